Source: an optimization exercise on an open RTL-to-GDS flow (aim: small area). Production flows keep margins and buffers that such runs may drop. RTL that was checked went through simulation tests only; none was proved equivalent to the original. Runs are listed by start time; runs that overlapped did not see each other's results, and the first one shown may already differ from the original design. The series may have gaps, and a smaller design here may also do less where the tests do not look. Only the layout flow was run in runs 2 to 4 and 6; the RTL was not checked for function there. No activity file was given, so power comes from the tool's default toggle rates.

**config.mk**
```make
export PLATFORM = sky130hd
export DESIGN_NAME = cpu_top
export DESIGN_NICKNAME = cpu_top
export VERILOG_FILES = /design/flow/design.v
export SDC_FILE = /design/flow/constraint.sdc
export NUM_CORES = 4
export LEC_CHECK = 0
export CAP_MARGIN = 20
export CORE_MARGIN = 2
export CORE_UTILIZATION = 40
export SLEW_MARGIN = 20
```
**run.sh**
```bash
#!/bin/bash
# synth_recipe.tcl (not shown) runs the flow's synth.tcl, then flattens the netlist and writes it again
# the make line also repeats each setting of config.mk as NAME=value (left out here)
make -C /OpenROAD-flow-scripts/flow DESIGN_CONFIG=/design/flow/config.mk WORK_HOME=/design/flow/orfs CLKGATE_MAP_FILE= SYNTH_SCRIPT=/design/flow/synth_recipe.tcl finish
```
**constraint.sdc**
```tcl
create_clock -name core_clock -period 12.0 [get_ports {clk}]
set_input_delay 2.4000 -clock core_clock [delete_from_list [all_inputs] [get_ports {clk}]]
set_output_delay 2.4000 -clock core_clock [all_outputs]
set_load 0.01 [all_outputs]
```
**design.v**
```verilog
`timescale 1ns/100ps
package isa_pkg;
   typedef struct packed {
      logic [3:0]              op;
      logic [4-1:0] f_s;   
      logic [4-1:0] f_a;
      logic [4-1:0] f_b;
   } instr_t;
   localparam logic [3:0] OP_JZ    = 4'b1000;
   localparam logic [3:0] OP_JNZ   = 4'b1001;
   localparam logic [3:0] OP_LOADI = 4'b1010;
   localparam logic [3:0] OP_STOP  = 4'b1111;
   typedef enum logic [2:0] {
      ALU_SLL  = 3'b000,
      ALU_SRL  = 3'b001,
      ALU_ADD  = 3'b010,
      ALU_SUB  = 3'b011,
      ALU_AND  = 3'b100,
      ALU_XNOR = 3'b101
   } alu_op_e;
   typedef struct packed {
      alu_op_e                 alu_op;
      logic                    wr_en;
      logic                    imm_sel;
      logic                    jz;
      logic                    jnz;
      logic                    stop;
      logic [4-1:0] rd;
      logic [4-1:0] ra;
      logic [4-1:0] rb;
      logic [8-1:0]   imm;
      logic [8-1:0]    target;
   } ctrl_t;
endpackage
`timescale 1ns/100ps
package core_pkg;
   typedef logic [32-1:0]    word_t;
   typedef logic [8-1:0]    pc_t;
   typedef logic [4-1:0] raddr_t;
   typedef struct packed {
      word_t a;
      word_t b;
   } operands_t;
   typedef struct packed {
      logic   en;
      raddr_t addr;
      word_t  data;
   } wr_req_t;
endpackage
`timescale 1ns/100ps
module instr_decoder (
   input  isa_pkg::instr_t code,
   output isa_pkg::ctrl_t  ctrl
);
   logic is_alu;
   logic alu_valid;
   assign is_alu    = ~code.op[3];
   assign alu_valid = code.op[2:1] != 2'b11;    
   always_comb begin
      ctrl.alu_op  = isa_pkg::alu_op_e'(code.op[2:0]);
      ctrl.imm_sel = code.op == isa_pkg::OP_LOADI;
      ctrl.jz      = code.op == isa_pkg::OP_JZ;
      ctrl.jnz     = code.op == isa_pkg::OP_JNZ;
      ctrl.stop    = code.op == isa_pkg::OP_STOP;
      ctrl.wr_en   = (is_alu && alu_valid) || ctrl.imm_sel;
      ctrl.rd      = code.f_s;
      ctrl.ra      = code.f_a;
      ctrl.rb      = code.f_b;
      ctrl.imm     = {code.f_a, code.f_b};
      ctrl.target  = {code.f_s, code.f_b};    
   end
endmodule
`timescale 1ns/100ps
module pc_unit (
   input  logic  clk,
   input  logic  rst_n,
   input  isa_pkg::ctrl_t ctrl,
   input  core_pkg::word_t ra_val,
   output core_pkg::pc_t   pc,
   output core_pkg::pc_t   next_pc,
   output logic  branch_en
);
   logic a_zero;
   assign a_zero    = ra_val[8-1:0] == '0;
   assign branch_en = (ctrl.jz && a_zero) || (ctrl.jnz && !a_zero);
   always_comb begin
      if (!rst_n)
         next_pc = '0;
      else if (ctrl.stop)
         next_pc = pc;             
      else if (branch_en)
         next_pc = ctrl.target;
      else
         next_pc = pc + 1'b1;
   end
   always_ff @(posedge clk) begin
      if (!rst_n)
         pc <= '0;
      else
         pc <= next_pc;
   end
endmodule
`timescale 1ns/100ps
module reg_file (
   input  logic      clk,
   input  logic      rst_n,
   input  core_pkg::raddr_t    ra,
   input  core_pkg::raddr_t    rb,
   input  core_pkg::wr_req_t   wr,
   output core_pkg::operands_t ops
);
   core_pkg::word_t regs [16];
   always_ff @(posedge clk) begin
      if (rst_n && wr.en)    
         regs[wr.addr] <= wr.data;
   end
   assign ops.a = regs[ra];
   assign ops.b = regs[rb];
endmodule
`timescale 1ns/100ps
module barrel_shifter (
   input  core_pkg::word_t                   a,
   input  logic [5-1:0] shamt,
   input  logic                    left,
   output core_pkg::word_t                   y
);
   core_pkg::word_t stage [5+1];
   assign stage[0] = a;
   for (genvar i = 0; i < 5; i++) begin : g_stage
      core_pkg::word_t moved;
      assign moved        = left ? stage[i] << (2 ** i) : stage[i] >> (2 ** i);
      assign stage[i + 1] = shamt[i] ? moved : stage[i];
   end
   assign y = stage[5];
endmodule
`timescale 1ns/100ps
module exec_unit (
   input  isa_pkg::ctrl_t     ctrl,
   input  core_pkg::operands_t ops,
   output core_pkg::word_t     result
);
   logic  sub;
   core_pkg::word_t b_in;
   core_pkg::word_t sum;
   core_pkg::word_t shifted;
   core_pkg::word_t alu_y;
   assign sub  = ctrl.alu_op == isa_pkg::ALU_SUB;
   assign b_in = ops.b ^ {32{sub}};    
   assign sum  = ops.a + b_in + {{(32-1){1'b0}}, sub};
   barrel_shifter u_shifter (
      .a     (ops.a),
      .shamt (ops.b[5-1:0]),
      .left  (ctrl.alu_op == isa_pkg::ALU_SLL),
      .y     (shifted)
   );
   always_comb begin
      case (ctrl.alu_op)
         isa_pkg::ALU_SLL, isa_pkg::ALU_SRL: alu_y = shifted;
         isa_pkg::ALU_ADD, isa_pkg::ALU_SUB: alu_y = sum;
         isa_pkg::ALU_AND:          alu_y = ops.a & ops.b;
         isa_pkg::ALU_XNOR:         alu_y = ops.a ~^ ops.b;
         default:          alu_y = '0;    
      endcase
   end
   assign result = ctrl.imm_sel ? {{(32-8){1'b0}}, ctrl.imm} : alu_y;
endmodule
`timescale 1ns/100ps
module cpu_top (
   input  logic   clk,
   input  logic   rst_n,
   input  isa_pkg::instr_t code,
   output core_pkg::pc_t    pc,
   output core_pkg::pc_t    next_pc,
   output core_pkg::word_t  result,
   output logic   write_en,
   output logic   imm_en,
   output logic   branch_en
);
   isa_pkg::ctrl_t     ctrl;
   core_pkg::operands_t ops;
   core_pkg::wr_req_t   wr;
   assign wr       = {ctrl.wr_en, ctrl.rd, result};
   assign write_en = ctrl.wr_en;
   assign imm_en   = ctrl.imm_sel;
   instr_decoder u_decoder (.code(code), .ctrl(ctrl));
   pc_unit u_pc (
      .clk       (clk),
      .rst_n     (rst_n),
      .ctrl      (ctrl),
      .ra_val    (ops.a),
      .pc        (pc),
      .next_pc   (next_pc),
      .branch_en (branch_en)
   );
   reg_file u_regs (.clk(clk), .rst_n(rst_n), .ra(ctrl.ra), .rb(ctrl.rb), .wr(wr), .ops(ops));
   exec_unit u_exec (.ctrl(ctrl), .ops(ops), .result(result));
endmodule
```
==> impl_metrics.py, run 1 <==
metrics = {
    "place": {
        "place_area_mm2": 0.0330,
        "place_hpwl_um": 68600,
        "dp.cells": 3233,
        "gp_congestion": 1.01,
        "port_buffers": 68,
    },
    "timing": {
        "rsz0062_at_grt": "no",
        "skew_ps": 24.3,
        "slew_violations": 0,
        "max_freq_mhz": 92.0,
        "worst_pin_slew_ps": 1020,
        "relSlewSlack_pct": 31.4,
        "tns_ps": 0,
        "hold_ws_ps": 604,
        "finalSetupViolations": 0,
        "timing.final.crit_period_ps": 10870,
        "period_share_pct": 90.6,
        "hold_viol": 0,
    },
    "power_and_ir_drop": {
        "seqPwrFrac_pct": 42.7,
        "sw_frac_of_total_pct": 30.3,
        "p_sw_uw": 1500,
        "p_leak_uw": 0.0114,
        "p_comb_share_pct": 25.0,
        "power.share.clock_pct": 32.3,
        "ir_drop_mv": 0.104,
        "p_per_area_mw_per_mm2": 144,
        "finalPower_uw": 4970,
        "p_int_uw": 3470,
    },
    "synth": {
        "synth-simple-area-share_pct": 7.62,
        "syn_area_mm2": 0.0309,
        "synth_enable_flop_cells": 512,
        "synth_cell_types": 87,
        "synth_comb_area_leader": "multiplexers",
        "synth-seq-area-share_pct": 50.2,
        "synthXorXnorAreaFrac_pct": 2.09,
        "yosysTopAreaCellShare_pct": 49.7,
        "synth.top_cells.by_area": "edfxtp_1 (50%), mux4_2 (22%), ha_1 (2.5%)",
        "syn-num-nets": 2293,
        "synthFlopType": "edfxtp_1",
        "yosysMostFrequentCell": "edfxtp_1",
        "async_reset_ff_share_pct": 0,
        "synth_common_cells": "edfxtp_1 (512), mux4_2 (296), nand2_1 (195)",
        "synth_compound_area_share_pct": 10.3,
        "synth_fa_ha_area_share_pct": 2.61,
        "synth.avg_cell_area_um2": 14.0,
        "syn_inst": 2211,
        "ys_seq_elements": 520,
        "synth_top_area_cell": "edfxtp_1",
        "yosysWarnings": 6,
        "synth_mux_area_share_pct": 24.3,
    },
    "die": {
        "die_w_um": 282,
        "fp-row-count": 101,
        "pin_count": 69,
        "dieArea_mm2": 0.0796,
        "die_y_um": 282,
        "initial_core_util_pct": 40.6,
        "core_mm2": 0.0762,
    },
    "flow_run": {
        "cap_violations": 0,
    },
    "route": {
        "wire_per_inst_um": 31.0,
        "drt_wl_total_um": 103000,
        "vias": 21700,
        "drtIter0Drc": 2652,
        "viasPerCell": 6.54,
        "drc": 0,
        "final_antenna_net_count": 0,
        "firstDrtPassIters": 6,
    },
    "global_route": {
        "use_met2_pct": 41.4,
        "antenna_found_initial": 0,
        "track_usage_pct": 26.0,
        "grt_use_met1_pct": 36.3,
        "grt_pass1_vias": 21600,
        "grt_max_degree": 96,
        "grt_use_met3_pct": 3.56,
        "grt_pass1_wl_um": 150000,
        "top_usage_layer": "met2",
        "overflow": 0,
    },
    "cells_and_area": {
        "postLayoutCellArea_mm2": 0.0346,
        "layout.cells.non_filler": 3325,
        "drive_gt1_share_pct": 23.6,
        "syn_to_final_growth_pct": 11.9,
        "fill_cells": 6647,
        "final_net_count": 2339,
    },
    "critical_path": {
        "worstPathMaxFanout": 46,
        "critPathTopFamily": "compound AO/OA/AOI/OAI gates",
        "critPathArrivalTime_ps": 8470,
        "cp_cell_sequence": "clkbuf_8 -> buf_4 -> mux4_2 -> mux4_2 -> nor3_1 -> a31o_2 -> nor2_1 -> o31a_1 -> o211ai_1 -> o311ai_0 -> o21ai_0 -> o221ai_1 -> a41oi_1 -> o41ai_2 -> buf_4 -> clkdlybuf4s50_1",
        "crit_slowest_cell": "buf_4",
        "critPathRequiredTime_ps": 9600,
        "cp_num_buf_inv": 4,
        "critPathCaptureType": "primary output",
        "cpPeakStageDelay_ps": 730,
        "worst-setup-path-type": "in2out",
        "start_kind": "input pin",
    },
    "cts": {
        "cts_tree": "done",
        "cts_buffer_depth": 3,
        "clock-sinks": 520,
        "cts_buffers": 52,
        "post-cts-setup-buffer-count": 0,
        "path_clk_slew_ps": 60,
        "cts_root_buffer": "clkbuf_16",
        "cts_hold_buf": 0,
        "htreeDepth": 2,
        "clk_latency_ps": 620,
        "cts_resized": 0,
    },
    "status": {
        "outcome": "complete, no violations",
    },
    "hold_path": {
        "hold_class": "reg2reg",
    },
}
-- sequential cells by signal, indices dropped and copies added (netlist names) --
name and cells:
u_pc.pc 8, u_regs.regs 512
-- power by group through the flow --
stage               Sequential [uW]  Clock, uW  Combinational (uW)
floorplan                      2160          0                 773
global placement               2160          0                1210
finish                         2120       1600                1240
CTS                            2120       1630                1220
global route                   2120       1700                1320
detailed placement             2160          0                1220
-- stage by stage --
stage	setup slack [ps]	util, %
after floorplan	1120	-
after global placement	1220	43.3
after detailed placement	1130	43.3
after CTS	1100	45.4
after global routing	783	45.4
final	1130	45.4
-- kinds of logic (layout without fill, tap and decap cells) --
logic type,Yosys count,after routing
buffers and inverters,197,280
other,0,1
flip-flops,520,520
AO/OA/AOI/OAI,482,482
AND/OR/NAND/NOR,519,519
adder cells (fa/ha/maj),64,64
XOR/XNOR,66,66
multiplexers,363,363
-- area by class of cell --
type | count | area (um2) | share of cell area [%]
antenna | 1 | 2.50 | 0.00723
clock buffer | 62 | 1360 | 3.93
clock inverter | 29 | 285 | 0.824
inverter | 29 | 109 | 0.314
multi-input combinational | 1494 | 14700 | 42.4
sequential | 520 | 15500 | 44.9
tap | 1030 | 1290 | 3.72
timing repair buffer | 160 | 1370 | 3.96
-- worst min-delay path, stage by stage (launching register included) --
cell and delay (ps):
dfxtp_1 390, a22oi_1 100, nor2_1 80
-- placed cells by master, fill, tap and decap left out, types with 14 or more instances in the layout --
master / netlist / routed
xnor2_1: 48 / 48
a31oi_1: 25 / 25
clkbuf_16: 0 / 53
a22oi_1: 32 / 32
a21oi_1: 98 / 98
o22ai_1: 24 / 24
inv_1: 26 / 26
nor2_1: 146 / 131
and2_1: 15 / 15
nand3_1: 29 / 29
o211ai_1: 25 / 25
buf_4: 6 / 92
a211oi_1: 23 / 23
nor3_1: 33 / 28
o21ai_0: 108 / 101
mux4_2: 296 / 296
nand2_1: 195 / 195
mux2i_1: 46 / 46
a21o_1: 20 / 20
and3_1: 16 / 16
edfxtp_1: 512 / 512
or3_1: 15 / 14
clkdlybuf4s50_1: 0 / 59
ha_1: 63 / 63
-- layer usage --
| layer | vias up | share of wire (%) |
|---|---|---|
| met5 | - | 0 |
| met4 | 0 | 4.1 |
| met3 | 171 | 7.5 |
| met2 | 1141 | 47 |
| met1 | 11300 | 41 |
| li1 | 9103 | - |
-- worst paths after layout --
path              slack [ps]                  to  cells past startpoint              start
setup / recovery        1130          result[18]                     16            code[4]
hold / removal           600          u_pc.pc[3]                      2         u_pc.pc[3]
setup reg to reg        6620  u_regs.regs[0][14]                     16  u_regs.regs[7][0]
hold reg to reg          600          u_pc.pc[3]                      2         u_pc.pc[3]
==> run 2: changes to the inputs <==
==> design.v (replaced) <==
`timescale 1ns/100ps
package isa_pkg;
   typedef struct packed {
      logic [3:0] op;
      logic [3:0] f_s;   
      logic [3:0] f_a;
      logic [3:0] f_b;
   } instr_t;
   localparam logic [3:0] OP_JZ    = 4'b1000;
   localparam logic [3:0] OP_JNZ   = 4'b1001;
   localparam logic [3:0] OP_LOADI = 4'b1010;
   localparam logic [3:0] OP_STOP  = 4'b1111;
endpackage
`timescale 1ns/100ps
package core_pkg;
   typedef logic [31:0] word_t;
   typedef logic [7:0]  pc_t;
endpackage
`timescale 1ns/100ps
module instr_decoder (
   input  logic [15:0] code,
   input  logic        rst_n,
   output logic [15:0] sel_a,      
   output logic [15:0] sel_b,      
   output logic [15:0] wr_sel,     
   output logic        write_en,
   output logic        imm_en,
   output logic        jz,
   output logic        jnz,
   output logic        stop
);
   logic [3:0] op;
   assign op = code[15:12];
   assign imm_en   = op == isa_pkg::OP_LOADI;
   assign write_en = (~op[3] & ~(op[2] & op[1])) | imm_en;
   assign jz       = op == isa_pkg::OP_JZ;
   assign jnz      = op == isa_pkg::OP_JNZ;
   assign stop     = op == isa_pkg::OP_STOP;
   for (genvar r = 0; r < 16; r++) begin : g_dec
      assign sel_a[r]  = code[7:4]  == 4'(r);
      assign sel_b[r]  = code[3:0]  == 4'(r);
      assign wr_sel[r] = (code[11:8] == 4'(r)) & write_en & rst_n;
   end
endmodule
`timescale 1ns/100ps
module pc_unit (
   input  logic       clk,
   input  logic       rst_n,
   input  logic       jz,
   input  logic       jnz,
   input  logic       stop,
   input  logic [7:0] target,
   input  logic [7:0] a_low,
   output logic [7:0] pc,
   output logic [7:0] next_pc,
   output logic       branch_en
);
   logic a_zero;
   assign a_zero    = a_low == 8'd0;
   assign branch_en = (jz & a_zero) | (jnz & ~a_zero);
   always_comb begin
      if (!rst_n)
         next_pc = 8'd0;
      else if (stop)
         next_pc = pc;
      else if (branch_en)
         next_pc = target;
      else
         next_pc = pc + 8'd1;
   end
   always_ff @(posedge clk)
      pc <= next_pc;
endmodule
`timescale 1ns/100ps
module reg_file (
   input  logic        clk,
   input  logic [15:0] sel_a,
   input  logic [15:0] sel_b,
   input  logic [15:0] wr_sel,
   input  logic [31:0] wdata,
   output logic [31:0] a,
   output logic [31:0] b
);
   logic [15:0][31:0] regs;
   for (genvar r = 0; r < 16; r++) begin : g_reg
      always_ff @(posedge clk)
         if (wr_sel[r])
            regs[r] <= wdata;
   end
   always_comb begin
      a = '0;
      b = '0;
      for (int r = 0; r < 16; r++) begin
         a = a | (regs[r] & {32{sel_a[r]}});
         b = b | (regs[r] & {32{sel_b[r]}});
      end
   end
endmodule
`timescale 1ns/100ps
module barrel_shifter (
   input  logic [31:0] a,
   input  logic [4:0]  shamt,
   output logic [31:0] y
);
   assign y = a >> shamt;
endmodule
`timescale 1ns/100ps
module exec_unit (
   input  logic [3:0]  op,
   input  logic [7:0]  imm,
   input  logic [31:0] a,
   input  logic [31:0] b,
   output logic [31:0] result
);
   logic [31:0] b_in, p, g, sum, a_rev, sh_in, sh, sh_rev;
   logic        left;
   assign b_in = b ^ {32{op[0]}};
   assign p    = a ^ b_in;
   assign g    = a & b_in;
   assign sum  = a + b_in + {31'd0, op[0]};
   assign left = ~op[0];
   for (genvar i = 0; i < 32; i++) begin : g_rev
      assign a_rev[i]  = a[31 - i];
      assign sh_rev[i] = sh[31 - i];
   end
   assign sh_in = left ? a_rev : a;
   barrel_shifter u_shifter (.a(sh_in), .shamt(b[4:0]), .y(sh));
   always_comb begin
      if (op[3])
         result = {24'd0, imm};
      else
         case (op[2:0])
            3'b000:  result = sh_rev;
            3'b001:  result = sh;
            3'b010,
            3'b011:  result = sum;
            3'b100:  result = g;
            default: result = p;
         endcase
   end
endmodule
`timescale 1ns/100ps
module cpu_top (
   input  logic                 clk,
   input  logic                 rst_n,
   input  isa_pkg::instr_t      code,
   output core_pkg::pc_t        pc,
   output core_pkg::pc_t        next_pc,
   output core_pkg::word_t      result,
   output logic                 write_en,
   output logic                 imm_en,
   output logic                 branch_en
);
   logic [15:0] sel_a, sel_b, wr_sel;
   logic        jz, jnz, stop;
   logic [31:0] a, b;
   instr_decoder u_decoder (
      .code     (code),
      .rst_n    (rst_n),
      .sel_a    (sel_a),
      .sel_b    (sel_b),
      .wr_sel   (wr_sel),
      .write_en (write_en),
      .imm_en   (imm_en),
      .jz       (jz),
      .jnz      (jnz),
      .stop     (stop)
   );
   reg_file u_regs (
      .clk    (clk),
      .sel_a  (sel_a),
      .sel_b  (sel_b),
      .wr_sel (wr_sel),
      .wdata  (result),
      .a      (a),
      .b      (b)
   );
   exec_unit u_exec (
      .op     (code.op),
      .imm    ({code.f_a, code.f_b}),
      .a      (a),
      .b      (b),
      .result (result)
   );
   pc_unit u_pc (
      .clk       (clk),
      .rst_n     (rst_n),
      .jz        (jz),
      .jnz       (jnz),
      .stop      (stop),
      .target    ({code.f_s, code.f_b}),
      .a_low     (a[7:0]),
      .pc        (pc),
      .next_pc   (next_pc),
      .branch_en (branch_en)
   );
endmodule
==> flow/run.sh (new file) <==
#!/bin/bash
# Standard ORFS layout; only the ABC mapping script used by synthesis is
# replaced by flow/abc.script (area-oriented &nf mapping with choices).
set -euo pipefail
W=$PWD
{
  echo "proc abc {args} {"
  echo "  set i [lsearch -exact \$args -script]"
  echo "  if {\$i >= 0} { lset args [expr {\$i + 1}] $W/flow/abc.script }"
  echo "  yosys abc {*}\$args"
  echo "}"
  cat synth_recipe.tcl
} > my_synth.tcl
bash standard.sh SYNTH_SCRIPT=$W/my_synth.tcl synth > synth.log 2>&1
bash standard.sh SYNTH_SCRIPT=$W/my_synth.tcl > layout.log 2>&1
==> flow/abc.script (new file) <==
strash
&get -n
&dch -f
&nf -R 1000
&put
==> standard.sh (new file) <==
#!/bin/bash
# synth_recipe.tcl (not shown) runs the flow's synth.tcl, then flattens the netlist and writes it again
# the make line also repeats each setting of config.mk as NAME=value (left out here)
make -C /OpenROAD-flow-scripts/flow DESIGN_CONFIG=/design/flow/config.mk WORK_HOME=/design/flow/orfs CLKGATE_MAP_FILE= SYNTH_SCRIPT=/design/flow/synth_recipe.tcl "${@:-finish}"
removed: run.sh
==> run 2 against run 1 <==
Utilization is 3.5 points higher; clock skew decreased by 2.9 ps; die area fell by 17%; wire length shrank 9.1%; still clean; synthesized cell count decreased by 10%; hold slack better by 26 ps; global-route usage rose by 1.7 points; register-to-register slack got worse by 1200 ps.
==> impl_metrics.py, run 2 <==
metrics = {
    "status": {
        "outcome": "complete, no violations",
    },
    "synth": {
        "async_reset_ff_share_pct": 0,
        "syn_inst": 1979,
        "synth_cell_types": 45,
        "synth_enable_flop_cells": 512,
        "ys_seq_elements": 520,
        "synthFlopType": "edfxtp_1",
        "syn-num-nets": 2031,
        "synth_top_area_cell": "edfxtp_1",
        "synth.top_cells.by_area": "edfxtp_1 (60%), a221o_1 (6.6%), a222oi_1 (4.2%)",
        "yosysTopAreaCellShare_pct": 60.3,
        "synth.avg_cell_area_um2": 12.9,
        "yosysWarnings": 3,
        "synth_common_cells": "edfxtp_1 (512), nand2_1 (268), a221o_1 (168)",
        "synth-seq-area-share_pct": 61.0,
        "syn_area_mm2": 0.0255,
        "yosysMostFrequentCell": "edfxtp_1",
    },
    "critical_path": {
        "cpMostUsedCell": "buf_4",
        "worst-setup-path-type": "in2out",
        "start_kind": "input pin",
        "r2r_start": "u_regs.regs[32]",
        "critPathCaptureType": "primary output",
        "worst-r2r-setup-slack_ps": 5420,
        "critPathRequiredTime_ps": 9600,
        "worstPathMaxFanout": 16,
        "critPathArrivalTime_ps": 9180,
        "crit_slowest_cell": "clkdlybuf4s50_1",
        "reg2reg_to": "u_regs.regs[316]",
        "reg2regPathDepth": 33,
        "cpPeakStageDelay_ps": 570,
    },
    "cells_and_area": {
        "syn_to_final_growth_pct": 21.1,
        "n_antenna_cell": 0,
        "final_common_cell": "edfxtp_1",
        "drive_gt1_share_pct": 14.5,
        "largest_reg_flops": 512,
        "final_net_count": 2352,
        "final_cell_mix": "edfxtp_1 (512), nand2_1 (267), buf_4 (193)",
        "reg_top3": "u_regs.regs (512), u_pc.pc (8)",
        "layout.cells.non_filler": 3185,
        "regMostFlops": "u_regs.regs",
    },
    "cts": {
        "clock-sinks": 520,
        "htreeDepth": 2,
        "cts_root_buffer": "clkbuf_16",
        "cts_buffer_depth": 3,
        "path_clk_slew_ps": 60,
        "cts_tree": "done",
        "cts_hold_buf": 0,
        "clk_latency_ps": 580,
        "cts_buffers": 52,
    },
    "global_route": {
        "grt_pass1_vias": 20000,
        "antenna_found_initial": 2,
        "grt_pass1_wl_um": 137000,
        "track_usage_pct": 27.7,
        "overflow": 0,
        "grt_max_degree": 47,
    },
    "die": {
        "initial_core_util_pct": 40.4,
        "core_mm2": 0.0631,
        "pin_count": 69,
        "dieArea_mm2": 0.0657,
        "fp-row-count": 92,
        "die_w_um": 256,
        "die_y_um": 256,
    },
    "timing": {
        "tns_ps": 0,
        "worst_pin_slew_ps": 1140,
        "period_share_pct": 96.5,
        "timing.final.ws_setup_ps": 424,
        "slew_violations": 0,
        "hold_ws_ps": 630,
        "skew_ps": 21.3,
        "hold_viol": 0,
        "timing.final.crit_period_ps": 11580,
        "relSlewSlack_pct": 24.0,
        "max_freq_mhz": 86.4,
        "rsz0062_at_grt": "no",
        "finalSetupViolations": 0,
    },
    "route": {
        "firstDrtPassIters": 10,
        "drtIter0Drc": 3861,
        "wire_per_inst_um": 29.4,
        "vias": 21100,
        "drt_wl_total_um": 93800,
        "drc": 0,
        "viasPerCell": 6.63,
        "final_antenna_net_count": 0,
    },
    "hold_path": {
        "min_from": "u_pc.pc[3]",
        "hold_depth": 2,
        "min_to": "u_pc.pc[3]",
        "hold_class": "reg2reg",
    },
    "flow_run": {
        "cap_violations": 0,
    },
    "power_and_ir_drop": {
        "p_leak_uw": 0.0105,
        "ir_drop_mv": 0.0949,
        "finalPower_uw": 4850,
        "p_per_area_mw_per_mm2": 157,
    },
    "place": {
        "place_hpwl_um": 65500,
        "gp_congestion": 1.00,
        "port_buffers": 68,
        "dp_slack_ps": 22.9,
        "dp.cells": 3091,
    },
}
-- run 2: cell count changes in the layout (fill, tap and decap cells not counted), moves of 26 or more --
| cell | before | now |
|---|---|---|
| a221o_1 | 4 | 168 |
| a221oi_1 | 10 | 65 |
| a222oi_1 | 2 | 108 |
| a22oi_1 | 32 | 77 |
| buf_4 | 92 | 193 |
| clkinv_1 | 11 | 49 |
| ha_1 | 63 | 33 |
| inv_1 | 26 | 0 |
| mux2i_1 | 46 | 97 |
| mux4_2 | 296 | 0 |
| nand2_1 | 195 | 267 |
| nand4_1 | 3 | 62 |
| nor2_1 | 131 | 93 |
-- run 2: repair_timing --
action,in CTS,in global routing
endpoints found under the setup margin,1,6
hold endpoints to repair,0,0
pin swaps,0,2
setup buffers,0,1
resized for setup,1,11
-- run 2: critical path: cells and delay by family --
| family | cells | cell delay [ps] |
|---|---|---|
| compound gates | 11 | 2960 |
| xor+xnor | 1 | 120 |
| fa+ha+maj | 1 | 320 |
| simple gates | 8 | 1050 |
| buf+inv | 9 | 2270 |
-- run 2: cell families after synthesis --
kind of cell | share of synthesized area, %
simple gates | 9.80
buf+inv | 0.501
flops | 61.0
compound gates | 20.7
mux | 4.21
fa+ha+maj | 1.70
xor+xnor | 2.10
-- run 2: cell type report --
cell class / count / area [um2]
Clock buffer: 59 / 1350
Fill cell: 5668 / 32200
Clock inverter: 34 / 318
Multi-Input combinational cell: 1425 / 10200
Sequential cell: 520 / 15500
Inverter: 34 / 128
Timing Repair Buffer: 267 / 2270
Tap cell: 846 / 1060
-- run 2: where the power goes --
group,total (uW),switching (uW),internal (uW)
logic,1160,737,426
clock network,1600,673,932
registers,2090,9.72,2080
-- run 2: worst max-delay path by stage --
stage	depth (start not counted)	end	startpoint
2_1_floorplan	25	result[26]	code[0]
3_3_place_gp	35	result[30]	code[6]
3_5_place_dp	35	result[28]	code[6]
4_1_cts	34	result[28]	code[6]
5_1_grt	30	result[27]	code[7]
6_report	30	result[27]	code[7]
-- run 2: routing by layer --
metal | GRT usage (%) | part of all wire, % | vias to the layer above
li1 | - | - | 9132
met1 | 40.7 | 42 | 10500
met2 | 42.6 | 45 | 1338
met3 | 4.53 | 10 | 135
met4 | 7.38 | 2.6 | 0
met5 | 0 | 0 | -
-- run 2: metrics by stage --
step | util [%] | instance area [um2]
5_1_grt | 48.9 | 30900
4_1_cts | 48.8 | 30800
3_5_place_dp | 46.2 | 29100
2_1_floorplan | - | 25500
6_report | 48.9 | 30900
3_3_place_gp | 46.1 | 29100
==> run 3: changes to the inputs <==
--- a/design.v
+++ b/design.v
@@ -103,5 +103,14 @@
    output logic [31:0] y
 );
-   assign y = a >> shamt;
+   logic [31:0] s1, s2;
+   always_comb begin
+      s1 = '0;
+      s2 = '0;
+      for (int k = 0; k < 4; k++)
+         s1 = s1 | ((a >> k) & {32{shamt[1:0] == 2'(k)}});
+      for (int k = 0; k < 4; k++)
+         s2 = s2 | ((s1 >> (4 * k)) & {32{shamt[3:2] == 2'(k)}});
+      y = shamt[4] ? s2 >> 16 : s2;
+   end
 endmodule
 `timescale 1ns/100ps
@@ -113,16 +122,29 @@
    output logic [31:0] result
 );
-   logic [31:0] b_in, p, g, sum, a_rev, sh_in, sh, sh_rev;
-   logic        left;
+   logic [31:0] b_in, p, g, gc, pc, sum, sh_in, sh;
+   logic        cin;
+   assign cin  = op[0];
    assign b_in = b ^ {32{op[0]}};
    assign p    = a ^ b_in;
    assign g    = a & b_in;
-   assign sum  = a + b_in + {31'd0, op[0]};
-   assign left = ~op[0];
-   for (genvar i = 0; i < 32; i++) begin : g_rev
-      assign a_rev[i]  = a[31 - i];
-      assign sh_rev[i] = sh[31 - i];
-   end
-   assign sh_in = left ? a_rev : a;
+   always_comb begin
+      gc    = g;
+      pc    = p;
+      gc[0] = g[0] | (p[0] & cin);
+      for (int d = 1; d < 32; d = d * 2)
+         for (int i = 2 * d - 1; i < 32; i = i + 2 * d) begin
+            gc[i] = gc[i] | (pc[i] & gc[i - d]);
+            pc[i] = pc[i] & pc[i - d];
+         end
+      for (int d = 8; d >= 1; d = d / 2)
+         for (int i = 3 * d - 1; i < 32; i = i + 2 * d) begin
+            gc[i] = gc[i] | (pc[i] & gc[i - d]);
+            pc[i] = pc[i] & pc[i - d];
+         end
+   end
+   assign sum = p ^ {gc[30:0], cin};
+   always_comb
+      for (int i = 0; i < 32; i++)
+         sh_in[i] = op[0] ? a[i] : a[31 - i];
    barrel_shifter u_shifter (.a(sh_in), .shamt(b[4:0]), .y(sh));
    always_comb begin
@@ -130,12 +152,13 @@
          result = {24'd0, imm};
       else
-         case (op[2:0])
-            3'b000:  result = sh_rev;
-            3'b001:  result = sh;
-            3'b010,
-            3'b011:  result = sum;
-            3'b100:  result = g;
-            default: result = p;
-         endcase
+         for (int i = 0; i < 32; i++)
+            case (op[2:0])
+               3'b000:  result[i] = sh[31 - i];
+               3'b001:  result[i] = sh[i];
+               3'b010,
+               3'b011:  result[i] = sum[i];
+               3'b100:  result[i] = g[i];
+               default: result[i] = p[i];
+            endcase
    end
 endmodule
--- a/config.mk
+++ b/config.mk
@@ -6,6 +6,8 @@
 export NUM_CORES = 4
 export LEC_CHECK = 0
-export CAP_MARGIN = 20
+export CAP_MARGIN = 0
 export CORE_MARGIN = 2
-export CORE_UTILIZATION = 40
-export SLEW_MARGIN = 20
+export CORE_UTILIZATION = 55
+export CTS_BUF_LIST = sky130_fd_sc_hd__clkbuf_4 sky130_fd_sc_hd__clkbuf_8
+export PLACE_DENSITY = 0.65
+export SLEW_MARGIN = 0
==> run 3 against run 2 <==
Now fails the layout checks on setup timing; utilization rose by 19 points; largest cell class unchanged; power is 2.9% lower; first-iteration DRC count up 32%; via count increased by 6.8%.
==> impl_metrics.py, run 3 <==
metrics = {
    "power_and_ir_drop": {
        "ir_drop_mv": 0.181,
        "p_int_uw": 3300,
        "p_comb_share_pct": 22.4,
        "p_per_area_mw_per_mm2": 154,
        "sw_frac_of_total_pct": 30.0,
        "p_leak_uw": 0.0104,
        "seqPwrFrac_pct": 44.3,
        "power.share.clock_pct": 33.3,
        "finalPower_uw": 4710,
        "p_sw_uw": 1410,
    },
    "global_route": {
        "overflow": 0,
        "grt_pass1_vias": 21600,
        "grt_max_degree": 57,
        "grt_pass1_wl_um": 148000,
        "antenna_found_initial": 3,
        "track_usage_pct": 43.9,
    },
    "route": {
        "drt_wl_total_um": 104000,
        "wire_per_inst_um": 34.9,
        "drtIter0Drc": 5100,
        "final_antenna_net_count": 0,
        "drc": 0,
        "viasPerCell": 7.57,
        "vias": 22500,
        "firstDrtPassIters": 11,
    },
    "timing": {
        "finalSetupViolations": 1,
        "period_share_pct": 100,
        "hold_viol": 0,
        "relSlewSlack_pct": 17.2,
        "timing.final.ws_setup_ps": -44.0,
        "max_freq_mhz": 83.0,
        "slew_violations": 0,
        "worst_pin_slew_ps": 1240,
        "timing.final.crit_period_ps": 12040,
        "skew_ps": 53.2,
        "rsz0062_at_grt": "yes",
    },
    "cts": {
        "cts_buffers": 86,
        "cts_hold_buf": 0,
        "clock-sinks": 520,
        "cts_buffer_depth": 3,
        "path_clk_slew_ps": 60,
        "cts_root_buffer": "clkbuf_8",
        "htreeDepth": 3,
        "cts_tree": "done",
        "clk_latency_ps": 700,
    },
    "place": {
        "port_buffers": 68,
        "place_area_mm2": 0.0287,
        "gp_congestion": 1.03,
        "place_hpwl_um": 67500,
        "dp_slack_ps": -655,
    },
    "die": {
        "die_w_um": 217,
        "pin_count": 69,
        "die_y_um": 217,
        "fp-row-count": 78,
        "dieArea_mm2": 0.0471,
        "initial_core_util_pct": 55.3,
        "core_mm2": 0.0451,
    },
    "critical_path": {
        "start_kind": "input pin",
        "cpMostUsedCell": "buf_4",
        "worstPathMaxFanout": 8,
        "worst-setup-path-type": "in2out",
        "critPathCaptureType": "primary output",
        "crit_slowest_cell": "nor3_2",
        "critPathArrivalTime_ps": 9640,
        "reg2regPathDepth": 34,
        "cpPeakStageDelay_ps": 500,
        "critPathRequiredTime_ps": 9600,
    },
    "synth": {
        "yosysTopAreaCellShare_pct": 61.7,
        "syn_area_mm2": 0.0249,
        "async_reset_ff_share_pct": 0,
        "synth_enable_flop_cells": 512,
        "yosysMostFrequentCell": "edfxtp_1",
        "syn_inst": 1932,
        "synth.avg_cell_area_um2": 12.9,
        "synth_cell_types": 50,
        "synthFlopType": "edfxtp_1",
        "synth-seq-area-share_pct": 62.3,
        "synth_top_area_cell": "edfxtp_1",
        "syn-num-nets": 1999,
        "synth_common_cells": "edfxtp_1 (512), nand2_1 (282), a222oi_1 (174)",
        "synth.top_cells.by_area": "edfxtp_1 (62%), a222oi_1 (7.0%), nand2_1 (4.2%)",
        "ys_seq_elements": 520,
        "yosysWarnings": 4,
    },
    "hold_path": {
        "hold_class": "reg2reg",
        "hold_depth": 2,
    },
    "cells_and_area": {
        "drive_gt1_share_pct": 19.1,
        "reg_top3": "u_regs.regs (512), u_pc.pc (8)",
        "final_cell_mix": "edfxtp_1 (512), nand2_1 (281), buf_4 (218)",
        "largest_reg_flops": 512,
        "final_common_cell": "edfxtp_1",
        "regMostFlops": "u_regs.regs",
        "syn_to_final_growth_pct": 22.5,
        "postLayoutCellArea_mm2": 0.0305,
        "fill_cells": 3330,
        "final_net_count": 2384,
    },
    "flow_run": {
        "cap_violations": 0,
    },
    "status": {
        "outcome": "failed layout checks",
        "violations": "setup timing",
    },
}
## run 3: cell types whose count changed after synthesis, sizes merged, moves of 9 or more
| cell | previous run | this run |
|---|---|---|
| nand3 | 29 | 50 |
| a22oi | 77 | 128 |
| a222oi | 108 | 174 |
| o22ai | 1 | 22 |
| nand4 | 62 | 48 |
| a211oi | 19 | 28 |
| o21ai | 94 | 78 |
| a221o | 168 | 64 |
| a221oi | 69 | 55 |
| mux2i | 97 | 1 |
| fa | 1 | 16 |
| nand2 | 268 | 282 |
| a22o | 6 | 18 |
## run 3: repair_timing
action / in CTS / in global routing
endpoints found under the setup margin: 10 / 12
resized for setup: 22 / 28
endpoints found under the hold margin: 0 / 0
setup buffers: 2 / 0
gates cloned: 0 / 0
pin swaps: 7 / 9
## run 3: power groups by stage
| stage | sequential [uW] | combinational, uW | clock (uW) |
|---|---|---|---|
| after global routing | 2090 | 1110 | 1650 |
| after detailed placement | 2130 | 988 | 0 |
| after CTS | 2090 | 1010 | 1570 |
| final | 2090 | 1050 | 1570 |
| after global placement | 2120 | 975 | 0 |
| after floorplan | 2130 | 518 | 0 |
## run 3: final timing paths
| path | to | start | slack [ps] |
|---|---|---|---|
| min reg2reg | u_pc.pc[6] | u_pc.pc[6] | 630 |
| min | u_pc.pc[6] | u_pc.pc[6] | 630 |
| max | result[31] | code[3] | -40 |
| max reg2reg | u_regs.regs[383] | u_regs.regs[34] | 5050 |
## run 3: worst max-delay path: cells and delay by family
kind	cells	cell delay, ps
AO/OA/AOI/OAI	14	2990
buffers and inverters	8	1710
XOR/XNOR	1	110
adder cells (fa/ha/maj)	2	780
AND/OR/NAND/NOR	12	1630
## run 3: per-stage QoR
step	std cells	util (%)	hold WS (ps)	setup TNS (ps)
finish	2980	67.7	629	-44.0
global route	2979	67.7	664	-1070
CTS	2979	67.6	620	0
detailed placement	2827	63.6	613	-3320
global placement	2827	63.6	595	-2200
floorplan	1932	-	629	0
## run 3: cells by family (layout without fill, tap and decap cells)
family	after synthesis	count (layout)	synth area share, %
compound gates	707	707	22.3
xor+xnor	46	46	1.62
fa+ha+maj	49	49	2.94
buf+inv	27	474	0.406
flops	520	520	62.3
mux	4	4	0.176
other cells	0	1	0
simple gates	579	579	10.2
## run 3: cell type report
class / count / area (um2) / share of cell area (%)
flip-flops and latches: 520 / 15500 / 50.9
multi-input cells: 1385 / 9910 / 32.5
diodes: 1 / 2.50 / 0.00819
clock inverters: 32 / 275 / 0.901
clock buffers: 118 / 1440 / 4.70
inverters: 27 / 101 / 0.332
well taps: 600 / 751 / 2.46
repair buffers: 297 / 2530 / 8.29
## run 3: layer usage
metal  vias up  share of wire [%]  GRT usage, %
met5         -                  0             0
met4         0                6.5          24.8
li1       9149                  -             -
met2      2154                 43          64.5
met3       435                 16          15.3
met1     10800                 35          57.0
==> run 4: changes to the inputs <==
==> flow/run.sh (replaced) <==
#!/bin/bash
# Standard ORFS layout with two changes: the ABC mapping script used by
# synthesis is flow/abc.script (area-oriented &nf mapping with choices),
# and the port buffers are the smallest buffer cell.
set -euo pipefail
W=$PWD
{
  echo "proc abc {args} {"
  echo "  set i [lsearch -exact \$args -script]"
  echo "  if {\$i >= 0} { lset args [expr {\$i + 1}] $W/flow/abc.script }"
  echo "  yosys abc {*}\$args"
  echo "}"
  cat synth_recipe.tcl
} > my_synth.tcl
bash standard.sh SYNTH_SCRIPT=$W/my_synth.tcl synth > synth.log 2>&1
bash standard.sh SYNTH_SCRIPT=$W/my_synth.tcl "BUFFER_PORTS_ARGS=-buffer_cell sky130_fd_sc_hd__buf_1" > layout.log 2>&1
--- a/config.mk
+++ b/config.mk
@@ -6,8 +6,8 @@
 export NUM_CORES = 4
 export LEC_CHECK = 0
-export CAP_MARGIN = 0
+export CAP_MARGIN = 20
 export CORE_MARGIN = 2
 export CORE_UTILIZATION = 55
-export CTS_BUF_LIST = sky130_fd_sc_hd__clkbuf_4 sky130_fd_sc_hd__clkbuf_8
+export GPL_TIMING_DRIVEN = 0
 export PLACE_DENSITY = 0.65
-export SLEW_MARGIN = 0
+export SLEW_MARGIN = 20
==> run 4 against run 3 <==
Now clean on timing, DRC and antenna; power fell by 0.65%; non-clock buffer count fell by 99; wire length shrank 11%; worst setup slack improved by 250 ps; combinational power fell by 11%; synthesized area unchanged.
==> impl_metrics.py, run 4 <==
metrics = {
    "global_route": {
        "grt_max_degree": 43,
        "use_met2_pct": 58.2,
        "grt_use_met1_pct": 53.2,
        "grt_use_met3_pct": 10.7,
        "overflow": 0,
        "track_usage_pct": 38.8,
        "grt_pass1_vias": 20700,
        "grt_pass1_wl_um": 134000,
        "antenna_found_initial": 0,
        "top_usage_layer": "met2",
    },
    "synth": {
        "synth-seq-area-share_pct": 62.3,
        "synth_top_area_cell": "edfxtp_1",
        "synthFlopType": "edfxtp_1",
        "synth_common_cells": "edfxtp_1 (512), nand2_1 (282), a222oi_1 (174)",
        "syn-num-nets": 1999,
        "synth.avg_cell_area_um2": 12.9,
        "synth_enable_flop_cells": 512,
        "yosysWarnings": 4,
        "async_reset_ff_share_pct": 0,
        "syn_inst": 1932,
        "synth.top_cells.by_area": "edfxtp_1 (62%), a222oi_1 (7.0%), nand2_1 (4.2%)",
        "synth_cell_types": 50,
        "syn_area_mm2": 0.0249,
        "ys_seq_elements": 520,
        "yosysMostFrequentCell": "edfxtp_1",
        "yosysTopAreaCellShare_pct": 61.7,
    },
    "cts": {
        "cts_buffers": 53,
        "cts_root_buffer": "clkbuf_16",
        "path_clk_slew_ps": 60,
        "cts_buffer_depth": 3,
        "clk_latency_ps": 620,
        "cts_tree": "done",
        "clock-sinks": 520,
        "htreeDepth": 2,
        "cts_hold_buf": 0,
    },
    "die": {
        "pin_count": 69,
        "die_y_um": 217,
        "dieArea_mm2": 0.0471,
        "die_w_um": 217,
        "initial_core_util_pct": 55.3,
        "core_mm2": 0.0451,
        "fp-row-count": 78,
    },
    "cells_and_area": {
        "drive_gt1_share_pct": 14.8,
        "final_net_count": 2254,
        "largest_reg_flops": 512,
        "postLayoutCellArea_mm2": 0.0304,
        "multi_input_area_mm2": 0.0101,
        "n_antenna_cell": 0,
        "final_common_cell": "edfxtp_1",
        "ff_latch_area_mm2": 0.0155,
        "syn_to_final_growth_pct": 22.1,
        "final_cell_mix": "edfxtp_1 (512), nand2_1 (280), a222oi_1 (174)",
        "reg_top3": "u_regs.regs (512), u_pc.pc (8)",
        "final_util_pct": 67.5,
        "regMostFlops": "u_regs.regs",
        "fill_cells": 3199,
    },
    "place": {
        "port_buffers": 68,
        "dp_slack_ps": -3150,
        "gp_congestion": 0.982,
        "place_hpwl_um": 63500,
        "place_area_mm2": 0.0282,
    },
    "route": {
        "drc": 0,
        "wire_per_inst_um": 32.8,
        "drtIter0Drc": 4963,
        "vias": 21800,
        "final_antenna_net_count": 0,
        "drt_wl_total_um": 92900,
        "viasPerCell": 7.69,
        "firstDrtPassIters": 10,
    },
    "timing": {
        "hold_ws_ps": 620,
        "finalSetupViolations": 0,
        "timing.final.ws_setup_ps": 204,
        "worst_pin_slew_ps": 1150,
        "period_share_pct": 98.3,
        "max_freq_mhz": 84.8,
        "relSlewSlack_pct": 23.5,
        "hold_viol": 0,
        "skew_ps": 25.8,
        "timing.final.crit_period_ps": 11800,
        "slew_violations": 0,
    },
    "critical_path": {
        "crit_slowest_cell": "fa_2",
        "cpMostUsedCell": "nand3_1",
        "cpPeakStageDelay_ps": 420,
        "critPathTopFamily": "compound AO/OA/AOI/OAI gates",
        "worstPathMaxFanout": 13,
        "critPathRequiredTime_ps": 9600,
        "worst-setup-path-type": "in2out",
        "cp_num_buf_inv": 4,
        "critPathArrivalTime_ps": 9400,
        "start_kind": "input pin",
        "critPathCaptureType": "primary output",
    },
    "status": {
        "outcome": "complete, no violations",
    },
    "hold_path": {
        "hold_class": "reg2reg",
    },
    "flow_run": {
        "cap_violations": 0,
    },
    "power_and_ir_drop": {
        "finalPower_uw": 4680,
        "p_leak_uw": 0.00985,
        "ir_drop_mv": 0.140,
        "p_per_area_mw_per_mm2": 154,
    },
}
==> run 4: cell count changes in the layout (fill, tap and decap cells not counted), sizes merged, moves of 3 or more <==
cell,delta
buf,-36
bufinv,+3
clkinvlp,+3
inv,-3
clkbuf,-54
dlygate4sd2,-3
dlymetal6s2s,-6
clkdlybuf4s50,-55
==> run 4: layout make-up <==
cell class | instances | share of cell area (%)
sequential | 520 | 51.0
clock buffer | 62 | 4.54
tap | 600 | 2.47
timing repair buffer | 198 | 7.39
multi-input combinational | 1387 | 33.1
inverter | 27 | 0.333
clock inverter | 36 | 1.11
==> run 4: cells by family after synthesis <==
| logic type | after synthesis | share of synthesized area, % |
|---|---|---|
| buf+inv | 27 | 0.406 |
| simple gates | 579 | 10.2 |
| flops | 520 | 62.3 |
| mux | 4 | 0.176 |
| compound gates | 707 | 22.3 |
| fa+ha+maj | 49 | 2.94 |
| xor+xnor | 46 | 1.62 |
==> run 4: path summary, 6_finish.rpt <==
| kind | start | endpoint | slack [ps] | cells past startpoint |
|---|---|---|---|---|
| min | u_pc.pc[7] | u_pc.pc[7] | 620 | 2 |
| min reg2reg | u_pc.pc[7] | u_pc.pc[7] | 620 | 2 |
| max reg2reg | u_regs.regs[4] | u_regs.regs[127] | 4850 | 32 |
| max | code[0] | result[30] | 200 | 37 |
==> run 4: power by group <==
group | internal [uW] | leakage (uW) | switching, uW
Sequential | 2080 | 0.00476 | 10.7
Clock | 951 | 0.000836 | 707
Combinational | 318 | 0.00426 | 617
==> run 4: through the flow <==
stage	std cells	setup TNS, ps
finish	2830	0
detailed placement	2703	-90950
global placement	2600	-960610
floorplan	1932	0
CTS	2812	-56.5
global route	2830	-134
==> run 4: what timing repair did <==
action / CTS / global route
pin swaps: 8 / 23
gates cloned: 0 / 2
resized for setup: 46 / 29
setup buffers: 11 / 16
endpoints found under the setup margin: 72 / 11
==> run 4: worst min-delay path: cells and delay by family (launching register included) <==
kind           cells  cell delay, ps
AO/OA/AOI/OAI      2             230
flip-flops         1             330
==> run 4: routing by layer <==
metal  part of all wire (%)  wire length (um)
met5                      0                 0
met1                     37             34700
met4                    4.9              4560
met3                     14             12900
met2                     44             40700
==> run 5: changes to the inputs <==
--- a/design.v
+++ b/design.v
@@ -122,29 +122,16 @@
    output logic [31:0] result
 );
-   logic [31:0] b_in, p, g, gc, pc, sum, sh_in, sh;
-   logic        cin;
-   assign cin  = op[0];
+   logic [31:0] b_in, p, g, sum, a_rev, sh_in, sh, sh_rev;
+   logic        left;
    assign b_in = b ^ {32{op[0]}};
    assign p    = a ^ b_in;
    assign g    = a & b_in;
-   always_comb begin
-      gc    = g;
-      pc    = p;
-      gc[0] = g[0] | (p[0] & cin);
-      for (int d = 1; d < 32; d = d * 2)
-         for (int i = 2 * d - 1; i < 32; i = i + 2 * d) begin
-            gc[i] = gc[i] | (pc[i] & gc[i - d]);
-            pc[i] = pc[i] & pc[i - d];
-         end
-      for (int d = 8; d >= 1; d = d / 2)
-         for (int i = 3 * d - 1; i < 32; i = i + 2 * d) begin
-            gc[i] = gc[i] | (pc[i] & gc[i - d]);
-            pc[i] = pc[i] & pc[i - d];
-         end
-   end
-   assign sum = p ^ {gc[30:0], cin};
-   always_comb
-      for (int i = 0; i < 32; i++)
-         sh_in[i] = op[0] ? a[i] : a[31 - i];
+   assign sum  = a + b_in + {31'd0, op[0]};
+   assign left = ~op[0];
+   for (genvar i = 0; i < 32; i++) begin : g_rev
+      assign a_rev[i]  = a[31 - i];
+      assign sh_rev[i] = sh[31 - i];
+   end
+   assign sh_in = left ? a_rev : a;
    barrel_shifter u_shifter (.a(sh_in), .shamt(b[4:0]), .y(sh));
    always_comb begin
@@ -152,13 +139,12 @@
          result = {24'd0, imm};
       else
-         for (int i = 0; i < 32; i++)
-            case (op[2:0])
-               3'b000:  result[i] = sh[31 - i];
-               3'b001:  result[i] = sh[i];
-               3'b010,
-               3'b011:  result[i] = sum[i];
-               3'b100:  result[i] = g[i];
-               default: result[i] = p[i];
-            endcase
+         case (op[2:0])
+            3'b000:  result = sh_rev;
+            3'b001:  result = sh;
+            3'b010,
+            3'b011:  result = sum;
+            3'b100:  result = g;
+            default: result = p;
+         endcase
    end
 endmodule
==> flow/abc.script (replaced) <==
strash
&get -n
&dch -f
&nf -R 1000
&put
topo
stime -c
buffer -c
upsize -c
dnsize -c
--- a/config.mk
+++ b/config.mk
@@ -9,5 +9,7 @@
 export CORE_MARGIN = 2
 export CORE_UTILIZATION = 55
-export GPL_TIMING_DRIVEN = 0
+export CTS_BUF_LIST = sky130_fd_sc_hd__clkbuf_8
+export CTS_CLUSTER_DIAMETER = 50
+export CTS_CLUSTER_SIZE = 16
 export PLACE_DENSITY = 0.65
 export SLEW_MARGIN = 20
==> run 5 against run 4 <==
Register-to-register slack better by 530 ps; final area down 6.0%; fmax up 1.4%; synthesized area up 4.0%; combinational power up 13%; worst setup slack better by 170 ps; critical path type unchanged; critical endpoint is now result[22]; highest routed layer is now met5.
==> impl_metrics.py, run 5 <==
metrics = {
    "cells_and_area": {
        "reg_top3": "u_regs.regs (512), u_pc.pc (8)",
        "largest_reg_flops": 512,
        "fill_cells": 3674,
        "final_cell_mix": "edfxtp_1 (512), nand2_1 (247), a222oi_1 (166)",
        "final_net_count": 2282,
        "drive_gt1_share_pct": 12.8,
        "syn_to_final_growth_pct": 10.4,
        "final_common_cell": "edfxtp_1",
        "regMostFlops": "u_regs.regs",
    },
    "route": {
        "vias": 22400,
        "drt_wl_total_um": 103000,
        "wire_per_inst_um": 35.9,
        "viasPerCell": 7.82,
        "final_antenna_net_count": 0,
        "drc": 0,
        "drtIter0Drc": 5142,
        "firstDrtPassIters": 13,
    },
    "power_and_ir_drop": {
        "p_int_uw": 2850,
        "p_comb_share_pct": 25.1,
        "p_per_area_mw_per_mm2": 147,
        "seqPwrFrac_pct": 49.3,
        "sw_frac_of_total_pct": 32.5,
        "finalPower_uw": 4220,
        "p_sw_uw": 1370,
        "p_leak_uw": 0.00926,
        "ir_drop_mv": 0.109,
        "power.share.clock_pct": 25.6,
    },
    "critical_path": {
        "critPathTopFamily": "compound AO/OA/AOI/OAI gates",
        "crit_slowest_cell": "nor3_2",
        "cpPeakStageDelay_ps": 850,
        "cpMostUsedCell": "a221o_1",
        "crit_path_start": "code[4]",
        "start_kind": "input pin",
        "r2r_start": "u_regs.regs[67]",
        "critPathRequiredTime_ps": 9600,
        "worst-setup-path-type": "in2out",
        "critPathArrivalTime_ps": 9230,
        "worstPathMaxFanout": 17,
        "cp_num_buf_inv": 3,
        "critPathCaptureType": "primary output",
    },
    "die": {
        "dieArea_mm2": 0.0489,
        "initial_core_util_pct": 55.7,
        "die_w_um": 221,
        "core_mm2": 0.0466,
        "pin_count": 69,
        "die_y_um": 221,
        "fp-row-count": 79,
    },
    "cts": {
        "cts_hold_buf": 0,
        "clock-sinks": 520,
        "cts_buffer_depth": 3,
        "cts_root_buffer": "clkbuf_8",
        "path_clk_slew_ps": 80,
        "cts_tree": "done",
        "clk_latency_ps": 680,
        "htreeDepth": 2,
        "cts_buffers": 46,
        "post-cts-setup-buffer-count": 0,
    },
    "timing": {
        "worst_pin_slew_ps": 1050,
        "timing.final.crit_period_ps": 11630,
        "hold_viol": 0,
        "max_freq_mhz": 86.0,
        "finalSetupViolations": 0,
        "tns_ps": 0,
        "slew_violations": 0,
        "rsz0062_at_grt": "no",
        "period_share_pct": 96.9,
        "relSlewSlack_pct": 29.3,
        "skew_ps": 31.7,
    },
    "synth": {
        "ys_seq_elements": 520,
        "async_reset_ff_share_pct": 0,
        "synth.avg_cell_area_um2": 12.0,
        "synth_cell_types": 65,
        "yosysWarnings": 4,
        "synth-seq-area-share_pct": 59.9,
        "synth_enable_flop_cells": 512,
        "yosysMostFrequentCell": "edfxtp_1",
        "synthFlopType": "edfxtp_1",
        "synth.top_cells.by_area": "edfxtp_1 (59%), a222oi_1 (6.4%), nand2_1 (3.6%)",
        "syn_area_mm2": 0.0259,
        "synth_top_area_cell": "edfxtp_1",
        "syn_inst": 2154,
        "yosysTopAreaCellShare_pct": 59.3,
        "syn-num-nets": 2206,
        "synth_common_cells": "edfxtp_1 (512), nand2_1 (247), a222oi_1 (166)",
    },
    "place": {
        "gp_congestion": 0.987,
        "place_hpwl_um": 67000,
        "port_buffers": 68,
    },
    "global_route": {
        "grt_max_degree": 67,
        "overflow": 0,
        "grt_pass1_vias": 21000,
        "track_usage_pct": 40.8,
        "antenna_found_initial": 3,
        "grt_pass1_wl_um": 146000,
    },
    "status": {
        "outcome": "complete, no violations",
    },
    "hold_path": {
        "hold_class": "reg2reg",
        "min_from": "u_pc.pc[3]",
    },
    "flow_run": {
        "cap_violations": 0,
    },
}
-- run 5: cell count changes after synthesis, sizes merged, moves of 23 or more --
cell    before  now
a21oi       81  104
clkinv      27    0
clkbuf       0  146
nand2      282  247
nor2       113  139
buf          0   24
-- run 5: cell type report --
| type | count | area [um2] | share of cell area, % |
|---|---|---|---|
| multi-input cells | 1447 | 10100 | 35.2 |
| flip-flops and latches | 520 | 15500 | 54.3 |
| clock inverters | 24 | 278 | 0.970 |
| diodes | 3 | 7.51 | 0.0262 |
| clock buffers | 47 | 647 | 2.26 |
| inverters | 17 | 63.8 | 0.223 |
| well taps | 607 | 759 | 2.65 |
| repair buffers | 198 | 1260 | 4.40 |
-- run 5: logic make-up (layout without fill, tap and decap cells) --
family / count (synthesis) / count (layout) / share of synthesized area, %
AO/OA/AOI/OAI: 762 / 762 / 23.1
adder cells (fa/ha/maj): 34 / 34 / 1.67
flip-flops: 520 / 520 / 59.9
multiplexers: 8 / 8 / 0.391
buffers and inverters: 187 / 286 / 2.78
other: 0 / 3 / 0
XOR/XNOR: 65 / 65 / 2.20
AND/OR/NAND/NOR: 578 / 578 / 9.92
-- run 5: per-layer routing --
metal	routed length (um)	global-route usage, %
met1	36700	54.7
met2	44700	61.3
met3	15200	11.6
met4	5930	20.0
met5	138	0
-- run 5: worst paths after layout --
kind	end	cells after the start	slack, ps
max	result[22]	29	370
min	u_pc.pc[3]	2	630
max reg2reg	u_regs.regs[254]	27	5380
min reg2reg	u_pc.pc[3]	2	630
-- run 5: repair_timing --
| action | CTS | global route |
|---|---|---|
| setup endpoints to repair | 0 | 3 |
| hold endpoints to repair | 0 | 0 |
| resized for setup | 0 | 3 |
-- run 5: power groups by stage --
| stage | clock (uW) | combinational [uW] | sequential, uW |
|---|---|---|---|
| 2_1_floorplan | 0 | 626 | 2120 |
| 3_3_place_gp | 0 | 1010 | 2120 |
| 3_5_place_dp | 0 | 1010 | 2120 |
| 4_1_cts | 1080 | 1020 | 2080 |
| 5_1_grt | 1150 | 1120 | 2080 |
| 6_report | 1080 | 1060 | 2080 |
-- run 5: stage by stage --
step	std cells	worst slack (ps)	util (%)	hold slack [ps]	instance area, um2
CTS	2860	458	61.4	616	28600
detailed placement	2789	496	59.5	602	27700
finish	2863	371	61.5	626	28600
global route	2860	79.1	61.5	680	28600
floorplan	2154	1260	-	632	25900
global placement	2789	573	59.5	577	27700
-- run 5: tightest hold or removal path, stage by stage (launching register included) --
cell     delay, ps
dfxtp_1        340
o21ai_0        170
a31oi_1         70
==> run 6: changes to the inputs <==
--- a/design.v
+++ b/design.v
@@ -88,12 +88,14 @@
             regs[r] <= wdata;
    end
-   always_comb begin
-      a = '0;
-      b = '0;
-      for (int r = 0; r < 16; r++) begin
-         a = a | (regs[r] & {32{sel_a[r]}});
-         b = b | (regs[r] & {32{sel_b[r]}});
+   always_comb
+      for (int i = 0; i < 32; i++) begin
+         logic [15:0] ta, tb;
+         for (int r = 0; r < 16; r++) begin
+            ta[r] = regs[r][i] & sel_a[r];
+            tb[r] = regs[r][i] & sel_b[r];
+         end
+         a[i] = |ta;
+         b[i] = |tb;
       end
-   end
 endmodule
 `timescale 1ns/100ps
@@ -122,30 +124,47 @@
    output logic [31:0] result
 );
-   logic [31:0] b_in, p, g, sum, a_rev, sh_in, sh, sh_rev;
-   logic        left;
+   logic [31:0] b_in, p, g, gc, pc, sum, sh_in, sh;
+   logic        cin;
+   assign cin  = op[0];
    assign b_in = b ^ {32{op[0]}};
    assign p    = a ^ b_in;
    assign g    = a & b_in;
-   assign sum  = a + b_in + {31'd0, op[0]};
-   assign left = ~op[0];
-   for (genvar i = 0; i < 32; i++) begin : g_rev
-      assign a_rev[i]  = a[31 - i];
-      assign sh_rev[i] = sh[31 - i];
-   end
-   assign sh_in = left ? a_rev : a;
+   always_comb begin
+      logic [31:0] gn, pn;
+      gc    = g;
+      pc    = p;
+      gc[0] = g[0] | (p[0] & cin);
+      for (int d = 1; d < 32; d = d * 2) begin
+         gn = gc;
+         pn = pc;
+         for (int i = 0; i < 32; i++)
+            if ((i / d) % 2 == 1) begin
+               gn[i] = gc[i] | (pc[i] & gc[(i / d) * d - 1]);
+               pn[i] = pc[i] & pc[(i / d) * d - 1];
+            end
+         gc = gn;
+         pc = pn;
+      end
+   end
+   assign sum = p ^ {gc[30:0], cin};
+   always_comb
+      for (int i = 0; i < 32; i++)
+         sh_in[i] = op[0] ? a[i] : a[31 - i];
    barrel_shifter u_shifter (.a(sh_in), .shamt(b[4:0]), .y(sh));
-   always_comb begin
-      if (op[3])
-         result = {24'd0, imm};
-      else
-         case (op[2:0])
-            3'b000:  result = sh_rev;
-            3'b001:  result = sh;
-            3'b010,
-            3'b011:  result = sum;
-            3'b100:  result = g;
-            default: result = p;
-         endcase
-   end
+   logic sel_sll, sel_srl, sel_sum, sel_and, sel_xnor, sel_imm;
+   assign sel_imm  = op[3];
+   assign sel_sll  = ~op[3] & ~op[2] & ~op[1] & ~op[0];
+   assign sel_srl  = ~op[3] & ~op[2] & ~op[1] &  op[0];
+   assign sel_sum  = ~op[3] & ~op[2] &  op[1];
+   assign sel_and  = ~op[3] &  op[2] & ~op[0];
+   assign sel_xnor = ~op[3] &  op[2] &  op[0];
+   always_comb
+      for (int i = 0; i < 32; i++)
+         result[i] = (sel_sll  & sh[31 - i]) |
+                     (sel_srl  & sh[i])      |
+                     (sel_sum  & sum[i])     |
+                     (sel_and  & g[i])       |
+                     (sel_xnor & p[i])       |
+                     (sel_imm  & (i < 8 ? imm[i % 8] : 1'b0));
 endmodule
 `timescale 1ns/100ps
==> run 6 against run 5 <==
Clock skew decreased by 13 ps; largest power group unchanged; utilization is 0.33 points higher; register-to-register slack improved by 350 ps; cell count down 5.7%; global-route usage is 0.59 points higher; worst setup slack better by 64 ps; clock power is 16% higher; count of clock-buffer cells in the layout is 2 higher.
==> impl_metrics.py, run 6 <==
metrics = {
    "synth": {
        "synth-simple-area-share_pct": 8.78,
        "yosysTopAreaCellShare_pct": 60.4,
        "synthFlopType": "edfxtp_1",
        "yosysMostFrequentCell": "edfxtp_1",
        "synth_enable_flop_cells": 512,
        "syn_area_mm2": 0.0255,
        "syn_inst": 1989,
        "ys_seq_elements": 520,
        "synth_comb_area_leader": "compound AO/OA/AOI/OAI gates",
        "synth_mux_area_share_pct": 1.10,
        "syn-num-nets": 2045,
        "synth_compound_area_share_pct": 22.1,
        "yosysWarnings": 4,
        "synth_top_area_cell": "edfxtp_1",
        "synth.avg_cell_area_um2": 12.8,
        "synth_common_cells": "edfxtp_1 (512), a222oi_1 (213), nand2_1 (141)",
        "async_reset_ff_share_pct": 0,
        "synth-seq-area-share_pct": 61.0,
        "synth_cell_types": 68,
        "synthXorXnorAreaFrac_pct": 1.89,
        "synth.top_cells.by_area": "edfxtp_1 (60%), a222oi_1 (8.4%), a22oi_1 (2.8%)",
        "synth_fa_ha_area_share_pct": 2.02,
    },
    "timing": {
        "max_freq_mhz": 86.5,
        "tns_ps": 0,
        "relSlewSlack_pct": 22.5,
        "timing.final.crit_period_ps": 11560,
        "rsz0062_at_grt": "no",
        "timing.final.ws_setup_ps": 435,
        "slew_violations": 0,
        "period_share_pct": 96.4,
        "worst_pin_slew_ps": 1160,
        "finalSetupViolations": 0,
        "skew_ps": 18.5,
        "hold_viol": 0,
    },
    "cells_and_area": {
        "regMostFlops": "u_regs.regs",
        "reg_top3": "u_regs.regs (512), u_pc.pc (8)",
        "drive_gt1_share_pct": 13.1,
        "postLayoutCellArea_mm2": 0.0282,
        "final_cell_mix": "edfxtp_1 (512), a222oi_1 (213), nand2_1 (141)",
        "fill_cells": 3533,
        "syn_to_final_growth_pct": 10.7,
        "n_antenna_cell": 0,
        "final_util_pct": 61.8,
        "largest_reg_flops": 512,
        "final_net_count": 2123,
        "final_common_cell": "edfxtp_1",
    },
    "global_route": {
        "grt_max_degree": 53,
        "grt_use_met1_pct": 55.8,
        "track_usage_pct": 41.4,
        "top_usage_layer": "met2",
        "antenna_found_initial": 3,
        "use_met2_pct": 61.3,
        "overflow": 0,
        "grt_pass1_vias": 19800,
        "grt_pass1_wl_um": 140000,
        "grt_use_met3_pct": 12.7,
    },
    "cts": {
        "path_clk_slew_ps": 80,
        "clk_latency_ps": 680,
        "cts_buffers": 48,
        "clock-sinks": 520,
        "cts_root_buffer": "clkbuf_8",
        "cts_buffer_depth": 3,
        "cts_resized": 0,
        "post-cts-setup-buffer-count": 0,
        "cts_hold_buf": 0,
        "htreeDepth": 2,
        "cts_tree": "done",
    },
    "hold_path": {
        "hold_depth": 2,
        "hold_class": "reg2reg",
    },
    "critical_path": {
        "critPathRequiredTime_ps": 9600,
        "critPathArrivalTime_ps": 9160,
        "r2r_start": "u_regs.regs[225]",
        "start_kind": "input pin",
        "reg2reg_to": "u_regs.regs[253]",
        "cp-endpoint": "result[29]",
        "reg2regPathDepth": 21,
        "worstPathMaxFanout": 17,
        "critPathCaptureType": "primary output",
        "worst-setup-path-type": "in2out",
        "crit_path_start": "code[0]",
        "worst-r2r-setup-slack_ps": 5730,
    },
    "route": {
        "drt_wl_total_um": 100000,
        "viasPerCell": 7.92,
        "drtIter0Drc": 5302,
        "wire_per_inst_um": 37.1,
        "firstDrtPassIters": 14,
        "final_antenna_net_count": 0,
        "vias": 21400,
        "drc": 0,
    },
    "power_and_ir_drop": {
        "ir_drop_mv": 0.130,
        "p_comb_share_pct": 21.6,
        "p_leak_uw": 0.00922,
        "p_int_uw": 2960,
        "power.share.clock_pct": 29.2,
        "sw_frac_of_total_pct": 30.9,
        "p_per_area_mw_per_mm2": 152,
        "p_sw_uw": 1320,
        "seqPwrFrac_pct": 49.2,
    },
    "place": {
        "gp_congestion": 1.03,
        "port_buffers": 68,
        "place_area_mm2": 0.0271,
        "place_hpwl_um": 63500,
        "dp_slack_ps": 614,
    },
    "die": {
        "die_y_um": 219,
        "initial_core_util_pct": 55.8,
        "core_mm2": 0.0456,
        "die_w_um": 219,
        "fp-row-count": 78,
        "pin_count": 69,
        "dieArea_mm2": 0.0480,
    },
    "flow_run": {
        "cap_violations": 0,
    },
    "status": {
        "outcome": "complete, no violations",
    },
}
## run 6: changes by cell type in the layout (fill, tap and decap cells not counted), moves of 28 or more
cell      before  now
a221o_1       84   11
a22o_1        18   57
nand2_1      247  141
a21oi_1      101   45
o21ai_0       68   40
a222oi_1     166  213
## run 6: cell type report
type	instances	area (um2)	share of cell area (%)
repair buffers	184	1140	4.05
inverters	39	146	0.519
clock buffers	49	674	2.39
flip-flops and latches	520	15500	55.1
multi-input cells	1274	9480	33.6
clock inverters	33	455	1.62
well taps	600	751	2.66
## run 6: worst max-delay path, stage by stage
cell      delay [ps]
buf_1            430
nand2b_1         400
nor2_4           150
a22o_1           210
a221oi_1         240
nand3_1          280
nor2_2           320
xnor2_1          190
inv_1             90
fa_1             440
o21ai_0          330
and3_1           240
o21ai_1          130
nand2_1           90
o21ai_1          160
o31ai_1          550
a31oi_1          320
o41ai_4          660
and3_1           260
a211oi_1          60
xnor2_1          150
nand2_1           70
o221ai_1         130
a221o_1          610
buf_1            230
## run 6: worst min-delay path by stage
stage / from / end / slack, ps
after floorplan: u_pc.pc[7] / u_pc.pc[7] / 630
after global placement: u_pc.pc[7] / u_pc.pc[7] / 580
after detailed placement: u_pc.pc[7] / u_pc.pc[7] / 600
after CTS: u_pc.pc[7] / u_pc.pc[7] / 620
after global routing: u_pc.pc[3] / u_pc.pc[3] / 670
final: u_pc.pc[7] / u_pc.pc[7] / 620
## run 6: metal layers
layer / share of wire (%) / routed length (um)
met5: 0.029 / 29
met4: 5.4 / 5380
met3: 15 / 15300
met2: 43 / 43400
met1: 36 / 36000
## run 6: logic make-up (layout without fill, tap and decap cells)
| group | Yosys count | after routing |
|---|---|---|
| AOI/OAI and AO/OA | 681 | 681 |
| DFF | 520 | 520 |
| and+or+nand+nor | 472 | 472 |
| buffers and inverters | 195 | 305 |
| xor gates and xnor gates | 55 | 55 |
| adders and majority gates | 38 | 38 |
| muxes | 28 | 28 |
## run 6: stage by stage
step | hold WS [ps] | cells | power, uW
5_1_grt | 667 | 2699 | 4390
6_report | 624 | 2699 | 4280
3_5_place_dp | 602 | 2617 | 3030
4_1_cts | 617 | 2699 | 4240
3_3_place_gp | 577 | 2617 | 3020
2_1_floorplan | 633 | 1989 | 2690
## run 6: power by group through the flow
stage | sequential, uW | clock, uW | combinational (uW)
floorplan | 2140 | 0 | 542
global placement | 2140 | 0 | 878
detailed placement | 2140 | 0 | 884
CTS | 2100 | 1250 | 888
global route | 2100 | 1320 | 972
finish | 2100 | 1250 | 925
==> run 7: changes to the inputs <==
--- a/design.v
+++ b/design.v
@@ -88,4 +88,13 @@
             regs[r] <= wdata;
    end
+   function automatic logic pick(input logic [15:0] t);
+      logic [5:0] grp;
+      logic       y;
+      for (int k = 0; k < 5; k++)
+         grp[k] = t[3 * k] | t[3 * k + 1] | t[3 * k + 2];
+      grp[5] = t[15];
+      y = (grp[0] | grp[1] | grp[2]) | (grp[3] | grp[4] | grp[5]);
+      pick = y;
+   endfunction
    always_comb
       for (int i = 0; i < 32; i++) begin
@@ -95,6 +104,6 @@
             tb[r] = regs[r][i] & sel_b[r];
          end
-         a[i] = |ta;
-         b[i] = |tb;
+         a[i] = pick(ta);
+         b[i] = pick(tb);
       end
 endmodule
@@ -131,19 +140,17 @@
    assign g    = a & b_in;
    always_comb begin
-      logic [31:0] gn, pn;
       gc    = g;
       pc    = p;
       gc[0] = g[0] | (p[0] & cin);
-      for (int d = 1; d < 32; d = d * 2) begin
-         gn = gc;
-         pn = pc;
-         for (int i = 0; i < 32; i++)
-            if ((i / d) % 2 == 1) begin
-               gn[i] = gc[i] | (pc[i] & gc[(i / d) * d - 1]);
-               pn[i] = pc[i] & pc[(i / d) * d - 1];
-            end
-         gc = gn;
-         pc = pn;
-      end
+      for (int d = 1; d < 32; d = d * 2)
+         for (int i = 2 * d - 1; i < 32; i = i + 2 * d) begin
+            gc[i] = gc[i] | (pc[i] & gc[i - d]);
+            pc[i] = pc[i] & pc[i - d];
+         end
+      for (int d = 8; d >= 1; d = d / 2)
+         for (int i = 3 * d - 1; i < 32; i = i + 2 * d) begin
+            gc[i] = gc[i] | (pc[i] & gc[i - d]);
+            pc[i] = pc[i] & pc[i - d];
+         end
    end
    assign sum = p ^ {gc[30:0], cin};
@@ -161,10 +168,10 @@
    always_comb
       for (int i = 0; i < 32; i++)
-         result[i] = (sel_sll  & sh[31 - i]) |
-                     (sel_srl  & sh[i])      |
-                     (sel_sum  & sum[i])     |
-                     (sel_and  & g[i])       |
-                     (sel_xnor & p[i])       |
-                     (sel_imm  & (i < 8 ? imm[i % 8] : 1'b0));
+         result[i] = (sel_sum & sum[i]) |
+                     (((sel_sll  & sh[31 - i]) |
+                       (sel_srl  & sh[i])      |
+                       (sel_and  & g[i]))      |
+                      ((sel_xnor & p[i])       |
+                       (sel_imm  & (i < 8 ? imm[i % 8] : 1'b0))));
 endmodule
 `timescale 1ns/100ps
==> flow/abc.script (replaced) <==
strash
&get -n
&dch -f
&nf -R 1000
&put
topo
stime -c
upsize -c
dnsize -c
==> run 7 against run 6 <==
Die area decreased by 5.1%; combinational power decreased by 4.3%; cell count decreased by 4.9%; register-to-register slack got worse by 360 ps; power decreased by 5.9%; synthesized area decreased by 5.1%; still clean on timing, DRC and antenna.
==> impl_metrics.py, run 7 <==
metrics = {
    "route": {
        "final_antenna_net_count": 0,
        "vias": 20700,
        "viasPerCell": 8.05,
        "wire_per_inst_um": 36.8,
        "drt_wl_total_um": 94500,
        "drtIter0Drc": 5808,
        "firstDrtPassIters": 14,
        "drc": 0,
    },
    "flow_run": {
        "cap_violations": 0,
    },
    "place": {
        "place_hpwl_um": 60500,
        "dp.cells": 2490,
        "gp_congestion": 1.01,
        "port_buffers": 68,
        "place_area_mm2": 0.0265,
    },
    "die": {
        "dieArea_mm2": 0.0456,
        "core_mm2": 0.0432,
        "die_w_um": 214,
        "fp-row-count": 76,
        "pin_count": 69,
        "initial_core_util_pct": 55.9,
        "die_y_um": 214,
    },
    "cells_and_area": {
        "fill_cells": 3285,
        "final_cell_mix": "edfxtp_1 (512), a222oi_1 (335), nand2_1 (139)",
        "reg_top3": "u_regs.regs (512), u_pc.pc (8)",
        "final_util_pct": 63.5,
        "final_common_cell": "edfxtp_1",
        "largest_reg_flops": 512,
        "postLayoutCellArea_mm2": 0.0274,
        "drive_gt1_share_pct": 13.7,
        "regMostFlops": "u_regs.regs",
        "ff_latch_area_mm2": 0.0155,
        "syn_to_final_growth_pct": 13.5,
        "layout.cells.non_filler": 2566,
        "multi_input_area_mm2": 0.00888,
        "final_net_count": 2020,
    },
    "synth": {
        "synthFlopType": "edfxtp_1",
        "yosysTopAreaCellShare_pct": 63.7,
        "synth_top_area_cell": "edfxtp_1",
        "async_reset_ff_share_pct": 0,
        "syn-num-nets": 1771,
        "synth.top_cells.by_area": "edfxtp_1 (64%), a222oi_1 (14%), o22ai_1 (2.6%)",
        "syn_inst": 1704,
        "synth_enable_flop_cells": 512,
        "synth_cell_types": 49,
        "yosysWarnings": 4,
        "syn_area_mm2": 0.0241,
        "yosysMostFrequentCell": "edfxtp_1",
        "synth-seq-area-share_pct": 64.3,
        "synth_common_cells": "edfxtp_1 (512), a222oi_1 (335), nand2_1 (139)",
        "synth.avg_cell_area_um2": 14.2,
        "ys_seq_elements": 520,
    },
    "power_and_ir_drop": {
        "power.share.clock_pct": 25.7,
        "p_comb_share_pct": 22.0,
        "finalPower_uw": 4020,
        "p_per_area_mw_per_mm2": 147,
        "sw_frac_of_total_pct": 31.6,
        "p_sw_uw": 1270,
        "p_leak_uw": 0.00880,
        "ir_drop_mv": 0.105,
        "seqPwrFrac_pct": 52.3,
        "p_int_uw": 2750,
    },
    "hold_path": {
        "min_to": "u_pc.pc[3]",
        "hold_depth": 2,
        "hold_class": "reg2reg",
        "min_from": "u_pc.pc[3]",
    },
    "global_route": {
        "grt_pass1_wl_um": 133000,
        "track_usage_pct": 41.3,
        "overflow": 0,
        "grt_max_degree": 50,
        "grt_pass1_vias": 19400,
        "antenna_found_initial": 5,
    },
    "critical_path": {
        "critPathCaptureType": "primary output",
        "worst-setup-path-type": "in2out",
        "cpPeakStageDelay_ps": 690,
        "r2r_start": "u_regs.regs[69]",
        "crit_slowest_cell": "a222oi_1",
        "worstPathMaxFanout": 16,
        "start_kind": "input pin",
        "reg2reg_to": "u_regs.regs[414]",
        "worst-r2r-setup-slack_ps": 5370,
        "reg2regPathDepth": 25,
        "critPathArrivalTime_ps": 9250,
        "critPathRequiredTime_ps": 9600,
        "crit_path_start": "code[4]",
    },
    "timing": {
        "period_share_pct": 97.1,
        "timing.final.crit_period_ps": 11650,
        "rsz0062_at_grt": "no",
        "hold_viol": 0,
        "relSlewSlack_pct": 26.1,
        "finalSetupViolations": 0,
        "worst_pin_slew_ps": 1110,
        "slew_violations": 0,
        "tns_ps": 0,
        "max_freq_mhz": 85.8,
        "skew_ps": 38.7,
    },
    "cts": {
        "cts_root_buffer": "clkbuf_8",
        "cts_buffer_depth": 3,
        "cts_hold_buf": 0,
        "clock-sinks": 520,
        "clk_latency_ps": 710,
        "htreeDepth": 2,
        "cts_tree": "done",
        "cts_buffers": 46,
        "path_clk_slew_ps": 80,
    },
    "status": {
        "outcome": "complete, no violations",
    },
}
[run 7: cell types whose count changed after synthesis, moves of 21 or more]
cell | before | now
a222oi_1 | 213 | 335
clkbuf_1 | 110 | 0
a22oi_1 | 94 | 6
o22ai_1 | 28 | 102
a22o_1 | 57 | 0
a221oi_1 | 58 | 12
inv_1 | 37 | 0
a211oi_1 | 9 | 43
nor2_1 | 124 | 94
nand4_1 | 49 | 20
clkinv_1 | 0 | 26
buf_2 | 22 | 0
xor2_1 | 32 | 11
[run 7: logic make-up (layout without fill, tap and decap cells)]
| logic type | after synthesis | in the layout | synth area share, % |
|---|---|---|---|
| AO/OA/AOI/OAI | 672 | 672 | 22.9 |
| XOR/XNOR | 53 | 53 | 1.92 |
| adder cells (fa/ha/maj) | 49 | 49 | 3.04 |
| buffers and inverters | 26 | 300 | 0.404 |
| flip-flops | 520 | 520 | 64.3 |
| multiplexers | 9 | 9 | 0.373 |
| other | 0 | 3 | 0 |
| AND/OR/NAND/NOR | 375 | 375 | 7.02 |
[run 7: per-stage QoR]
step / hold WS, ps / setup slack (ps)
2_1_floorplan: 629 / 156
3_3_place_gp: 581 / 305
3_5_place_dp: 603 / 141
4_1_cts: 619 / 109
5_1_grt: 665 / 20.5
6_report: 627 / 346
[run 7: layout make-up]
| class | count | area share (%) |
|---|---|---|
| sequential | 520 | 56.7 |
| multi-input combinational | 1158 | 32.4 |
| timing repair buffer | 201 | 4.70 |
| tap | 585 | 2.67 |
| clock buffer | 47 | 2.36 |
| clock inverter | 26 | 0.808 |
| inverter | 26 | 0.356 |
| antenna | 3 | 0.0274 |
[run 7: power by group through the flow]
stage	Clock, uW	Combinational, uW	Sequential [uW]
after floorplan	0	493	2150
after global placement	0	835	2140
after detailed placement	0	844	2140
after CTS	1030	847	2100
after global routing	1100	944	2100
final	1030	885	2100
[run 7: what timing repair did]
action / 4_1_cts / 5_1_grt
resized for setup: 0 / 17
endpoints found under the setup margin: 0 / 4
setup buffers: 0 / 0
[run 7: worst max-delay path by stage]
stage            endpoint  slack [ps]
2_1_floorplan  result[29]         160
3_3_place_gp   result[30]         300
3_5_place_dp   result[30]         140
4_1_cts        result[30]         110
5_1_grt        result[30]          20
6_report       result[30]         350
[run 7: per-layer routing]
layer  vias up  global-route usage, %  wire, um  part of all wire, %
met4         4                   20.2      5200                  5.5
met3       385                   15.3     16900                   18
met2      2043                   59.7     39500                   42
met5         -                      0        57                0.060
met1      9950                   55.3     32900                   35
li1       8284                      -         -                    -
[run 7: critical path, delay by kind of cell]
kind | cells | cell delay [ps]
AOI/OAI and AO/OA | 15 | 3940
adders and majority gates | 2 | 830
buffers and inverters | 5 | 1020
and+or+nand+nor | 7 | 1030
==> run 8: changes to the inputs <==
==> flow/abc.script (replaced) <==
strash
&get -n
&dch -f
&nf -R 1000
&put
topo
stime -c
buffer -c
upsize -c
dnsize -c
==> run 8 against run 7 <==
Highest routed layer is now met4; worst setup slack better by 57 ps; count of clock-buffer cells in the layout is 1 higher; flip-flop and latch count stayed put; cell count is 0.58% lower; clock skew is 8.4 ps higher; fmax is 0.50% higher; sequential power hardly changed; still clean; register-to-register slack worse by 40 ps; via count is 0.16% higher; clock power is 14% higher; power is 3.2% higher.
==> impl_metrics.py, run 8 <==
metrics = {
    "cts": {
        "cts_buffers": 47,
        "cts_buffer_depth": 3,
        "clock-sinks": 520,
        "htreeDepth": 2,
        "cts_hold_buf": 0,
        "cts_tree": "done",
        "path_clk_slew_ps": 100,
        "cts_root_buffer": "clkbuf_8",
        "clk_latency_ps": 700,
    },
    "place": {
        "port_buffers": 68,
        "place_hpwl_um": 59700,
        "dp_slack_ps": 408,
        "place_area_mm2": 0.0263,
        "gp_congestion": 1.03,
    },
    "route": {
        "final_antenna_net_count": 0,
        "firstDrtPassIters": 13,
        "drc": 0,
        "viasPerCell": 8.11,
        "drtIter0Drc": 5599,
        "wire_per_inst_um": 37.6,
        "drt_wl_total_um": 96000,
        "vias": 20700,
    },
    "status": {
        "outcome": "complete, no violations",
    },
    "synth": {
        "synth_common_cells": "edfxtp_1 (512), a222oi_1 (335), nand2_1 (139)",
        "ys_seq_elements": 520,
        "syn_area_mm2": 0.0248,
        "yosysWarnings": 4,
        "synth.top_cells.by_area": "edfxtp_1 (62%), a222oi_1 (13%), o22ai_1 (2.6%)",
        "synthFlopType": "edfxtp_1",
        "synth-seq-area-share_pct": 62.5,
        "synth_cell_types": 56,
        "syn-num-nets": 1930,
        "synth_top_area_cell": "edfxtp_1",
        "yosysTopAreaCellShare_pct": 61.9,
        "synth.avg_cell_area_um2": 13.3,
        "synth_enable_flop_cells": 512,
        "syn_inst": 1863,
        "async_reset_ff_share_pct": 0,
        "yosysMostFrequentCell": "edfxtp_1",
    },
    "cells_and_area": {
        "reg_top3": "u_regs.regs (512), u_pc.pc (8)",
        "postLayoutCellArea_mm2": 0.0274,
        "final_cell_mix": "edfxtp_1 (512), a222oi_1 (335), nand2_1 (139)",
        "drive_gt1_share_pct": 13.4,
        "final_net_count": 1997,
        "n_antenna_cell": 0,
        "syn_to_final_growth_pct": 10.3,
        "final_util_pct": 61.7,
        "largest_reg_flops": 512,
        "regMostFlops": "u_regs.regs",
        "final_common_cell": "edfxtp_1",
    },
    "die": {
        "initial_core_util_pct": 55.9,
        "pin_count": 69,
        "dieArea_mm2": 0.0469,
        "die_y_um": 217,
        "fp-row-count": 77,
        "die_w_um": 217,
        "core_mm2": 0.0444,
    },
    "timing": {
        "rsz0062_at_grt": "no",
        "hold_viol": 0,
        "timing.final.crit_period_ps": 11600,
        "slew_violations": 0,
        "worst_pin_slew_ps": 1100,
        "finalSetupViolations": 0,
        "skew_ps": 47.1,
        "period_share_pct": 96.6,
        "max_freq_mhz": 86.2,
        "timing.final.ws_setup_ps": 404,
        "tns_ps": 0,
        "relSlewSlack_pct": 26.7,
    },
    "critical_path": {
        "critPathRequiredTime_ps": 9600,
        "crit_slowest_cell": "o21ai_1",
        "cp_num_buf_inv": 4,
        "start_kind": "input pin",
        "critPathArrivalTime_ps": 9200,
        "worst-setup-path-type": "in2out",
        "worstPathMaxFanout": 15,
        "cpMostUsedCell": "a31oi_1",
        "critPathCaptureType": "primary output",
        "critPathTopFamily": "compound AO/OA/AOI/OAI gates",
        "worst-r2r-setup-slack_ps": 5330,
        "cpPeakStageDelay_ps": 440,
    },
    "global_route": {
        "track_usage_pct": 40.3,
        "grt_max_degree": 56,
        "overflow": 0,
        "use_met2_pct": 58.6,
        "top_usage_layer": "met2",
        "grt_use_met3_pct": 10.9,
        "grt_pass1_wl_um": 135000,
        "antenna_found_initial": 0,
        "grt_use_met1_pct": 54.8,
        "grt_pass1_vias": 19800,
    },
    "power_and_ir_drop": {
        "finalPower_uw": 4150,
        "ir_drop_mv": 0.121,
        "p_leak_uw": 0.00886,
        "p_per_area_mw_per_mm2": 151,
    },
    "flow_run": {
        "cap_violations": 0,
    },
    "hold_path": {
        "hold_class": "reg2reg",
    },
}
run 8: cell types whose count changed in the layout (fill, tap and decap cells not counted), sizes merged, moves of 2 or more:
cell	delta
buf	-24
clkinv	-28
nand2b	+2
inv	+26
diode	-3
or2b	-2
bufinv	+5
run 8: cell type report:
| type | instances | area [um2] |
|---|---|---|
| fillers | 3409 | 17000 |
| flip-flops and latches | 520 | 15500 |
| multi-input cells | 1158 | 8910 |
| repair buffers | 177 | 1080 |
| inverters | 26 | 100 |
| well taps | 592 | 741 |
| clock inverters | 30 | 365 |
| clock buffers | 48 | 661 |
run 8: worst paths after layout:
check,depth (start not counted),to,startpoint
worst max register to register,26,u_regs.regs[510],u_regs.regs[1]
worst min-delay path,2,u_pc.pc[6],u_pc.pc[6]
worst max-delay path,28,result[31],code[4]
worst min register to register,2,u_pc.pc[6],u_pc.pc[6]
run 8: worst reg2reg max path: cells and delay by family, from the launching register on:
family / cells / cell delay (ps)
buffers and inverters: 3 / 510
DFF: 1 / 430
adders and majority gates: 2 / 860
xor gates and xnor gates: 1 / 210
and+or+nand+nor: 5 / 690
AOI/OAI and AO/OA: 15 / 3730
run 8: cell families (layout without fill, tap and decap cells):
| family | count (synthesis) | count (layout) | share of synthesized area [%] |
|---|---|---|---|
| flip-flops | 520 | 520 | 62.5 |
| AND/OR/NAND/NOR | 375 | 375 | 6.78 |
| buffers and inverters | 185 | 281 | 3.00 |
| multiplexers | 9 | 9 | 0.363 |
| XOR/XNOR | 53 | 53 | 1.87 |
| adder cells (fa/ha/maj) | 49 | 49 | 2.95 |
| AO/OA/AOI/OAI | 672 | 672 | 22.5 |
run 8: power by group:
part	internal (uW)	switching, uW	leakage (uW)
Clock	505	660	0.000519
Sequential	2090	10.6	0.00475
Combinational	267	614	0.00359
run 8: stage by stage:
step           cells  hold slack [ps]
2_1_floorplan   1863              632
3_3_place_gp    2472              577
3_5_place_dp    2472              604
4_1_cts         2550              621
5_1_grt         2551              692
6_report        2551              636
run 8: layer usage:
| layer | wire [um] | vias to the layer above | part of all wire (%) |
|---|---|---|---|
| met5 | 0 | - | 0 |
| met4 | 5830 | 0 | 6.1 |
| met3 | 14900 | 348 | 16 |
| met2 | 41300 | 1961 | 43 |
| met1 | 34000 | 10200 | 35 |
| li1 | - | 8238 | - |
run 8: what timing repair did:
item | CTS | global route
endpoints found under the setup margin | 0 | 2
gates resized for setup | 0 | 10
setup buffers | 0 | 1
==> run 9: changes to the inputs <==
--- a/config.mk
+++ b/config.mk
@@ -9,7 +9,7 @@
 export CORE_MARGIN = 2
 export CORE_UTILIZATION = 55
-export CTS_BUF_LIST = sky130_fd_sc_hd__clkbuf_8
-export CTS_CLUSTER_DIAMETER = 50
-export CTS_CLUSTER_SIZE = 16
+export CTS_BUF_LIST = sky130_fd_sc_hd__clkbuf_16
+export CTS_CLUSTER_DIAMETER = 80
+export CTS_CLUSTER_SIZE = 30
 export PLACE_DENSITY = 0.65
 export SLEW_MARGIN = 20
==> run 9 against run 8 <==
Sequential share of layout area increased by 0.14 points; synthesized cell count unchanged; clock skew decreased by 10 ps; fmax increased by 0.18%; first-iteration DRC count decreased by 2.9%; count of clock-buffer cells in the layout decreased by 21; worst setup slack improved by 21 ps; non-clock buffer count unchanged; cell count decreased by 1.3%.
==> impl_metrics.py, run 9 <==
metrics = {
    "status": {
        "outcome": "complete, no violations",
    },
    "cells_and_area": {
        "reg_top3": "u_regs.regs (512), u_pc.pc (8)",
        "regMostFlops": "u_regs.regs",
        "syn_to_final_growth_pct": 10.0,
        "largest_reg_flops": 512,
        "final_cell_mix": "edfxtp_1 (512), a222oi_1 (335), nand2_1 (139)",
        "drive_gt1_share_pct": 12.2,
        "final_net_count": 1977,
        "n_antenna_cell": 0,
        "postLayoutCellArea_mm2": 0.0273,
        "final_common_cell": "edfxtp_1",
    },
    "global_route": {
        "grt_pass1_wl_um": 135000,
        "track_usage_pct": 39.9,
        "grt_pass1_vias": 19700,
        "antenna_found_initial": 0,
        "grt_max_degree": 56,
        "overflow": 0,
    },
    "critical_path": {
        "crit_slowest_cell": "fa_1",
        "start_kind": "input pin",
        "cpPeakStageDelay_ps": 460,
        "critPathCaptureType": "primary output",
        "cpMostUsedCell": "a31oi_1",
        "critPathArrivalTime_ps": 9180,
        "worstPathMaxFanout": 7,
        "worst-setup-path-type": "in2out",
        "critPathRequiredTime_ps": 9600,
    },
    "synth": {
        "async_reset_ff_share_pct": 0,
        "synth_common_cells": "edfxtp_1 (512), a222oi_1 (335), nand2_1 (139)",
        "yosysTopAreaCellShare_pct": 61.9,
        "yosysWarnings": 4,
        "syn-num-nets": 1930,
        "synth-seq-area-share_pct": 62.5,
        "syn_area_mm2": 0.0248,
        "yosysMostFrequentCell": "edfxtp_1",
        "synth_top_area_cell": "edfxtp_1",
        "synth.top_cells.by_area": "edfxtp_1 (62%), a222oi_1 (13%), o22ai_1 (2.6%)",
        "syn_inst": 1863,
        "synth_enable_flop_cells": 512,
        "ys_seq_elements": 520,
        "synthFlopType": "edfxtp_1",
        "synth.avg_cell_area_um2": 13.3,
        "synth_cell_types": 56,
    },
    "cts": {
        "cts_tree": "done",
        "cts_buffers": 27,
        "cts_root_buffer": "clkbuf_16",
        "clk_latency_ps": 640,
        "path_clk_slew_ps": 110,
        "htreeDepth": 1,
        "clock-sinks": 520,
        "cts_buffer_depth": 3,
    },
    "die": {
        "pin_count": 69,
        "fp-row-count": 77,
        "die_y_um": 217,
        "dieArea_mm2": 0.0469,
        "initial_core_util_pct": 55.9,
        "die_w_um": 217,
        "core_mm2": 0.0444,
    },
    "place": {
        "gp_congestion": 1.03,
        "port_buffers": 68,
        "place_area_mm2": 0.0263,
        "dp_slack_ps": 408,
        "place_hpwl_um": 59700,
    },
    "power_and_ir_drop": {
        "p_comb_share_pct": 21.5,
        "power.share.clock_pct": 27.3,
        "seqPwrFrac_pct": 51.3,
        "p_int_uw": 2830,
        "ir_drop_mv": 0.152,
        "p_sw_uw": 1270,
        "p_leak_uw": 0.00881,
        "p_per_area_mw_per_mm2": 150,
        "sw_frac_of_total_pct": 30.9,
    },
    "timing": {
        "timing.final.crit_period_ps": 11580,
        "tns_ps": 0,
        "timing.final.ws_setup_ps": 425,
        "rsz0062_at_grt": "no",
        "hold_ws_ps": 646,
        "skew_ps": 36.9,
        "slew_violations": 0,
        "hold_viol": 0,
        "finalSetupViolations": 0,
        "relSlewSlack_pct": 25.7,
        "worst_pin_slew_ps": 1110,
        "period_share_pct": 96.5,
        "max_freq_mhz": 86.4,
    },
    "route": {
        "firstDrtPassIters": 13,
        "wire_per_inst_um": 37.8,
        "viasPerCell": 8.16,
        "vias": 20500,
        "drtIter0Drc": 5436,
        "drc": 0,
        "drt_wl_total_um": 95200,
        "final_antenna_net_count": 0,
    },
    "flow_run": {
        "cap_violations": 0,
    },
    "hold_path": {
        "hold_class": "reg2reg",
    },
}
[run 9: cell types whose count changed in the layout (fill, tap and decap cells not counted), sizes merged]
cell / before / now
bufinv: 5 / 1
clkbuf: 53 / 32
clkinv: 8 / 6
clkinvlp: 5 / 0
inv: 38 / 37
[run 9: worst paths after layout]
check / from / to / depth (start not counted) / slack, ps
worst max-delay path: code[3] / result[30] / 30 / 420
worst max register to register: u_regs.regs[1] / u_regs.regs[94] / 26 / 5280
worst min-delay path: u_pc.pc[6] / u_pc.pc[6] / 2 / 650
worst min register to register: u_pc.pc[6] / u_pc.pc[6] / 2 / 650
[run 9: through the flow]
| step | util (%) | total power, uW | std cells |
|---|---|---|---|
| after global placement | 59.3 | 2980 | 2472 |
| after detailed placement | 59.3 | 2990 | 2472 |
| after floorplan | - | 2670 | 1863 |
| after global routing | 61.5 | 4230 | 2518 |
| after CTS | 61.5 | 4070 | 2517 |
| final | 61.5 | 4100 | 2518 |
[run 9: worst max-delay path, delay by kind of cell]
family          cells  cell delay (ps)
buf+inv             5              870
simple gates        7             1060
compound gates     15             3760
fa+ha+maj           2              860
xor+xnor            1              200
[run 9: what timing repair did]
action	CTS	global route
gates resized for setup	0	10
setup buffers	0	1
setup endpoints to repair	0	2
hold buffers	0	0
[run 9: power groups by stage]
| stage | clock network [uW] | registers [uW] | logic (uW) |
|---|---|---|---|
| final | 1120 | 2100 | 880 |
| after global routing | 1190 | 2100 | 936 |
| after CTS | 1120 | 2100 | 850 |
| after detailed placement | 0 | 2140 | 847 |
| after global placement | 0 | 2140 | 835 |
| after floorplan | 0 | 2150 | 522 |
[run 9: logic make-up after synthesis]
| group | after synthesis | share of synthesized area (%) |
|---|---|---|
| AOI/OAI and AO/OA | 672 | 22.5 |
| muxes | 9 | 0.363 |
| adders and majority gates | 49 | 2.95 |
| buffers and inverters | 185 | 3.00 |
| xor gates and xnor gates | 53 | 1.87 |
| and+or+nand+nor | 375 | 6.78 |
| DFF | 520 | 62.5 |
[run 9: area by class of cell]
type                            count  area [um2]
Fill cell                        3407       17100
Sequential cell                   520       15500
Multi-Input combinational cell   1158        8910
Timing Repair Buffer              177        1080
Tap cell                          592         741
Clock buffer                       27         676
Clock inverter                     18         284
Inverter                           26         100
[run 9: routing by layer]
metal / up-vias / GRT usage (%) / share of wire (%)
met5: - / 0 / 0
met1: 10100 / 54.6 / 35
li1: 8185 / - / -
met2: 1951 / 58.5 / 43
met4: 0 / 21.4 / 6.1
met3: 346 / 10.8 / 16
==> run 10: changes to the inputs <==
--- a/config.mk
+++ b/config.mk
@@ -12,4 +12,5 @@
 export CTS_CLUSTER_DIAMETER = 80
 export CTS_CLUSTER_SIZE = 30
+export GPL_ROUTABILITY_DRIVEN = 0
 export PLACE_DENSITY = 0.65
 export SLEW_MARGIN = 20
==> run 10 against run 9 <==
Clock skew shrank 11 ps; worst setup slack got worse by 12 ps; synthesized area unchanged; power is 0.61% lower; wire length shrank 6.9%; count of clock-buffer cells in the layout stayed put; combinational power down 4.1%; register-to-register slack got worse by 40 ps; synthesized cell count is the same; sequential power about the same; flip-flop and latch count unchanged; critical path type unchanged; largest cell class unchanged; largest power group unchanged; highest routed layer unchanged.
==> impl_metrics.py, run 10 <==
metrics = {
    "synth": {
        "synthFlopType": "edfxtp_1",
        "synth_comb_area_leader": "compound AO/OA/AOI/OAI gates",
        "yosysWarnings": 4,
        "syn_area_mm2": 0.0248,
        "synth_enable_flop_cells": 512,
        "synth_compound_area_share_pct": 22.5,
        "yosysMostFrequentCell": "edfxtp_1",
        "synth-simple-area-share_pct": 6.78,
        "synth_top_area_cell": "edfxtp_1",
        "synthXorXnorAreaFrac_pct": 1.87,
        "yosysTopAreaCellShare_pct": 61.9,
        "syn-num-nets": 1930,
        "synth_common_cells": "edfxtp_1 (512), a222oi_1 (335), nand2_1 (139)",
        "syn_inst": 1863,
        "synth.top_cells.by_area": "edfxtp_1 (62%), a222oi_1 (13%), o22ai_1 (2.6%)",
        "synth_cell_types": 56,
        "ys_seq_elements": 520,
        "synth_mux_area_share_pct": 0.363,
        "synth_fa_ha_area_share_pct": 2.95,
        "async_reset_ff_share_pct": 0,
        "synth.avg_cell_area_um2": 13.3,
        "synth-seq-area-share_pct": 62.5,
    },
    "die": {
        "core_mm2": 0.0444,
        "fp-row-count": 77,
        "die_y_um": 217,
        "dieArea_mm2": 0.0469,
        "initial_core_util_pct": 55.9,
        "pin_count": 69,
        "die_w_um": 217,
    },
    "critical_path": {
        "critPathArrivalTime_ps": 9190,
        "cpMostUsedCell": "a31oi_1",
        "start_kind": "input pin",
        "crit_slowest_cell": "fa_1",
        "worstPathMaxFanout": 11,
        "cpPeakStageDelay_ps": 450,
        "critPathCaptureType": "primary output",
        "worst-setup-path-type": "in2out",
        "critPathRequiredTime_ps": 9600,
    },
    "timing": {
        "hold_ws_ps": 647,
        "relSlewSlack_pct": 25.8,
        "finalSetupViolations": 0,
        "slew_violations": 0,
        "timing.final.crit_period_ps": 11590,
        "max_freq_mhz": 86.3,
        "rsz0062_at_grt": "no",
        "worst_pin_slew_ps": 1110,
        "tns_ps": 0,
        "hold_viol": 0,
        "period_share_pct": 96.6,
        "skew_ps": 25.5,
    },
    "route": {
        "viasPerCell": 8.04,
        "wire_per_inst_um": 35.2,
        "vias": 20200,
        "drc": 0,
        "firstDrtPassIters": 14,
        "drtIter0Drc": 5829,
        "drt_wl_total_um": 88600,
        "final_antenna_net_count": 0,
    },
    "power_and_ir_drop": {
        "p_per_area_mw_per_mm2": 149,
        "finalPower_uw": 4080,
        "p_leak_uw": 0.00879,
        "ir_drop_mv": 0.114,
    },
    "cts": {
        "cts_buffers": 27,
        "clock-sinks": 520,
        "cts_root_buffer": "clkbuf_16",
        "clk_latency_ps": 620,
        "path_clk_slew_ps": 90,
        "htreeDepth": 1,
        "cts_buffer_depth": 3,
        "cts_tree": "done",
    },
    "global_route": {
        "track_usage_pct": 36.8,
        "grt_max_degree": 50,
        "overflow": 0,
        "antenna_found_initial": 0,
        "grt_pass1_wl_um": 126000,
        "grt_pass1_vias": 18900,
    },
    "cells_and_area": {
        "reg_top3": "u_regs.regs (512), u_pc.pc (8)",
        "syn_to_final_growth_pct": 10.0,
        "final_util_pct": 61.6,
        "final_cell_mix": "edfxtp_1 (512), a222oi_1 (335), nand2_1 (139)",
        "final_net_count": 1972,
        "largest_reg_flops": 512,
        "drive_gt1_share_pct": 12.1,
        "postLayoutCellArea_mm2": 0.0273,
        "final_common_cell": "edfxtp_1",
        "regMostFlops": "u_regs.regs",
    },
    "flow_run": {
        "cap_violations": 0,
    },
    "place": {
        "place_area_mm2": 0.0263,
        "port_buffers": 68,
        "place_hpwl_um": 56400,
    },
    "hold_path": {
        "hold_class": "reg2reg",
    },
    "status": {
        "outcome": "complete, no violations",
    },
}
==> run 10: cell counts after synthesis <==
No cell type changed its count.
==> run 10: path summary, 6_finish.rpt <==
path,startpoint,end,slack [ps],cells past startpoint
setup / recovery,code[3],result[30],410,30
hold / removal,u_pc.pc[7],u_pc.pc[7],650,2
setup reg to reg,u_regs.regs[1],u_regs.regs[414],5240,26
hold reg to reg,u_pc.pc[7],u_pc.pc[7],650,2
==> run 10: cell type report <==
class                   count  area (um2)
inverters                  26         100
flip-flops and latches    520       15500
clock inverters            18         313
well taps                 592         741
clock buffers              27         676
diodes                      1        2.50
fillers                  3391       17100
multi-input cells        1159        8930
repair buffers            171        1040
==> run 10: kinds of logic after synthesis <==
logic type / Yosys count
adders and majority gates: 49
and+or+nand+nor: 375
DFF: 520
xor gates and xnor gates: 53
buffers and inverters: 185
muxes: 9
AOI/OAI and AO/OA: 672
==> run 10: what timing repair did <==
action,CTS,global route
hold buffers,0,0
setup buffers,0,0
setup endpoints to repair,0,6
gates resized for setup,0,13
==> run 10: report_power, final <==
part	internal [uW]	switching, uW
combinational	263	581
sequential	2090	10.2
clock	507	625
total	2860	1220
==> run 10: layer usage <==
layer  global-route usage, %  wire length (um)  vias to the layer above
li1                        -                 -                     8169
met1                    49.3             31200                     9786
met2                    57.6             39900                     1941
met3                    8.70             13100                      317
met4                    16.0              4410                        0
met5                       0                 0                        -
==> run 10: through the flow <==
| stage | setup slack [ps] | std cells |
|---|---|---|
| 6_report | 413 | 2514 |
| 5_1_grt | 8.59 | 2513 |
| 4_1_cts | 224 | 2512 |
| 3_5_place_dp | 265 | 2467 |
| 3_3_place_gp | 424 | 2467 |
| 2_1_floorplan | 1010 | 1863 |
==> run 10: worst max-delay path, delay by kind of cell <==
family | cells | cell delay [ps]
AOI/OAI and AO/OA | 15 | 3820
xor gates and xnor gates | 1 | 190
adders and majority gates | 2 | 830
buffers and inverters | 5 | 630
and+or+nand+nor | 7 | 1290
==> run 11: changes to the inputs <==
==> flow/run.sh (replaced) <==
#!/bin/bash
# Standard ORFS layout with three changes: the ABC mapping script used by
# synthesis is flow/abc.script (area-oriented &nf mapping with choices),
# the port buffers are the smallest buffer cell, and after global routing
# the resizer downsizes gates off the critical paths (RECOVER_POWER).
set -euo pipefail
W=$PWD
{
  echo "proc abc {args} {"
  echo "  set i [lsearch -exact \$args -script]"
  echo "  if {\$i >= 0} { lset args [expr {\$i + 1}] $W/flow/abc.script }"
  echo "  yosys abc {*}\$args"
  echo "}"
  cat synth_recipe.tcl
} > my_synth.tcl
bash standard.sh SYNTH_SCRIPT=$W/my_synth.tcl synth > synth.log 2>&1
bash standard.sh SYNTH_SCRIPT=$W/my_synth.tcl \
  "BUFFER_PORTS_ARGS=-buffer_cell sky130_fd_sc_hd__buf_1" \
  RECOVER_POWER=100 > layout.log 2>&1
--- a/config.mk
+++ b/config.mk
@@ -12,5 +12,4 @@
 export CTS_CLUSTER_DIAMETER = 80
 export CTS_CLUSTER_SIZE = 30
-export GPL_ROUTABILITY_DRIVEN = 0
 export PLACE_DENSITY = 0.65
 export SLEW_MARGIN = 20
==> run 11 against run 10 <==
The layout now fails its checks (capacitance limit, slew limit); hold slack gained 11 ps; critical path depth shrank 2; power grew 0.28%; via count grew 1.6%; synthesized area is the same; fmax grew 0.25%; utilization shrank 0.50 points; register-to-register slack lost 90 ps; flip-flop and latch count is the same; first-iteration DRC count grew 2.0%; combinational power grew 2%.
==> impl_metrics.py, run 11 <==
metrics = {
    "status": {
        "outcome": "failed layout checks",
        "violations": "capacitance limit, slew limit",
    },
    "power_and_ir_drop": {
        "p_leak_uw": 0.00862,
        "ir_drop_mv": 0.152,
        "finalPower_uw": 4090,
        "p_per_area_mw_per_mm2": 151,
    },
    "timing": {
        "timing.final.ws_setup_ps": 441,
        "timing.final.crit_period_ps": 11560,
        "hold_viol": 0,
        "max_freq_mhz": 86.5,
        "period_share_pct": 96.3,
        "finalSetupViolations": 0,
        "relSlewSlack_pct": -130,
        "rsz0062_at_grt": "no",
        "tns_ps": 0,
        "worst_pin_slew_ps": 3450,
        "slew_violations": 506,
        "skew_ps": 35.0,
    },
    "route": {
        "drc": 0,
        "final_antenna_net_count": 0,
        "drtIter0Drc": 5947,
        "drt_wl_total_um": 95200,
        "wire_per_inst_um": 37.8,
        "viasPerCell": 8.15,
        "vias": 20500,
        "firstDrtPassIters": 12,
    },
    "synth": {
        "synth_mux_area_share_pct": 0.363,
        "synth_compound_area_share_pct": 22.5,
        "synth_top_area_cell": "edfxtp_1",
        "synth_fa_ha_area_share_pct": 2.95,
        "synth.avg_cell_area_um2": 13.3,
        "synth_comb_area_leader": "compound AO/OA/AOI/OAI gates",
        "async_reset_ff_share_pct": 0,
        "ys_seq_elements": 520,
        "synthXorXnorAreaFrac_pct": 1.87,
        "synth.top_cells.by_area": "edfxtp_1 (62%), a222oi_1 (13%), o22ai_1 (2.6%)",
        "syn-num-nets": 1930,
        "syn_inst": 1863,
        "yosysTopAreaCellShare_pct": 61.9,
        "synth_enable_flop_cells": 512,
        "syn_area_mm2": 0.0248,
        "synth-simple-area-share_pct": 6.78,
        "yosysWarnings": 4,
        "synth-seq-area-share_pct": 62.5,
        "synth_cell_types": 56,
        "yosysMostFrequentCell": "edfxtp_1",
        "synth_common_cells": "edfxtp_1 (512), a222oi_1 (335), nand2_1 (139)",
        "synthFlopType": "edfxtp_1",
    },
    "die": {
        "die_y_um": 217,
        "initial_core_util_pct": 55.9,
        "fp-row-count": 77,
        "core_mm2": 0.0444,
        "dieArea_mm2": 0.0469,
        "pin_count": 69,
        "die_w_um": 217,
    },
    "critical_path": {
        "worst-setup-path-type": "in2out",
        "critPathArrivalTime_ps": 9160,
        "critPathRequiredTime_ps": 9600,
        "critPathCaptureType": "primary output",
        "worstPathMaxFanout": 15,
        "start_kind": "input pin",
    },
    "cells_and_area": {
        "regMostFlops": "u_regs.regs",
        "final_util_pct": 61.1,
        "syn_to_final_growth_pct": 9.14,
        "drive_gt1_share_pct": 9.40,
        "final_net_count": 1977,
        "final_cell_mix": "edfxtp_1 (512), a222oi_1 (335), nand2_1 (139)",
        "reg_top3": "u_regs.regs (512), u_pc.pc (8)",
        "largest_reg_flops": 512,
        "final_common_cell": "edfxtp_1",
    },
    "cts": {
        "cts_buffers": 27,
        "htreeDepth": 1,
        "cts_hold_buf": 0,
        "cts_root_buffer": "clkbuf_16",
        "clk_latency_ps": 640,
        "path_clk_slew_ps": 120,
        "clock-sinks": 520,
        "cts_buffer_depth": 3,
        "cts_tree": "done",
    },
    "global_route": {
        "grt_pass1_wl_um": 135000,
        "overflow": 0,
        "grt_pass1_vias": 19700,
        "track_usage_pct": 39.9,
        "antenna_found_initial": 0,
        "grt_max_degree": 56,
    },
    "place": {
        "gp_congestion": 1.03,
        "port_buffers": 68,
        "dp_slack_ps": 408,
        "place_hpwl_um": 59700,
    },
    "hold_path": {
        "hold_class": "reg2reg",
    },
    "flow_run": {
        "cap_violations": 16,
    },
}
run 11: cell counts after synthesis:
No cell type changed its count.
run 11: per-layer routing:
metal  GRT usage, %  wire length (um)
met5              0                 0
met4           21.4              6140
met3           10.8             15000
met2           58.5             41000
met1           54.6             33100
run 11: path summary, 6_finish.rpt:
| kind | start | slack [ps] | end | cells past startpoint |
|---|---|---|---|---|
| setup / recovery | code[4] | 440 | result[31] | 28 |
| hold / removal | u_pc.pc[3] | 660 | u_pc.pc[3] | 2 |
| setup reg to reg | u_regs.regs[1] | 5150 | u_regs.regs[30] | 26 |
| hold reg to reg | u_pc.pc[3] | 660 | u_pc.pc[3] | 2 |
run 11: area by class of cell:
| type | count | area (um2) |
|---|---|---|
| diodes | 2 | 5.00 |
| clock buffers | 27 | 676 |
| clock inverters | 18 | 284 |
| fillers | 3455 | 17300 |
| inverters | 26 | 98.8 |
| multi-input cells | 1158 | 8860 |
| flip-flops and latches | 520 | 15500 |
| well taps | 592 | 741 |
| repair buffers | 177 | 921 |
run 11: what timing repair did:
item	4_1_cts	5_1_grt
gates resized for setup	0	10
setup buffers	0	1
setup endpoints to repair	0	2
endpoints found under the hold margin	0	0
run 11: report_power, final:
| group | internal [uW] | switching, uW | total, uW |
|---|---|---|---|
| Sequential | 2100 | 10.6 | 2110 |
| Combinational | 251 | 608 | 858 |
| Clock | 475 | 650 | 1120 |
| Total | 2820 | 1270 | 4090 |
run 11: worst max-delay path, cell delays in order:
cell and delay [ps]:
clkbuf_1 350, nand2b_1 410, nor3_2 140, buf_4 250
a222oi_1 350, nand3_1 140, a211oi_2 280, inv_1 70
ha_1 360, a21o_1 190, a31oi_1 330, o21ai_0 230
a31oi_1 410, o21ai_1 190, nand3_1 130, nand2_1 110
a21o_1 220, nand3_1 90, nand2_1 90, a31oi_1 290
o31a_1 220, o21ai_0 160, a31oi_1 280, o21ai_0 180
fa_1 420, xnor2_1 140, o21ai_1 410, buf_1 290
run 11: logic make-up (layout without fill, tap and decap cells):
family	Yosys count	count (layout)
flops	520	520
simple gates	375	375
compound gates	672	672
other cells	0	2
buf+inv	185	248
xor+xnor	53	53
mux	9	9
fa+ha+maj	49	49
run 11: per-stage QoR:
step                hold slack (ps)  cell area, um2  cells
floorplan                       632           24800   1863
global placement                577           26300   2472
detailed placement              604           26300   2472
CTS                             623           27300   2517
global route                    693           27100   2518
finish                          658           27100   2520
==> run 12: changes to the inputs <==
==> flow/run.sh (replaced) <==
#!/bin/bash
# Standard ORFS layout with these changes: the ABC mapping script used by
# synthesis is flow/abc.script (area-oriented &nf mapping with choices),
# the port buffers are the smallest buffer cell, after global routing the
# resizer downsizes gates off the critical paths (RECOVER_POWER), and
# flow/post_grt.tcl then repairs slew and capacitance again.
set -euo pipefail
W=$PWD
{
  echo "proc abc {args} {"
  echo "  set i [lsearch -exact \$args -script]"
  echo "  if {\$i >= 0} { lset args [expr {\$i + 1}] $W/flow/abc.script }"
  echo "  yosys abc {*}\$args"
  echo "}"
  cat synth_recipe.tcl
} > my_synth.tcl
bash standard.sh SYNTH_SCRIPT=$W/my_synth.tcl synth > synth.log 2>&1
bash standard.sh SYNTH_SCRIPT=$W/my_synth.tcl \
  "BUFFER_PORTS_ARGS=-buffer_cell sky130_fd_sc_hd__buf_1" \
  RECOVER_POWER=100 POST_GLOBAL_ROUTE_TCL=$W/flow/post_grt.tcl > layout.log 2>&1
==> flow/post_grt.tcl (new file) <==
# After the power-recovery downsizing at the end of global routing, fix
# any slew or capacitance it broke, then legalise and reroute the nets
# that changed.
global_route -start_incremental
repair_design_helper
log_cmd detailed_placement
global_route -end_incremental
log_cmd estimate_parasitics -global_routing
report_check_types -max_slew -max_capacitance -violators
==> run 12 against run 11 <==
Now clean on timing, DRC and antenna; critical path depth is 1 higher; wire length stayed put; clock skew is 0.78 ps higher; critical path type unchanged; largest cell class unchanged.
==> impl_metrics.py, run 12 <==
metrics = {
    "status": {
        "outcome": "complete, no violations",
    },
    "timing": {
        "slew_violations": 0,
        "max_freq_mhz": 86.5,
        "period_share_pct": 96.3,
        "tns_ps": 0,
        "timing.final.crit_period_ps": 11560,
        "skew_ps": 35.8,
        "hold_ws_ps": 649,
        "relSlewSlack_pct": 26.1,
        "hold_viol": 0,
        "finalSetupViolations": 0,
        "worst_pin_slew_ps": 1110,
    },
    "cts": {
        "post-cts-setup-buffer-count": 0,
        "cts_root_buffer": "clkbuf_16",
        "cts_resized": 0,
        "htreeDepth": 1,
        "path_clk_slew_ps": 110,
        "cts_hold_buf": 0,
        "clk_latency_ps": 640,
        "cts_buffers": 27,
        "cts_tree": "done",
        "clock-sinks": 520,
        "cts_buffer_depth": 3,
    },
    "synth": {
        "synth_cell_types": 56,
        "synth.top_cells.by_area": "edfxtp_1 (62%), a222oi_1 (13%), o22ai_1 (2.6%)",
        "yosysMostFrequentCell": "edfxtp_1",
        "ys_seq_elements": 520,
        "synth-seq-area-share_pct": 62.5,
        "synth_top_area_cell": "edfxtp_1",
        "yosysTopAreaCellShare_pct": 61.9,
        "async_reset_ff_share_pct": 0,
        "synth_common_cells": "edfxtp_1 (512), a222oi_1 (335), nand2_1 (139)",
        "syn_inst": 1863,
        "synth.avg_cell_area_um2": 13.3,
        "yosysWarnings": 4,
        "synth_enable_flop_cells": 512,
        "syn_area_mm2": 0.0248,
        "syn-num-nets": 1930,
        "synthFlopType": "edfxtp_1",
    },
    "global_route": {
        "track_usage_pct": 39.9,
        "overflow": 0,
        "grt_pass1_wl_um": 135000,
        "grt_pass1_vias": 19700,
        "grt_max_degree": 56,
        "antenna_found_initial": 0,
    },
    "power_and_ir_drop": {
        "ir_drop_mv": 0.151,
        "p_leak_uw": 0.00875,
        "sw_frac_of_total_pct": 31.0,
        "p_per_area_mw_per_mm2": 150,
        "seqPwrFrac_pct": 51.5,
        "p_comb_share_pct": 21.0,
        "power.share.clock_pct": 27.5,
        "p_sw_uw": 1270,
        "p_int_uw": 2820,
    },
    "critical_path": {
        "cp-endpoint": "result[30]",
        "cpMostUsedCell": "a31oi_1",
        "worst-setup-path-type": "in2out",
        "reg2regPathDepth": 26,
        "start_kind": "input pin",
        "critPathArrivalTime_ps": 9160,
        "crit_path_start": "code[4]",
        "worstPathMaxFanout": 15,
        "r2r_start": "u_regs.regs[1]",
        "critPathCaptureType": "primary output",
        "reg2reg_to": "u_regs.regs[94]",
        "crit_slowest_cell": "fa_1",
        "worst-r2r-setup-slack_ps": 5150,
        "cpPeakStageDelay_ps": 440,
        "critPathRequiredTime_ps": 9600,
    },
    "cells_and_area": {
        "regMostFlops": "u_regs.regs",
        "largest_reg_flops": 512,
        "syn_to_final_growth_pct": 10.0,
        "final_cell_mix": "edfxtp_1 (512), a222oi_1 (335), nand2_1 (139)",
        "final_common_cell": "edfxtp_1",
        "final_util_pct": 61.5,
        "reg_top3": "u_regs.regs (512), u_pc.pc (8)",
        "final_net_count": 1985,
        "drive_gt1_share_pct": 10.6,
    },
    "place": {
        "gp_congestion": 1.03,
        "place_hpwl_um": 59700,
        "port_buffers": 68,
    },
    "die": {
        "initial_core_util_pct": 55.9,
        "die_y_um": 217,
        "fp-row-count": 77,
        "die_w_um": 217,
        "dieArea_mm2": 0.0469,
        "pin_count": 69,
        "core_mm2": 0.0444,
    },
    "route": {
        "firstDrtPassIters": 14,
        "drtIter0Drc": 5842,
        "wire_per_inst_um": 37.7,
        "final_antenna_net_count": 0,
        "viasPerCell": 8.12,
        "drt_wl_total_um": 95200,
        "drc": 0,
        "vias": 20500,
    },
    "hold_path": {
        "hold_class": "reg2reg",
    },
    "flow_run": {
        "cap_violations": 0,
    },
}
run 12: cell counts after synthesis:
Identical to the previous run, type by type.
run 12: layout make-up:
type | count | area (um2)
Inverter | 26 | 98.8
Multi-Input combinational cell | 1158 | 8860
Tap cell | 592 | 741
Antenna cell | 2 | 5.00
Timing Repair Buffer | 185 | 1140
Clock buffer | 27 | 676
Clock inverter | 18 | 284
Fill cell | 3427 | 17100
Sequential cell | 520 | 15500
run 12: cells by family after synthesis:
group                    count (synthesis)  share of synthesized area [%]
AO/OA/AOI/OAI                          672                           22.5
XOR/XNOR                                53                           1.87
adder cells (fa/ha/maj)                 49                           2.95
buffers and inverters                  185                           3.00
flip-flops                             520                           62.5
multiplexers                             9                          0.363
AND/OR/NAND/NOR                        375                           6.78
run 12: worst min-delay path by stage:
stage | from | endpoint | slack, ps | cells past startpoint
6_report | u_pc.pc[6] | u_pc.pc[6] | 650 | 2
4_1_cts | u_pc.pc[3] | u_pc.pc[3] | 620 | 2
3_5_place_dp | u_pc.pc[3] | u_pc.pc[3] | 600 | 2
3_3_place_gp | u_pc.pc[7] | u_pc.pc[7] | 580 | 2
2_1_floorplan | u_pc.pc[7] | u_pc.pc[7] | 630 | 2
run 12: metrics by stage:
step / setup slack, ps / area (um2) / std cells / power, uW
floorplan: 1010 / 24800 / 1863 / 2670
global placement: 592 / 26300 / 2472 / 2980
detailed placement: 408 / 26300 / 2472 / 2990
CTS: 386 / 27300 / 2517 / 4070
finish: 439 / 27300 / 2528 / 4090
run 12: worst max-delay path, delay by kind of cell:
kind | cells | cell delay [ps]
buffers and inverters | 4 | 900
AO/OA/AOI/OAI | 16 | 3930
adder cells (fa/ha/maj) | 2 | 800
AND/OR/NAND/NOR | 7 | 1120
run 12: layer usage:
metal / part of all wire (%) / track usage [%] / vias to the layer above / wire, um
met5: 0 / 0 / - / 0
met4: 6.2 / 21.4 / 0 / 5930
met3: 15 / 10.8 / 355 / 14700
met2: 43 / 58.5 / 1892 / 41300
met1: 35 / 54.6 / 10100 / 33300
li1: - / - / 8206 / -
run 12: power groups by stage:
stage	sequential, uW	combinational [uW]	clock [uW]
floorplan	2150	522	0
global placement	2140	835	0
detailed placement	2140	847	0
CTS	2100	850	1120
finish	2110	861	1120
==> run 13: changes to the inputs <==
==> flow/run.sh (replaced) <==
#!/bin/bash
# Standard ORFS layout with these changes: the ABC mapping script used by
# synthesis is flow/abc.script (area-oriented &nf mapping with choices),
# the port buffers are the smallest buffer cell, and after global routing
# the resizer downsizes gates off the critical paths (RECOVER_POWER), except
# the drivers of high-fanout nets (flow/pre_grt.tcl).
set -euo pipefail
W=$PWD
{
  echo "proc abc {args} {"
  echo "  set i [lsearch -exact \$args -script]"
  echo "  if {\$i >= 0} { lset args [expr {\$i + 1}] $W/flow/abc.script }"
  echo "  yosys abc {*}\$args"
  echo "}"
  cat synth_recipe.tcl
} > my_synth.tcl
bash standard.sh SYNTH_SCRIPT=$W/my_synth.tcl synth > synth.log 2>&1
bash standard.sh SYNTH_SCRIPT=$W/my_synth.tcl \
  "BUFFER_PORTS_ARGS=-buffer_cell sky130_fd_sc_hd__buf_1" \
  RECOVER_POWER=100 PRE_GLOBAL_ROUTE_TCL=$W/flow/pre_grt.tcl > layout.log 2>&1
==> flow/pre_grt.tcl (new file) <==
# Power recovery at the end of global routing, but kept away from the
# drivers of high-fanout nets (register enables, selects, the result bus):
# shrinking those only breaks slew limits that repair then restores.
proc recover_power_helper { } {
  set kept {}
  foreach net [[ord::get_db_block] getNets] {
    if {[$net getSigType] != "SIGNAL"} continue
    set sinks 0
    set drv ""
    foreach it [$net getITerms] {
      if {[$it isOutputSignal]} {
        set drv [$it getInst]
      } elseif {[$it isInputSignal]} {
        incr sinks
      }
    }
    if {$drv != "" && $sinks >= 6} { lappend kept [$drv getName] }
  }
  puts "power recovery skips [llength $kept] high-fanout drivers"
  foreach name $kept { set_dont_touch [get_cells $name] }
  log_cmd repair_timing -verbose -recover_power 100
  foreach name $kept { unset_dont_touch [get_cells $name] }
  report_check_types -max_slew -max_capacitance -violators
}
removed: flow/post_grt.tcl
==> run 13 against run 12 <==
Count of clock-buffer cells in the layout unchanged; utilization down 0.16 points; non-clock buffer count is 8 lower; synthesized cell count is the same; still clean; register-to-register slack better by 140 ps; die area did not move; power grew 0.31%; cell count shrank 0.40%; first-iteration DRC count shrank 5.6%; final area is 0.26% lower.
==> impl_metrics.py, run 13 <==
metrics = {
    "power_and_ir_drop": {
        "sw_frac_of_total_pct": 31.0,
        "ir_drop_mv": 0.151,
        "p_int_uw": 2830,
        "p_leak_uw": 0.00880,
        "p_sw_uw": 1270,
        "p_per_area_mw_per_mm2": 150,
        "power.share.clock_pct": 27.4,
        "seqPwrFrac_pct": 51.3,
        "p_comb_share_pct": 21.3,
    },
    "global_route": {
        "overflow": 0,
        "grt_pass1_vias": 19700,
        "grt_max_degree": 56,
        "antenna_found_initial": 0,
        "grt_pass1_wl_um": 135000,
        "track_usage_pct": 39.9,
    },
    "synth": {
        "synth_top_area_cell": "edfxtp_1",
        "synth.top_cells.by_area": "edfxtp_1 (62%), a222oi_1 (13%), o22ai_1 (2.6%)",
        "syn-num-nets": 1930,
        "synth.avg_cell_area_um2": 13.3,
        "yosysMostFrequentCell": "edfxtp_1",
        "yosysTopAreaCellShare_pct": 61.9,
        "yosysWarnings": 4,
        "synth_cell_types": 56,
        "async_reset_ff_share_pct": 0,
        "ys_seq_elements": 520,
        "syn_inst": 1863,
        "synth_common_cells": "edfxtp_1 (512), a222oi_1 (335), nand2_1 (139)",
        "synth_enable_flop_cells": 512,
        "syn_area_mm2": 0.0248,
        "synth-seq-area-share_pct": 62.5,
        "synthFlopType": "edfxtp_1",
    },
    "cells_and_area": {
        "final_net_count": 1977,
        "postLayoutCellArea_mm2": 0.0273,
        "n_antenna_cell": 0,
        "drive_gt1_share_pct": 11.5,
        "reg_top3": "u_regs.regs (512), u_pc.pc (8)",
        "final_cell_mix": "edfxtp_1 (512), a222oi_1 (335), nand2_1 (139)",
        "syn_to_final_growth_pct": 9.73,
        "largest_reg_flops": 512,
        "regMostFlops": "u_regs.regs",
        "final_common_cell": "edfxtp_1",
    },
    "flow_run": {
        "cap_violations": 0,
    },
    "critical_path": {
        "start_kind": "input pin",
        "worstPathMaxFanout": 15,
        "reg2reg_to": "u_regs.regs[446]",
        "worst-setup-path-type": "in2out",
        "worst-r2r-setup-slack_ps": 5290,
        "r2r_start": "u_regs.regs[1]",
        "critPathRequiredTime_ps": 9600,
        "crit_slowest_cell": "fa_1",
        "critPathCaptureType": "primary output",
        "reg2regPathDepth": 26,
        "cpMostUsedCell": "a31oi_1",
        "cpPeakStageDelay_ps": 440,
        "crit_path_start": "code[4]",
        "critPathArrivalTime_ps": 9150,
    },
    "timing": {
        "finalSetupViolations": 0,
        "slew_violations": 0,
        "relSlewSlack_pct": 19.9,
        "rsz0062_at_grt": "no",
        "max_freq_mhz": 86.6,
        "skew_ps": 36.8,
        "worst_pin_slew_ps": 1190,
        "period_share_pct": 96.2,
        "tns_ps": 0,
        "timing.final.crit_period_ps": 11550,
        "hold_viol": 0,
    },
    "route": {
        "wire_per_inst_um": 37.8,
        "viasPerCell": 8.17,
        "drc": 0,
        "drt_wl_total_um": 95200,
        "drtIter0Drc": 5517,
        "firstDrtPassIters": 10,
        "final_antenna_net_count": 0,
        "vias": 20600,
    },
    "place": {
        "port_buffers": 68,
        "place_area_mm2": 0.0263,
        "gp_congestion": 1.03,
        "place_hpwl_um": 59700,
    },
    "hold_path": {
        "hold_class": "reg2reg",
        "hold_depth": 2,
        "min_from": "u_pc.pc[6]",
        "min_to": "u_pc.pc[6]",
    },
    "status": {
        "outcome": "complete, no violations",
    },
    "die": {
        "die_w_um": 217,
        "fp-row-count": 77,
        "die_y_um": 217,
        "dieArea_mm2": 0.0469,
        "pin_count": 69,
        "initial_core_util_pct": 55.9,
        "core_mm2": 0.0444,
    },
    "cts": {
        "cts_hold_buf": 0,
        "path_clk_slew_ps": 110,
        "cts_root_buffer": "clkbuf_16",
        "cts_buffer_depth": 3,
        "cts_buffers": 27,
        "clk_latency_ps": 650,
        "clock-sinks": 520,
        "htreeDepth": 1,
        "cts_tree": "done",
    },
}
## run 13: cell count changes in the layout (fill, tap and decap cells not counted), sizes merged
cell      before  now
clkbuf        74   33
inv           36   37
buf          138  171
clkinvlp       1    0
diode          2    0
## run 13: critical path, delay by kind of cell
family                     cells  cell delay, ps
AOI/OAI and AO/OA             16            3930
adders and majority gates      2             800
buffers and inverters          4             900
and+or+nand+nor                7            1100
## run 13: layout make-up
class,instances,area [um2]
fill,3423,17200
sequential,520,15500
multi-input combinational,1158,8850
timing repair buffer,177,1080
tap,592,741
clock buffer,27,676
clock inverter,18,284
inverter,26,100
## run 13: metrics by stage
stage	util (%)	instances	hold slack [ps]	total power [uW]	worst slack, ps
after detailed placement	59.3	2472	604	2990	408
after global placement	59.3	2472	577	2980	592
after CTS	61.5	2517	623	4070	386
after floorplan	-	1863	632	2670	1010
after global routing	61.4	2518	693	4220	6.18
final	61.4	2518	643	4100	454
## run 13: routing by layer
| layer | vias up | part of all wire [%] | global-route usage [%] |
|---|---|---|---|
| li1 | 8186 | - | - |
| met1 | 10100 | 35 | 54.6 |
| met2 | 1948 | 43 | 58.5 |
| met3 | 358 | 16 | 10.8 |
| met4 | 0 | 6.2 | 21.4 |
| met5 | - | 0 | 0 |
## run 13: worst max path at each step
stage,endpoint,slack (ps),depth (start not counted)
6_report,result[30],450,29
5_1_grt,result[30],6,29
4_1_cts,result[30],390,29
3_5_place_dp,result[30],410,29
3_3_place_gp,result[30],590,29
2_1_floorplan,result[30],1010,28
## run 13: cells by family (layout without fill, tap and decap cells)
group / count (synthesis) / in the layout / synth area share, %
flip-flops: 520 / 520 / 62.5
AO/OA/AOI/OAI: 672 / 672 / 22.5
AND/OR/NAND/NOR: 375 / 375 / 6.78
XOR/XNOR: 53 / 53 / 1.87
adder cells (fa/ha/maj): 49 / 49 / 2.95
multiplexers: 9 / 9 / 0.363
buffers and inverters: 185 / 248 / 3.00
## run 13: power by group through the flow
stage | sequential (uW) | clock (uW) | combinational (uW)
4_1_cts | 2100 | 1120 | 850
2_1_floorplan | 2150 | 0 | 522
3_5_place_dp | 2140 | 0 | 847
5_1_grt | 2110 | 1190 | 929
3_3_place_gp | 2140 | 0 | 835
6_report | 2100 | 1120 | 874
## run 13: repair_timing
item / in CTS / in global routing
setup buffers: 0 / 1
resized for setup: 0 / 10
endpoints found under the setup margin: 0 / 2
==> run 14: changes to the inputs <==
==> flow/run.sh (replaced) <==
#!/bin/bash
# Standard ORFS layout with two changes: the ABC mapping script used by
# synthesis is flow/abc.script (area-oriented &nf mapping with choices),
# and the port buffers are the smallest buffer cell.
set -euo pipefail
W=$PWD
{
  echo "proc abc {args} {"
  echo "  set i [lsearch -exact \$args -script]"
  echo "  if {\$i >= 0} { lset args [expr {\$i + 1}] $W/flow/abc.script }"
  echo "  yosys abc {*}\$args"
  echo "}"
  cat synth_recipe.tcl
} > my_synth.tcl
bash standard.sh SYNTH_SCRIPT=$W/my_synth.tcl synth > synth.log 2>&1
bash standard.sh SYNTH_SCRIPT=$W/my_synth.tcl "BUFFER_PORTS_ARGS=-buffer_cell sky130_fd_sc_hd__buf_1" > layout.log 2>&1
--- a/config.mk
+++ b/config.mk
@@ -8,8 +8,8 @@
 export CAP_MARGIN = 20
 export CORE_MARGIN = 2
-export CORE_UTILIZATION = 55
+export CORE_UTILIZATION = 62
 export CTS_BUF_LIST = sky130_fd_sc_hd__clkbuf_16
 export CTS_CLUSTER_DIAMETER = 80
 export CTS_CLUSTER_SIZE = 30
-export PLACE_DENSITY = 0.65
+export PLACE_DENSITY = 0.7
 export SLEW_MARGIN = 20
removed: flow/pre_grt.tcl
==> run 14 against run 13 <==
Still clean; synthesized cell count stayed put; hold slack worse by 16 ps; sequential share of layout area is 0.22 points higher; critical path depth is 2 higher; fmax is 0.41% lower; utilization is 7.1 points higher; power is 1.6% lower; non-clock buffer count is 1 lower; count of clock-buffer cells in the layout is 1 lower; critical endpoint unchanged; largest cell class unchanged; highest routed layer unchanged.
==> impl_metrics.py, run 14 <==
metrics = {
    "hold_path": {
        "min_from": "u_pc.pc[6]",
        "hold_class": "reg2reg",
        "hold_depth": 2,
        "min_to": "u_pc.pc[6]",
    },
    "die": {
        "initial_core_util_pct": 62.7,
        "pin_count": 69,
        "dieArea_mm2": 0.0417,
        "fp-row-count": 73,
        "core_mm2": 0.0396,
        "die_w_um": 204,
        "die_y_um": 204,
    },
    "power_and_ir_drop": {
        "p_sw_uw": 1230,
        "sw_frac_of_total_pct": 30.5,
        "p_leak_uw": 0.00877,
        "p_int_uw": 2810,
        "p_comb_share_pct": 21.5,
        "seqPwrFrac_pct": 52.1,
        "p_per_area_mw_per_mm2": 149,
        "power.share.clock_pct": 26.4,
        "ir_drop_mv": 0.163,
    },
    "cts": {
        "cts_tree": "done",
        "cts_hold_buf": 0,
        "post-cts-setup-buffer-count": 0,
        "htreeDepth": 1,
        "clk_latency_ps": 630,
        "cts_buffers": 26,
        "path_clk_slew_ps": 90,
        "clock-sinks": 520,
        "cts_buffer_depth": 3,
        "cts_root_buffer": "clkbuf_16",
        "cts_resized": 0,
    },
    "critical_path": {
        "crit_slowest_cell": "buf_4",
        "cpMostUsedCell": "a31oi_1",
        "worstPathMaxFanout": 23,
        "critPathRequiredTime_ps": 9600,
        "worst-setup-path-type": "in2out",
        "start_kind": "input pin",
        "reg2reg_to": "u_regs.regs[62]",
        "critPathArrivalTime_ps": 9190,
        "worst-r2r-setup-slack_ps": 5390,
        "cpPeakStageDelay_ps": 480,
        "reg2regPathDepth": 26,
        "r2r_start": "u_regs.regs[1]",
        "critPathCaptureType": "primary output",
    },
    "synth": {
        "synth_enable_flop_cells": 512,
        "synth_top_area_cell": "edfxtp_1",
        "synth_cell_types": 56,
        "synth-seq-area-share_pct": 62.5,
        "synth.top_cells.by_area": "edfxtp_1 (62%), a222oi_1 (13%), o22ai_1 (2.6%)",
        "synth_common_cells": "edfxtp_1 (512), a222oi_1 (335), nand2_1 (139)",
        "yosysMostFrequentCell": "edfxtp_1",
        "syn_area_mm2": 0.0248,
        "syn-num-nets": 1930,
        "synth.avg_cell_area_um2": 13.3,
        "syn_inst": 1863,
        "ys_seq_elements": 520,
        "synthFlopType": "edfxtp_1",
        "async_reset_ff_share_pct": 0,
        "yosysWarnings": 4,
        "yosysTopAreaCellShare_pct": 61.9,
    },
    "cells_and_area": {
        "drive_gt1_share_pct": 11.8,
        "fill_cells": 2811,
        "n_antenna_cell": 0,
        "final_cell_mix": "edfxtp_1 (512), a222oi_1 (335), nand2_1 (139)",
        "ff_latch_area_mm2": 0.0155,
        "largest_reg_flops": 512,
        "reg_top3": "u_regs.regs (512), u_pc.pc (8)",
        "syn_to_final_growth_pct": 9.31,
        "multi_input_area_mm2": 0.00891,
        "regMostFlops": "u_regs.regs",
        "final_common_cell": "edfxtp_1",
        "layout.cells.non_filler": 2450,
        "final_net_count": 1975,
    },
    "route": {
        "viasPerCell": 8.44,
        "drtIter0Drc": 6116,
        "vias": 20700,
        "drt_wl_total_um": 90600,
        "final_antenna_net_count": 0,
        "wire_per_inst_um": 37.0,
        "drc": 0,
        "firstDrtPassIters": 15,
    },
    "global_route": {
        "grt_pass1_wl_um": 129000,
        "grt_max_degree": 54,
        "grt_pass1_vias": 19600,
        "overflow": 0,
        "antenna_found_initial": 0,
        "track_usage_pct": 43.0,
    },
    "timing": {
        "finalSetupViolations": 0,
        "max_freq_mhz": 86.3,
        "hold_viol": 0,
        "skew_ps": 25.8,
        "tns_ps": 0,
        "period_share_pct": 96.6,
        "slew_violations": 0,
        "timing.final.crit_period_ps": 11590,
        "rsz0062_at_grt": "no",
        "relSlewSlack_pct": 16.0,
        "worst_pin_slew_ps": 1250,
    },
    "place": {
        "place_hpwl_um": 58100,
        "dp.cells": 2405,
        "gp_congestion": 1.06,
        "port_buffers": 68,
    },
    "status": {
        "outcome": "complete, no violations",
    },
    "flow_run": {
        "cap_violations": 0,
    },
}
## run 14: area by class of cell
cell class	instances	share of cell area, %
repair buffers	176	3.94
clock buffers	26	2.40
inverters	26	0.369
flip-flops and latches	520	57.2
clock inverters	19	0.880
well taps	525	2.42
multi-input cells	1158	32.8
## run 14: worst max-delay path: cells and delay by family
family | cells | cell delay, ps
AND/OR/NAND/NOR | 7 | 1280
XOR/XNOR | 1 | 120
AO/OA/AOI/OAI | 16 | 3500
buffers and inverters | 5 | 1110
adder cells (fa/ha/maj) | 2 | 780
## run 14: metrics by stage
stage	setup slack [ps]	total power (uW)	util (%)	hold slack (ps)	instance area, um2
3_5_place_dp	376	2980	66.2	613	26300
4_1_cts	345	4000	68.5	624	27100
5_1_grt	6.49	4150	68.5	669	27200
2_1_floorplan	1010	2670	-	632	24800
3_3_place_gp	507	2970	66.2	576	26300
6_report	406	4040	68.5	627	27200
## run 14: worst max path at each step
stage                   from    endpoint  slack (ps)  cells after the start
global placement     code[3]  result[30]         510                     30
global route         code[2]  result[30]           6                     30
finish               code[2]  result[30]         410                     31
CTS                  code[6]  result[30]         350                     30
floorplan           code[12]  result[30]        1010                     28
detailed placement   code[6]  result[30]         380                     30
## run 14: power groups by stage
stage / sequential, uW / combinational (uW) / clock [uW]
floorplan: 2150 / 522 / 0
global placement: 2140 / 825 / 0
detailed placement: 2140 / 834 / 0
CTS: 2100 / 836 / 1060
global route: 2100 / 921 / 1130
finish: 2100 / 869 / 1070
## run 14: kinds of logic after synthesis
logic type               Yosys count  synth area share (%)
buffers and inverters            185                  3.00
flip-flops                       520                  62.5
adder cells (fa/ha/maj)           49                  2.95
multiplexers                       9                 0.363
AO/OA/AOI/OAI                    672                  22.5
XOR/XNOR                          53                  1.87
AND/OR/NAND/NOR                  375                  6.78
## run 14: layer usage
layer	GRT usage, %	routed length [um]
met2	64.1	39100
met4	24.5	6580
met1	58.2	30500
met5	0	0
met3	10.7	14500
==> run 15: changes to the inputs <==
==> flow/run.sh (replaced) <==
#!/bin/bash
# Standard ORFS layout with these changes: the ABC mapping script used by
# synthesis is flow/abc.script (area-oriented &nf mapping with choices),
# the port buffers are the smallest buffer cell, and after global routing
# the resizer downsizes gates off the critical paths (RECOVER_POWER), except
# the drivers of high-fanout nets (flow/pre_grt.tcl).
set -euo pipefail
W=$PWD
{
  echo "proc abc {args} {"
  echo "  set i [lsearch -exact \$args -script]"
  echo "  if {\$i >= 0} { lset args [expr {\$i + 1}] $W/flow/abc.script }"
  echo "  yosys abc {*}\$args"
  echo "}"
  cat synth_recipe.tcl
} > my_synth.tcl
bash standard.sh SYNTH_SCRIPT=$W/my_synth.tcl synth > synth.log 2>&1
bash standard.sh SYNTH_SCRIPT=$W/my_synth.tcl \
  "BUFFER_PORTS_ARGS=-buffer_cell sky130_fd_sc_hd__buf_1" \
  RECOVER_POWER=100 PRE_GLOBAL_ROUTE_TCL=$W/flow/pre_grt.tcl > layout.log 2>&1
==> flow/abc.script (replaced) <==
strash
&get -n
&dch -f
&nf -R 1000
&put
topo
stime -c
upsize -c
dnsize -c
==> flow/pre_grt.tcl (new file) <==
# Power recovery at the end of global routing, but kept away from the
# drivers of high-fanout nets (register enables, selects, the result bus):
# shrinking those only breaks slew limits that repair then restores.
proc recover_power_helper { } {
  set kept {}
  foreach net [[ord::get_db_block] getNets] {
    if {[$net getSigType] != "SIGNAL"} continue
    set sinks 0
    set drv ""
    foreach it [$net getITerms] {
      if {[$it isOutputSignal]} {
        set drv [$it getInst]
      } elseif {[$it isInputSignal]} {
        incr sinks
      }
    }
    if {$drv != "" && $sinks >= 6} { lappend kept [$drv getName] }
  }
  puts "power recovery skips [llength $kept] high-fanout drivers"
  foreach name $kept { set_dont_touch [get_cells $name] }
  log_cmd repair_timing -verbose -recover_power 100
  foreach name $kept { unset_dont_touch [get_cells $name] }
  report_check_types -max_slew -max_capacitance -violators
}
--- a/config.mk
+++ b/config.mk
@@ -8,8 +8,8 @@
 export CAP_MARGIN = 20
 export CORE_MARGIN = 2
-export CORE_UTILIZATION = 62
+export CORE_UTILIZATION = 55
 export CTS_BUF_LIST = sky130_fd_sc_hd__clkbuf_16
 export CTS_CLUSTER_DIAMETER = 80
 export CTS_CLUSTER_SIZE = 30
-export PLACE_DENSITY = 0.7
+export PLACE_DENSITY = 0.65
 export SLEW_MARGIN = 20
==> run 15 against run 14 <==
Still clean on timing, DRC and antenna; clock power about the same; flip-flop and latch count unchanged; count of clock-buffer cells in the layout up 1; global-route usage down 2.1 points; combinational power up 1%; worst setup slack worse by 50 ps; critical endpoint is now result[31]; largest power group unchanged.
==> impl_metrics.py, run 15 <==
metrics = {
    "timing": {
        "hold_ws_ps": 631,
        "worst_pin_slew_ps": 1110,
        "tns_ps": 0,
        "rsz0062_at_grt": "no",
        "period_share_pct": 97.0,
        "finalSetupViolations": 0,
        "skew_ps": 37.6,
        "timing.final.crit_period_ps": 11640,
        "hold_viol": 0,
        "max_freq_mhz": 85.9,
        "slew_violations": 0,
        "relSlewSlack_pct": 25.9,
    },
    "cells_and_area": {
        "reg_top3": "u_regs.regs (512), u_pc.pc (8)",
        "final_net_count": 2002,
        "layout.cells.non_filler": 2539,
        "drive_gt1_share_pct": 12.2,
        "final_common_cell": "edfxtp_1",
        "regMostFlops": "u_regs.regs",
        "fill_cells": 3274,
        "largest_reg_flops": 512,
        "final_cell_mix": "edfxtp_1 (512), a222oi_1 (335), nand2_1 (139)",
        "syn_to_final_growth_pct": 13.4,
    },
    "synth": {
        "async_reset_ff_share_pct": 0,
        "syn_area_mm2": 0.0241,
        "synth.top_cells.by_area": "edfxtp_1 (64%), a222oi_1 (14%), o22ai_1 (2.6%)",
        "synth_enable_flop_cells": 512,
        "synth_common_cells": "edfxtp_1 (512), a222oi_1 (335), nand2_1 (139)",
        "synthFlopType": "edfxtp_1",
        "synth_top_area_cell": "edfxtp_1",
        "yosysTopAreaCellShare_pct": 63.7,
        "synth.avg_cell_area_um2": 14.2,
        "yosysWarnings": 4,
        "synth-seq-area-share_pct": 64.3,
        "yosysMostFrequentCell": "edfxtp_1",
        "syn-num-nets": 1771,
        "ys_seq_elements": 520,
        "syn_inst": 1704,
        "synth_cell_types": 49,
    },
    "route": {
        "wire_per_inst_um": 37.2,
        "firstDrtPassIters": 17,
        "final_antenna_net_count": 0,
        "drt_wl_total_um": 94400,
        "viasPerCell": 8.09,
        "drc": 0,
        "drtIter0Drc": 5894,
        "vias": 20500,
    },
    "place": {
        "place_hpwl_um": 60500,
        "port_buffers": 68,
        "gp_congestion": 1.01,
        "dp.cells": 2490,
    },
    "die": {
        "fp-row-count": 76,
        "dieArea_mm2": 0.0456,
        "die_w_um": 214,
        "die_y_um": 214,
        "pin_count": 69,
        "core_mm2": 0.0432,
        "initial_core_util_pct": 55.9,
    },
    "cts": {
        "cts_buffers": 27,
        "clock-sinks": 520,
        "path_clk_slew_ps": 90,
        "cts_buffer_depth": 3,
        "cts_hold_buf": 0,
        "cts_root_buffer": "clkbuf_16",
        "clk_latency_ps": 640,
        "cts_tree": "done",
        "htreeDepth": 1,
    },
    "critical_path": {
        "r2r_start": "u_regs.regs[0]",
        "cp-endpoint": "result[31]",
        "crit_path_start": "code[5]",
        "worstPathMaxFanout": 8,
        "critPathRequiredTime_ps": 9600,
        "critPathArrivalTime_ps": 9240,
        "start_kind": "input pin",
        "reg2regPathDepth": 25,
        "crit_slowest_cell": "a222oi_1",
        "reg2reg_to": "u_regs.regs[287]",
        "critPathCaptureType": "primary output",
        "worst-r2r-setup-slack_ps": 5430,
        "cpPeakStageDelay_ps": 560,
        "worst-setup-path-type": "in2out",
    },
    "global_route": {
        "track_usage_pct": 41.0,
        "grt_max_degree": 50,
        "antenna_found_initial": 4,
        "grt_pass1_wl_um": 132000,
        "grt_pass1_vias": 19400,
        "overflow": 0,
    },
    "hold_path": {
        "hold_class": "reg2reg",
    },
    "power_and_ir_drop": {
        "p_leak_uw": 0.00881,
        "ir_drop_mv": 0.161,
        "p_per_area_mw_per_mm2": 149,
    },
    "flow_run": {
        "cap_violations": 0,
    },
    "status": {
        "outcome": "complete, no violations",
    },
}
run 15: cell count changes in the layout (fill, tap and decap cells not counted), moves of 6 or more:
| cell | change |
|---|---|
| o21ai_0 | +32 |
| and2_0 | +6 |
| nor3_1 | +7 |
| buf_4 | +24 |
| o21ai_1 | -33 |
| a211oi_1 | +9 |
| a211oi_2 | -9 |
| and2_1 | -6 |
| clkinv_1 | +26 |
| nand2b_1 | -7 |
| nor3_2 | -6 |
| inv_1 | -25 |
run 15: cells by family (layout without fill, tap and decap cells):
logic type	after synthesis	after routing	synth area share, %
AND/OR/NAND/NOR	375	375	7.02
XOR/XNOR	53	53	1.92
adder cells (fa/ha/maj)	49	49	3.04
AO/OA/AOI/OAI	672	672	22.9
multiplexers	9	9	0.373
flip-flops	520	520	64.3
other	0	2	0
buffers and inverters	26	274	0.404
run 15: how the worst min path moves through the flow:
stage                    start  cells after the start    endpoint
floorplan           u_pc.pc[7]                      2  u_pc.pc[7]
global placement    u_pc.pc[3]                      2  u_pc.pc[3]
detailed placement  u_pc.pc[3]                      2  u_pc.pc[3]
CTS                 u_pc.pc[3]                      2  u_pc.pc[3]
global route        u_pc.pc[7]                      2  u_pc.pc[7]
finish              u_pc.pc[3]                      2  u_pc.pc[3]
run 15: timing repair:
item                       4_1_cts  5_1_grt
setup endpoints to repair        0        4
setup buffers                    0        0
gates resized for setup          0       16
run 15: per-stage QoR:
step                total power, uW  util (%)  instance area [um2]  worst slack, ps
global route                   4190      63.4                27400             26.5
floorplan                      2640         -                24100              156
detailed placement             2990      61.3                26500              141
CTS                            4040      63.4                27400              112
global placement               2980      61.3                26500              305
finish                         4070      63.4                27400              356
run 15: layout make-up:
type	instances	area, um2	share of cell area (%)
antenna	2	5.00	0.0183
clock buffer	27	676	2.47
clock inverter	19	226	0.827
inverter	26	97.6	0.356
multi-input combinational	1158	8820	32.2
sequential	520	15500	56.7
tap	585	732	2.67
timing repair buffer	202	1290	4.72
run 15: power breakdown:
group	switching [uW]	internal (uW)
clock network	626	463
logic	612	269
registers	10.4	2090
run 15: metal layers:
layer / wire length, um / global-route usage [%] / vias up
met1: 33100 / 55.7 / 9933
met3: 16600 / 14.3 / 334
met4: 4720 / 17.7 / 2
met5: 12 / 0 / -
met2: 40000 / 60.1 / 2033
li1: - / - / 8247
run 15: critical path, delay by kind of cell:
kind                       cells  cell delay [ps]
buffers and inverters          6             1160
and+or+nand+nor                7             1020
xor gates and xnor gates       1              140
adders and majority gates      2              780
AOI/OAI and AO/OA             13             3730
==> run 16: changes to the inputs <==
==> flow/abc.script (replaced) <==
strash
&get -n
&dch -f
&nf -R 1000
&put
topo
stime -c
buffer -c
upsize -c
dnsize -c
--- a/config.mk
+++ b/config.mk
@@ -8,8 +8,8 @@
 export CAP_MARGIN = 20
 export CORE_MARGIN = 2
-export CORE_UTILIZATION = 55
+export CORE_UTILIZATION = 62
 export CTS_BUF_LIST = sky130_fd_sc_hd__clkbuf_16
 export CTS_CLUSTER_DIAMETER = 80
 export CTS_CLUSTER_SIZE = 30
-export PLACE_DENSITY = 0.65
+export PLACE_DENSITY = 0.7
 export SLEW_MARGIN = 20
==> run 16 against run 15 <==
Clock power hardly changed; worst setup slack got worse by 88 ps; still clean; power down 1.1%.
==> impl_metrics.py, run 16 <==
metrics = {
    "synth": {
        "synth_top_area_cell": "edfxtp_1",
        "async_reset_ff_share_pct": 0,
        "yosysMostFrequentCell": "edfxtp_1",
        "synth-seq-area-share_pct": 62.5,
        "synth_common_cells": "edfxtp_1 (512), a222oi_1 (335), nand2_1 (139)",
        "yosysTopAreaCellShare_pct": 61.9,
        "syn-num-nets": 1930,
        "synth.top_cells.by_area": "edfxtp_1 (62%), a222oi_1 (13%), o22ai_1 (2.6%)",
        "synth_enable_flop_cells": 512,
        "synthFlopType": "edfxtp_1",
        "yosysWarnings": 4,
        "synth_cell_types": 56,
        "ys_seq_elements": 520,
        "synth.avg_cell_area_um2": 13.3,
        "syn_inst": 1863,
        "syn_area_mm2": 0.0248,
    },
    "cells_and_area": {
        "largest_reg_flops": 512,
        "regMostFlops": "u_regs.regs",
        "syn_to_final_growth_pct": 9.13,
        "final_net_count": 1975,
        "final_cell_mix": "edfxtp_1 (512), a222oi_1 (335), nand2_1 (139)",
        "final_common_cell": "edfxtp_1",
        "n_antenna_cell": 0,
        "postLayoutCellArea_mm2": 0.0271,
        "drive_gt1_share_pct": 11.4,
        "layout.cells.non_filler": 2450,
        "reg_top3": "u_regs.regs (512), u_pc.pc (8)",
    },
    "place": {
        "place_area_mm2": 0.0263,
        "port_buffers": 68,
        "gp_congestion": 1.06,
        "dp.cells": 2405,
        "dp_slack_ps": 376,
        "place_hpwl_um": 58100,
    },
    "critical_path": {
        "critPathRequiredTime_ps": 9600,
        "worst-setup-path-type": "in2out",
        "crit_slowest_cell": "a211oi_1",
        "start_kind": "input pin",
        "worstPathMaxFanout": 25,
        "critPathArrivalTime_ps": 9330,
        "critPathCaptureType": "primary output",
        "critPathTopFamily": "compound AO/OA/AOI/OAI gates",
        "cpPeakStageDelay_ps": 720,
        "cp_num_buf_inv": 4,
    },
    "timing": {
        "timing.final.crit_period_ps": 11730,
        "hold_viol": 0,
        "finalSetupViolations": 0,
        "tns_ps": 0,
        "worst_pin_slew_ps": 1270,
        "slew_violations": 0,
        "relSlewSlack_pct": 14.8,
        "rsz0062_at_grt": "no",
        "max_freq_mhz": 85.2,
        "period_share_pct": 97.8,
        "skew_ps": 26.0,
        "timing.final.ws_setup_ps": 268,
    },
    "global_route": {
        "track_usage_pct": 43.0,
        "use_met2_pct": 64.1,
        "grt_pass1_vias": 19600,
        "grt_max_degree": 54,
        "antenna_found_initial": 0,
        "grt_pass1_wl_um": 129000,
        "overflow": 0,
        "top_usage_layer": "met2",
        "grt_use_met1_pct": 58.2,
        "grt_use_met3_pct": 10.7,
    },
    "cts": {
        "cts_buffers": 26,
        "clock-sinks": 520,
        "clk_latency_ps": 630,
        "cts_tree": "done",
        "cts_buffer_depth": 3,
        "htreeDepth": 1,
        "cts_root_buffer": "clkbuf_16",
        "cts_hold_buf": 0,
        "path_clk_slew_ps": 80,
    },
    "power_and_ir_drop": {
        "sw_frac_of_total_pct": 30.4,
        "seqPwrFrac_pct": 52.2,
        "p_comb_share_pct": 21.4,
        "p_sw_uw": 1220,
        "ir_drop_mv": 0.163,
        "p_per_area_mw_per_mm2": 149,
        "p_leak_uw": 0.00877,
        "p_int_uw": 2800,
        "power.share.clock_pct": 26.4,
        "finalPower_uw": 4030,
    },
    "die": {
        "die_y_um": 204,
        "fp-row-count": 73,
        "dieArea_mm2": 0.0417,
        "core_mm2": 0.0396,
        "die_w_um": 204,
        "initial_core_util_pct": 62.7,
        "pin_count": 69,
    },
    "route": {
        "drc": 0,
        "viasPerCell": 8.43,
        "final_antenna_net_count": 0,
        "drt_wl_total_um": 90800,
        "vias": 20600,
        "firstDrtPassIters": 14,
        "wire_per_inst_um": 37.0,
        "drtIter0Drc": 6288,
    },
    "flow_run": {
        "cap_violations": 0,
    },
    "status": {
        "outcome": "complete, no violations",
    },
    "hold_path": {
        "hold_class": "reg2reg",
    },
}
run 16: routing by layer:
metal | share of wire, % | wire (um) | vias up
met1 | 34 | 30600 | 9890
li1 | - | - | 8173
met5 | 0 | 0 | -
met2 | 43 | 39400 | 2162
met3 | 16 | 14300 | 421
met4 | 7.1 | 6480 | 0
run 16: final timing paths:
path | startpoint | endpoint | slack (ps) | depth (start not counted)
worst min-delay path | u_pc.pc[6] | u_pc.pc[6] | 630 | 2
worst min register to register | u_pc.pc[6] | u_pc.pc[6] | 630 | 2
worst max-delay path | code[4] | result[30] | 270 | 27
worst max register to register | u_regs.regs[257] | u_regs.regs[62] | 5390 | 26
run 16: kinds of logic after synthesis:
group | synth area share, %
multiplexers | 0.363
adder cells (fa/ha/maj) | 2.95
AO/OA/AOI/OAI | 22.5
XOR/XNOR | 1.87
flip-flops | 62.5
AND/OR/NAND/NOR | 6.78
buffers and inverters | 3.00
run 16: cell type report:
class | count | area, um2
clock inverter | 19 | 239
tap | 525 | 657
inverter | 26 | 100
sequential | 520 | 15500
multi-input combinational | 1158 | 8860
fill | 2820 | 12500
clock buffer | 26 | 651
timing repair buffer | 176 | 1070
run 16: through the flow:
stage	hold WS, ps	utilization [%]
floorplan	632	-
global placement	576	66.2
detailed placement	613	66.2
CTS	624	68.5
global route	669	68.4
finish	627	68.4
run 16: power groups by stage:
stage          Clock, uW  Sequential, uW  Combinational [uW]
2_1_floorplan          0            2150                 522
3_3_place_gp           0            2140                 825
3_5_place_dp           0            2140                 834
4_1_cts             1060            2100                 836
5_1_grt             1130            2100                 916
6_report            1060            2100                 864
run 16: worst reg2reg max path, cell delays in order (launching register included):
cell and delay (ps):
edfxtp_1 430, a222oi_1 350, nand3_1 150, a211oi_2 400
xnor2_1 200, inv_1 100, fa_1 390, inv_1 100
a31oi_1 160, o21ai_0 350, a31oi_1 250, o21ai_1 350
nand3_1 120, nand2_1 150, a21o_1 160, nand3_1 80
nand2_1 110, a31oi_1 150, o31a_1 310, o21ai_0 290
a31oi_1 170, o21ai_0 280, fa_1 470, a222oi_1 270
o21a_1 160, o21ai_1 170, buf_4 260
run 16: timing repair:
item	CTS	global route
setup buffers	0	0
gates resized for setup	0	3
setup endpoints to repair	0	3
==> run 17: changes to the inputs <==
--- a/config.mk
+++ b/config.mk
@@ -9,7 +9,7 @@
 export CORE_MARGIN = 2
 export CORE_UTILIZATION = 62
-export CTS_BUF_LIST = sky130_fd_sc_hd__clkbuf_16
-export CTS_CLUSTER_DIAMETER = 80
-export CTS_CLUSTER_SIZE = 30
+export CTS_BUF_LIST = sky130_fd_sc_hd__clkbuf_8
+export CTS_CLUSTER_DIAMETER = 60
+export CTS_CLUSTER_SIZE = 18
 export PLACE_DENSITY = 0.7
 export SLEW_MARGIN = 20
==> run 17 against run 16 <==
Fmax grew 0.56%; critical path type unchanged; utilization down 0.60 points; global-route usage is 0.053 points lower; clock skew is 15 ps higher; register-to-register slack worse by 20 ps; critical path depth unchanged; final area decreased by 0.87%; via count shrank 0.10%; worst setup slack improved by 66 ps; first-iteration DRC count grew 1.5%.
==> impl_metrics.py, run 17 <==
metrics = {
    "status": {
        "outcome": "complete, no violations",
    },
    "place": {
        "place_hpwl_um": 58100,
        "port_buffers": 68,
        "gp_congestion": 1.06,
    },
    "critical_path": {
        "critPathCaptureType": "primary output",
        "worstPathMaxFanout": 25,
        "critPathArrivalTime_ps": 9270,
        "start_kind": "input pin",
        "critPathRequiredTime_ps": 9600,
        "worst-setup-path-type": "in2out",
    },
    "global_route": {
        "track_usage_pct": 43.0,
        "antenna_found_initial": 0,
        "overflow": 0,
        "grt_pass1_vias": 19500,
        "grt_max_degree": 54,
        "grt_pass1_wl_um": 128000,
    },
    "synth": {
        "yosysMostFrequentCell": "edfxtp_1",
        "yosysWarnings": 4,
        "synth_common_cells": "edfxtp_1 (512), a222oi_1 (335), nand2_1 (139)",
        "yosysTopAreaCellShare_pct": 61.9,
        "syn_inst": 1863,
        "synth_enable_flop_cells": 512,
        "async_reset_ff_share_pct": 0,
        "synthFlopType": "edfxtp_1",
        "synth-seq-area-share_pct": 62.5,
        "ys_seq_elements": 520,
        "synth.avg_cell_area_um2": 13.3,
        "synth_top_area_cell": "edfxtp_1",
        "syn_area_mm2": 0.0248,
        "synth.top_cells.by_area": "edfxtp_1 (62%), a222oi_1 (13%), o22ai_1 (2.6%)",
        "syn-num-nets": 1930,
        "synth_cell_types": 56,
    },
    "cells_and_area": {
        "drive_gt1_share_pct": 11.8,
        "reg_top3": "u_regs.regs (512), u_pc.pc (8)",
        "final_common_cell": "edfxtp_1",
        "regMostFlops": "u_regs.regs",
        "syn_to_final_growth_pct": 8.18,
        "n_antenna_cell": 0,
        "final_cell_mix": "edfxtp_1 (512), a222oi_1 (335), nand2_1 (139)",
        "largest_reg_flops": 512,
        "final_net_count": 1987,
    },
    "route": {
        "vias": 20600,
        "drt_wl_total_um": 90400,
        "wire_per_inst_um": 36.7,
        "drc": 0,
        "final_antenna_net_count": 0,
        "viasPerCell": 8.38,
        "drtIter0Drc": 6383,
        "firstDrtPassIters": 15,
    },
    "die": {
        "fp-row-count": 73,
        "die_y_um": 204,
        "die_w_um": 204,
        "pin_count": 69,
        "dieArea_mm2": 0.0417,
        "core_mm2": 0.0396,
        "initial_core_util_pct": 62.7,
    },
    "timing": {
        "skew_ps": 41.0,
        "hold_ws_ps": 626,
        "timing.final.crit_period_ps": 11670,
        "tns_ps": 0,
        "hold_viol": 0,
        "max_freq_mhz": 85.7,
        "slew_violations": 0,
        "worst_pin_slew_ps": 1240,
        "finalSetupViolations": 0,
        "relSlewSlack_pct": 16.8,
        "rsz0062_at_grt": "no",
        "period_share_pct": 97.2,
    },
    "cts": {
        "clock-sinks": 520,
        "cts_buffers": 38,
        "cts_hold_buf": 0,
        "path_clk_slew_ps": 90,
        "cts_buffer_depth": 3,
        "cts_tree": "done",
        "htreeDepth": 2,
        "clk_latency_ps": 660,
        "cts_root_buffer": "clkbuf_8",
    },
    "power_and_ir_drop": {
        "power.share.clock_pct": 23.0,
        "p_per_area_mw_per_mm2": 143,
        "p_comb_share_pct": 22.4,
        "sw_frac_of_total_pct": 30.7,
        "p_sw_uw": 1180,
        "p_int_uw": 2670,
        "ir_drop_mv": 0.177,
        "seqPwrFrac_pct": 54.6,
        "p_leak_uw": 0.00867,
    },
    "hold_path": {
        "hold_class": "reg2reg",
    },
    "flow_run": {
        "cap_violations": 0,
    },
}
[run 17: cell types whose count changed in the layout (fill, tap and decap cells not counted)]
| cell | previous run | this run |
|---|---|---|
| clkbuf_8 | 0 | 39 |
| clkinv_16 | 2 | 0 |
| bufinv_16 | 1 | 0 |
| inv_12 | 3 | 0 |
| inv_6 | 4 | 3 |
| clkbuf_16 | 26 | 0 |
| clkinv_2 | 1 | 3 |
| clkinvlp_4 | 0 | 2 |
| clkinv_1 | 1 | 2 |
| inv_1 | 27 | 26 |
[run 17: worst max-delay path, cell delays in order]
cell and delay [ps]:
buf_1 390, nand2b_1 390, nor2_4 160, buf_4 300, a222oi_1 510, nand3_1 140
a211oi_1 710, inv_1 200, ha_1 310, a21o_1 170, a31oi_1 340, o21ai_1 230
nand3_1 130, nand2_1 110, a21o_1 220, nand3_1 80, nand2_1 80, a31oi_1 290
o31a_1 230, o21ai_0 160, a31oi_1 270, o21ai_0 180, fa_1 450, a222oi_1 270
o21a_1 160, o21ai_1 160, buf_1 200
[run 17: routing by layer]
metal  wire (um)  track usage (%)  vias up  share of wire (%)
li1            -                -     8191                  -
met1       30400             58.2     9893                 34
met2       39100             63.4     2148                 43
met3       14400             11.2      393                 16
met4        6480             24.9        0                7.2
met5           0                0        -                  0
[run 17: layout make-up]
cell class | instances | area, um2
sequential | 520 | 15500
fill | 2873 | 12800
multi-input combinational | 1158 | 8860
timing repair buffer | 176 | 1070
tap | 525 | 657
clock buffer | 39 | 537
clock inverter | 16 | 116
inverter | 26 | 100
[run 17: repair_timing]
| item | 4_1_cts | 5_1_grt |
|---|---|---|
| setup endpoints to repair | 0 | 2 |
| setup buffers | 0 | 0 |
| resized for setup | 0 | 3 |
| hold endpoints to repair | 0 | 0 |
[run 17: path summary, 6_finish.rpt]
path | from | endpoint | slack (ps) | cells after the start
max | code[4] | result[30] | 330 | 27
min | u_pc.pc[6] | u_pc.pc[6] | 630 | 2
max reg2reg | u_regs.regs[257] | u_regs.regs[126] | 5370 | 26
min reg2reg | u_pc.pc[6] | u_pc.pc[6] | 630 | 2
[run 17: per-stage QoR]
| stage | setup WS [ps] | area, um2 | std cells | util [%] | total power [uW] |
|---|---|---|---|---|---|
| 6_report | 334 | 26900 | 2460 | 67.8 | 3850 |
| 2_1_floorplan | 1010 | 24800 | 1863 | - | 2670 |
| 5_1_grt | 5.49 | 26900 | 2460 | 67.8 | 3960 |
| 3_5_place_dp | 376 | 26300 | 2405 | 66.2 | 2980 |
| 4_1_cts | 345 | 26900 | 2460 | 67.9 | 3820 |
| 3_3_place_gp | 507 | 26300 | 2405 | 66.2 | 2970 |
[run 17: cell families (layout without fill, tap and decap cells)]
group	Yosys count	in the layout	share of synthesized area, %
AO/OA/AOI/OAI	672	672	22.5
XOR/XNOR	53	53	1.87
adder cells (fa/ha/maj)	49	49	2.95
buffers and inverters	185	257	3.00
flip-flops	520	520	62.5
multiplexers	9	9	0.363
AND/OR/NAND/NOR	375	375	6.78
[run 17: power groups by stage]
stage               logic (uW)  clock network, uW  registers (uW)
floorplan                  522                  0            2150
global placement           825                  0            2140
detailed placement         834                  0            2140
CTS                        836                880            2100
global route               915                944            2100
finish                     864                884            2100

[re-timing with driven ports]
No port has a modelled driver above. Below, the same layouts with a new extraction and two added sets of constraints.
Step 1 sets driving cells, clkbuf_16 on the clock port and buf_2 on the other inputs (assumed; they add their load-dependent delay and slew).
Step 2 moves the port delays by t, midway between the first and last clock arrival at a register: inputs arrive t later, outputs are due t later. That takes back most of the time a late clock gives input paths.
a / b / c = ideal / step 1 / step 2; a / b = the first two.
run	t (ns)	setup WS [ns]	slew at the worst register clock pin (ns)
run 1	0.667	1.125 / 1.088 / 1.088	0.08 / 0.08
run 2	0.639	0.424 / 0.297 / 0.297	0.06 / 0.06
run 3	0.728	-0.044 / -0.080 / -0.080	0.07 / 0.07
run 4	0.667	0.204 / 0.141 / 0.141	0.08 / 0.08
run 5	0.723	0.371 / 0.348 / 0.348	0.10 / 0.10
run 6	0.731	0.435 / 0.407 / 0.407	0.11 / 0.11
run 7	0.748	0.346 / 0.264 / 0.264	0.11 / 0.11
run 8	0.730	0.404 / 0.380 / 0.380	0.10 / 0.10
run 9	0.683	0.425 / 0.404 / 0.404	0.11 / 0.11
run 10	0.661	0.413 / 0.389 / 0.389	0.11 / 0.11
run 11	0.681	0.441 / 0.419 / 0.419	0.12 / 0.12
run 12	0.685	0.439 / 0.417 / 0.417	0.11 / 0.11
run 13	0.686	0.454 / 0.431 / 0.431	0.11 / 0.11
run 14	0.673	0.406 / 0.384 / 0.384	0.11 / 0.11
run 15	0.682	0.356 / 0.271 / 0.271	0.11 / 0.11
run 16	0.668	0.268 / 0.240 / 0.240	0.11 / 0.11
run 17	0.694	0.334 / 0.305 / 0.305	0.11 / 0.11
The setup slack of run 2, which loses most, moves by -0.127 ns with the drivers and by -0.127 ns with both steps.
